Source: an optimization exercise on an open RTL-to-GDS flow (aim: a short achievable clock period and few clock cycles per item). Production flows keep margins and buffers that such runs may drop.
RTL that was checked went through simulation tests only; none was proved equivalent to the original.
Runs are listed by start time; runs that overlapped did not see each other's results, and the first one shown may already differ from the original design.
Some runs may be left out. An edit can pass the tests and still lose a function that they never use.
For runs 4, 8 and 9, only the layout was checked, not whether the RTL still works.

File: config.mk
export PLATFORM = sky130hd
export DESIGN_NAME = virtio_mmio_top
export DESIGN_NICKNAME = virtio_mmio_top
export VERILOG_FILES = /design/flow/design.v
export SDC_FILE = /design/flow/constraint.sdc
export NUM_CORES = 4
export LEC_CHECK = 0
export CAP_MARGIN = 20
export CORE_MARGIN = 2
export CORE_UTILIZATION = 40
export SLEW_MARGIN = 20
File: constraint.sdc
create_clock -name core_clock -period 5.0 [get_ports {axi_aclk}]
set_input_delay 1.0000 -clock core_clock [delete_from_list [all_inputs] [get_ports {axi_aclk}]]
set_output_delay 1.0000 -clock core_clock [all_outputs]
set_load 0.01 [all_outputs]
File: design.v
`timescale 1ns/1ps
module axi_write_engine
#(
	parameter int ID_W = 1
)
(
	input  logic            axi_aclk,
	input  logic            axi_aresetn,
	input  logic [ID_W-1:0] awid,
	input  logic [11:0]     awaddr,
	input  logic [7:0]      awlen,
	input  logic [1:0]      awburst,
	input  logic            awvalid,
	output logic            awready,
	input  logic [31:0]     wdata,
	input  logic            wlast,
	input  logic            wvalid,
	output logic            wready,
	output logic [ID_W-1:0] bid,
	output logic [1:0]      bresp,
	output logic            bvalid,
	input  logic            bready,
	output logic            wr_req_write,
	output logic [11:0]     wr_req_addr,
	output logic [31:0]     wr_req_data,
	output logic            wr_valid,
	input  logic            wr_ready
);
	localparam [31:0] MAGIC_VALUE       = 32'h7472_6976;
	localparam [31:0] VERSION           = 32'd2;
	localparam [31:0] DEVICE_ID         = 32'd2;
	localparam [31:0] VENDOR_ID         = 32'hff00_1af4;
	localparam [31:0] QUEUE_NUM_MAX     = 32'd16;
	localparam [31:0] CONFIG_GENERATION = 32'd0;
	localparam [63:0] SECTOR_COUNT      = 64'd4;
	localparam [63:0] DEVICE_FEATURES   = 64'h0000_0003_0000_0000;
	localparam [11:0] WORD_BYTES = 12'd4;
	localparam [11:0] OFF_MAGIC            = 12'h000;
	localparam [11:0] OFF_VERSION          = 12'h004;
	localparam [11:0] OFF_DEVICE_ID        = 12'h008;
	localparam [11:0] OFF_VENDOR_ID        = 12'h00c;
	localparam [11:0] OFF_DEV_FEATURES     = 12'h010;
	localparam [11:0] OFF_DEV_FEATURES_SEL = 12'h014;
	localparam [11:0] OFF_QUEUE_SEL        = 12'h030;
	localparam [11:0] OFF_QUEUE_NUM_MAX    = 12'h034;
	localparam [11:0] OFF_QUEUE_NUM        = 12'h038;
	localparam [11:0] OFF_QUEUE_READY      = 12'h044;
	localparam [11:0] OFF_QUEUE_NOTIFY     = 12'h050;
	localparam [11:0] OFF_INT_STATUS       = 12'h060;
	localparam [11:0] OFF_INT_ACK          = 12'h064;
	localparam [11:0] OFF_STATUS           = 12'h070;
	localparam [11:0] OFF_DESC_LO          = 12'h080;
	localparam [11:0] OFF_DESC_HI          = 12'h084;
	localparam [11:0] OFF_DRIVER_LO        = 12'h090;
	localparam [11:0] OFF_DRIVER_HI        = 12'h094;
	localparam [11:0] OFF_DEVICE_LO        = 12'h0a0;
	localparam [11:0] OFF_DEVICE_HI        = 12'h0a4;
	localparam [11:0] OFF_CONFIG_GEN       = 12'h0fc;
	localparam [11:0] OFF_CAPACITY_LO      = 12'h100;
	localparam [11:0] OFF_CAPACITY_HI      = 12'h104;
	localparam STAT_ACK         = 0;
	localparam STAT_DRIVER      = 1;
	localparam STAT_DRIVER_OK   = 2;
	localparam STAT_FEATURES_OK = 3;
	localparam [1:0] DEV_RESET        = 2'd0;
	localparam [1:0] DEV_SETUP_BASE   = 2'd1;
	localparam [1:0] DEV_SETUP_DRIVER = 2'd2;
	localparam [1:0] DEV_IDLE         = 2'd3;
	localparam [1:0] BURST_FIXED = 2'b00;
	localparam [1:0] BURST_INCR  = 2'b01;
	localparam [1:0] BURST_WRAP  = 2'b10;
	localparam [1:0] OKAY = 2'b00;
	localparam [1:0] W_IDLE = 2'd0;
	localparam [1:0] W_ADDR = 2'd1;
	localparam [1:0] W_DATA = 2'd2;
	localparam [1:0] W_RESP = 2'd3;
	logic [1:0]  state;
	logic [11:0] beat_addr;
	logic [7:0]  beat_len;
	logic [7:0]  beat_cnt;
	logic [1:0]  beat_burst;
	logic        beat_done;
	logic        last_beat;
	assign wr_valid     = (state == W_DATA) && wvalid;
	assign wr_req_write = 1'b1;
	assign wr_req_addr  = beat_addr;
	assign wr_req_data  = wdata;
	assign wready       = wr_ready;
	assign beat_done    = wr_valid && wr_ready;
	assign last_beat    = wlast || (beat_cnt == beat_len);
	assign bresp        = OKAY;
	always_ff @(posedge axi_aclk)
	begin
		if (!axi_aresetn)
		begin
			state    <= W_IDLE;
			awready  <= 1'b0;
			bvalid   <= 1'b0;
			beat_cnt <= '0;
		end
		else
		begin
			case (state)
				W_IDLE:
					if (awvalid)
					begin
						awready  <= 1'b1;
						beat_cnt <= '0;
						state    <= W_ADDR;
					end
				W_ADDR:
				begin
					awready <= 1'b0;
					state   <= W_DATA;
				end
				W_DATA:
					if (beat_done)
					begin
						beat_cnt <= beat_cnt + 1'b1;
						if (last_beat)
						begin
							bvalid <= 1'b1;
							state  <= W_RESP;
						end
					end
				default:
					if (bready)
					begin
						bvalid <= 1'b0;
						state  <= W_IDLE;
					end
			endcase
		end
	end
	always_ff @(posedge axi_aclk)
	begin
		if (state == W_IDLE && awvalid)
		begin
			bid        <= awid;
			beat_addr  <= awaddr;
			beat_len   <= awlen;
			beat_burst <= awburst;
		end
		else if (beat_done && (beat_burst == BURST_INCR || beat_burst == BURST_WRAP))
			beat_addr <= beat_addr + WORD_BYTES;
	end
endmodule
`timescale 1ns/1ps
module axi_read_engine
#(
	parameter int ID_W = 1
)
(
	input  logic            axi_aclk,
	input  logic            axi_aresetn,
	input  logic [ID_W-1:0] arid,
	input  logic [11:0]     araddr,
	input  logic [7:0]      arlen,
	input  logic [1:0]      arburst,
	input  logic            arvalid,
	output logic            arready,
	output logic [ID_W-1:0] rid,
	output logic [31:0]     rdata,
	output logic [1:0]      rresp,
	output logic            rlast,
	output logic            rvalid,
	input  logic            rready,
	output logic            rd_req_write,
	output logic [11:0]     rd_req_addr,
	output logic [31:0]     rd_req_data,
	output logic            rd_valid,
	input  logic            rd_ready,
	input  logic [31:0]     bank_rdata
);
	localparam [31:0] MAGIC_VALUE       = 32'h7472_6976;
	localparam [31:0] VERSION           = 32'd2;
	localparam [31:0] DEVICE_ID         = 32'd2;
	localparam [31:0] VENDOR_ID         = 32'hff00_1af4;
	localparam [31:0] QUEUE_NUM_MAX     = 32'd16;
	localparam [31:0] CONFIG_GENERATION = 32'd0;
	localparam [63:0] SECTOR_COUNT      = 64'd4;
	localparam [63:0] DEVICE_FEATURES   = 64'h0000_0003_0000_0000;
	localparam [11:0] WORD_BYTES = 12'd4;
	localparam [11:0] OFF_MAGIC            = 12'h000;
	localparam [11:0] OFF_VERSION          = 12'h004;
	localparam [11:0] OFF_DEVICE_ID        = 12'h008;
	localparam [11:0] OFF_VENDOR_ID        = 12'h00c;
	localparam [11:0] OFF_DEV_FEATURES     = 12'h010;
	localparam [11:0] OFF_DEV_FEATURES_SEL = 12'h014;
	localparam [11:0] OFF_QUEUE_SEL        = 12'h030;
	localparam [11:0] OFF_QUEUE_NUM_MAX    = 12'h034;
	localparam [11:0] OFF_QUEUE_NUM        = 12'h038;
	localparam [11:0] OFF_QUEUE_READY      = 12'h044;
	localparam [11:0] OFF_QUEUE_NOTIFY     = 12'h050;
	localparam [11:0] OFF_INT_STATUS       = 12'h060;
	localparam [11:0] OFF_INT_ACK          = 12'h064;
	localparam [11:0] OFF_STATUS           = 12'h070;
	localparam [11:0] OFF_DESC_LO          = 12'h080;
	localparam [11:0] OFF_DESC_HI          = 12'h084;
	localparam [11:0] OFF_DRIVER_LO        = 12'h090;
	localparam [11:0] OFF_DRIVER_HI        = 12'h094;
	localparam [11:0] OFF_DEVICE_LO        = 12'h0a0;
	localparam [11:0] OFF_DEVICE_HI        = 12'h0a4;
	localparam [11:0] OFF_CONFIG_GEN       = 12'h0fc;
	localparam [11:0] OFF_CAPACITY_LO      = 12'h100;
	localparam [11:0] OFF_CAPACITY_HI      = 12'h104;
	localparam STAT_ACK         = 0;
	localparam STAT_DRIVER      = 1;
	localparam STAT_DRIVER_OK   = 2;
	localparam STAT_FEATURES_OK = 3;
	localparam [1:0] DEV_RESET        = 2'd0;
	localparam [1:0] DEV_SETUP_BASE   = 2'd1;
	localparam [1:0] DEV_SETUP_DRIVER = 2'd2;
	localparam [1:0] DEV_IDLE         = 2'd3;
	localparam [1:0] BURST_FIXED = 2'b00;
	localparam [1:0] BURST_INCR  = 2'b01;
	localparam [1:0] BURST_WRAP  = 2'b10;
	localparam [1:0] OKAY = 2'b00;
	localparam [2:0] R_IDLE = 3'd0;
	localparam [2:0] R_ADDR = 3'd1;
	localparam [2:0] R_REQ  = 3'd2;
	localparam [2:0] R_WAIT = 3'd3;
	localparam [2:0] R_DATA = 3'd4;
	logic [2:0]  state;
	logic [11:0] beat_addr;
	logic [7:0]  beat_len;
	logic [7:0]  beat_cnt;
	logic [1:0]  beat_burst;
	logic        next_beat;
	assign rd_valid     = (state == R_REQ);
	assign rd_req_write = 1'b0;
	assign rd_req_addr  = beat_addr;
	assign rd_req_data  = '0;
	assign rresp        = OKAY;
	assign next_beat    = rvalid && rready && !rlast;
	always_ff @(posedge axi_aclk)
	begin
		if (!axi_aresetn)
		begin
			state    <= R_IDLE;
			arready  <= 1'b0;
			rvalid   <= 1'b0;
			rlast    <= 1'b0;
			beat_cnt <= '0;
		end
		else
		begin
			case (state)
				R_IDLE:
					if (arvalid)
					begin
						arready  <= 1'b1;
						beat_cnt <= '0;
						state    <= R_ADDR;
					end
				R_ADDR:
				begin
					arready <= 1'b0;
					state   <= R_REQ;
				end
				R_REQ:
					if (rd_ready)
						state <= R_WAIT;
				R_WAIT:
				begin
					rvalid <= 1'b1;
					rlast  <= (beat_cnt == beat_len);
					state  <= R_DATA;
				end
				default:
					if (rready)
					begin
						rvalid   <= 1'b0;
						rlast    <= 1'b0;
						beat_cnt <= beat_cnt + 1'b1;
						state    <= rlast ? R_IDLE : R_REQ;
					end
			endcase
		end
	end
	always_ff @(posedge axi_aclk)
	begin
		if (state == R_IDLE && arvalid)
		begin
			rid        <= arid;
			beat_addr  <= araddr;
			beat_len   <= arlen;
			beat_burst <= arburst;
		end
		else if (next_beat && (beat_burst == BURST_INCR || beat_burst == BURST_WRAP))
			beat_addr <= beat_addr + WORD_BYTES;
		if (state == R_WAIT)
			rdata <= bank_rdata;
	end
endmodule
`timescale 1ns/1ps
module reg_arbiter
(
	input  logic        axi_aclk,
	input  logic        axi_aresetn,
	input  logic        wr_req_write,
	input  logic [11:0] wr_req_addr,
	input  logic [31:0] wr_req_data,
	input  logic        wr_valid,
	output logic        wr_ready,
	input  logic        rd_req_write,
	input  logic [11:0] rd_req_addr,
	input  logic [31:0] rd_req_data,
	input  logic        rd_valid,
	output logic        rd_ready,
	output logic        bank_req_write,
	output logic [11:0] bank_req_addr,
	output logic [31:0] bank_req_data,
	output logic        bank_valid
);
	logic rd_first;
	assign wr_ready       = wr_valid && !(rd_valid && rd_first);
	assign rd_ready       = rd_valid && !wr_ready;
	assign bank_valid     = wr_valid || rd_valid;
	assign bank_req_write = wr_ready ? wr_req_write : rd_req_write;
	assign bank_req_addr  = wr_ready ? wr_req_addr : rd_req_addr;
	assign bank_req_data  = wr_ready ? wr_req_data : rd_req_data;
	always_ff @(posedge axi_aclk)
	begin
		if (!axi_aresetn)
			rd_first <= 1'b0;
		else if (wr_valid && rd_valid)
			rd_first <= !rd_first;
	end
endmodule
`timescale 1ns/1ps
module device_status_fsm
(
	input  logic        axi_aclk,
	input  logic        axi_aresetn,
	input  logic        status_wr,
	input  logic [31:0] status_wdata,
	output logic [31:0] device_status,
	output logic [1:0]  dev_state
);
	localparam [31:0] MAGIC_VALUE       = 32'h7472_6976;
	localparam [31:0] VERSION           = 32'd2;
	localparam [31:0] DEVICE_ID         = 32'd2;
	localparam [31:0] VENDOR_ID         = 32'hff00_1af4;
	localparam [31:0] QUEUE_NUM_MAX     = 32'd16;
	localparam [31:0] CONFIG_GENERATION = 32'd0;
	localparam [63:0] SECTOR_COUNT      = 64'd4;
	localparam [63:0] DEVICE_FEATURES   = 64'h0000_0003_0000_0000;
	localparam [11:0] WORD_BYTES = 12'd4;
	localparam [11:0] OFF_MAGIC            = 12'h000;
	localparam [11:0] OFF_VERSION          = 12'h004;
	localparam [11:0] OFF_DEVICE_ID        = 12'h008;
	localparam [11:0] OFF_VENDOR_ID        = 12'h00c;
	localparam [11:0] OFF_DEV_FEATURES     = 12'h010;
	localparam [11:0] OFF_DEV_FEATURES_SEL = 12'h014;
	localparam [11:0] OFF_QUEUE_SEL        = 12'h030;
	localparam [11:0] OFF_QUEUE_NUM_MAX    = 12'h034;
	localparam [11:0] OFF_QUEUE_NUM        = 12'h038;
	localparam [11:0] OFF_QUEUE_READY      = 12'h044;
	localparam [11:0] OFF_QUEUE_NOTIFY     = 12'h050;
	localparam [11:0] OFF_INT_STATUS       = 12'h060;
	localparam [11:0] OFF_INT_ACK          = 12'h064;
	localparam [11:0] OFF_STATUS           = 12'h070;
	localparam [11:0] OFF_DESC_LO          = 12'h080;
	localparam [11:0] OFF_DESC_HI          = 12'h084;
	localparam [11:0] OFF_DRIVER_LO        = 12'h090;
	localparam [11:0] OFF_DRIVER_HI        = 12'h094;
	localparam [11:0] OFF_DEVICE_LO        = 12'h0a0;
	localparam [11:0] OFF_DEVICE_HI        = 12'h0a4;
	localparam [11:0] OFF_CONFIG_GEN       = 12'h0fc;
	localparam [11:0] OFF_CAPACITY_LO      = 12'h100;
	localparam [11:0] OFF_CAPACITY_HI      = 12'h104;
	localparam STAT_ACK         = 0;
	localparam STAT_DRIVER      = 1;
	localparam STAT_DRIVER_OK   = 2;
	localparam STAT_FEATURES_OK = 3;
	localparam [1:0] DEV_RESET        = 2'd0;
	localparam [1:0] DEV_SETUP_BASE   = 2'd1;
	localparam [1:0] DEV_SETUP_DRIVER = 2'd2;
	localparam [1:0] DEV_IDLE         = 2'd3;
	localparam [1:0] BURST_FIXED = 2'b00;
	localparam [1:0] BURST_INCR  = 2'b01;
	localparam [1:0] BURST_WRAP  = 2'b10;
	localparam [1:0] OKAY = 2'b00;
	logic [1:0] step_pos;
	logic       step_ok;
	always_comb
	begin
		case (dev_state)
			DEV_RESET:        step_pos = 2'(STAT_DRIVER);
			DEV_SETUP_BASE:   step_pos = 2'(STAT_FEATURES_OK);
			DEV_SETUP_DRIVER: step_pos = 2'(STAT_DRIVER_OK);
			default:          step_pos = 2'(STAT_ACK);
		endcase
	end
	assign step_ok = (dev_state != DEV_IDLE) && status_wdata[step_pos];
	always_ff @(posedge axi_aclk)
	begin
		if (!axi_aresetn)
		begin
			device_status <= '0;
			dev_state     <= DEV_RESET;
		end
		else if (status_wr)
		begin
			if (status_wdata == '0)
			begin
				device_status <= 32'd1 << STAT_ACK;
				dev_state     <= DEV_RESET;
			end
			else if (step_ok)
			begin
				device_status[step_pos] <= 1'b1;
				dev_state               <= dev_state + 2'd1;
			end
		end
	end
endmodule
`timescale 1ns/1ps
module virtio_regs
#(
	parameter int QUEUE_NUM = 1
)
(
	input  logic        axi_aclk,
	input  logic        axi_aresetn,
	input  logic        bank_req_write,
	input  logic [11:0] bank_req_addr,
	input  logic [31:0] bank_req_data,
	input  logic        bank_valid,
	output logic [31:0] bank_rdata,
	output logic        status_wr,
	output logic [31:0] status_wdata,
	input  logic [31:0] device_status,
	output logic        interrupt
);
	localparam [31:0] MAGIC_VALUE       = 32'h7472_6976;
	localparam [31:0] VERSION           = 32'd2;
	localparam [31:0] DEVICE_ID         = 32'd2;
	localparam [31:0] VENDOR_ID         = 32'hff00_1af4;
	localparam [31:0] QUEUE_NUM_MAX     = 32'd16;
	localparam [31:0] CONFIG_GENERATION = 32'd0;
	localparam [63:0] SECTOR_COUNT      = 64'd4;
	localparam [63:0] DEVICE_FEATURES   = 64'h0000_0003_0000_0000;
	localparam [11:0] WORD_BYTES = 12'd4;
	localparam [11:0] OFF_MAGIC            = 12'h000;
	localparam [11:0] OFF_VERSION          = 12'h004;
	localparam [11:0] OFF_DEVICE_ID        = 12'h008;
	localparam [11:0] OFF_VENDOR_ID        = 12'h00c;
	localparam [11:0] OFF_DEV_FEATURES     = 12'h010;
	localparam [11:0] OFF_DEV_FEATURES_SEL = 12'h014;
	localparam [11:0] OFF_QUEUE_SEL        = 12'h030;
	localparam [11:0] OFF_QUEUE_NUM_MAX    = 12'h034;
	localparam [11:0] OFF_QUEUE_NUM        = 12'h038;
	localparam [11:0] OFF_QUEUE_READY      = 12'h044;
	localparam [11:0] OFF_QUEUE_NOTIFY     = 12'h050;
	localparam [11:0] OFF_INT_STATUS       = 12'h060;
	localparam [11:0] OFF_INT_ACK          = 12'h064;
	localparam [11:0] OFF_STATUS           = 12'h070;
	localparam [11:0] OFF_DESC_LO          = 12'h080;
	localparam [11:0] OFF_DESC_HI          = 12'h084;
	localparam [11:0] OFF_DRIVER_LO        = 12'h090;
	localparam [11:0] OFF_DRIVER_HI        = 12'h094;
	localparam [11:0] OFF_DEVICE_LO        = 12'h0a0;
	localparam [11:0] OFF_DEVICE_HI        = 12'h0a4;
	localparam [11:0] OFF_CONFIG_GEN       = 12'h0fc;
	localparam [11:0] OFF_CAPACITY_LO      = 12'h100;
	localparam [11:0] OFF_CAPACITY_HI      = 12'h104;
	localparam STAT_ACK         = 0;
	localparam STAT_DRIVER      = 1;
	localparam STAT_DRIVER_OK   = 2;
	localparam STAT_FEATURES_OK = 3;
	localparam [1:0] DEV_RESET        = 2'd0;
	localparam [1:0] DEV_SETUP_BASE   = 2'd1;
	localparam [1:0] DEV_SETUP_DRIVER = 2'd2;
	localparam [1:0] DEV_IDLE         = 2'd3;
	localparam [1:0] BURST_FIXED = 2'b00;
	localparam [1:0] BURST_INCR  = 2'b01;
	localparam [1:0] BURST_WRAP  = 2'b10;
	localparam [1:0] OKAY = 2'b00;
	localparam int QIDX_W = (QUEUE_NUM > 1) ? $clog2(QUEUE_NUM) : 1;
	logic [31:0]       feature_sel;
	logic [31:0]       queue_sel;
	logic [31:0]       queue_num;
	logic [31:0]       int_status;
	logic [31:0]       queue_tab [QUEUE_NUM*7];
	logic [QIDX_W-1:0] sel_idx;
	logic              sel_ok;
	logic [2:0]        slot;
	logic              slot_hit;
	logic [31:0]       slot_data;
	logic [31:0]       feature_word;
	logic [31:0]       rd_value;
	logic              wr_en;
	logic              rd_en;
	assign wr_en   = bank_valid && bank_req_write;
	assign rd_en   = bank_valid && !bank_req_write;
	assign sel_ok  = queue_sel < 32'(QUEUE_NUM);
	assign sel_idx = queue_sel[QIDX_W-1:0];
	assign status_wr    = wr_en && (bank_req_addr == OFF_STATUS);
	assign status_wdata = bank_req_data;
	always_comb
	begin
		slot     = 3'd0;
		slot_hit = 1'b1;
		case (bank_req_addr)
			OFF_QUEUE_READY: slot = 3'd0;
			OFF_DESC_LO:     slot = 3'd1;
			OFF_DESC_HI:     slot = 3'd2;
			OFF_DRIVER_LO:   slot = 3'd3;
			OFF_DRIVER_HI:   slot = 3'd4;
			OFF_DEVICE_LO:   slot = 3'd5;
			OFF_DEVICE_HI:   slot = 3'd6;
			default:         slot_hit = 1'b0;
		endcase
	end
	assign slot_data    = (slot_hit && sel_ok) ? queue_tab[sel_idx*7 + slot] : '0;
	assign feature_word = (feature_sel == '0) ? DEVICE_FEATURES[31:0] :
		(feature_sel == 32'd1) ? DEVICE_FEATURES[63:32] : '0;
	always_ff @(posedge axi_aclk)
	begin
		if (!axi_aresetn)
		begin
			feature_sel <= '0;
			queue_sel   <= '0;
			queue_num   <= '0;
			int_status  <= '0;
			for (int i = 0; i < QUEUE_NUM*7; i++)
				queue_tab[i] <= '0;
		end
		else if (wr_en)
		begin
			case (bank_req_addr)
				OFF_DEV_FEATURES_SEL: feature_sel <= bank_req_data;
				OFF_QUEUE_SEL:        queue_sel <= bank_req_data;
				OFF_QUEUE_NUM:        queue_num <= bank_req_data;
				OFF_QUEUE_NOTIFY:     int_status[0] <= 1'b1;
				OFF_INT_ACK:          int_status <= int_status & ~bank_req_data;
				default:
					if (slot_hit && sel_ok)
						queue_tab[sel_idx*7 + slot] <= bank_req_data;
			endcase
		end
	end
	always_comb
	begin
		case (bank_req_addr)
			OFF_MAGIC:         rd_value = MAGIC_VALUE;
			OFF_VERSION:       rd_value = VERSION;
			OFF_DEVICE_ID:     rd_value = DEVICE_ID;
			OFF_VENDOR_ID:     rd_value = VENDOR_ID;
			OFF_DEV_FEATURES:  rd_value = feature_word;
			OFF_QUEUE_NUM_MAX: rd_value = QUEUE_NUM_MAX;
			OFF_QUEUE_NUM:     rd_value = queue_num;
			OFF_INT_STATUS:    rd_value = int_status;
			OFF_STATUS:        rd_value = device_status;
			OFF_CONFIG_GEN:    rd_value = CONFIG_GENERATION;
			OFF_CAPACITY_LO:   rd_value = SECTOR_COUNT[31:0];
			OFF_CAPACITY_HI:   rd_value = SECTOR_COUNT[63:32];
			default:           rd_value = slot_data;
		endcase
	end
	always_ff @(posedge axi_aclk)
	begin
		if (rd_en)
			bank_rdata <= rd_value;
	end
	always_ff @(posedge axi_aclk)
	begin
		if (!axi_aresetn)
			interrupt <= 1'b0;
		else
			interrupt <= int_status[0];
	end
endmodule
`timescale 1ns/1ps
module virtio_mmio_top
#(
	parameter int ID_W      = 1,
	parameter int QUEUE_NUM = 1
)
(
	input  logic            axi_aclk,
	input  logic            axi_aresetn,
	input  logic [ID_W-1:0] awid,
	input  logic [11:0]     awaddr,
	input  logic [7:0]      awlen,
	input  logic [1:0]      awburst,
	input  logic            awvalid,
	output logic            awready,
	input  logic [31:0]     wdata,
	input  logic            wlast,
	input  logic            wvalid,
	output logic            wready,
	output logic [ID_W-1:0] bid,
	output logic [1:0]      bresp,
	output logic            bvalid,
	input  logic            bready,
	input  logic [ID_W-1:0] arid,
	input  logic [11:0]     araddr,
	input  logic [7:0]      arlen,
	input  logic [1:0]      arburst,
	input  logic            arvalid,
	output logic            arready,
	output logic [ID_W-1:0] rid,
	output logic [31:0]     rdata,
	output logic [1:0]      rresp,
	output logic            rlast,
	output logic            rvalid,
	input  logic            rready,
	output logic            interrupt
);
	logic        wr_req_write;
	logic [11:0] wr_req_addr;
	logic [31:0] wr_req_data;
	logic        wr_valid;
	logic        wr_ready;
	logic        rd_req_write;
	logic [11:0] rd_req_addr;
	logic [31:0] rd_req_data;
	logic        rd_valid;
	logic        rd_ready;
	logic        bank_req_write;
	logic [11:0] bank_req_addr;
	logic [31:0] bank_req_data;
	logic        bank_valid;
	logic [31:0] bank_rdata;
	logic        status_wr;
	logic [31:0] status_wdata;
	logic [31:0] device_status;
	logic [1:0]  dev_state;
	axi_write_engine #(.ID_W(ID_W)) i_axi_write_engine (
		.axi_aclk(axi_aclk), .axi_aresetn(axi_aresetn),
		.awid(awid), .awaddr(awaddr), .awlen(awlen), .awburst(awburst),
		.awvalid(awvalid), .awready(awready),
		.wdata(wdata), .wlast(wlast), .wvalid(wvalid), .wready(wready),
		.bid(bid), .bresp(bresp), .bvalid(bvalid), .bready(bready),
		.wr_req_write(wr_req_write), .wr_req_addr(wr_req_addr), .wr_req_data(wr_req_data),
		.wr_valid(wr_valid), .wr_ready(wr_ready)
	);
	axi_read_engine #(.ID_W(ID_W)) i_axi_read_engine (
		.axi_aclk(axi_aclk), .axi_aresetn(axi_aresetn),
		.arid(arid), .araddr(araddr), .arlen(arlen), .arburst(arburst),
		.arvalid(arvalid), .arready(arready),
		.rid(rid), .rdata(rdata), .rresp(rresp), .rlast(rlast), .rvalid(rvalid),
		.rready(rready),
		.rd_req_write(rd_req_write), .rd_req_addr(rd_req_addr), .rd_req_data(rd_req_data),
		.rd_valid(rd_valid), .rd_ready(rd_ready), .bank_rdata(bank_rdata)
	);
	reg_arbiter i_reg_arbiter (
		.axi_aclk(axi_aclk), .axi_aresetn(axi_aresetn),
		.wr_req_write(wr_req_write), .wr_req_addr(wr_req_addr), .wr_req_data(wr_req_data),
		.wr_valid(wr_valid), .wr_ready(wr_ready),
		.rd_req_write(rd_req_write), .rd_req_addr(rd_req_addr), .rd_req_data(rd_req_data),
		.rd_valid(rd_valid), .rd_ready(rd_ready),
		.bank_req_write(bank_req_write), .bank_req_addr(bank_req_addr),
		.bank_req_data(bank_req_data), .bank_valid(bank_valid)
	);
	virtio_regs #(.QUEUE_NUM(QUEUE_NUM)) i_virtio_regs (
		.axi_aclk(axi_aclk), .axi_aresetn(axi_aresetn),
		.bank_req_write(bank_req_write), .bank_req_addr(bank_req_addr),
		.bank_req_data(bank_req_data), .bank_valid(bank_valid), .bank_rdata(bank_rdata),
		.status_wr(status_wr), .status_wdata(status_wdata),
		.device_status(device_status), .interrupt(interrupt)
	);
	device_status_fsm i_device_status_fsm (
		.axi_aclk(axi_aclk), .axi_aresetn(axi_aresetn),
		.status_wr(status_wr), .status_wdata(status_wdata),
		.device_status(device_status), .dev_state(dev_state)
	);
endmodule
File: run.sh
#!/bin/bash
# synth_recipe.tcl (not shown) runs the flow's synth.tcl, then flattens the netlist and writes it again
# the make line also repeats each setting of config.mk as NAME=value (left out here)
make -C /OpenROAD-flow-scripts/flow DESIGN_CONFIG=/design/flow/config.mk WORK_HOME=/design/flow/orfs CLKGATE_MAP_FILE= SYNTH_SCRIPT=/design/flow/synth_recipe.tcl finish
==> results.py, run 1 <==
metrics = {
    "sta": {
        "fin_setup_tns_ns": 0,
        "min_period_ns": 4.37,
        "slew_headroom_pct": 21.1,
        "hold_slack_ns": 0.419,
        "final_hold_viol_count": 0,
        "setup_viol": 0,
        "timing.fmax_mhz": 229,
        "skew_ns": 0.0195,
        "tightest_slew_ns": 1.18,
        "rsz0062_at_grt": "no",
        "period_share_pct": 87.5,
        "slew_violations": 0,
        "fin_ws_ns": 0.625,
    },
    "logic_synthesis": {
        "synth-seq-area-share_pct": 61.2,
        "synth_area_leaders": "edfxtp_1, dfxtp_1, mux4_2",
        "synth_edf_count": 334,
        "ys_seq_elements": 529,
        "ys_dominant_reg_cell": "edfxtp_1",
        "syn_inst": 1944,
        "synthArstFlopShare_pct": 0,
        "yosys_warnings": 5,
        "yosys.cell_types.count": 71,
        "synth_top_area_share_pct": 44.1,
        "synth_area_um2": 22800,
        "syn_avg_cell_area_um2": 11.7,
        "synth_top_area_cell": "edfxtp_1",
    },
    "placed_design": {
        "place.gp.congestion": 0.877,
        "place_ws_ns": 0.0130,
        "port_buffers": 126,
        "dpl.hpwl_um": 42100,
    },
    "cts": {
        "cts_made_buffers": 55,
        "cts_setup_buffers": 0,
        "clk_pin_slew_worst_paths_ns": 0.06,
        "cts_htree_levels": 2,
        "cts_tree": "built",
        "root_buffer": "clkbuf_16",
        "post_cts_resize_count": 0,
        "cts_hold_buffers": 0,
        "clk_latency_ns": 0.60,
        "clock_path_buffers": 3,
        "clock_sinks": 529,
    },
    "global_routing": {
        "grt_first_pass_wirelength_um": 98400,
        "grt-ovfl-total": 0,
        "grt_start_max_net_pins": 88,
        "grt_pass1_vias": 16065,
        "grt_antenna_before_repair": 1,
        "groute.usage.overall_pct": 21.9,
    },
    "drt": {
        "drtIter0Drc": 1412,
        "ant_nets": 0,
        "firstDrtPassIters": 8,
        "avgRoutedWirePerCell_um": 22.6,
        "finalWirelength_um": 64800,
        "vias": 15954,
        "drcViolationCount": 0,
        "via_per_inst": 5.56,
    },
    "run_status": {
        "run_status": "complete, no violations",
    },
    "worst_setup_path": {
        "critPathArrivalTime_ns": 4.71,
        "worst_setup_path_start_kind": "primary input",
        "critical_path.max_fanout": 16,
        "path_class": "primary input to flop",
        "end_kind": "flop",
        "cp.required_ns": 5.33,
    },
    "floorplan": {
        "die_h_um": 243,
        "coreArea_um2": 56300,
        "initial_core_util_pct": 40.4,
        "die_x_um": 243,
        "rows": 87,
        "dieArea_um2": 58800,
        "ios": 131,
    },
    "cells_and_area": {
        "fin_nets": 2166,
        "final_common_cell": "edfxtp_1",
        "drive_gt1_share_pct": 14.1,
        "final_util_pct": 48.1,
        "syn2layout_area_growth_pct": 18.8,
        "final_cell_mix": "edfxtp_1, nand2_1, dfxtp_1, a21oi_1, nor2_1",
    },
    "min_path": {
        "min_path_type": "flop to flop",
    },
    "flow_run": {
        "maxCapViolCount": 0,
    },
}
cell type report:
| cell class | instances | area (µm²) |
|---|---|---|
| timing repair buffer | 215 | 2130 |
| multi-input combinational | 1206 | 8070 |
| sequential | 529 | 13900 |
| fill | 4997 | 29200 |
| clock inverter | 16 | 104 |
| antenna | 1 | 2.50 |
| clock buffer | 87 | 1640 |
| inverter | 58 | 220 |
| tap | 756 | 946 |
critical path, cell delays in order:
cell             delay, ns
clkdlybuf4s50_1       0.49
and2_1                0.19
nand2_4               0.08
buf_4                 0.19
o31a_1                0.30
a2111o_1              0.39
fa_4                  1.00
buf_12                0.21
mux4_2                0.50
a31oi_1               0.20
o21ai_0               0.13
metal layers:
layer	global-route usage (%)	share of wire, %	vias up	routed length (µm)
met1	29.4	42	8094	27400
met4	7.26	3.2	0	2100
met5	0	0	-	0
li1	-	-	7189	-
met2	36.4	48	549	31100
met3	3.50	6.4	122	4110
logic make-up (layout without fill, tap and decap cells):
| kind of cell | after synthesis | in the layout | share of synthesized area [%] |
|---|---|---|---|
| AOI/OAI and AO/OA | 281 | 281 | 7.63 |
| xor gates and xnor gates | 50 | 50 | 1.92 |
| adders and majority gates | 15 | 15 | 0.858 |
| buffers and inverters | 212 | 376 | 4.05 |
| DFF | 529 | 529 | 61.2 |
| muxes | 129 | 129 | 9.27 |
| other | 1 | 5 | 0.0165 |
| and+or+nand+nor | 727 | 727 | 15.0 |
registers in the layout (all words and copies together) (netlist names), 2 cells and up:
register,cells
i_virtio_regs.queue_tab,256
i_axi_read_engine.rdata,32
i_virtio_regs.bank_rdata,32
i_virtio_regs.feature_sel,32
i_virtio_regs.int_status,32
i_virtio_regs.queue_num,32
i_virtio_regs.queue_sel,32
i_axi_read_engine.beat_addr,12
i_axi_write_engine.beat_addr,12
i_axi_read_engine.beat_cnt,8
i_axi_read_engine.beat_len,8
i_axi_write_engine.beat_cnt,8
i_axi_write_engine.beat_len,8
i_device_status_fsm.device_status,5
i_axi_read_engine.state,3
i_axi_read_engine.beat_burst,2
i_axi_write_engine.beat_burst,2
i_axi_write_engine.state,2
i_device_status_fsm.dev_state,2
through the flow:
stage | area, µm² | instances
global placement | 25300 | 2764
global route | 27000 | 2868
finish | 27000 | 2868
CTS | 27000 | 2867
detailed placement | 25300 | 2764
floorplan | 22900 | 1947
synth_stat cells, types with 2 or more instances:
cell type  instances
xnor2_1           13
mux4_2            65
o31ai_1            3
inv_1             58
buf_2             15
nand4_1           16
nand3_1           54
a221o_1            8
a31oi_1           27
nand4bb_1          3
clkbuf_2           4
nor2_1           128
nor2b_1            7
o211a_1           13
dfxtp_1          195
nand4b_1           2
and3_1            12
clkbuf_1         108
nor3_1            14
and2_1            74
or3_1              8
xor2_1            37
buf_1              5
o21a_1             3
a222oi_1           2
nand2b_1          11
nor4_1            34
mux2i_1           60
o211ai_1           3
buf_4             17
o21ai_0           51
nand3b_1           2
nor2_2            30
ha_1              14
a221oi_1          16
mux2_2             3
a22oi_1            9
o41ai_1            2
buf_6              5
a21o_1             3
a21oi_1          127
nand2_1          321
edfxtp_1         334
final timing paths:
kind                                                   from                                endpoint  slack [ns]  cells after the start
setup / recovery                                     wvalid  i_virtio_regs.bank_rdata[30]$_DFFE_PP_        0.63                     11
hold / removal       i_virtio_regs.bank_rdata[12]$_DFFE_PP_   i_axi_read_engine.rdata[12]$_DFFE_PP_        0.42                      0
setup reg to reg  i_axi_write_engine.beat_addr[9]$_DFFE_PP_  i_virtio_regs.bank_rdata[30]$_DFFE_PP_        0.65                     12
hold reg to reg      i_virtio_regs.bank_rdata[12]$_DFFE_PP_   i_axi_read_engine.rdata[12]$_DFFE_PP_        0.42                      0
Testbench counts, summed over its fixed seeds: cycles 26,025, items 11,627.
Power of run 1 is not shown: the default activity estimate is doubtful for this run.
==> run 2, diff against run 1 <==
==> design.v (replaced) <==
`timescale 1ns/1ps
module axi_write_engine
#(
	parameter int ID_W = 1
)
(
	input  logic            axi_aclk,
	input  logic            axi_aresetn,
	input  logic [ID_W-1:0] awid,
	input  logic [11:0]     awaddr,
	input  logic [7:0]      awlen,
	input  logic [1:0]      awburst,
	input  logic            awvalid,
	output logic            awready,
	input  logic [31:0]     wdata,
	input  logic            wlast,
	input  logic            wvalid,
	output logic            wready,
	output logic [ID_W-1:0] bid,
	output logic [1:0]      bresp,
	output logic            bvalid,
	input  logic            bready,
	output logic            bank_we,
	output logic [11:0]     bank_waddr,
	output logic [31:0]     bank_wdata
);
	localparam int MAX_OUT = 8;    
	localparam int WF_D    = 2;    
	localparam [1:0] BURST_FIXED = 2'b00;
	localparam [1:0] OKAY        = 2'b00;
	assign bresp = OKAY;
	logic [9:0]      awf_addr  [MAX_OUT];
	logic            awf_fixed [MAX_OUT];
	logic [ID_W-1:0] awf_id    [MAX_OUT];
	logic [2:0]      awf_rp, awf_wp;
	logic [3:0]      awf_cnt;
	logic [31:0]     wf_data [WF_D];
	logic            wf_last [WF_D];
	logic            wf_rp, wf_wp;
	logic [1:0]      wf_cnt;
	logic            run;
	logic [9:0]      run_addr;
	logic            run_fixed;
	logic [ID_W-1:0] run_id;
	logic [3:0]      out_cnt;
	logic [ID_W-1:0] bf_id [MAX_OUT];
	logic [2:0]      bf_rp, bf_wp;
	logic [3:0]      bf_cnt;
	logic            aw_hs, w_hs, b_hs;
	logic            beat_ok, ctx_ok, go;
	logic [31:0]     beat_data;
	logic            beat_last;
	logic            ctx_from_fifo, ctx_from_in;
	logic [9:0]      ctx_addr;
	logic            ctx_fixed;
	logic [ID_W-1:0] ctx_id;
	logic            awf_push, awf_pop, wf_push, wf_pop;
	logic            b_push;
	logic [3:0]      awf_cnt_n, out_cnt_n;
	logic [1:0]      wf_cnt_n;
	assign aw_hs = awvalid && awready;
	assign w_hs  = wvalid && wready;
	assign b_hs  = bvalid && bready;
	assign beat_ok   = (wf_cnt != 0) || w_hs;
	assign beat_data = (wf_cnt != 0) ? wf_data[wf_rp] : wdata;
	assign beat_last = (wf_cnt != 0) ? wf_last[wf_rp] : wlast;
	assign ctx_from_fifo = !run && (awf_cnt != 0);
	assign ctx_from_in   = !run && (awf_cnt == 0);
	assign ctx_ok        = run || (awf_cnt != 0) || aw_hs;
	always_comb
	begin
		if (run)
		begin
			ctx_addr  = run_addr;
			ctx_fixed = run_fixed;
			ctx_id    = run_id;
		end
		else if (awf_cnt != 0)
		begin
			ctx_addr  = awf_addr[awf_rp];
			ctx_fixed = awf_fixed[awf_rp];
			ctx_id    = awf_id[awf_rp];
		end
		else
		begin
			ctx_addr  = awaddr[11:2];
			ctx_fixed = (awburst == BURST_FIXED);
			ctx_id    = awid;
		end
	end
	assign go       = beat_ok && ctx_ok;
	assign wf_pop   = go && (wf_cnt != 0);
	assign wf_push  = w_hs && !(go && (wf_cnt == 0));
	assign awf_pop  = go && ctx_from_fifo;
	assign awf_push = aw_hs && !(go && ctx_from_in);
	assign b_push   = go && beat_last;
	assign awf_cnt_n = awf_cnt + 4'(awf_push) - 4'(awf_pop);
	assign wf_cnt_n  = wf_cnt + 2'(wf_push) - 2'(wf_pop);
	assign out_cnt_n = out_cnt + 4'(aw_hs) - 4'(b_hs);
	always_ff @(posedge axi_aclk)
	begin
		if (!axi_aresetn)
		begin
			awf_rp  <= '0;
			awf_wp  <= '0;
			awf_cnt <= '0;
			wf_rp   <= '0;
			wf_wp   <= '0;
			wf_cnt  <= '0;
			run     <= 1'b0;
			out_cnt <= '0;
			awready <= 1'b1;
			wready  <= 1'b1;
			bank_we <= 1'b0;
		end
		else
		begin
			if (awf_push)
				awf_wp <= awf_wp + 1'b1;
			if (awf_pop)
				awf_rp <= awf_rp + 1'b1;
			if (wf_push)
				wf_wp <= !wf_wp;
			if (wf_pop)
				wf_rp <= !wf_rp;
			awf_cnt <= awf_cnt_n;
			wf_cnt  <= wf_cnt_n;
			out_cnt <= out_cnt_n;
			awready <= (out_cnt_n < 4'(MAX_OUT));
			wready  <= (wf_cnt_n < 2'(WF_D));
			bank_we <= go;
			if (go)
				run <= !beat_last;
		end
	end
	always_ff @(posedge axi_aclk)
	begin
		if (awf_push)
		begin
			awf_addr[awf_wp]  <= awaddr[11:2];
			awf_fixed[awf_wp] <= (awburst == BURST_FIXED);
			awf_id[awf_wp]    <= awid;
		end
		if (wf_push)
		begin
			wf_data[wf_wp] <= wdata;
			wf_last[wf_wp] <= wlast;
		end
		if (go)
		begin
			run_addr   <= ctx_fixed ? ctx_addr : ctx_addr + 10'd1;
			run_fixed  <= ctx_fixed;
			run_id     <= ctx_id;
			bank_waddr <= {ctx_addr, 2'b00};
			bank_wdata <= beat_data;
		end
	end
	logic bf_push, bf_pop, out_load;
	assign out_load = !bvalid || b_hs;
	assign bf_pop   = out_load && (bf_cnt != 0);
	assign bf_push  = b_push && !(out_load && (bf_cnt == 0));
	always_ff @(posedge axi_aclk)
	begin
		if (!axi_aresetn)
		begin
			bvalid <= 1'b0;
			bf_rp  <= '0;
			bf_wp  <= '0;
			bf_cnt <= '0;
		end
		else
		begin
			if (out_load)
				bvalid <= (bf_cnt != 0) || b_push;
			if (bf_push)
				bf_wp <= bf_wp + 1'b1;
			if (bf_pop)
				bf_rp <= bf_rp + 1'b1;
			bf_cnt <= bf_cnt + 4'(bf_push) - 4'(bf_pop);
		end
	end
	always_ff @(posedge axi_aclk)
	begin
		if (out_load)
			bid <= (bf_cnt != 0) ? bf_id[bf_rp] : ctx_id;
		if (bf_push)
			bf_id[bf_wp] <= ctx_id;
	end
endmodule
`timescale 1ns/1ps
module axi_read_engine
#(
	parameter int ID_W = 1
)
(
	input  logic            axi_aclk,
	input  logic            axi_aresetn,
	input  logic [ID_W-1:0] arid,
	input  logic [11:0]     araddr,
	input  logic [7:0]      arlen,
	input  logic [1:0]      arburst,
	input  logic            arvalid,
	output logic            arready,
	output logic [ID_W-1:0] rid,
	output logic [31:0]     rdata,
	output logic [1:0]      rresp,
	output logic            rlast,
	output logic            rvalid,
	input  logic            rready,
	output logic [11:0]     bank_raddr,
	input  logic [31:0]     bank_rdata
);
	localparam int ARF_D = 8;
	localparam [1:0] BURST_FIXED = 2'b00;
	localparam [1:0] OKAY        = 2'b00;
	assign rresp = OKAY;
	logic [9:0]      arf_addr  [ARF_D];
	logic [7:0]      arf_len   [ARF_D];
	logic            arf_fixed [ARF_D];
	logic [ID_W-1:0] arf_id    [ARF_D];
	logic [2:0]      arf_rp, arf_wp;
	logic [3:0]      arf_cnt, arf_cnt_n;
	logic            run;
	logic [9:0]      run_addr;
	logic [7:0]      run_len;
	logic            run_fixed;
	logic [ID_W-1:0] run_id;
	logic            ar_hs, take, src_ok, go;
	logic            src_from_fifo, src_from_in;
	logic [9:0]      src_addr;
	logic [7:0]      src_len;
	logic            src_fixed;
	logic [ID_W-1:0] src_id;
	logic            arf_push, arf_pop;
	assign ar_hs = arvalid && arready;
	assign take  = !rvalid || rready;
	assign src_from_fifo = !run && (arf_cnt != 0);
	assign src_from_in   = !run && (arf_cnt == 0);
	assign src_ok        = run || (arf_cnt != 0) || ar_hs;
	always_comb
	begin
		if (run)
		begin
			src_addr  = run_addr;
			src_len   = run_len;
			src_fixed = run_fixed;
			src_id    = run_id;
		end
		else if (arf_cnt != 0)
		begin
			src_addr  = arf_addr[arf_rp];
			src_len   = arf_len[arf_rp];
			src_fixed = arf_fixed[arf_rp];
			src_id    = arf_id[arf_rp];
		end
		else
		begin
			src_addr  = araddr[11:2];
			src_len   = arlen;
			src_fixed = (arburst == BURST_FIXED);
			src_id    = arid;
		end
	end
	assign bank_raddr = {src_addr, 2'b00};
	assign go       = take && src_ok;
	assign arf_pop  = go && src_from_fifo;
	assign arf_push = ar_hs && !(go && src_from_in);
	assign arf_cnt_n = arf_cnt + 4'(arf_push) - 4'(arf_pop);
	always_ff @(posedge axi_aclk)
	begin
		if (!axi_aresetn)
		begin
			arf_rp  <= '0;
			arf_wp  <= '0;
			arf_cnt <= '0;
			run     <= 1'b0;
			rvalid  <= 1'b0;
			arready <= 1'b1;
		end
		else
		begin
			if (arf_push)
				arf_wp <= arf_wp + 1'b1;
			if (arf_pop)
				arf_rp <= arf_rp + 1'b1;
			arf_cnt <= arf_cnt_n;
			arready <= (arf_cnt_n < 4'(ARF_D));
			if (take)
				rvalid <= src_ok;
			if (go)
				run <= (src_len != 8'd0);
		end
	end
	always_ff @(posedge axi_aclk)
	begin
		if (arf_push)
		begin
			arf_addr[arf_wp]  <= araddr[11:2];
			arf_len[arf_wp]   <= arlen;
			arf_fixed[arf_wp] <= (arburst == BURST_FIXED);
			arf_id[arf_wp]    <= arid;
		end
		if (go)
		begin
			run_addr  <= src_fixed ? src_addr : src_addr + 10'd1;
			run_len   <= src_len - 8'd1;
			run_fixed <= src_fixed;
			run_id    <= src_id;
			rdata     <= bank_rdata;
			rlast     <= (src_len == 8'd0);
			rid       <= src_id;
		end
	end
endmodule
`timescale 1ns/1ps
`timescale 1ns/1ps
module device_status_fsm
(
	input  logic        axi_aclk,
	input  logic        axi_aresetn,
	input  logic        status_wr,
	input  logic [31:0] status_wdata,
	output logic [3:0]  device_status
);
	localparam [1:0] DEV_RESET        = 2'd0;
	localparam [1:0] DEV_SETUP_BASE   = 2'd1;
	localparam [1:0] DEV_SETUP_DRIVER = 2'd2;
	localparam [1:0] DEV_IDLE         = 2'd3;
	logic [1:0] dev_state;
	logic       step_ok;
	always_comb
	begin
		case (dev_state)
			DEV_RESET:        step_ok = status_wdata[1];
			DEV_SETUP_BASE:   step_ok = status_wdata[3];
			DEV_SETUP_DRIVER: step_ok = status_wdata[2];
			default:          step_ok = 1'b0;
		endcase
	end
	always_ff @(posedge axi_aclk)
	begin
		if (!axi_aresetn)
		begin
			device_status <= '0;
			dev_state     <= DEV_RESET;
		end
		else if (status_wr)
		begin
			if (status_wdata == '0)
			begin
				device_status <= 4'b0001;
				dev_state     <= DEV_RESET;
			end
			else if (step_ok)
			begin
				case (dev_state)
					DEV_RESET:      device_status[1] <= 1'b1;
					DEV_SETUP_BASE: device_status[3] <= 1'b1;
					default:        device_status[2] <= 1'b1;
				endcase
				dev_state <= dev_state + 2'd1;
			end
		end
	end
endmodule
`timescale 1ns/1ps
module virtio_regs
#(
	parameter int QUEUE_NUM = 1
)
(
	input  logic        axi_aclk,
	input  logic        axi_aresetn,
	input  logic        bank_we,
	input  logic [11:0] bank_waddr,
	input  logic [31:0] bank_wdata,
	input  logic [11:0] bank_raddr,
	output logic [31:0] bank_rdata,
	output logic        interrupt
);
	localparam [31:0] MAGIC_VALUE       = 32'h7472_6976;
	localparam [31:0] VERSION           = 32'd2;
	localparam [31:0] DEVICE_ID         = 32'd2;
	localparam [31:0] VENDOR_ID         = 32'hff00_1af4;
	localparam [31:0] QUEUE_NUM_MAX     = 32'd16;
	localparam [31:0] CONFIG_GENERATION = 32'd0;
	localparam [63:0] SECTOR_COUNT      = 64'd4;
	localparam [63:0] DEVICE_FEATURES   = 64'h0000_0003_0000_0000;
	localparam [9:0] W_MAGIC            = 10'h000;
	localparam [9:0] W_VERSION          = 10'h001;
	localparam [9:0] W_DEVICE_ID        = 10'h002;
	localparam [9:0] W_VENDOR_ID        = 10'h003;
	localparam [9:0] W_DEV_FEATURES     = 10'h004;
	localparam [9:0] W_DEV_FEATURES_SEL = 10'h005;
	localparam [9:0] W_QUEUE_SEL        = 10'h00c;
	localparam [9:0] W_QUEUE_NUM_MAX    = 10'h00d;
	localparam [9:0] W_QUEUE_NUM        = 10'h00e;
	localparam [9:0] W_QUEUE_READY      = 10'h011;
	localparam [9:0] W_QUEUE_NOTIFY     = 10'h014;
	localparam [9:0] W_INT_STATUS       = 10'h018;
	localparam [9:0] W_INT_ACK          = 10'h019;
	localparam [9:0] W_STATUS           = 10'h01c;
	localparam [9:0] W_DESC_LO          = 10'h020;
	localparam [9:0] W_DESC_HI          = 10'h021;
	localparam [9:0] W_DRIVER_LO        = 10'h024;
	localparam [9:0] W_DRIVER_HI        = 10'h025;
	localparam [9:0] W_DEVICE_LO        = 10'h028;
	localparam [9:0] W_DEVICE_HI        = 10'h029;
	localparam [9:0] W_CONFIG_GEN       = 10'h03f;
	localparam [9:0] W_CAPACITY_LO      = 10'h040;
	localparam [9:0] W_CAPACITY_HI      = 10'h041;
	logic        fsel_one;      
	logic        qsel_ok;       
	logic [31:0] queue_num;
	logic        int_status;
	logic [31:0] queue_tab [7];
	logic [3:0]  device_status;
	logic [9:0]  wa, ra;
	logic [2:0]  wslot;
	logic        wslot_hit;
	assign wa = bank_waddr[11:2];
	assign ra = bank_raddr[11:2];
	assign interrupt = int_status;
	device_status_fsm i_device_status_fsm (
		.axi_aclk(axi_aclk), .axi_aresetn(axi_aresetn),
		.status_wr(bank_we && (wa == W_STATUS)), .status_wdata(bank_wdata),
		.device_status(device_status)
	);
	always_comb
	begin
		wslot     = 3'd0;
		wslot_hit = 1'b1;
		case (wa)
			W_QUEUE_READY: wslot = 3'd0;
			W_DESC_LO:     wslot = 3'd1;
			W_DESC_HI:     wslot = 3'd2;
			W_DRIVER_LO:   wslot = 3'd3;
			W_DRIVER_HI:   wslot = 3'd4;
			W_DEVICE_LO:   wslot = 3'd5;
			W_DEVICE_HI:   wslot = 3'd6;
			default:       wslot_hit = 1'b0;
		endcase
	end
	always_ff @(posedge axi_aclk)
	begin
		if (!axi_aresetn)
		begin
			fsel_one   <= 1'b0;
			qsel_ok    <= 1'b1;
			queue_num  <= '0;
			int_status <= 1'b0;
			for (int i = 0; i < 7; i++)
				queue_tab[i] <= '0;
		end
		else if (bank_we)
		begin
			case (wa)
				W_DEV_FEATURES_SEL: fsel_one <= (bank_wdata == 32'd1);
				W_QUEUE_SEL:        qsel_ok <= (bank_wdata < 32'(QUEUE_NUM));
				W_QUEUE_NUM:        queue_num <= bank_wdata;
				W_QUEUE_NOTIFY:     int_status <= 1'b1;
				W_INT_ACK:          int_status <= int_status && !bank_wdata[0];
				default:
					if (wslot_hit && qsel_ok)
						queue_tab[wslot] <= bank_wdata;
			endcase
		end
	end
	always_comb
	begin
		case (ra)
			W_MAGIC:          bank_rdata = MAGIC_VALUE;
			W_VERSION:        bank_rdata = VERSION;
			W_DEVICE_ID:      bank_rdata = DEVICE_ID;
			W_VENDOR_ID:      bank_rdata = VENDOR_ID;
			W_DEV_FEATURES:   bank_rdata = fsel_one ? DEVICE_FEATURES[63:32] : DEVICE_FEATURES[31:0];
			W_QUEUE_NUM_MAX:  bank_rdata = QUEUE_NUM_MAX;
			W_QUEUE_NUM:      bank_rdata = queue_num;
			W_INT_STATUS:     bank_rdata = {31'd0, int_status};
			W_STATUS:         bank_rdata = {28'd0, device_status};
			W_CONFIG_GEN:     bank_rdata = CONFIG_GENERATION;
			W_CAPACITY_LO:    bank_rdata = SECTOR_COUNT[31:0];
			W_CAPACITY_HI:    bank_rdata = SECTOR_COUNT[63:32];
			W_QUEUE_READY:    bank_rdata = qsel_ok ? queue_tab[0] : '0;
			W_DESC_LO:        bank_rdata = qsel_ok ? queue_tab[1] : '0;
			W_DESC_HI:        bank_rdata = qsel_ok ? queue_tab[2] : '0;
			W_DRIVER_LO:      bank_rdata = qsel_ok ? queue_tab[3] : '0;
			W_DRIVER_HI:      bank_rdata = qsel_ok ? queue_tab[4] : '0;
			W_DEVICE_LO:      bank_rdata = qsel_ok ? queue_tab[5] : '0;
			W_DEVICE_HI:      bank_rdata = qsel_ok ? queue_tab[6] : '0;
			default:          bank_rdata = '0;
		endcase
	end
endmodule
`timescale 1ns/1ps
module virtio_mmio_top
#(
	parameter int ID_W      = 1,
	parameter int QUEUE_NUM = 1
)
(
	input  logic            axi_aclk,
	input  logic            axi_aresetn,
	input  logic [ID_W-1:0] awid,
	input  logic [11:0]     awaddr,
	input  logic [7:0]      awlen,
	input  logic [1:0]      awburst,
	input  logic            awvalid,
	output logic            awready,
	input  logic [31:0]     wdata,
	input  logic            wlast,
	input  logic            wvalid,
	output logic            wready,
	output logic [ID_W-1:0] bid,
	output logic [1:0]      bresp,
	output logic            bvalid,
	input  logic            bready,
	input  logic [ID_W-1:0] arid,
	input  logic [11:0]     araddr,
	input  logic [7:0]      arlen,
	input  logic [1:0]      arburst,
	input  logic            arvalid,
	output logic            arready,
	output logic [ID_W-1:0] rid,
	output logic [31:0]     rdata,
	output logic [1:0]      rresp,
	output logic            rlast,
	output logic            rvalid,
	input  logic            rready,
	output logic            interrupt
);
	logic        bank_we;
	logic [11:0] bank_waddr;
	logic [31:0] bank_wdata;
	logic [11:0] bank_raddr;
	logic [31:0] bank_rdata;
	axi_write_engine #(.ID_W(ID_W)) i_axi_write_engine (
		.axi_aclk(axi_aclk), .axi_aresetn(axi_aresetn),
		.awid(awid), .awaddr(awaddr), .awlen(awlen), .awburst(awburst),
		.awvalid(awvalid), .awready(awready),
		.wdata(wdata), .wlast(wlast), .wvalid(wvalid), .wready(wready),
		.bid(bid), .bresp(bresp), .bvalid(bvalid), .bready(bready),
		.bank_we(bank_we), .bank_waddr(bank_waddr), .bank_wdata(bank_wdata)
	);
	axi_read_engine #(.ID_W(ID_W)) i_axi_read_engine (
		.axi_aclk(axi_aclk), .axi_aresetn(axi_aresetn),
		.arid(arid), .araddr(araddr), .arlen(arlen), .arburst(arburst),
		.arvalid(arvalid), .arready(arready),
		.rid(rid), .rdata(rdata), .rresp(rresp), .rlast(rlast), .rvalid(rvalid),
		.rready(rready),
		.bank_raddr(bank_raddr), .bank_rdata(bank_rdata)
	);
	virtio_regs #(.QUEUE_NUM(QUEUE_NUM)) i_virtio_regs (
		.axi_aclk(axi_aclk), .axi_aresetn(axi_aresetn),
		.bank_we(bank_we), .bank_waddr(bank_waddr), .bank_wdata(bank_wdata),
		.bank_raddr(bank_raddr), .bank_rdata(bank_rdata),
		.interrupt(interrupt)
	);
endmodule
==> run 2 against run 1 <==
Sequential share of layout area grew 6.6 points. Final cell count grew 22%. Flip-flop and latch count grew 230. Largest cell class unchanged. Global-route usage shrank 3.1 points. Critical path depth shrank 2. Worst setup slack gained 0.21 ns. Register-to-register slack gained 0.18 ns. Core utilization shrank 1.1 points.
==> results.py, run 2 <==
metrics = {
    "run_status": {
        "run_status": "complete, no violations",
    },
    "cells_and_area": {
        "largest_reg_flops": 224,
        "largest-register": "i_virtio_regs.queue_tab",
        "antenna_cells": 0,
        "final_cell_mix": "edfxtp_1, nand2_1, nor2_1, dfxtp_1, mux2i_1",
        "final_common_cell": "edfxtp_1",
        "fin_nets": 2515,
        "final_cell_area_um2": 37000,
        "fillers": 6759,
        "finalNonFillerCells": 3502,
        "drive_gt1_share_pct": 12.6,
        "biggestRegsByFlops": "i_virtio_regs.queue_tab: 224 flops, i_axi_read_engine.arf_addr: 80 flops, i_axi_write_engine.awf_addr: 80 flops",
        "syn2layout_area_growth_pct": 16.7,
    },
    "logic_synthesis": {
        "synth_top_area_share_pct": 59.7,
        "synth_area_um2": 31700,
        "ys_seq_elements": 759,
        "ys_dominant_reg_cell": "edfxtp_1",
        "synth_top_area_cell": "edfxtp_1",
        "synth_common_cells": "edfxtp_1, nand2_1, nor2_1",
        "syn_avg_cell_area_um2": 14.2,
        "yosysMostFrequentCell": "edfxtp_1",
        "yosys.cell_types.count": 82,
        "synth_edf_count": 630,
        "synthArstFlopShare_pct": 0,
        "syn_inst": 2232,
        "synth_area_leaders": "edfxtp_1, dfxtp_1, mux4_2",
        "yosys_warnings": 4,
        "synth-seq-area-share_pct": 67.8,
    },
    "worst_setup_path": {
        "worst_r2r_path_depth": 9,
        "path_class": "flop to flop",
        "critPathTopFamily": "simple AND/OR/NAND/NOR gates",
        "worstPathCellList": "nand3b_1, a2111oi_0, a311o_1, nor3_4, buf_4, nand3_1, nand4b_1, nand2_1, buf_4",
        "critPathArrivalTime_ns": 4.43,
        "critical_path.max_fanout": 36,
        "end_kind": "flop",
        "cp.buffers_inverters": 2,
        "path_common_cell": "buf_4",
        "worst_setup_path_start_kind": "flop",
        "cp.required_ns": 5.26,
        "cpMaxStageDelayCell": "edfxtp_1",
        "crit_cells": 9,
        "slowest_delay_ns": 0.55,
    },
    "placed_design": {
        "place_inst": 3356,
        "place.gp.congestion": 0.795,
        "port_buffers": 114,
        "dpl_cell_area_um2": 34300,
        "dpl.hpwl_um": 47600,
    },
    "drt": {
        "via_per_inst": 5.43,
        "ant_nets": 0,
        "avgRoutedWirePerCell_um": 22.0,
        "drcViolationCount": 0,
        "finalWirelength_um": 77200,
        "firstDrtPassIters": 8,
        "vias": 19000,
        "drtIter0Drc": 1688,
    },
    "cts": {
        "clock_path_buffers": 3,
        "clk_latency_ns": 0.65,
        "root_buffer": "clkbuf_16",
        "cts_tree": "built",
        "post_cts_resize_count": 0,
        "cts_hold_buffers": 0,
        "cts_setup_buffers": 0,
        "clk_pin_slew_worst_paths_ns": 0.06,
        "cts_htree_levels": 3,
        "cts_made_buffers": 80,
        "clock_sinks": 759,
    },
    "floorplan": {
        "die_h_um": 286,
        "coreArea_um2": 78700,
        "dieArea_um2": 81500,
        "ios": 131,
        "die_x_um": 286,
        "rows": 103,
        "initial_core_util_pct": 40.3,
    },
    "sta": {
        "slew_headroom_pct": 26.1,
        "fin_setup_tns_ns": 0,
        "final_hold_viol_count": 0,
        "rsz0062_at_grt": "no",
        "tightest_slew_ns": 1.11,
        "min_period_ns": 4.17,
        "period_share_pct": 83.3,
        "hold_slack_ns": 0.463,
        "slew_violations": 0,
        "skew_ns": 0.0478,
        "setup_viol": 0,
        "timing.fmax_mhz": 240,
    },
    "min_path": {
        "holdPathStages": 2,
        "min_path_type": "flop to flop",
    },
    "global_routing": {
        "groute.usage.overall_pct": 18.8,
        "grt-ovfl-total": 0,
        "grt_start_max_net_pins": 70,
        "grt_first_pass_wirelength_um": 117000,
        "grt_pass1_vias": 19328,
        "grt_antenna_before_repair": 0,
    },
    "flow_run": {
        "maxCapViolCount": 0,
    },
}
## run 2: changes by cell type after synthesis, sizes merged, moves of 28 or more
cell / change
nor2b: +58
edfxtp: +296
a21boi: +37
dfxtp: -66
a21oi: -93
a22oi: +76
nand2: -134
clkbuf: -50
and2: +28
mux2i: +54
## run 2: logic make-up (layout without fill, tap and decap cells)
kind of cell             count (synthesis)  count (layout)  share of synthesized area, %
multiplexers                           173             173                          7.74
flip-flops                             759             759                          67.8
buffers and inverters                  204             421                          2.90
AND/OR/NAND/NOR                        674             674                          10.8
XOR/XNOR                                47              47                          1.30
AO/OA/AOI/OAI                          333             333                          7.72
adder cells (fa/ha/maj)                 41              41                          1.71
other                                    1               4                        0.0118
## run 2: final cells by class
cell class	instances	area (µm²)	area share, %
timing repair buffer	194	1760	4.77
clock buffer	103	2180	5.90
tap	1050	1310	3.55
inverter	81	304	0.822
clock inverter	43	532	1.44
multi-input combinational	1272	9400	25.4
sequential	759	21500	58.1
## run 2: worst reg2reg max path: cells and delay by family, from the launching register on
family / cells / cell delay (ns)
buf+inv: 2 / 1.03
compound gates: 2 / 0.59
simple gates: 5 / 1.63
flops: 1 / 0.55
## run 2: final timing paths
| check | start | end | slack (ns) |
|---|---|---|---|
| worst max-delay path | i_axi_write_engine.bank_waddr[2]$_DFFE_PN_ | i_virtio_regs.queue_tab[3][26]$_SDFFCE_PN0P_ | 0.83 |
| worst max register to register | i_axi_write_engine.bank_waddr[2]$_DFFE_PN_ | i_virtio_regs.queue_tab[3][26]$_SDFFCE_PN0P_ | 0.83 |
| worst min register to register | i_virtio_regs.queue_num[11]$_SDFFE_PN0P_ | i_virtio_regs.queue_num[11]$_SDFFE_PN0P_ | 0.46 |
| worst min-delay path | i_virtio_regs.queue_num[11]$_SDFFE_PN0P_ | i_virtio_regs.queue_num[11]$_SDFFE_PN0P_ | 0.46 |
## run 2: metal layers
| layer | track usage, % | routed length (µm) | share of wire (%) | vias to the layer above |
|---|---|---|---|---|
| met5 | 0 | 0 | 0 | - |
| met4 | 5.84 | 1780 | 2.3 | 0 |
| met3 | 3.76 | 5910 | 7.7 | 124 |
| met2 | 31.7 | 37600 | 49 | 683 |
| met1 | 24.5 | 31900 | 41 | 9544 |
| li1 | - | - | - | 8649 |
## run 2: stage by stage
| stage | setup WS [ns] | utilization, % |
|---|---|---|
| 3_5_place_dp | 0.440 | 43.5 |
| 4_1_cts | 0.759 | 47.0 |
| 2_1_floorplan | 0.380 | - |
| 5_1_grt | 0.590 | 47.0 |
| 3_3_place_gp | 0.526 | 43.5 |
| 6_report | 0.833 | 47.0 |
Testbench counts for the RTL of run 2, summed over its fixed seeds: cycles 8,757, items 11,627.
Power of run 2 is not shown: the default activity estimate is doubtful for this run.
==> run 3, diff against run 2 <==
--- a/config.mk
+++ b/config.mk
@@ -5,7 +5,9 @@
 export SDC_FILE = /design/flow/constraint.sdc
 export NUM_CORES = 4
 export LEC_CHECK = 0
+export ABC_CLOCK_PERIOD_IN_PS = 2000
 export CAP_MARGIN = 20
 export CORE_MARGIN = 2
 export CORE_UTILIZATION = 40
+export SETUP_SLACK_MARGIN = 3.0
 export SLEW_MARGIN = 20
==> run 3 against run 2 <==
Still clean on timing, DRC and antenna. First-iteration DRC count up 51%. Hold slack better by 0.0079 ns. Clock skew up 0.010 ns. Fmax up 28%.
==> results.py, run 3 <==
metrics = {
    "global_routing": {
        "groute.usage.overall_pct": 24.7,
        "grt-ovfl-total": 0,
        "grt_first_pass_wirelength_um": 148000,
        "grt_pass1_vias": 22519,
        "grt_start_max_net_pins": 78,
        "grt_antenna_before_repair": 3,
    },
    "logic_synthesis": {
        "synth_comb_area_leader": "simple AND/OR/NAND/NOR gates",
        "synth-simple-area-share_pct": 10.8,
        "ys_dominant_reg_cell": "edfxtp_1",
        "yosys.cell_types.count": 82,
        "syn_avg_cell_area_um2": 14.2,
        "synthXorXnorAreaFrac_pct": 1.30,
        "synth_area_um2": 31700,
        "synth-seq-area-share_pct": 67.8,
        "yosys_warnings": 4,
        "yosysMostFrequentCell": "edfxtp_1",
        "synth_area_leaders": "edfxtp_1, dfxtp_1, mux4_2",
        "synth_mux_area_share_pct": 7.74,
        "synthAdderAreaFrac_pct": 1.71,
        "synth_edf_count": 630,
        "ys_seq_elements": 759,
        "syn_inst": 2232,
        "synth_top_area_share_pct": 59.7,
        "synth_common_cells": "edfxtp_1, nand2_1, nor2_1",
        "synth_top_area_cell": "edfxtp_1",
        "synth_compound_area_share_pct": 7.72,
        "synthArstFlopShare_pct": 0,
    },
    "cts": {
        "clk_latency_ns": 0.69,
        "cts_tree": "built",
        "clock_path_buffers": 3,
        "clk_pin_slew_worst_paths_ns": 0.06,
        "cts_htree_levels": 3,
        "cts_made_buffers": 82,
        "clock_sinks": 759,
        "root_buffer": "clkbuf_16",
    },
    "sta": {
        "rsz0062_at_grt": "yes",
        "timing.fmax_mhz": 307,
        "setup_viol": 0,
        "skew_ns": 0.0581,
        "slew_headroom_pct": 29.7,
        "slew_violations": 0,
        "final_hold_viol_count": 0,
        "period_share_pct": 65.0,
        "fin_setup_tns_ns": 0,
        "min_period_ns": 3.25,
        "tightest_slew_ns": 1.06,
    },
    "floorplan": {
        "initial_core_util_pct": 40.3,
        "die_x_um": 286,
        "coreArea_um2": 78700,
        "dieArea_um2": 81500,
        "die_h_um": 286,
        "ios": 131,
        "rows": 103,
    },
    "drt": {
        "via_per_inst": 5.79,
        "drtIter0Drc": 2553,
        "firstDrtPassIters": 8,
        "finalWirelength_um": 110000,
        "drcViolationCount": 0,
        "ant_nets": 0,
        "vias": 22725,
        "avgRoutedWirePerCell_um": 27.9,
    },
    "worst_setup_path": {
        "worst_setup_path_start_kind": "flop",
        "cp.required_ns": 5.38,
        "critPathArrivalTime_ns": 3.63,
        "critical_path.max_fanout": 9,
        "path_class": "flop to flop",
        "end_kind": "flop",
    },
    "cells_and_area": {
        "syn2layout_area_growth_pct": 48.3,
        "fin_nets": 2936,
        "largest-register": "i_virtio_regs.queue_tab",
        "drive_gt1_share_pct": 46.3,
        "final_common_cell": "edfxtp_1",
        "fillers": 5496,
        "final_cell_mix": "edfxtp_1, buf_6, buf_4, nor2_4, dfxtp_1",
        "largest_reg_flops": 224,
        "biggestRegsByFlops": "i_virtio_regs.queue_tab: 224 flops, i_axi_read_engine.arf_addr: 80 flops, i_axi_write_engine.awf_addr: 80 flops",
    },
    "min_path": {
        "min_path_type": "flop to flop",
    },
    "flow_run": {
        "maxCapViolCount": 0,
    },
    "run_status": {
        "run_status": "complete, no violations",
    },
    "placed_design": {
        "place.gp.congestion": 0.826,
        "dpl.hpwl_um": 47200,
        "port_buffers": 114,
    },
}
## run 3: cell counts after synthesis
No cell type changed its count.
## run 3: layout make-up
class / count / area [µm²] / area share [%]
flip-flops and latches: 759 / 21500 / 45.8
multi-input cells: 1286 / 13100 / 27.9
repair buffers: 599 / 7970 / 17.0
clock buffers: 104 / 2210 / 4.69
well taps: 1050 / 1310 / 2.80
clock inverters: 48 / 520 / 1.11
inverters: 81 / 317 / 0.674
diodes: 1 / 2.50 / 0.00532
## run 3: repair_timing
item | in CTS | in global routing
endpoints found under the setup margin | 1059 | 1018
setup buffers | 229 | 90
pin swaps | 129 | 143
hold buffers | 0 | 0
gates cloned | 87 | 18
resized for setup | 956 | 494
## run 3: worst max-delay path, stage by stage, from the launching register on
cell and delay (ns):
dfxtp_2 0.32, inv_2 0.07, ha_4 0.12, or3b_4 0.48, buf_12 0.17, nand2b_4 0.11, buf_12 0.15, o31a_1 0.34
nor2_4 0.08, buf_6 0.17, and4_2 0.27, a221o_1 0.35, a221oi_2 0.23, nand2_1 0.12
## run 3: final timing paths
path / start / endpoint / slack [ns] / depth (start not counted)
worst min register to register: i_virtio_regs.queue_num[9]$_SDFFE_PN0P_ / i_virtio_regs.queue_num[9]$_SDFFE_PN0P_ / 0.47 / 2
worst max-delay path: i_axi_read_engine.arf_cnt[2]$_SDFF_PN0_ / i_axi_read_engine.rdata[3]$_DFFE_PN_ / 1.75 / 13
worst min-delay path: i_virtio_regs.queue_num[9]$_SDFFE_PN0P_ / i_virtio_regs.queue_num[9]$_SDFFE_PN0P_ / 0.47 / 2
worst max register to register: i_axi_read_engine.arf_cnt[2]$_SDFF_PN0_ / i_axi_read_engine.rdata[3]$_DFFE_PN_ / 1.75 / 13
## run 3: per-stage QoR
stage	utilization (%)	setup WS, ns	hold WS (ns)	cell area [µm²]	cells
after floorplan	-	1.36	0.433	32100	2235
after global placement	43.8	0.615	0.448	34500	3351
after detailed placement	43.8	0.550	0.456	34500	3351
after CTS	55.8	1.85	0.455	44000	3819
after global routing	59.7	1.66	0.483	47000	3928
final	59.7	1.75	0.471	47000	3928
## run 3: logic make-up after synthesis
group | count (synthesis)
fa+ha+maj | 41
xor+xnor | 47
mux | 173
buf+inv | 204
compound gates | 333
flops | 759
simple gates | 674
other cells | 1
## run 3: routing by layer
metal	global-route usage (%)	vias to the layer above	wire, µm
met5	0	-	52
met1	30.2	11387	39000
met3	5.99	410	10900
met4	12.4	4	7040
met2	41.1	1321	52700
li1	-	9603	-
Power of run 3 is not shown: the default activity estimate is doubtful for this run.
==> run 4, diff against run 3 <==
==> design.v (replaced) <==
`timescale 1ns/1ps
module axi_write_engine
#(
	parameter int ID_W = 1
)
(
	input  logic            axi_aclk,
	input  logic            axi_aresetn,
	input  logic [ID_W-1:0] awid,
	input  logic [11:0]     awaddr,
	input  logic [7:0]      awlen,
	input  logic [1:0]      awburst,
	input  logic            awvalid,
	output logic            awready,
	input  logic [31:0]     wdata,
	input  logic            wlast,
	input  logic            wvalid,
	output logic            wready,
	output logic [ID_W-1:0] bid,
	output logic [1:0]      bresp,
	output logic            bvalid,
	input  logic            bready,
	output logic            bank_we,
	output logic [12:0]     bank_wsel,
	output logic [31:0]     bank_wdata,
	output logic            bank_wzero,
	output logic            bank_whzero
);
	localparam int MAX_OUT = 8;    
	localparam int WF_D    = 2;    
	localparam int AWF_D   = 2;    
	localparam [1:0] BURST_FIXED = 2'b00;
	localparam [1:0] OKAY        = 2'b00;
	assign bresp = OKAY;
	logic [12:0]     awf_sel   [AWF_D];
	logic [9:0]      awf_addr  [AWF_D];
	logic            awf_fixed [AWF_D];
	logic [ID_W-1:0] awf_id    [AWF_D];
	logic            awf_rp, awf_wp;
	logic [1:0]      awf_cnt, awf_cnt_n;
	logic [31:0]     wf_data [WF_D];
	logic            wf_last [WF_D];
	logic            wf_rp, wf_wp;
	logic [1:0]      wf_cnt, wf_cnt_n;
	logic            cur;
	logic [12:0]     cur_sel;
	logic [9:0]      cur_addr;
	logic            cur_fixed;
	logic [ID_W-1:0] cur_id;
	logic [3:0]      out_cnt, out_cnt_n;
	logic [ID_W-1:0] bf_id [MAX_OUT];
	logic [2:0]      bf_rp, bf_wp;
	logic [3:0]      bf_cnt;
	logic            aw_hs, w_hs, b_hs;
	logic            beat_ok, go;
	logic [31:0]     beat_data;
	logic            beat_last;
	logic [12:0]     in_sel, ctx_sel, ctx_sel_next;
	logic            in_fixed;
	logic [9:0]      ctx_addr;
	logic            ctx_fixed;
	logic [ID_W-1:0] ctx_id;
	logic            in_to_cur, awf_push, awf_pop, wf_push, wf_pop;
	logic            b_push;
	assign aw_hs    = awvalid && awready;
	assign w_hs     = wvalid && wready;
	assign b_hs     = bvalid && bready;
	assign in_fixed = (awburst == BURST_FIXED);
	wr_slot_decode #(.NEXT(0)) i_dec_in (.addr(awaddr[11:2]), .sel(in_sel));
	assign beat_ok   = (wf_cnt != 0) || w_hs;
	assign beat_data = (wf_cnt != 0) ? wf_data[wf_rp] : wdata;
	assign beat_last = (wf_cnt != 0) ? wf_last[wf_rp] : wlast;
	assign ctx_sel   = cur ? cur_sel   : in_sel;
	assign ctx_addr  = cur ? cur_addr  : awaddr[11:2];
	assign ctx_fixed = cur ? cur_fixed : in_fixed;
	assign ctx_id    = cur ? cur_id    : awid;
	wr_slot_decode #(.NEXT(1)) i_dec_next (.addr(ctx_addr), .sel(ctx_sel_next));
	assign go = beat_ok && (cur || aw_hs);
	assign in_to_cur = (go && cur && beat_last && (awf_cnt == 0)) || (!go && !cur);
	assign awf_push  = aw_hs && !(go && !cur) && !in_to_cur;
	assign awf_pop   = go && beat_last && (awf_cnt != 0);
	assign wf_pop    = go && (wf_cnt != 0);
	assign wf_push   = w_hs && !(go && (wf_cnt == 0));
	assign b_push    = go && beat_last;
	assign awf_cnt_n = awf_cnt + 2'(awf_push) - 2'(awf_pop);
	assign wf_cnt_n  = wf_cnt + 2'(wf_push) - 2'(wf_pop);
	assign out_cnt_n = out_cnt + 4'(aw_hs) - 4'(b_hs);
	always_ff @(posedge axi_aclk)
	begin
		if (!axi_aresetn)
		begin
			awf_rp  <= '0;
			awf_wp  <= '0;
			awf_cnt <= '0;
			wf_rp   <= '0;
			wf_wp   <= '0;
			wf_cnt  <= '0;
			cur     <= 1'b0;
			out_cnt <= '0;
			awready <= 1'b1;
			wready  <= 1'b1;
			bank_we <= 1'b0;
		end
		else
		begin
			if (awf_push)
				awf_wp <= !awf_wp;
			if (awf_pop)
				awf_rp <= !awf_rp;
			if (wf_push)
				wf_wp <= !wf_wp;
			if (wf_pop)
				wf_rp <= !wf_rp;
			awf_cnt <= awf_cnt_n;
			wf_cnt  <= wf_cnt_n;
			out_cnt <= out_cnt_n;
			awready <= (out_cnt_n < 4'(MAX_OUT)) && (awf_cnt_n < 2'(AWF_D));
			wready  <= (wf_cnt_n < 2'(WF_D));
			bank_we <= go;
			if (go)
				cur <= !beat_last || (awf_cnt != 0) || (aw_hs && cur);
			else if (aw_hs)
				cur <= 1'b1;
		end
	end
	always_ff @(posedge axi_aclk)
	begin
		if (awf_push)
		begin
			awf_sel[awf_wp]   <= in_sel;
			awf_addr[awf_wp]  <= awaddr[11:2];
			awf_fixed[awf_wp] <= in_fixed;
			awf_id[awf_wp]    <= awid;
		end
		if (wf_push)
		begin
			wf_data[wf_wp] <= wdata;
			wf_last[wf_wp] <= wlast;
		end
		if (go)
		begin
			bank_wsel   <= ctx_sel;
			bank_wdata  <= beat_data;
			bank_wzero  <= (beat_data == 32'd0);
			bank_whzero <= (beat_data[31:1] == 31'd0);
		end
		if (go && !beat_last)
		begin
			cur_sel   <= ctx_fixed ? ctx_sel : ctx_sel_next;
			cur_addr  <= ctx_fixed ? ctx_addr : ctx_addr + 10'd1;
			cur_fixed <= ctx_fixed;
			cur_id    <= ctx_id;
		end
		else if (go && (awf_cnt != 0))
		begin
			cur_sel   <= awf_sel[awf_rp];
			cur_addr  <= awf_addr[awf_rp];
			cur_fixed <= awf_fixed[awf_rp];
			cur_id    <= awf_id[awf_rp];
		end
		else if (in_to_cur)
		begin
			cur_sel   <= in_sel;
			cur_addr  <= awaddr[11:2];
			cur_fixed <= in_fixed;
			cur_id    <= awid;
		end
	end
	logic bf_push, bf_pop, out_load;
	assign out_load = !bvalid || b_hs;
	assign bf_pop   = out_load && (bf_cnt != 0);
	assign bf_push  = b_push && !(out_load && (bf_cnt == 0));
	always_ff @(posedge axi_aclk)
	begin
		if (!axi_aresetn)
		begin
			bvalid <= 1'b0;
			bf_rp  <= '0;
			bf_wp  <= '0;
			bf_cnt <= '0;
		end
		else
		begin
			if (out_load)
				bvalid <= (bf_cnt != 0) || b_push;
			if (bf_push)
				bf_wp <= bf_wp + 1'b1;
			if (bf_pop)
				bf_rp <= bf_rp + 1'b1;
			bf_cnt <= bf_cnt + 4'(bf_push) - 4'(bf_pop);
		end
	end
	always_ff @(posedge axi_aclk)
	begin
		if (!axi_aresetn)
			bid <= '0;
		else if (out_load)
			bid <= (bf_cnt != 0) ? bf_id[bf_rp] : ctx_id;
	end
	always_ff @(posedge axi_aclk)
	begin
		if (bf_push)
			bf_id[bf_wp] <= ctx_id;
	end
endmodule
module wr_slot_decode
#(
	parameter int NEXT = 0
)
(
	input  logic [9:0]  addr,
	output logic [12:0] sel
);
	localparam logic [13*10-1:0] SLOT_ADDR = {
		10'h029, 10'h028, 10'h025, 10'h024, 10'h021, 10'h020, 10'h011, 10'h01c,
		10'h019, 10'h014, 10'h00e, 10'h00c, 10'h005};
	always_comb
		for (int k = 0; k < 13; k++)
			sel[k] = (addr == 10'(SLOT_ADDR[k*10 +: 10] - 10'(NEXT)));
endmodule
`timescale 1ns/1ps
module axi_read_engine
#(
	parameter int ID_W = 1
)
(
	input  logic            axi_aclk,
	input  logic            axi_aresetn,
	input  logic [ID_W-1:0] arid,
	input  logic [11:0]     araddr,
	input  logic [7:0]      arlen,
	input  logic [1:0]      arburst,
	input  logic            arvalid,
	output logic            arready,
	output logic [ID_W-1:0] rid,
	output logic [31:0]     rdata,
	output logic [1:0]      rresp,
	output logic            rlast,
	output logic            rvalid,
	input  logic            rready,
	output logic [16:0]     bank_rsel,
	input  logic [31:0]     bank_rdata,
	output logic [16:0]     bank_rsel_in,
	input  logic [31:0]     bank_rdata_in
);
	localparam int ARF_D = 2;
	localparam [1:0] BURST_FIXED = 2'b00;
	localparam [1:0] OKAY        = 2'b00;
	assign rresp = OKAY;
	logic [16:0]     arf_sel   [ARF_D];
	logic [9:0]      arf_addr  [ARF_D];
	logic [7:0]      arf_len   [ARF_D];
	logic            arf_fixed [ARF_D];
	logic [ID_W-1:0] arf_id    [ARF_D];
	logic            arf_rp, arf_wp;
	logic [1:0]      arf_cnt, arf_cnt_n;
	logic            cur;
	logic [16:0]     cur_sel;
	logic [9:0]      cur_addr;
	logic [7:0]      cur_len;
	logic            cur_fixed;
	logic [ID_W-1:0] cur_id;
	logic            ar_hs, take, go;
	logic [16:0]     in_sel, in_sel_next, src_sel_next;
	logic            in_fixed;
	logic [16:0]     src_sel;
	logic [9:0]      src_addr;
	logic [7:0]      src_len;
	logic            src_fixed;
	logic [ID_W-1:0] src_id;
	logic            in_used, arf_push, arf_pop;
	logic [16:0]     cur_sel_n;
	logic            cur_n;
	assign ar_hs    = arvalid && arready;
	assign take     = !rvalid || rready;
	assign in_fixed = (arburst == BURST_FIXED);
	rd_slot_decode #(.NEXT(0)) i_dec_in (.addr(araddr[11:2]), .sel(in_sel));
	assign src_sel   = cur ? cur_sel   : in_sel;
	assign src_addr  = cur ? cur_addr  : araddr[11:2];
	assign src_len   = cur ? cur_len   : arlen;
	assign src_fixed = cur ? cur_fixed : in_fixed;
	assign src_id    = cur ? cur_id    : arid;
	assign go        = take && (cur || ar_hs);
	rd_slot_decode #(.NEXT(1)) i_dec_next (.addr(src_addr), .sel(src_sel_next));
	assign bank_rsel    = cur_sel;
	assign bank_rsel_in = in_sel;
	assign in_used  = ar_hs && !cur && (arf_cnt == 0);
	assign arf_push = ar_hs && !in_used && !(go && cur && (cur_len == 8'd0) && (arf_cnt == 0));
	assign arf_pop  = go && (src_len == 8'd0) && (arf_cnt != 0);
	assign arf_cnt_n = arf_cnt + 2'(arf_push) - 2'(arf_pop);
	always_ff @(posedge axi_aclk)
	begin
		if (!axi_aresetn)
		begin
			arf_rp  <= '0;
			arf_wp  <= '0;
			arf_cnt <= '0;
			cur     <= 1'b0;
			rvalid  <= 1'b0;
			arready <= 1'b1;
		end
		else
		begin
			if (arf_push)
				arf_wp <= !arf_wp;
			if (arf_pop)
				arf_rp <= !arf_rp;
			arf_cnt <= arf_cnt_n;
			arready <= (arf_cnt_n < 2'(ARF_D));
			if (take)
				rvalid <= cur || ar_hs;
			if (go)
				cur <= (src_len != 8'd0) || (arf_cnt != 0) || (ar_hs && cur);
			else if (ar_hs)
				cur <= 1'b1;
		end
	end
	always_ff @(posedge axi_aclk)
	begin
		if (!axi_aresetn)
		begin
			rdata <= '0;
			rlast <= 1'b0;
			rid   <= '0;
		end
		else if (go)
		begin
			rdata <= cur ? bank_rdata : bank_rdata_in;
			rlast <= (src_len == 8'd0);
			rid   <= src_id;
		end
	end
	always_ff @(posedge axi_aclk)
	begin
		if (arf_push)
		begin
			arf_sel[arf_wp]   <= in_sel;
			arf_addr[arf_wp]  <= araddr[11:2];
			arf_len[arf_wp]   <= arlen;
			arf_fixed[arf_wp] <= in_fixed;
			arf_id[arf_wp]    <= arid;
		end
		if (go && (src_len != 8'd0))
		begin
			cur_sel   <= src_fixed ? src_sel : src_sel_next;
			cur_addr  <= src_fixed ? src_addr : src_addr + 10'd1;
			cur_len   <= src_len - 8'd1;
			cur_fixed <= src_fixed;
			cur_id    <= src_id;
		end
		else if (go && (arf_cnt != 0))
		begin
			cur_sel   <= arf_sel[arf_rp];
			cur_addr  <= arf_addr[arf_rp];
			cur_len   <= arf_len[arf_rp];
			cur_fixed <= arf_fixed[arf_rp];
			cur_id    <= arf_id[arf_rp];
		end
		else if ((go && cur) || (!go && !cur))
		begin
			cur_sel   <= in_sel;
			cur_addr  <= araddr[11:2];
			cur_len   <= arlen;
			cur_fixed <= in_fixed;
			cur_id    <= arid;
		end
	end
endmodule
module rd_slot_decode
#(
	parameter int NEXT = 0
)
(
	input  logic [9:0]  addr,
	output logic [16:0] sel
);
	localparam logic [17*10-1:0] SLOT_ADDR = {
		10'h029, 10'h028, 10'h025, 10'h024, 10'h021, 10'h020, 10'h011, 10'h040,
		10'h01c, 10'h018, 10'h00e, 10'h00d, 10'h004, 10'h003, 10'h002, 10'h001,
		10'h000};
	always_comb
		for (int k = 0; k < 17; k++)
			sel[k] = (addr == 10'(SLOT_ADDR[k*10 +: 10] - 10'(NEXT)));
endmodule
`timescale 1ns/1ps
`timescale 1ns/1ps
module device_status_fsm
(
	input  logic        axi_aclk,
	input  logic        axi_aresetn,
	input  logic        status_wr,
	input  logic [31:0] status_wdata,
	input  logic        status_wzero,    
	output logic [3:0]  device_status
);
	localparam [1:0] DEV_RESET        = 2'd0;
	localparam [1:0] DEV_SETUP_BASE   = 2'd1;
	localparam [1:0] DEV_SETUP_DRIVER = 2'd2;
	localparam [1:0] DEV_IDLE         = 2'd3;
	logic [1:0] dev_state;
	logic       step_ok;
	always_comb
	begin
		case (dev_state)
			DEV_RESET:        step_ok = status_wdata[1];
			DEV_SETUP_BASE:   step_ok = status_wdata[3];
			DEV_SETUP_DRIVER: step_ok = status_wdata[2];
			default:          step_ok = 1'b0;
		endcase
	end
	always_ff @(posedge axi_aclk)
	begin
		if (!axi_aresetn)
		begin
			device_status <= '0;
			dev_state     <= DEV_RESET;
		end
		else if (status_wr)
		begin
			if (status_wzero)
			begin
				device_status <= 4'b0001;
				dev_state     <= DEV_RESET;
			end
			else if (step_ok)
			begin
				case (dev_state)
					DEV_RESET:      device_status[1] <= 1'b1;
					DEV_SETUP_BASE: device_status[3] <= 1'b1;
					default:        device_status[2] <= 1'b1;
				endcase
				dev_state <= dev_state + 2'd1;
			end
		end
	end
endmodule
`timescale 1ns/1ps
module virtio_regs
#(
	parameter int QUEUE_NUM = 1
)
(
	input  logic        axi_aclk,
	input  logic        axi_aresetn,
	input  logic        bank_we,
	input  logic [12:0] bank_wsel,
	input  logic [31:0] bank_wdata,
	input  logic        bank_wzero,
	input  logic        bank_whzero,
	input  logic [16:0] bank_rsel,
	output logic [31:0] bank_rdata,
	input  logic [16:0] bank_rsel_in,
	output logic [31:0] bank_rdata_in,
	output logic        interrupt
);
	logic        fsel_one;      
	logic        qsel_ok;       
	logic [31:0] queue_num;
	logic        int_status;
	logic [31:0] queue_tab [7];
	logic [3:0]  device_status;
	assign interrupt = int_status;
	device_status_fsm i_device_status_fsm (
		.axi_aclk(axi_aclk), .axi_aresetn(axi_aresetn),
		.status_wr(bank_we && bank_wsel[5]), .status_wdata(bank_wdata),
		.status_wzero(bank_wzero),
		.device_status(device_status)
	);
	always_ff @(posedge axi_aclk)
	begin
		if (!axi_aresetn)
		begin
			fsel_one   <= 1'b0;
			qsel_ok    <= 1'b1;
			queue_num  <= '0;
			int_status <= 1'b0;
			for (int i = 0; i < 7; i++)
				queue_tab[i] <= '0;
		end
		else if (bank_we)
		begin
			if (bank_wsel[0])
				fsel_one <= bank_whzero && bank_wdata[0];
			if (bank_wsel[1])
				qsel_ok <= bank_wzero;
			if (bank_wsel[2])
				queue_num <= bank_wdata;
			if (bank_wsel[3])
				int_status <= 1'b1;
			if (bank_wsel[4])
				int_status <= int_status && !bank_wdata[0];
			for (int i = 0; i < 7; i++)
				if (bank_wsel[6+i] && qsel_ok)
					queue_tab[i] <= bank_wdata;
		end
	end
	logic [32*7-1:0] qtab_flat;
	always_comb
		for (int i = 0; i < 7; i++)
			qtab_flat[i*32 +: 32] = queue_tab[i];
	rd_value_mux i_rd_mux (
		.sel(bank_rsel), .fsel_one(fsel_one), .qsel_ok(qsel_ok), .queue_num(queue_num),
		.int_status(int_status), .device_status(device_status), .queue_tab(qtab_flat),
		.value(bank_rdata)
	);
	rd_value_mux i_rd_mux_in (
		.sel(bank_rsel_in), .fsel_one(fsel_one), .qsel_ok(qsel_ok), .queue_num(queue_num),
		.int_status(int_status), .device_status(device_status), .queue_tab(qtab_flat),
		.value(bank_rdata_in)
	);
endmodule
module rd_value_mux
(
	input  logic [16:0] sel,
	input  logic        fsel_one,
	input  logic        qsel_ok,
	input  logic [31:0] queue_num,
	input  logic        int_status,
	input  logic [3:0]  device_status,
	input  logic [32*7-1:0] queue_tab,
	output logic [31:0] value
);
	localparam [31:0] MAGIC_VALUE   = 32'h7472_6976;
	localparam [31:0] VERSION       = 32'd2;
	localparam [31:0] DEVICE_ID     = 32'd2;
	localparam [31:0] VENDOR_ID     = 32'hff00_1af4;
	localparam [31:0] QUEUE_NUM_MAX = 32'd16;
	localparam [63:0] SECTOR_COUNT  = 64'd4;
	localparam [31:0] FEATURES_HI   = 32'd3;
	always_comb
	begin
		value = ({32{sel[0]}} & MAGIC_VALUE)
			| ({32{sel[1]}} & VERSION)
			| ({32{sel[2]}} & DEVICE_ID)
			| ({32{sel[3]}} & VENDOR_ID)
			| ({32{sel[4] && fsel_one}} & FEATURES_HI)
			| ({32{sel[5]}} & QUEUE_NUM_MAX)
			| ({32{sel[6]}} & queue_num)
			| ({32{sel[7]}} & {31'd0, int_status})
			| ({32{sel[8]}} & {28'd0, device_status})
			| ({32{sel[9]}} & SECTOR_COUNT[31:0]);
		for (int i = 0; i < 7; i++)
			value = value | ({32{sel[10+i] && qsel_ok}} & queue_tab[i*32 +: 32]);
	end
endmodule
`timescale 1ns/1ps
module virtio_mmio_top
#(
	parameter int ID_W      = 1,
	parameter int QUEUE_NUM = 1
)
(
	input  logic            axi_aclk,
	input  logic            axi_aresetn,
	input  logic [ID_W-1:0] awid,
	input  logic [11:0]     awaddr,
	input  logic [7:0]      awlen,
	input  logic [1:0]      awburst,
	input  logic            awvalid,
	output logic            awready,
	input  logic [31:0]     wdata,
	input  logic            wlast,
	input  logic            wvalid,
	output logic            wready,
	output logic [ID_W-1:0] bid,
	output logic [1:0]      bresp,
	output logic            bvalid,
	input  logic            bready,
	input  logic [ID_W-1:0] arid,
	input  logic [11:0]     araddr,
	input  logic [7:0]      arlen,
	input  logic [1:0]      arburst,
	input  logic            arvalid,
	output logic            arready,
	output logic [ID_W-1:0] rid,
	output logic [31:0]     rdata,
	output logic [1:0]      rresp,
	output logic            rlast,
	output logic            rvalid,
	input  logic            rready,
	output logic            interrupt
);
	logic        bank_we;
	logic [12:0] bank_wsel;
	logic        bank_wzero;
	logic        bank_whzero;
	logic [31:0] bank_wdata;
	logic [16:0] bank_rsel;
	logic [31:0] bank_rdata;
	logic [16:0] bank_rsel_in;
	logic [31:0] bank_rdata_in;
	axi_write_engine #(.ID_W(ID_W)) i_axi_write_engine (
		.axi_aclk(axi_aclk), .axi_aresetn(axi_aresetn),
		.awid(awid), .awaddr(awaddr), .awlen(awlen), .awburst(awburst),
		.awvalid(awvalid), .awready(awready),
		.wdata(wdata), .wlast(wlast), .wvalid(wvalid), .wready(wready),
		.bid(bid), .bresp(bresp), .bvalid(bvalid), .bready(bready),
		.bank_we(bank_we), .bank_wsel(bank_wsel), .bank_wdata(bank_wdata),
		.bank_wzero(bank_wzero), .bank_whzero(bank_whzero)
	);
	axi_read_engine #(.ID_W(ID_W)) i_axi_read_engine (
		.axi_aclk(axi_aclk), .axi_aresetn(axi_aresetn),
		.arid(arid), .araddr(araddr), .arlen(arlen), .arburst(arburst),
		.arvalid(arvalid), .arready(arready),
		.rid(rid), .rdata(rdata), .rresp(rresp), .rlast(rlast), .rvalid(rvalid),
		.rready(rready),
		.bank_rsel(bank_rsel), .bank_rdata(bank_rdata),
		.bank_rsel_in(bank_rsel_in), .bank_rdata_in(bank_rdata_in)
	);
	virtio_regs #(.QUEUE_NUM(QUEUE_NUM)) i_virtio_regs (
		.axi_aclk(axi_aclk), .axi_aresetn(axi_aresetn),
		.bank_we(bank_we), .bank_wsel(bank_wsel), .bank_wdata(bank_wdata),
		.bank_wzero(bank_wzero), .bank_whzero(bank_whzero),
		.bank_rsel(bank_rsel), .bank_rdata(bank_rdata),
		.bank_rsel_in(bank_rsel_in), .bank_rdata_in(bank_rdata_in),
		.interrupt(interrupt)
	);
endmodule
==> flow/run.sh (new file) <==
#!/bin/bash
# The standard layout, with two sizing options changed so timing repair can
# work on the port buffers: port buffers start as buf_4 instead of a delay
# cell, and resizing may change a cell's footprint.
set -euo pipefail
bash standard.sh MATCH_CELL_FOOTPRINT=0 "BUFFER_PORTS_ARGS=-buffer_cell sky130_fd_sc_hd__buf_4" finish > standard_flow.log 2>&1
==> standard.sh (new file) <==
#!/bin/bash
# synth_recipe.tcl (not shown) runs the flow's synth.tcl, then flattens the netlist and writes it again
# the make line also repeats each setting of config.mk as NAME=value (left out here)
make -C /OpenROAD-flow-scripts/flow DESIGN_CONFIG=/design/flow/config.mk WORK_HOME=/design/flow/orfs CLKGATE_MAP_FILE= SYNTH_SCRIPT=/design/flow/synth_recipe.tcl "${@:-finish}"
removed: run.sh
==> run 4 against run 3 <==
Worst setup slack better by 0.78 ns. Design area is 16% lower. Routed wire length is 5.4% higher. Highest routed layer is now met4.
==> results.py, run 4 <==
metrics = {
    "cts": {
        "clock_sinks": 647,
        "clk_pin_slew_worst_paths_ns": 0.06,
        "clock_path_buffers": 3,
        "cts_tree": "built",
        "root_buffer": "clkbuf_16",
        "cts_made_buffers": 71,
        "clk_latency_ns": 0.63,
        "cts_htree_levels": 3,
    },
    "worst_setup_path": {
        "cp.required_ns": 5.34,
        "timing.rr.start": "i_axi_read_engine.cur$_SDFFE_PN0P_",
        "critical_path.max_fanout": 8,
        "end_kind": "flop",
        "critPathLaunch": "i_axi_read_engine.cur$_SDFFE_PN0P_",
        "path_class": "flop to flop",
        "critPathArrivalTime_ns": 2.81,
        "worst_setup_path_start_kind": "flop",
    },
    "global_routing": {
        "grt_antenna_before_repair": 1,
        "grt_first_pass_wirelength_um": 169000,
        "groute.usage.overall_pct": 28.5,
        "grt-ovfl-total": 0,
        "grt_start_max_net_pins": 150,
        "grt_pass1_vias": 26447,
    },
    "logic_synthesis": {
        "synth_common_cells": "nand2_1, dfxtp_1, a21oi_1",
        "synth_edf_count": 307,
        "ys_seq_elements": 647,
        "synth-simple-area-share_pct": 15.3,
        "synth_top_area_share_pct": 30.3,
        "synth_area_leaders": "edfxtp_1, dfxtp_1, nand2_1",
        "yosys.cell_types.count": 90,
        "syn_inst": 3138,
        "synth_area_um2": 30500,
        "synth_comb_area_leader": "compound AO/OA/AOI/OAI gates",
        "yosys_warnings": 10,
        "synth_compound_area_share_pct": 17.8,
        "synthArstFlopShare_pct": 0,
        "synth_top_area_cell": "edfxtp_1",
        "synth-seq-area-share_pct": 52.6,
        "syn_avg_cell_area_um2": 9.71,
        "ys_dominant_reg_cell": "dfxtp_1",
        "synth_mux_area_share_pct": 6.52,
        "synthXorXnorAreaFrac_pct": 1.12,
        "synthAdderAreaFrac_pct": 1.40,
        "yosysMostFrequentCell": "nand2_1",
    },
    "sta": {
        "slew_violations": 0,
        "skew_ns": 0.0216,
        "tightest_slew_ns": 0.807,
        "fin_setup_tns_ns": 0,
        "min_period_ns": 2.47,
        "timing.fmax_mhz": 405,
        "setup_viol": 0,
        "rsz0062_at_grt": "yes",
        "final_hold_viol_count": 0,
        "period_share_pct": 49.4,
        "slew_headroom_pct": 46.2,
    },
    "cells_and_area": {
        "largest-register": "i_virtio_regs.queue_tab",
        "largest_reg_flops": 224,
        "biggestRegsByFlops": "i_virtio_regs.queue_tab: 224 flops, i_axi_write_engine.wf_data: 64 flops, i_axi_read_engine.arf_sel: 34 flops",
        "final_cell_mix": "nand2_1, edfxtp_1, a21oi_1, dfxtp_1, buf_4",
        "fin_nets": 3483,
        "drive_gt1_share_pct": 27.1,
        "syn2layout_area_growth_pct": 30.0,
        "final_common_cell": "nand2_1",
    },
    "drt": {
        "firstDrtPassIters": 7,
        "ant_nets": 0,
        "drcViolationCount": 0,
        "drtIter0Drc": 3369,
        "finalWirelength_um": 116000,
        "via_per_inst": 6.19,
        "avgRoutedWirePerCell_um": 26.3,
        "vias": 27225,
    },
    "placed_design": {
        "place.gp.congestion": 0.916,
        "dpl.hpwl_um": 63500,
        "port_buffers": 114,
    },
    "floorplan": {
        "die_x_um": 280,
        "coreArea_um2": 75700,
        "ios": 131,
        "dieArea_um2": 78400,
        "initial_core_util_pct": 40.2,
        "rows": 101,
        "die_h_um": 280,
    },
    "min_path": {
        "hp-start": "i_virtio_regs.queue_tab[6][8]$_SDFFE_PN0P_",
        "min_path_type": "flop to flop",
    },
    "flow_run": {
        "maxCapViolCount": 0,
    },
    "run_status": {
        "run_status": "complete, no violations",
    },
}
run 4: cell count changes after synthesis, sizes merged, moves of 37 or more:
cell / change
nand2: +471
edfxtp: -323
a21oi: +283
dfxtp: +211
clkbuf: +141
and2: -76
nor2: -70
mux2: +58
mux4: -54
nor2b: -50
a21boi: -37
run 4: path summary, 6_finish.rpt:
path,end,depth (start not counted),slack (ns)
setup / recovery,i_axi_read_engine.cur_sel[4]$_DFFE_PP_,9,2.53
hold / removal,i_virtio_regs.queue_tab[6][8]$_SDFFE_PN0P_,2,0.47
setup reg to reg,i_axi_read_engine.cur_sel[4]$_DFFE_PP_,9,2.53
hold reg to reg,i_virtio_regs.queue_tab[6][8]$_SDFFE_PN0P_,2,0.47
run 4: layout make-up:
type / instances / area (µm²)
timing repair buffer: 399 / 4420
multi-input combinational: 2129 / 15000
inverter: 117 / 479
tap: 978 / 1220
clock inverter: 12 / 95.1
sequential: 647 / 16100
clock buffer: 118 / 2260
fill: 6388 / 36100
antenna: 1 / 2.50
run 4: worst max-delay path: stages, from the launching register on:
cell and delay, ns:
dfxtp_4 0.45, buf_8 0.16, mux2i_4 0.24, ha_2 0.22, o21ai_4 0.12, buf_4 0.17
o21a_4 0.23, a21oi_4 0.15, a2bb2oi_4 0.22, clkbuf_16 0.21
run 4: logic make-up (layout without fill, tap and decap cells):
| group | Yosys count | count (layout) |
|---|---|---|
| other | 1 | 5 |
| AOI/OAI and AO/OA | 806 | 808 |
| buffers and inverters | 381 | 646 |
| adders and majority gates | 33 | 33 |
| DFF | 647 | 647 |
| xor gates and xnor gates | 39 | 39 |
| muxes | 188 | 188 |
| and+or+nand+nor | 1043 | 1057 |
run 4: repair_timing:
item | 4_1_cts | 5_1_grt
setup buffers | 174 | 38
setup endpoints to repair | 663 | 567
hold buffers | 0 | 0
cloned | 32 | 6
pin swaps | 103 | 62
endpoints found under the hold margin | 0 | 0
resized for setup | 377 | 113
run 4: stage by stage:
step / instance area [µm²] / hold slack, ns / utilization, % / setup WS, ns / instances
final: 39600 / 0.469 / 52.3 / 2.53 / 4401
after global routing: 39600 / 0.490 / 52.3 / 2.48 / 4401
after CTS: 38600 / 0.467 / 51.0 / 2.65 / 4356
after detailed placement: 32700 / 0.460 / 43.2 / 1.43 / 4020
after global placement: 32700 / 0.452 / 43.2 / 1.44 / 4020
after floorplan: 31600 / 0.438 / - / 1.75 / 3141
run 4: metal layers:
layer  up-vias  routed length (µm)  share of wire (%)  GRT usage (%)
met1     13126               43200                 37           36.2
met5         -                   0                  0              0
met3       455               13000                 11           7.03
met4         0                6890                6.0           15.2
li1      11889                   -                  -              -
met2      1755               52600                 46           44.9
Power of run 4 is not shown: the default activity estimate is doubtful for this run.
==> run 5, diff against run 4 <==
--- a/design.v
+++ b/design.v
@@ -192,13 +192,8 @@
 	end
 	always_ff @(posedge axi_aclk)
 	begin
-		if (!axi_aresetn)
-			bid <= '0;
-		else if (out_load)
+		if (out_load)
 			bid <= (bf_cnt != 0) ? bf_id[bf_rp] : ctx_id;
-	end
-	always_ff @(posedge axi_aclk)
-	begin
 		if (bf_push)
 			bf_id[bf_wp] <= ctx_id;
 	end
@@ -317,21 +312,6 @@
 	end
 	always_ff @(posedge axi_aclk)
 	begin
-		if (!axi_aresetn)
-		begin
-			rdata <= '0;
-			rlast <= 1'b0;
-			rid   <= '0;
-		end
-		else if (go)
-		begin
-			rdata <= cur ? bank_rdata : bank_rdata_in;
-			rlast <= (src_len == 8'd0);
-			rid   <= src_id;
-		end
-	end
-	always_ff @(posedge axi_aclk)
-	begin
 		if (arf_push)
 		begin
 			arf_sel[arf_wp]   <= in_sel;
@@ -340,6 +320,12 @@
 			arf_fixed[arf_wp] <= in_fixed;
 			arf_id[arf_wp]    <= arid;
 		end
+		if (go)
+		begin
+			rdata <= cur ? bank_rdata : bank_rdata_in;
+			rlast <= (src_len == 8'd0);
+			rid   <= src_id;
+		end
 		if (go && (src_len != 8'd0))
 		begin
 			cur_sel   <= src_fixed ? src_sel : src_sel_next;
==> run.sh (new file) <==
#!/bin/bash
# synth_recipe.tcl (not shown) runs the flow's synth.tcl, then flattens the netlist and writes it again
# the make line also repeats each setting of config.mk as NAME=value (left out here)
make -C /OpenROAD-flow-scripts/flow DESIGN_CONFIG=/design/flow/config.mk WORK_HOME=/design/flow/orfs CLKGATE_MAP_FILE= SYNTH_SCRIPT=/design/flow/synth_recipe.tcl finish
removed: flow/run.sh
removed: standard.sh
==> run 5 against run 4 <==
Critical path depth unchanged. Fmax increased by 1.6%. Non-clock buffer count increased by 47. Global-route usage decreased by 0.92 points. Design area increased by 4.2%. Core utilization increased by 1.0 points. First-iteration DRC count increased by 0.74%. Sequential share of layout area decreased by 0.98 points. Register-to-register slack improved by 0.09 ns. Count of clock-buffer cells in the layout decreased by 11. Critical path type is now primary input to flop.
==> results.py, run 5 <==
metrics = {
    "worst_setup_path": {
        "end_kind": "flop",
        "path_class": "primary input to flop",
        "critical_path.max_fanout": 5,
        "worst_setup_path_start_kind": "primary input",
        "cp.required_ns": 5.45,
        "critPathArrivalTime_ns": 2.88,
    },
    "cells_and_area": {
        "drive_gt1_share_pct": 28.5,
        "finalNonFillerCells": 4474,
        "final_common_cell": "nand2_1",
        "largest-register": "i_virtio_regs.queue_tab",
        "syn2layout_area_growth_pct": 32.4,
        "final_cell_mix": "nand2_1, edfxtp_1, dfxtp_1, a21boi_0, buf_4",
        "fin_nets": 3489,
        "biggestRegsByFlops": "i_virtio_regs.queue_tab: 224 flops, i_axi_write_engine.wf_data: 64 flops, i_axi_read_engine.arf_sel: 34 flops",
        "fillers": 6556,
        "largest_reg_flops": 224,
    },
    "global_routing": {
        "groute.usage.overall_pct": 27.6,
        "grt_first_pass_wirelength_um": 169000,
        "grt-ovfl-total": 0,
        "grt_start_max_net_pins": 176,
        "grt_pass1_vias": 26485,
        "grt_antenna_before_repair": 1,
    },
    "drt": {
        "avgRoutedWirePerCell_um": 26.5,
        "via_per_inst": 6.16,
        "ant_nets": 0,
        "drcViolationCount": 0,
        "drtIter0Drc": 3394,
        "vias": 27555,
        "firstDrtPassIters": 8,
        "finalWirelength_um": 119000,
    },
    "logic_synthesis": {
        "synth_top_area_share_pct": 32.9,
        "synth_area_um2": 31200,
        "yosys_warnings": 10,
        "synth-seq-area-share_pct": 52.5,
        "yosysMostFrequentCell": "nand2_1",
        "syn_inst": 3075,
        "synth_edf_count": 342,
        "ys_dominant_reg_cell": "edfxtp_1",
        "synth_top_area_cell": "edfxtp_1",
        "synth_common_cells": "nand2_1, edfxtp_1, dfxtp_1",
        "syn_avg_cell_area_um2": 10.1,
        "synthArstFlopShare_pct": 0,
        "ys_seq_elements": 647,
        "yosys.cell_types.count": 91,
        "synth_area_leaders": "edfxtp_1, dfxtp_1, nand2_1",
    },
    "placed_design": {
        "dpl.hpwl_um": 62000,
        "place_ws_ns": 0.851,
        "port_buffers": 114,
        "place_inst": 4040,
        "place.gp.congestion": 0.911,
    },
    "cts": {
        "clock_path_buffers": 3,
        "cts_htree_levels": 3,
        "clk_pin_slew_worst_paths_ns": 0.06,
        "root_buffer": "clkbuf_16",
        "clock_sinks": 647,
        "cts_tree": "built",
        "cts_made_buffers": 74,
        "clk_latency_ns": 0.63,
        "cts_hold_buffers": 0,
    },
    "sta": {
        "setup_viol": 0,
        "slew_headroom_pct": 19.1,
        "period_share_pct": 48.7,
        "timing.fmax_mhz": 411,
        "skew_ns": 0.0184,
        "min_period_ns": 2.43,
        "fin_setup_tns_ns": 0,
        "final_hold_viol_count": 0,
        "fin_ws_ns": 2.57,
        "rsz0062_at_grt": "yes",
        "slew_violations": 0,
        "tightest_slew_ns": 1.21,
        "hold_slack_ns": 0.483,
    },
    "floorplan": {
        "die_h_um": 283,
        "die_x_um": 283,
        "rows": 102,
        "initial_core_util_pct": 40.3,
        "coreArea_um2": 77300,
        "ios": 131,
        "dieArea_um2": 80200,
    },
    "flow_run": {
        "maxCapViolCount": 0,
    },
    "min_path": {
        "min_path_type": "flop to flop",
    },
    "run_status": {
        "run_status": "complete, no violations",
    },
}
[run 5: repair_timing]
action                     4_1_cts  5_1_grt
setup endpoints to repair      811      455
gates resized for setup        623      174
cloned                          35       10
setup buffers                  189       61
pin swaps                      113       94
[run 5: area by class of cell]
class	count	area, µm²	share of cell area, %
well taps	1040	1300	3.15
flip-flops and latches	647	16400	39.8
clock inverters	31	310	0.752
repair inverters	2	20.0	0.0485
repair buffers	446	4710	11.4
diodes	1	2.50	0.00606
inverters	112	475	1.15
multi-input cells	2088	15900	38.5
clock buffers	107	2140	5.18
[run 5: stage by stage]
stage	util [%]	area [µm²]
floorplan	-	32600
global placement	44.0	34100
detailed placement	44.0	34100
CTS	51.5	39900
global route	53.4	41300
finish	53.4	41300
[run 5: path summary, 6_finish.rpt]
path / startpoint / endpoint / slack, ns / cells after the start
worst max-delay path: araddr[9] / i_axi_read_engine.rdata[10]$_DFFE_PP_ / 2.57 / 9
worst min-delay path: i_virtio_regs.queue_tab[6][11]$_SDFFE_PN0P_ / i_virtio_regs.queue_tab[6][11]$_SDFFE_PN0P_ / 0.48 / 2
worst max register to register: i_axi_read_engine.cur$_SDFFE_PN0P_ / i_axi_read_engine.cur_sel[2]$_DFFE_PP_ / 2.62 / 7
worst min register to register: i_virtio_regs.queue_tab[6][11]$_SDFFE_PN0P_ / i_virtio_regs.queue_tab[6][11]$_SDFFE_PN0P_ / 0.48 / 2
[run 5: logic make-up after synthesis]
| logic type | after synthesis | share of synthesized area [%] |
|---|---|---|
| buf+inv | 367 | 5.05 |
| compound gates | 781 | 18.7 |
| xor+xnor | 39 | 1.10 |
| other cells | 1 | 0.0120 |
| flops | 647 | 52.5 |
| mux | 185 | 6.30 |
| simple gates | 1021 | 14.9 |
| fa+ha+maj | 34 | 1.40 |
[run 5: layer usage]
metal  up-vias  part of all wire (%)  GRT usage (%)
met5         -                     0              0
met4         0                   5.4           12.9
met3       447                    11           6.57
met2      1910                    46           43.9
met1     13369                    38           35.6
li1      11829                     -              -
[run 5: worst max-delay path: stages]
cell and delay, ns:
buf_6 0.09, buf_6 0.11, or4_4 0.56, or3_4 0.43, nor2_4 0.13, buf_6 0.15
buf_6 0.13, a22oi_2 0.07, a31oi_1 0.20
Testbench counts for the RTL of run 5, summed over its fixed seeds: cycles 8,757, items 11,627.
Power of run 5 is not shown: the default activity estimate is doubtful for this run.
==> run 6, diff against run 5 <==
--- a/design.v
+++ b/design.v
@@ -37,17 +37,18 @@
 	logic            awf_fixed [AWF_D];
 	logic [ID_W-1:0] awf_id    [AWF_D];
 	logic            awf_rp, awf_wp;
-	logic [1:0]      awf_cnt, awf_cnt_n;
+	logic            awf_ne, awf_full, awf_ne_n, awf_full_n;
 	logic [31:0]     wf_data [WF_D];
 	logic            wf_last [WF_D];
 	logic            wf_rp, wf_wp;
-	logic [1:0]      wf_cnt, wf_cnt_n;
+	logic            wf_ne, wf_full, wf_ne_n, wf_full_n;
 	logic            cur;
 	logic [12:0]     cur_sel;
 	logic [9:0]      cur_addr;
 	logic            cur_fixed;
 	logic [ID_W-1:0] cur_id;
-	logic [3:0]      out_cnt, out_cnt_n;
+	logic [3:0]      out_cnt;
+	logic            out_full, out_full_n;
 	logic [ID_W-1:0] bf_id [MAX_OUT];
 	logic [2:0]      bf_rp, bf_wp;
 	logic [3:0]      bf_cnt;
@@ -67,34 +68,66 @@
 	assign b_hs     = bvalid && bready;
 	assign in_fixed = (awburst == BURST_FIXED);
 	wr_slot_decode #(.NEXT(0)) i_dec_in (.addr(awaddr[11:2]), .sel(in_sel));
-	assign beat_ok   = (wf_cnt != 0) || w_hs;
-	assign beat_data = (wf_cnt != 0) ? wf_data[wf_rp] : wdata;
-	assign beat_last = (wf_cnt != 0) ? wf_last[wf_rp] : wlast;
+	assign beat_ok   = wf_ne || w_hs;
+	assign beat_data = wf_ne ? wf_data[wf_rp] : wdata;
+	assign beat_last = wf_ne ? wf_last[wf_rp] : wlast;
 	assign ctx_sel   = cur ? cur_sel   : in_sel;
 	assign ctx_addr  = cur ? cur_addr  : awaddr[11:2];
 	assign ctx_fixed = cur ? cur_fixed : in_fixed;
 	assign ctx_id    = cur ? cur_id    : awid;
 	wr_slot_decode #(.NEXT(1)) i_dec_next (.addr(ctx_addr), .sel(ctx_sel_next));
 	assign go = beat_ok && (cur || aw_hs);
-	assign in_to_cur = (go && cur && beat_last && (awf_cnt == 0)) || (!go && !cur);
-	assign awf_push  = aw_hs && !(go && !cur) && !in_to_cur;
-	assign awf_pop   = go && beat_last && (awf_cnt != 0);
-	assign wf_pop    = go && (wf_cnt != 0);
-	assign wf_push   = w_hs && !(go && (wf_cnt == 0));
+	assign in_to_cur = (go && cur && beat_last && !awf_ne) || (!go && !cur);
+	assign awf_push  = aw_hs && cur && !(go && beat_last && !awf_ne);
+	assign awf_pop   = go && beat_last && awf_ne;
+	assign wf_pop    = go && wf_ne;
+	assign wf_push   = w_hs && !(go && !wf_ne);
 	assign b_push    = go && beat_last;
-	assign awf_cnt_n = awf_cnt + 2'(awf_push) - 2'(awf_pop);
-	assign wf_cnt_n  = wf_cnt + 2'(wf_push) - 2'(wf_pop);
-	assign out_cnt_n = out_cnt + 4'(aw_hs) - 4'(b_hs);
+	always_comb
+	begin
+		awf_ne_n   = awf_ne;
+		awf_full_n = awf_full;
+		if (awf_push && !awf_pop)
+		begin
+			awf_ne_n   = 1'b1;
+			awf_full_n = awf_ne;
+		end
+		else if (awf_pop && !awf_push)
+		begin
+			awf_ne_n   = awf_full;
+			awf_full_n = 1'b0;
+		end
+		wf_ne_n   = wf_ne;
+		wf_full_n = wf_full;
+		if (wf_push && !wf_pop)
+		begin
+			wf_ne_n   = 1'b1;
+			wf_full_n = wf_ne;
+		end
+		else if (wf_pop && !wf_push)
+		begin
+			wf_ne_n   = wf_full;
+			wf_full_n = 1'b0;
+		end
+		out_full_n = out_full;
+		if (aw_hs && !b_hs)
+			out_full_n = (out_cnt == 4'(MAX_OUT - 1));
+		else if (b_hs && !aw_hs)
+			out_full_n = 1'b0;
+	end
 	always_ff @(posedge axi_aclk)
 	begin
 		if (!axi_aresetn)
 		begin
 			awf_rp  <= '0;
 			awf_wp  <= '0;
-			awf_cnt <= '0;
+			awf_ne   <= 1'b0;
+			awf_full <= 1'b0;
 			wf_rp   <= '0;
 			wf_wp   <= '0;
-			wf_cnt  <= '0;
+			wf_ne    <= 1'b0;
+			wf_full  <= 1'b0;
+			out_full <= 1'b0;
 			cur     <= 1'b0;
 			out_cnt <= '0;
 			awready <= 1'b1;
@@ -111,14 +144,17 @@
 				wf_wp <= !wf_wp;
 			if (wf_pop)
 				wf_rp <= !wf_rp;
-			awf_cnt <= awf_cnt_n;
-			wf_cnt  <= wf_cnt_n;
-			out_cnt <= out_cnt_n;
-			awready <= (out_cnt_n < 4'(MAX_OUT)) && (awf_cnt_n < 2'(AWF_D));
-			wready  <= (wf_cnt_n < 2'(WF_D));
+			awf_ne   <= awf_ne_n;
+			awf_full <= awf_full_n;
+			wf_ne    <= wf_ne_n;
+			wf_full  <= wf_full_n;
+			out_full <= out_full_n;
+			out_cnt  <= out_cnt + 4'(aw_hs) - 4'(b_hs);
+			awready  <= !out_full_n && !awf_full_n;
+			wready   <= !wf_full_n;
 			bank_we <= go;
 			if (go)
-				cur <= !beat_last || (awf_cnt != 0) || (aw_hs && cur);
+				cur <= !beat_last || awf_ne || (aw_hs && cur);
 			else if (aw_hs)
 				cur <= 1'b1;
 		end
@@ -151,7 +187,7 @@
 			cur_fixed <= ctx_fixed;
 			cur_id    <= ctx_id;
 		end
-		else if (go && (awf_cnt != 0))
+		else if (go && awf_ne)
 		begin
 			cur_sel   <= awf_sel[awf_rp];
 			cur_addr  <= awf_addr[awf_rp];
@@ -192,8 +228,13 @@
 	end
 	always_ff @(posedge axi_aclk)
 	begin
-		if (out_load)
+		if (!axi_aresetn)
+			bid <= '0;
+		else if (out_load)
 			bid <= (bf_cnt != 0) ? bf_id[bf_rp] : ctx_id;
+	end
+	always_ff @(posedge axi_aclk)
+	begin
 		if (bf_push)
 			bf_id[bf_wp] <= ctx_id;
 	end
@@ -238,21 +279,23 @@
 	output logic [16:0]     bank_rsel_in,
 	input  logic [31:0]     bank_rdata_in
 );
-	localparam int ARF_D = 2;
+	localparam int ARF_D = 2;    
 	localparam [1:0] BURST_FIXED = 2'b00;
 	localparam [1:0] OKAY        = 2'b00;
 	assign rresp = OKAY;
 	logic [16:0]     arf_sel   [ARF_D];
 	logic [9:0]      arf_addr  [ARF_D];
 	logic [7:0]      arf_len   [ARF_D];
+	logic            arf_last  [ARF_D];    
 	logic            arf_fixed [ARF_D];
 	logic [ID_W-1:0] arf_id    [ARF_D];
 	logic            arf_rp, arf_wp;
-	logic [1:0]      arf_cnt, arf_cnt_n;
+	logic            arf_ne, arf_full, arf_ne_n, arf_full_n;
 	logic            cur;
 	logic [16:0]     cur_sel;
 	logic [9:0]      cur_addr;
 	logic [7:0]      cur_len;
+	logic            cur_last;             
 	logic            cur_fixed;
 	logic [ID_W-1:0] cur_id;
 	logic            ar_hs, take, go;
@@ -261,6 +304,7 @@
 	logic [16:0]     src_sel;
 	logic [9:0]      src_addr;
 	logic [7:0]      src_len;
+	logic            src_last, src_last_next, in_last;
 	logic            src_fixed;
 	logic [ID_W-1:0] src_id;
 	logic            in_used, arf_push, arf_pop;
@@ -273,24 +317,42 @@
 	assign src_sel   = cur ? cur_sel   : in_sel;
 	assign src_addr  = cur ? cur_addr  : araddr[11:2];
 	assign src_len   = cur ? cur_len   : arlen;
+	assign in_last   = (arlen == 8'd0);
+	assign src_last  = cur ? cur_last  : in_last;
+	assign src_last_next = cur ? (cur_len == 8'd1) : (arlen == 8'd1);
 	assign src_fixed = cur ? cur_fixed : in_fixed;
 	assign src_id    = cur ? cur_id    : arid;
 	assign go        = take && (cur || ar_hs);
 	rd_slot_decode #(.NEXT(1)) i_dec_next (.addr(src_addr), .sel(src_sel_next));
 	assign bank_rsel    = cur_sel;
 	assign bank_rsel_in = in_sel;
-	assign in_used  = ar_hs && !cur && (arf_cnt == 0);
-	assign arf_push = ar_hs && !in_used && !(go && cur && (cur_len == 8'd0) && (arf_cnt == 0));
-	assign arf_pop  = go && (src_len == 8'd0) && (arf_cnt != 0);
-	assign arf_cnt_n = arf_cnt + 2'(arf_push) - 2'(arf_pop);
+	assign in_used  = ar_hs && !cur;
+	assign arf_push = ar_hs && cur && !(take && cur_last && !arf_ne);
+	assign arf_pop  = take && cur && cur_last && arf_ne;
+	always_comb
+	begin
+		arf_ne_n   = arf_ne;
+		arf_full_n = arf_full;
+		if (arf_push && !arf_pop)
+		begin
+			arf_ne_n   = 1'b1;
+			arf_full_n = arf_ne;
+		end
+		else if (arf_pop && !arf_push)
+		begin
+			arf_ne_n   = arf_full;
+			arf_full_n = 1'b0;
+		end
+	end
 	always_ff @(posedge axi_aclk)
 	begin
 		if (!axi_aresetn)
 		begin
 			arf_rp  <= '0;
 			arf_wp  <= '0;
-			arf_cnt <= '0;
-			cur     <= 1'b0;
+			arf_ne   <= 1'b0;
+			arf_full <= 1'b0;
+			cur      <= 1'b0;
 			rvalid  <= 1'b0;
 			arready <= 1'b1;
 		end
@@ -300,45 +362,58 @@
 				arf_wp <= !arf_wp;
 			if (arf_pop)
 				arf_rp <= !arf_rp;
-			arf_cnt <= arf_cnt_n;
-			arready <= (arf_cnt_n < 2'(ARF_D));
+			arf_ne   <= arf_ne_n;
+			arf_full <= arf_full_n;
+			arready  <= !arf_full_n;
 			if (take)
 				rvalid <= cur || ar_hs;
 			if (go)
-				cur <= (src_len != 8'd0) || (arf_cnt != 0) || (ar_hs && cur);
+				cur <= !src_last || arf_ne || (ar_hs && cur);
 			else if (ar_hs)
 				cur <= 1'b1;
 		end
 	end
 	always_ff @(posedge axi_aclk)
 	begin
+		if (!axi_aresetn)
+		begin
+			rdata <= '0;
+			rlast <= 1'b0;
+			rid   <= '0;
+		end
+		else if (go)
+		begin
+			rdata <= cur ? bank_rdata : bank_rdata_in;
+			rlast <= src_last;
+			rid   <= src_id;
+		end
+	end
+	always_ff @(posedge axi_aclk)
+	begin
 		if (arf_push)
 		begin
 			arf_sel[arf_wp]   <= in_sel;
 			arf_addr[arf_wp]  <= araddr[11:2];
 			arf_len[arf_wp]   <= arlen;
+			arf_last[arf_wp]  <= in_last;
 			arf_fixed[arf_wp] <= in_fixed;
 			arf_id[arf_wp]    <= arid;
 		end
-		if (go)
-		begin
-			rdata <= cur ? bank_rdata : bank_rdata_in;
-			rlast <= (src_len == 8'd0);
-			rid   <= src_id;
-		end
-		if (go && (src_len != 8'd0))
+		if (go && !src_last)
 		begin
 			cur_sel   <= src_fixed ? src_sel : src_sel_next;
 			cur_addr  <= src_fixed ? src_addr : src_addr + 10'd1;
 			cur_len   <= src_len - 8'd1;
+			cur_last  <= src_last_next;
 			cur_fixed <= src_fixed;
 			cur_id    <= src_id;
 		end
-		else if (go && (arf_cnt != 0))
+		else if (go && arf_ne)
 		begin
 			cur_sel   <= arf_sel[arf_rp];
 			cur_addr  <= arf_addr[arf_rp];
 			cur_len   <= arf_len[arf_rp];
+			cur_last  <= arf_last[arf_rp];
 			cur_fixed <= arf_fixed[arf_rp];
 			cur_id    <= arf_id[arf_rp];
 		end
@@ -347,6 +422,7 @@
 			cur_sel   <= in_sel;
 			cur_addr  <= araddr[11:2];
 			cur_len   <= arlen;
+			cur_last  <= in_last;
 			cur_fixed <= in_fixed;
 			cur_id    <= arid;
 		end
==> flow/run.sh (new file) <==
#!/bin/bash
# The standard layout, with two sizing options changed so timing repair can
# work on the port buffers: port buffers start as buf_4 instead of a delay
# cell, and resizing may change a cell's footprint.
set -euo pipefail
bash standard.sh MATCH_CELL_FOOTPRINT=0 "BUFFER_PORTS_ARGS=-buffer_cell sky130_fd_sc_hd__buf_4" finish > standard_flow.log 2>&1
==> standard.sh (new file) <==
#!/bin/bash
# synth_recipe.tcl (not shown) runs the flow's synth.tcl, then flattens the netlist and writes it again
# the make line also repeats each setting of config.mk as NAME=value (left out here)
make -C /OpenROAD-flow-scripts/flow DESIGN_CONFIG=/design/flow/config.mk WORK_HOME=/design/flow/orfs CLKGATE_MAP_FILE= SYNTH_SCRIPT=/design/flow/synth_recipe.tcl "${@:-finish}"
removed: run.sh
==> run 6 against run 5 <==
Count of clock-buffer cells in the layout fell by 1. Final cell count fell by 0.69%. Sequential share of layout area increased by 1.1 points. Clock skew grew 0.026 ns. Core utilization about the same. Hold slack lost 0.035 ns. Synthesized cell count rose by 3.2%. Non-clock buffer count down 32. Still clean on timing, DRC and antenna. Design area decreased by 3.8%.
==> results.py, run 6 <==
metrics = {
    "logic_synthesis": {
        "syn_avg_cell_area_um2": 9.49,
        "ys_seq_elements": 651,
        "synth_top_area_cell": "edfxtp_1",
        "synthArstFlopShare_pct": 0,
        "synth_area_leaders": "edfxtp_1, dfxtp_1, nand2_1",
        "synth_comb_area_leader": "compound AO/OA/AOI/OAI gates",
        "yosys.cell_types.count": 83,
        "yosysMostFrequentCell": "nand2_1",
        "synth-simple-area-share_pct": 16.2,
        "synthXorXnorAreaFrac_pct": 1.08,
        "synth_mux_area_share_pct": 5.32,
        "synth_common_cells": "nand2_1, a21oi_1, dfxtp_1",
        "yosys_warnings": 10,
        "synth_edf_count": 310,
        "synth_area_um2": 30100,
        "synth-seq-area-share_pct": 53.6,
        "synthAdderAreaFrac_pct": 1.42,
        "ys_dominant_reg_cell": "dfxtp_1",
        "synth_top_area_share_pct": 30.9,
        "synth_compound_area_share_pct": 18.0,
        "syn_inst": 3172,
    },
    "worst_setup_path": {
        "worst_setup_path_start_kind": "primary input",
        "worstPathCellList": "buf_12, or4_4, buf_6, nor4_4, buf_4, buf_12, buf_12, a221o_1, a211oi_1, o31ai_1",
        "cp.buffers_inverters": 5,
        "cp.required_ns": 5.55,
        "path_class": "primary input to flop",
        "critPathArrivalTime_ns": 2.86,
        "path_common_cell": "buf_12",
        "critical_path.max_fanout": 7,
        "slowest_delay_ns": 0.55,
        "cpMaxStageDelayCell": "or4_4",
        "critPathTopFamily": "simple AND/OR/NAND/NOR gates",
        "end_kind": "flop",
    },
    "drt": {
        "ant_nets": 0,
        "firstDrtPassIters": 7,
        "finalWirelength_um": 117000,
        "drtIter0Drc": 3741,
        "drcViolationCount": 0,
        "vias": 27485,
        "via_per_inst": 6.19,
        "avgRoutedWirePerCell_um": 26.2,
    },
    "sta": {
        "slew_violations": 0,
        "min_period_ns": 2.31,
        "fin_setup_tns_ns": 0,
        "timing.fmax_mhz": 434,
        "final_hold_viol_count": 0,
        "period_share_pct": 46.1,
        "slew_headroom_pct": 19.6,
        "rsz0062_at_grt": "yes",
        "skew_ns": 0.0447,
        "setup_viol": 0,
        "tightest_slew_ns": 1.20,
    },
    "floorplan": {
        "initial_core_util_pct": 40.4,
        "die_h_um": 278,
        "ios": 131,
        "coreArea_um2": 74400,
        "rows": 100,
        "die_x_um": 278,
        "dieArea_um2": 77400,
    },
    "cells_and_area": {
        "fin_nets": 3532,
        "final_util_pct": 53.3,
        "largest_reg_flops": 224,
        "final_cell_mix": "nand2_1, a21oi_1, edfxtp_1, dfxtp_1, buf_4",
        "largest-register": "i_virtio_regs.queue_tab",
        "drive_gt1_share_pct": 27.5,
        "final_common_cell": "nand2_1",
        "biggestRegsByFlops": "i_virtio_regs.queue_tab: 224 flops, i_axi_write_engine.wf_data: 64 flops, i_axi_read_engine.arf_sel: 34 flops",
        "syn2layout_area_growth_pct": 31.9,
    },
    "cts": {
        "clk_latency_ns": 0.65,
        "clock_sinks": 651,
        "cts_tree": "built",
        "cts_made_buffers": 72,
        "clock_path_buffers": 3,
        "cts_htree_levels": 3,
        "root_buffer": "clkbuf_16",
        "cts_hold_buffers": 0,
        "clk_pin_slew_worst_paths_ns": 0.06,
    },
    "global_routing": {
        "grt_antenna_before_repair": 2,
        "groute.usage.overall_pct": 28.7,
        "grt_pass1_vias": 26402,
        "grt_first_pass_wirelength_um": 168000,
        "grt_start_max_net_pins": 121,
        "grt-ovfl-total": 0,
    },
    "placed_design": {
        "port_buffers": 114,
        "dpl.hpwl_um": 62600,
        "place.gp.congestion": 0.878,
    },
    "flow_run": {
        "maxCapViolCount": 0,
    },
    "min_path": {
        "min_path_type": "flop to flop",
    },
    "run_status": {
        "run_status": "complete, no violations",
    },
}
-- run 6: changes by cell type in the layout (fill, tap and decap cells not counted), sizes merged, moves of 32 or more --
cell           delta
a21oi           +288
a21boi          -261
nor2             +95
nand2            +60
inv              -56
mux2             -55
o21ai            +37
dfxtp            +36
clkdlybuf4s50    -33
edfxtp           -32
-- run 6: repair_timing --
action | 4_1_cts | 5_1_grt
gates resized for setup | 398 | 178
endpoints found under the setup margin | 675 | 562
pin swaps | 118 | 93
setup buffers | 164 | 68
cloned | 26 | 6
-- run 6: area by class of cell --
class,instances,area (µm²)
Fill cell,6306,34700
Sequential cell,651,16300
Multi-Input combinational cell,2220,15000
Timing Repair Buffer,414,4510
Clock buffer,106,2150
Tap cell,969,1210
Clock inverter,28,300
Inverter,54,229
Antenna cell,1,2.50
-- run 6: layer usage --
| metal | routed length, µm | global-route usage, % | part of all wire, % |
|---|---|---|---|
| met5 | 97 | 0.188 | 0.083 |
| met4 | 6650 | 14.1 | 5.7 |
| met3 | 13800 | 7.44 | 12 |
| met2 | 52400 | 45.0 | 45 |
| met1 | 43700 | 36.7 | 37 |
-- run 6: worst reg2reg max path, cell delays in order, from the launching register on --
cell and delay, ns:
dfxtp_4 0.37, mux2i_4 0.20, a2111oi_4 0.44, buf_4 0.19, and2_4 0.16, ha_4 0.14, inv_2 0.04, fa_2 0.35
xor2_1 0.16, nor2_1 0.05
-- run 6: worst paths after layout --
check	start	endpoint	slack, ns	cells after the start
setup / recovery	araddr[10]	i_axi_read_engine.rdata[18]$_SDFFE_PN0P_	2.69	10
hold / removal	i_axi_read_engine.rdata[14]$_SDFFE_PN0P_	i_axi_read_engine.rdata[14]$_SDFFE_PN0P_	0.45	2
setup reg to reg	flop	i_axi_write_engine.bf_cnt[2]$_SDFF_PN0_	2.76	9
hold reg to reg	i_axi_read_engine.rdata[14]$_SDFFE_PN0P_	i_axi_read_engine.rdata[14]$_SDFFE_PN0P_	0.45	2
-- run 6: through the flow --
| step | area, µm² | hold WS, ns | instances | setup slack (ns) |
|---|---|---|---|---|
| after floorplan | 31300 | 0.435 | 3175 | 2.12 |
| after detailed placement | 32400 | 0.451 | 4044 | 1.30 |
| final | 39700 | 0.448 | 4443 | 2.69 |
| after global routing | 39700 | 0.473 | 4442 | 2.63 |
| after CTS | 38200 | 0.457 | 4368 | 2.64 |
| after global placement | 32400 | 0.450 | 4044 | 1.31 |
-- run 6: cells by family after synthesis --
family,Yosys count
AO/OA/AOI/OAI,848
XOR/XNOR,37
adder cells (fa/ha/maj),33
buffers and inverters,318
flip-flops,651
multiplexers,153
other,1
AND/OR/NAND/NOR,1131
Testbench counts for the RTL of run 6, summed over its fixed seeds: cycles 8,757, items 11,627.
Power of run 6 is not shown: the default activity estimate is doubtful for this run.
==> run 7, diff against run 6 <==
==> run.sh (new file) <==
#!/bin/bash
# synth_recipe.tcl (not shown) runs the flow's synth.tcl, then flattens the netlist and writes it again
# the make line also repeats each setting of config.mk as NAME=value (left out here)
make -C /OpenROAD-flow-scripts/flow DESIGN_CONFIG=/design/flow/config.mk WORK_HOME=/design/flow/orfs CLKGATE_MAP_FILE= SYNTH_SCRIPT=/design/flow/synth_recipe.tcl finish
--- a/config.mk
+++ b/config.mk
@@ -5,9 +5,9 @@
 export SDC_FILE = /design/flow/constraint.sdc
 export NUM_CORES = 4
 export LEC_CHECK = 0
-export ABC_CLOCK_PERIOD_IN_PS = 2000
+export ABC_CLOCK_PERIOD_IN_PS = 1000
 export CAP_MARGIN = 20
 export CORE_MARGIN = 2
 export CORE_UTILIZATION = 40
-export SETUP_SLACK_MARGIN = 3.0
+export SETUP_SLACK_MARGIN = 3.3
 export SLEW_MARGIN = 20
removed: flow/run.sh
removed: standard.sh
==> run 7 against run 6 <==
Critical endpoint is now i_axi_read_engine.cur_len[5]$_DFFE_PP_. Count of clock-buffer cells in the layout is 1 higher. Synthesized cell count stayed put. Hold slack better by 0.015 ns. Final cell count rose by 5.1%. First-iteration DRC count grew 24%. Flip-flop and latch count unchanged. Sequential share of layout area decreased by 3.9 points.
==> results.py, run 7 <==
metrics = {
    "drt": {
        "finalWirelength_um": 138000,
        "via_per_inst": 6.45,
        "drtIter0Drc": 4657,
        "avgRoutedWirePerCell_um": 29.6,
        "drcViolationCount": 0,
        "vias": 30140,
        "firstDrtPassIters": 10,
        "ant_nets": 0,
    },
    "floorplan": {
        "die_x_um": 278,
        "ios": 131,
        "coreArea_um2": 74400,
        "rows": 100,
        "die_h_um": 278,
        "dieArea_um2": 77400,
        "initial_core_util_pct": 40.4,
    },
    "worst_setup_path": {
        "worst_setup_path_start_kind": "flop",
        "reg2reg_slack_ns": 2.68,
        "path_class": "flop to flop",
        "worstPathCellList": "buf_6, buf_12, buf_16, nor3_4, nor2_2, or3_1, xor2_1, a211oi_1, a311o_1",
        "reg2reg_to": "i_axi_read_engine.cur_len[5]$_DFFE_PP_",
        "slowest_delay_ns": 0.38,
        "critPathTopFamily": "simple AND/OR/NAND/NOR gates",
        "critical_path.max_fanout": 6,
        "cp.required_ns": 5.40,
        "timing.rr.start": "i_axi_read_engine.cur$_SDFFE_PN0P_",
        "worst_r2r_path_depth": 9,
        "end_kind": "flop",
        "cpMaxStageDelayCell": "dfxtp_4",
        "critPathArrivalTime_ns": 2.71,
        "cp.buffers_inverters": 3,
    },
    "cells_and_area": {
        "final_cell_mix": "nand2_1, a21oi_1, edfxtp_1, dfxtp_1, buf_4",
        "final_util_pct": 58.9,
        "finalNonFillerCells": 4670,
        "biggestRegsByFlops": "i_virtio_regs.queue_tab: 224 flops, i_axi_write_engine.wf_data: 64 flops, i_axi_read_engine.arf_sel: 34 flops",
        "drive_gt1_share_pct": 33.1,
        "syn2layout_area_growth_pct": 45.8,
        "final_common_cell": "nand2_1",
        "largest_reg_flops": 224,
        "largest-register": "i_virtio_regs.queue_tab",
        "fin_nets": 3764,
    },
    "placed_design": {
        "place_inst": 4050,
        "place.gp.congestion": 0.893,
        "dpl.hpwl_um": 62600,
        "port_buffers": 114,
    },
    "run_status": {
        "run_status": "complete, no violations",
    },
    "cts": {
        "clk_latency_ns": 0.65,
        "clk_pin_slew_worst_paths_ns": 0.07,
        "clock_path_buffers": 3,
        "cts_hold_buffers": 0,
        "root_buffer": "clkbuf_16",
        "cts_tree": "built",
        "clock_sinks": 651,
        "cts_made_buffers": 71,
        "cts_htree_levels": 3,
    },
    "logic_synthesis": {
        "syn_inst": 3172,
        "synth_top_area_cell": "edfxtp_1",
        "synth_area_leaders": "edfxtp_1, dfxtp_1, nand2_1",
        "synthArstFlopShare_pct": 0,
        "ys_seq_elements": 651,
        "synth_area_um2": 30100,
        "synth-seq-area-share_pct": 53.6,
        "synth_top_area_share_pct": 30.9,
        "syn_avg_cell_area_um2": 9.49,
        "ys_dominant_reg_cell": "dfxtp_1",
        "synth_edf_count": 310,
        "yosys.cell_types.count": 83,
        "yosysMostFrequentCell": "nand2_1",
        "synth_common_cells": "nand2_1, a21oi_1, dfxtp_1",
        "yosys_warnings": 10,
    },
    "sta": {
        "fin_setup_tns_ns": 0,
        "setup_viol": 0,
        "slew_headroom_pct": 46.0,
        "skew_ns": 0.0339,
        "rsz0062_at_grt": "yes",
        "min_period_ns": 2.32,
        "hold_slack_ns": 0.463,
        "final_hold_viol_count": 0,
        "tightest_slew_ns": 0.810,
        "timing.fmax_mhz": 432,
        "period_share_pct": 46.3,
        "slew_violations": 0,
    },
    "min_path": {
        "hp-start": "i_axi_read_engine.rdata[14]$_SDFFE_PN0P_",
        "holdPathStages": 2,
        "min_to": "i_axi_read_engine.rdata[14]$_SDFFE_PN0P_",
        "min_path_type": "flop to flop",
    },
    "global_routing": {
        "grt_start_max_net_pins": 96,
        "grt_pass1_vias": 28038,
        "grt_first_pass_wirelength_um": 187000,
        "grt_antenna_before_repair": 8,
        "groute.usage.overall_pct": 32.5,
        "grt-ovfl-total": 0,
    },
    "flow_run": {
        "maxCapViolCount": 0,
    },
}
run 7: cell types whose count changed in the layout (fill, tap and decap cells not counted), sizes merged, moves of 7 or more:
| cell | delta |
|---|---|
| clkbuf | -7 |
| and3 | +7 |
| nand2 | +13 |
| clkdlybuf4s50 | +33 |
| buf | +174 |
| bufbuf | +7 |
run 7: layout make-up:
| cell class | instances | area, µm² |
|---|---|---|
| Antenna cell | 2 | 5.00 |
| Clock buffer | 107 | 2080 |
| Clock inverter | 20 | 173 |
| Fill cell | 5619 | 30600 |
| Inverter | 54 | 234 |
| Multi-Input combinational cell | 2241 | 16000 |
| Sequential cell | 651 | 16300 |
| Tap cell | 969 | 1210 |
| Timing Repair Buffer | 625 | 7910 |
| Timing Repair inverter | 1 | 8.76 |
run 7: cell families after synthesis:
group / count (synthesis) / share of synthesized area, %
compound gates: 848 / 18.0
buf+inv: 318 / 4.30
simple gates: 1131 / 16.2
fa+ha+maj: 33 / 1.42
mux: 153 / 5.32
other cells: 1 / 0.0125
flops: 651 / 53.6
xor+xnor: 37 / 1.08
run 7: tightest hold or removal path, delay by kind of cell, from the launching register on:
kind / cells / cell delay (ns)
flops: 1 / 0.33
simple gates: 2 / 0.09
run 7: worst max-delay path by stage:
stage	from	endpoint	slack, ns	cells after the start
floorplan	awvalid	i_axi_write_engine.cur_sel[12]$_DFFE_PP_	2.12	6
global placement	araddr[9]	i_axi_read_engine.rdata[28]$_SDFFE_PN0P_	1.0	8
detailed placement	araddr[9]	i_axi_read_engine.rdata[23]$_SDFFE_PN0P_	1.01	8
CTS	flop	i_axi_write_engine.bf_cnt[2]$_SDFF_PN0_	2.68	10
global route	i_axi_read_engine.cur$_SDFFE_PN0P_	i_axi_read_engine.cur_len[5]$_DFFE_PP_	2.61	9
finish	i_axi_read_engine.cur$_SDFFE_PN0P_	i_axi_read_engine.cur_len[5]$_DFFE_PP_	2.68	9
run 7: through the flow:
step / cell area, µm² / setup WS, ns
CTS: 41600 / 2.68
global placement: 32900 / 0.998
global route: 43900 / 2.61
detailed placement: 32900 / 1.01
finish: 43900 / 2.68
floorplan: 31900 / 2.12
run 7: timing repair:
item	in CTS	in global routing
cloned	65	16
hold endpoints to repair	0	0
setup endpoints to repair	835	745
setup buffers	294	116
gates resized for setup	1017	190
pin swaps	176	130
run 7: layer usage:
layer	up-vias	part of all wire (%)	global-route usage [%]
met5	-	0.038	0
met4	8	7.6	18.8
met3	792	15	11.6
met2	2502	43	49.3
met1	14357	35	40.0
li1	12481	-	-
Power of run 7 is not shown: the default activity estimate is doubtful for this run.
==> run 8, diff against run 7 <==
--- a/design.v
+++ b/design.v
@@ -75,7 +75,10 @@
 	assign ctx_addr  = cur ? cur_addr  : awaddr[11:2];
 	assign ctx_fixed = cur ? cur_fixed : in_fixed;
 	assign ctx_id    = cur ? cur_id    : awid;
-	wr_slot_decode #(.NEXT(1)) i_dec_next (.addr(ctx_addr), .sel(ctx_sel_next));
+	logic [12:0] cur_sel_next, in_sel_next;
+	wr_slot_decode #(.NEXT(1)) i_dec_next (.addr(cur_addr), .sel(cur_sel_next));
+	wr_slot_decode #(.NEXT(1)) i_dec_next_in (.addr(awaddr[11:2]), .sel(in_sel_next));
+	assign ctx_sel_next = cur ? cur_sel_next : in_sel_next;
 	assign go = beat_ok && (cur || aw_hs);
 	assign in_to_cur = (go && cur && beat_last && !awf_ne) || (!go && !cur);
 	assign awf_push  = aw_hs && cur && !(go && beat_last && !awf_ne);
@@ -323,7 +326,10 @@
 	assign src_fixed = cur ? cur_fixed : in_fixed;
 	assign src_id    = cur ? cur_id    : arid;
 	assign go        = take && (cur || ar_hs);
-	rd_slot_decode #(.NEXT(1)) i_dec_next (.addr(src_addr), .sel(src_sel_next));
+	logic [16:0] cur_sel_next;
+	rd_slot_decode #(.NEXT(1)) i_dec_next (.addr(cur_addr), .sel(cur_sel_next));
+	rd_slot_decode #(.NEXT(1)) i_dec_next_in (.addr(araddr[11:2]), .sel(in_sel_next));
+	assign src_sel_next = cur ? cur_sel_next : in_sel_next;
 	assign bank_rsel    = cur_sel;
 	assign bank_rsel_in = in_sel;
 	assign in_used  = ar_hs && !cur;
@@ -381,7 +387,7 @@
 			rlast <= 1'b0;
 			rid   <= '0;
 		end
-		else if (go)
+		else if (take)
 		begin
 			rdata <= cur ? bank_rdata : bank_rdata_in;
 			rlast <= src_last;
==> run 8 against run 7 <==
Still clean. Count of clock-buffer cells in the layout shrank 8. Non-clock buffer count shrank 39. Worst setup slack lost 0.12 ns. Design area shrank 2.1%. Clock skew shrank 0.0066 ns. Critical path depth is the same. Synthesized cell count grew 0.38%. Routed wire length shrank 5.7%. Via count shrank 2.6%. Sequential share of layout area grew 0.84 points. Die area grew 1.1%. Global-route usage shrank 1.5 points.
==> results.py, run 8 <==
metrics = {
    "logic_synthesis": {
        "synth_top_area_share_pct": 30.6,
        "yosysMostFrequentCell": "nand2_1",
        "synth-seq-area-share_pct": 53.1,
        "synthArstFlopShare_pct": 0,
        "synth_common_cells": "nand2_1, dfxtp_1, a21oi_1",
        "ys_dominant_reg_cell": "dfxtp_1",
        "syn_avg_cell_area_um2": 9.55,
        "synth_top_area_cell": "edfxtp_1",
        "ys_seq_elements": 651,
        "syn_inst": 3184,
        "synth_edf_count": 310,
        "yosys_warnings": 10,
        "synth_area_um2": 30400,
        "yosys.cell_types.count": 90,
        "synth_area_leaders": "edfxtp_1, dfxtp_1, nand2_1",
    },
    "placed_design": {
        "dpl.hpwl_um": 65200,
        "port_buffers": 114,
        "dpl_cell_area_um2": 33300,
        "place.gp.congestion": 0.931,
    },
    "sta": {
        "period_share_pct": 48.8,
        "min_period_ns": 2.44,
        "slew_headroom_pct": 35.6,
        "final_hold_viol_count": 0,
        "setup_viol": 0,
        "slew_violations": 0,
        "rsz0062_at_grt": "yes",
        "fin_setup_tns_ns": 0,
        "timing.fmax_mhz": 410,
        "tightest_slew_ns": 0.958,
        "skew_ns": 0.0273,
    },
    "drt": {
        "firstDrtPassIters": 9,
        "via_per_inst": 6.33,
        "drtIter0Drc": 4334,
        "vias": 29357,
        "ant_nets": 0,
        "avgRoutedWirePerCell_um": 28.1,
        "finalWirelength_um": 130000,
        "drcViolationCount": 0,
    },
    "cts": {
        "clock_sinks": 651,
        "cts_tree": "built",
        "clk_latency_ns": 0.64,
        "cts_htree_levels": 3,
        "root_buffer": "clkbuf_16",
        "clk_pin_slew_worst_paths_ns": 0.07,
        "cts_made_buffers": 72,
        "clock_path_buffers": 3,
    },
    "worst_setup_path": {
        "path_common_cell": "buf_6",
        "critPathLaunch": "arlen[1]",
        "reg2reg_slack_ns": 2.61,
        "cpMaxStageDelayCell": "or4_4",
        "critPathArrivalTime_ns": 2.80,
        "worstPathCellList": "buf_8, or4_4, nor3_4, buf_6, o41ai_4, buf_6, buf_4, a31oi_1, o21ai_2",
        "path_class": "primary input to flop",
        "reg2reg_to": "i_axi_read_engine.cur_sel[1]$_DFFE_PP_",
        "critical_path.max_fanout": 6,
        "cp.required_ns": 5.36,
        "timing.rr.start": "i_axi_read_engine.cur_addr[6]$_DFFE_PP_",
        "end_kind": "flop",
        "worst_r2r_path_depth": 7,
        "worst_setup_path_start_kind": "primary input",
        "slowest_delay_ns": 0.56,
    },
    "global_routing": {
        "grt-ovfl-total": 0,
        "groute.usage.overall_pct": 31.0,
        "grt_antenna_before_repair": 2,
        "grt_first_pass_wirelength_um": 182000,
        "grt_pass1_vias": 27945,
        "grt_start_max_net_pins": 85,
    },
    "flow_run": {
        "maxCapViolCount": 0,
    },
    "floorplan": {
        "coreArea_um2": 75600,
        "initial_core_util_pct": 40.2,
        "die_h_um": 280,
        "rows": 101,
        "dieArea_um2": 78300,
        "ios": 131,
        "die_x_um": 280,
    },
    "cells_and_area": {
        "regArea_um2": 16300,
        "largest-register": "i_virtio_regs.queue_tab",
        "largest_reg_flops": 224,
        "final_cell_area_um2": 42900,
        "syn2layout_area_growth_pct": 41.2,
        "fillers": 6082,
        "biggestRegsByFlops": "i_virtio_regs.queue_tab: 224 flops, i_axi_write_engine.wf_data: 64 flops, i_axi_read_engine.arf_sel: 34 flops",
        "fin_nets": 3719,
        "antenna_cells": 0,
        "final_cell_mix": "nand2_1, edfxtp_1, dfxtp_1, a21oi_1, buf_4",
        "drive_gt1_share_pct": 32.9,
        "multiInputGateArea_um2": 16000,
        "final_common_cell": "nand2_1",
    },
    "min_path": {
        "min_to": "i_virtio_regs.queue_tab[4][1]$_SDFFE_PN0P_",
        "holdPathStages": 2,
        "hp-start": "i_virtio_regs.queue_tab[4][1]$_SDFFE_PN0P_",
        "min_path_type": "flop to flop",
    },
    "run_status": {
        "run_status": "complete, no violations",
    },
}
## run 8: critical path: cells and delay by family
family | cells | cell delay [ns]
AND/OR/NAND/NOR | 2 | 0.75
buffers and inverters | 4 | 0.54
AO/OA/AOI/OAI | 3 | 0.49
## run 8: cells by family after synthesis
kind of cell,synth area share (%)
other,0.0123
buffers and inverters,4.27
DFF,53.1
adders and majority gates,1.32
AOI/OAI and AO/OA,18.9
xor gates and xnor gates,1.04
and+or+nand+nor,16.5
muxes,4.85
## run 8: stage by stage
stage          setup WS [ns]  hold slack [ns]  util (%)  instances
2_1_floorplan           2.08            0.442         -       3187
3_3_place_gp           0.872            0.455      44.0       4075
3_5_place_dp           0.894            0.460      44.0       4075
6_report                2.56            0.469      56.8       4635
5_1_grt                 2.56            0.492      56.8       4635
4_1_cts                 2.56            0.468      53.8       4502
## run 8: routing by layer
layer / wire, µm / part of all wire, % / GRT usage, %
met5: 18 / 0.014 / 0
met4: 8480 / 6.5 / 17.1
met3: 17200 / 13 / 8.07
met2: 57500 / 44 / 47.7
met1: 47300 / 36 / 39.9
## run 8: how the worst max path moves through the flow
| stage | depth (start not counted) | endpoint | slack, ns |
|---|---|---|---|
| finish | 9 | i_axi_read_engine.cur_sel[11]$_DFFE_PP_ | 2.56 |
| global route | 9 | i_axi_read_engine.cur_sel[11]$_DFFE_PP_ | 2.56 |
| CTS | 9 | i_axi_read_engine.cur_sel[0]$_DFFE_PP_ | 2.56 |
| detailed placement | 7 | i_axi_read_engine.rdata[30]$_SDFFE_PN0N_ | 0.89 |
| global placement | 7 | i_axi_read_engine.rdata[30]$_SDFFE_PN0N_ | 0.87 |
| floorplan | 10 | i_axi_write_engine.awready$_SDFF_PN1_ | 2.08 |
## run 8: final cells by class
| cell class | count | area share, % |
|---|---|---|
| repair buffers | 586 | 15.9 |
| clock inverters | 30 | 0.737 |
| well taps | 978 | 2.85 |
| clock buffers | 99 | 4.82 |
| flip-flops and latches | 651 | 37.9 |
| inverters | 49 | 0.562 |
| multi-input cells | 2242 | 37.2 |
## run 8: what timing repair did
action                                  in CTS  in global routing
hold buffers                                 0                  0
endpoints found under the setup margin     833                757
setup buffers                              249                123
gates cloned                                49                 10
pin swaps                                  182                164
gates resized for setup                    881                263
Power of run 8 is not shown: the default activity estimate is doubtful for this run.
==> run 9, diff against run 8 <==
--- a/design.v
+++ b/design.v
@@ -51,7 +51,7 @@
 	logic            out_full, out_full_n;
 	logic [ID_W-1:0] bf_id [MAX_OUT];
 	logic [2:0]      bf_rp, bf_wp;
-	logic [3:0]      bf_cnt;
+	logic            bf_ne;
 	logic            aw_hs, w_hs, b_hs;
 	logic            beat_ok, go;
 	logic [31:0]     beat_data;
@@ -79,6 +79,9 @@
 	wr_slot_decode #(.NEXT(1)) i_dec_next (.addr(cur_addr), .sel(cur_sel_next));
 	wr_slot_decode #(.NEXT(1)) i_dec_next_in (.addr(awaddr[11:2]), .sel(in_sel_next));
 	assign ctx_sel_next = cur ? cur_sel_next : in_sel_next;
+	logic [9:0] cur_addr_next, in_addr_next;
+	assign cur_addr_next = cur_fixed ? cur_addr : cur_addr + 10'd1;
+	assign in_addr_next  = in_fixed ? awaddr[11:2] : awaddr[11:2] + 10'd1;
 	assign go = beat_ok && (cur || aw_hs);
 	assign in_to_cur = (go && cur && beat_last && !awf_ne) || (!go && !cur);
 	assign awf_push  = aw_hs && cur && !(go && beat_last && !awf_ne);
@@ -186,7 +189,7 @@
 		if (go && !beat_last)
 		begin
 			cur_sel   <= ctx_fixed ? ctx_sel : ctx_sel_next;
-			cur_addr  <= ctx_fixed ? ctx_addr : ctx_addr + 10'd1;
+			cur_addr  <= cur ? cur_addr_next : in_addr_next;
 			cur_fixed <= ctx_fixed;
 			cur_id    <= ctx_id;
 		end
@@ -207,8 +210,9 @@
 	end
 	logic bf_push, bf_pop, out_load;
 	assign out_load = !bvalid || b_hs;
-	assign bf_pop   = out_load && (bf_cnt != 0);
-	assign bf_push  = b_push && !(out_load && (bf_cnt == 0));
+	assign bf_ne    = (bf_rp != bf_wp);
+	assign bf_pop   = out_load && bf_ne;
+	assign bf_push  = b_push && !(out_load && !bf_ne);
 	always_ff @(posedge axi_aclk)
 	begin
 		if (!axi_aresetn)
@@ -216,17 +220,15 @@
 			bvalid <= 1'b0;
 			bf_rp  <= '0;
 			bf_wp  <= '0;
-			bf_cnt <= '0;
 		end
 		else
 		begin
 			if (out_load)
-				bvalid <= (bf_cnt != 0) || b_push;
+				bvalid <= bf_ne || b_push;
 			if (bf_push)
 				bf_wp <= bf_wp + 1'b1;
 			if (bf_pop)
 				bf_rp <= bf_rp + 1'b1;
-			bf_cnt <= bf_cnt + 4'(bf_push) - 4'(bf_pop);
 		end
 	end
 	always_ff @(posedge axi_aclk)
@@ -234,7 +236,7 @@
 		if (!axi_aresetn)
 			bid <= '0;
 		else if (out_load)
-			bid <= (bf_cnt != 0) ? bf_id[bf_rp] : ctx_id;
+			bid <= bf_ne ? bf_id[bf_rp] : ctx_id;
 	end
 	always_ff @(posedge axi_aclk)
 	begin
@@ -330,6 +332,9 @@
 	rd_slot_decode #(.NEXT(1)) i_dec_next (.addr(cur_addr), .sel(cur_sel_next));
 	rd_slot_decode #(.NEXT(1)) i_dec_next_in (.addr(araddr[11:2]), .sel(in_sel_next));
 	assign src_sel_next = cur ? cur_sel_next : in_sel_next;
+	logic [9:0] cur_addr_next, in_addr_next;
+	assign cur_addr_next = cur_fixed ? cur_addr : cur_addr + 10'd1;
+	assign in_addr_next  = in_fixed ? araddr[11:2] : araddr[11:2] + 10'd1;
 	assign bank_rsel    = cur_sel;
 	assign bank_rsel_in = in_sel;
 	assign in_used  = ar_hs && !cur;
@@ -408,7 +413,7 @@
 		if (go && !src_last)
 		begin
 			cur_sel   <= src_fixed ? src_sel : src_sel_next;
-			cur_addr  <= src_fixed ? src_addr : src_addr + 10'd1;
+			cur_addr  <= cur ? cur_addr_next : in_addr_next;
 			cur_len   <= src_len - 8'd1;
 			cur_last  <= src_last_next;
 			cur_fixed <= src_fixed;
==> flow/run.sh (new file) <==
#!/bin/bash
# The standard layout, with two sizing options changed so timing repair can
# work on the port buffers: port buffers start as buf_4 instead of a delay
# cell, and resizing may change a cell's footprint.
set -euo pipefail
bash standard.sh MATCH_CELL_FOOTPRINT=0 "BUFFER_PORTS_ARGS=-buffer_cell sky130_fd_sc_hd__buf_4" finish > standard_flow.log 2>&1
==> standard.sh (new file) <==
#!/bin/bash
# synth_recipe.tcl (not shown) runs the flow's synth.tcl, then flattens the netlist and writes it again
# the make line also repeats each setting of config.mk as NAME=value (left out here)
make -C /OpenROAD-flow-scripts/flow DESIGN_CONFIG=/design/flow/config.mk WORK_HOME=/design/flow/orfs CLKGATE_MAP_FILE= SYNTH_SCRIPT=/design/flow/synth_recipe.tcl "${@:-finish}"
removed: run.sh
==> run 9 against run 8 <==
Largest cell class unchanged. Sequential share of layout area rose by 0.27 points. Still clean. Die area rose by 1.0%. Flip-flop and latch count fell by 4. Non-clock buffer count fell by 55. Global-route usage rose by 0.070 points. Synthesized area rose by 1.0%. Synthesized cell count rose by 1.7%. First-iteration DRC count fell by 3.9%. Clock skew rose by 0.0072 ns. Critical path depth fell by 2.
==> results.py, run 9 <==
metrics = {
    "cts": {
        "cts_made_buffers": 73,
        "clock_path_buffers": 3,
        "cts_tree": "built",
        "clock_sinks": 647,
        "cts_htree_levels": 3,
        "clk_pin_slew_worst_paths_ns": 0.07,
        "root_buffer": "clkbuf_16",
        "clk_latency_ns": 0.63,
    },
    "min_path": {
        "min_path_type": "flop to flop",
        "min_to": "i_axi_read_engine.rdata[12]$_SDFFE_PN0N_",
        "hp-start": "i_axi_read_engine.rdata[12]$_SDFFE_PN0N_",
        "holdPathStages": 1,
    },
    "sta": {
        "rsz0062_at_grt": "yes",
        "skew_ns": 0.0345,
        "fin_ws_ns": 2.53,
        "final_hold_viol_count": 0,
        "slew_headroom_pct": 42.8,
        "fin_setup_tns_ns": 0,
        "min_period_ns": 2.47,
        "setup_viol": 0,
        "period_share_pct": 49.3,
        "slew_violations": 0,
        "tightest_slew_ns": 0.857,
        "timing.fmax_mhz": 405,
    },
    "logic_synthesis": {
        "synthArstFlopShare_pct": 0,
        "synth-seq-area-share_pct": 52.3,
        "syn_avg_cell_area_um2": 9.49,
        "syn_inst": 3237,
        "synth_top_area_share_pct": 30.3,
        "synth_common_cells": "nand2_1, a21oi_1, dfxtp_1",
        "yosys_warnings": 10,
        "synth_area_leaders": "edfxtp_1, dfxtp_1, nand2_1",
        "synth_edf_count": 310,
        "ys_dominant_reg_cell": "dfxtp_1",
        "yosysMostFrequentCell": "nand2_1",
        "synth_mux_area_share_pct": 4.78,
        "synth_top_area_cell": "edfxtp_1",
        "synth_area_um2": 30700,
        "ys_seq_elements": 647,
        "synthAdderAreaFrac_pct": 1.41,
        "synth-simple-area-share_pct": 16.9,
        "synth_comb_area_leader": "compound AO/OA/AOI/OAI gates",
        "synthXorXnorAreaFrac_pct": 1.54,
        "synth_compound_area_share_pct": 18.5,
        "yosys.cell_types.count": 95,
    },
    "global_routing": {
        "grt_pass1_vias": 28135,
        "grt_antenna_before_repair": 3,
        "grt_first_pass_wirelength_um": 183000,
        "grt_start_max_net_pins": 138,
        "groute.usage.overall_pct": 31.1,
        "grt-ovfl-total": 0,
    },
    "placed_design": {
        "place_ws_ns": 1.29,
        "dpl_cell_area_um2": 33200,
        "place.gp.congestion": 0.922,
        "dpl.hpwl_um": 66600,
        "port_buffers": 114,
    },
    "floorplan": {
        "initial_core_util_pct": 40.5,
        "die_x_um": 281,
        "die_h_um": 281,
        "rows": 101,
        "ios": 131,
        "coreArea_um2": 75900,
        "dieArea_um2": 79000,
    },
    "drt": {
        "drcViolationCount": 0,
        "via_per_inst": 6.31,
        "ant_nets": 0,
        "firstDrtPassIters": 9,
        "finalWirelength_um": 129000,
        "vias": 29443,
        "drtIter0Drc": 4164,
        "avgRoutedWirePerCell_um": 27.7,
    },
    "cells_and_area": {
        "drive_gt1_share_pct": 31.4,
        "largest_reg_flops": 224,
        "largest-register": "i_virtio_regs.queue_tab",
        "final_cell_area_um2": 42400,
        "syn2layout_area_growth_pct": 38.1,
        "final_cell_mix": "nand2_1, a21oi_1, edfxtp_1, dfxtp_1, buf_4",
        "biggestRegsByFlops": "i_virtio_regs.queue_tab: 224 flops, i_axi_write_engine.wf_data: 64 flops, i_axi_read_engine.arf_sel: 34 flops",
        "antenna_cells": 0,
        "fin_nets": 3707,
        "final_common_cell": "nand2_1",
        "fillers": 6228,
    },
    "worst_setup_path": {
        "reg2reg_slack_ns": 2.71,
        "worst_r2r_path_depth": 5,
        "critPathArrivalTime_ns": 2.84,
        "end_kind": "flop",
        "worstPathCellList": "buf_8, or4_4, o31a_4, o21ai_4, buf_6, nor2_4, o221a_1",
        "critical_path.max_fanout": 7,
        "worst_setup_path_start_kind": "primary input",
        "timing.rr.start": "i_axi_read_engine.cur$_SDFFE_PN0P_",
        "path_class": "primary input to flop",
        "cp.required_ns": 5.37,
        "cpMaxStageDelayCell": "or4_4",
        "reg2reg_to": "i_axi_read_engine.cur_sel[7]$_DFFE_PP_",
        "slowest_delay_ns": 0.54,
    },
    "flow_run": {
        "maxCapViolCount": 0,
    },
    "run_status": {
        "run_status": "complete, no violations",
    },
}
==> run 9: metal layers <==
metal  track usage [%]  up-vias  routed length [µm]
li1                  -    12533                   -
met1              39.7    14062               47000
met2              47.3     2193               55800
met3              8.68      653               17000
met4              17.6        2                9670
met5                 0        -                  39
==> run 9: through the flow <==
stage	util, %	cells	hold WS, ns
final	55.9	4669	0.472
after global routing	55.9	4669	0.488
after CTS	53.3	4582	0.470
after detailed placement	43.7	4146	0.458
after global placement	43.7	4145	0.453
after floorplan	-	3240	0.438
==> run 9: what timing repair did <==
item                                    4_1_cts  5_1_grt
setup buffers                               275       72
cloned                                       34       15
endpoints found under the setup margin      775      718
gates resized for setup                     498      215
endpoints found under the hold margin         0        0
pin swaps                                   135      124
hold buffers                                  0        0
==> run 9: worst max path at each step <==
stage                     slack, ns                                        to      start
after floorplan                2.15   i_axi_read_engine.cur_addr[5]$_DFFE_PP_   arlen[0]
after global placement         1.35  i_axi_read_engine.rdata[20]$_SDFFE_PN0N_  araddr[5]
after detailed placement       1.29  i_axi_read_engine.rdata[20]$_SDFFE_PN0N_  araddr[5]
after CTS                      2.61   i_axi_read_engine.cur_addr[4]$_DFFE_PP_   arlen[5]
after global routing           2.52   i_axi_read_engine.cur_sel[16]$_DFFE_PP_   arlen[3]
final                          2.53   i_axi_read_engine.cur_sel[16]$_DFFE_PP_   arlen[3]
==> run 9: layout make-up <==
cell class	count	area, µm²	area share (%)
Tap cell	1030	1290	3.04
Timing Repair Buffer	531	6130	14.4
Clock buffer	104	2100	4.94
Timing Repair inverter	1	16.3	0.0383
Clock inverter	23	198	0.466
Sequential cell	647	16200	38.2
Inverter	66	345	0.814
Multi-Input combinational cell	2267	16200	38.1
==> run 9: critical path, delay by kind of cell <==
kind / cells / cell delay (ns)
AND/OR/NAND/NOR: 2 / 0.60
AO/OA/AOI/OAI: 3 / 0.96
buffers and inverters: 2 / 0.26
==> run 9: cells by family (layout without fill, tap and decap cells) <==
logic type / count (synthesis) / count (layout)
AO/OA/AOI/OAI: 860 / 861
adder cells (fa/ha/maj): 34 / 34
XOR/XNOR: 54 / 54
flip-flops: 647 / 647
multiplexers: 140 / 140
AND/OR/NAND/NOR: 1155 / 1174
other: 1 / 4
buffers and inverters: 346 / 725
Power of run 9 is not shown: the default activity estimate is doubtful for this run.
==> run 10, diff against run 9 <==
==> design.v: back to that of run 6 <==
==> run.sh (new file) <==
#!/bin/bash
# synth_recipe.tcl (not shown) runs the flow's synth.tcl, then flattens the netlist and writes it again
# the make line also repeats each setting of config.mk as NAME=value (left out here)
make -C /OpenROAD-flow-scripts/flow DESIGN_CONFIG=/design/flow/config.mk WORK_HOME=/design/flow/orfs CLKGATE_MAP_FILE= SYNTH_SCRIPT=/design/flow/synth_recipe.tcl finish
--- a/config.mk
+++ b/config.mk
@@ -5,9 +5,9 @@
 export SDC_FILE = /design/flow/constraint.sdc
 export NUM_CORES = 4
 export LEC_CHECK = 0
-export ABC_CLOCK_PERIOD_IN_PS = 1000
+export ABC_CLOCK_PERIOD_IN_PS = 2000
 export CAP_MARGIN = 20
 export CORE_MARGIN = 2
 export CORE_UTILIZATION = 40
-export SETUP_SLACK_MARGIN = 3.3
+export SETUP_SLACK_MARGIN = 3.0
 export SLEW_MARGIN = 20
removed: flow/run.sh
removed: standard.sh
==> run 10 against run 9 <==
Register-to-register slack better by 0.07 ns. Die area down 2.0%. Non-clock buffer count down 69. First-iteration DRC count down 14%. Critical path depth up 5. Clock skew up 0.0032 ns. Design area down 5.6%. Routed wire length down 8.2%. Global-route usage down 2.3 points. Hold slack worse by 0.022 ns. Fmax up 2.9%.
==> results.py, run 10 <==
metrics = {
    "floorplan": {
        "coreArea_um2": 74400,
        "initial_core_util_pct": 40.4,
        "die_h_um": 278,
        "ios": 131,
        "die_x_um": 278,
        "dieArea_um2": 77400,
        "rows": 100,
    },
    "logic_synthesis": {
        "synth-simple-area-share_pct": 16.2,
        "syn_avg_cell_area_um2": 9.49,
        "synth_common_cells": "nand2_1, a21oi_1, dfxtp_1",
        "synth_mux_area_share_pct": 5.32,
        "synth_top_area_share_pct": 30.9,
        "synth_area_um2": 30100,
        "ys_seq_elements": 651,
        "synthXorXnorAreaFrac_pct": 1.08,
        "synthAdderAreaFrac_pct": 1.42,
        "synth_edf_count": 310,
        "yosys.cell_types.count": 83,
        "synth_top_area_cell": "edfxtp_1",
        "synth_compound_area_share_pct": 18.0,
        "synth_comb_area_leader": "compound AO/OA/AOI/OAI gates",
        "synth_area_leaders": "edfxtp_1, dfxtp_1, nand2_1",
        "ys_dominant_reg_cell": "dfxtp_1",
        "yosys_warnings": 10,
        "synthArstFlopShare_pct": 0,
        "yosysMostFrequentCell": "nand2_1",
        "synth-seq-area-share_pct": 53.6,
        "syn_inst": 3172,
    },
    "placed_design": {
        "place_inst": 4055,
        "place.gp.congestion": 0.906,
        "port_buffers": 114,
        "dpl.hpwl_um": 62400,
    },
    "run_status": {
        "run_status": "complete, no violations",
    },
    "cts": {
        "clock_path_buffers": 3,
        "cts_hold_buffers": 0,
        "clk_latency_ns": 0.65,
        "clock_sinks": 651,
        "root_buffer": "clkbuf_16",
        "cts_made_buffers": 73,
        "clk_pin_slew_worst_paths_ns": 0.05,
        "cts_tree": "built",
        "cts_htree_levels": 3,
    },
    "worst_setup_path": {
        "path_class": "primary input to flop",
        "cpMaxStageDelayCell": "or4_4",
        "critical_path.max_fanout": 8,
        "cp.required_ns": 5.58,
        "critPathArrivalTime_ns": 2.98,
        "end_kind": "flop",
        "worstPathCellList": "buf_12, buf_6, or4_4, nor4_4, buf_4, buf_12, buf_12, buf_4, a22oi_2, nand3_1, o21ai_2, nand2_1",
        "critPathTopFamily": "simple AND/OR/NAND/NOR gates",
        "cp.buffers_inverters": 6,
        "path_common_cell": "buf_12",
        "worst_setup_path_start_kind": "primary input",
        "slowest_delay_ns": 0.57,
    },
    "drt": {
        "drcViolationCount": 0,
        "ant_nets": 0,
        "firstDrtPassIters": 10,
        "via_per_inst": 6.23,
        "vias": 27958,
        "drtIter0Drc": 3583,
        "avgRoutedWirePerCell_um": 26.5,
        "finalWirelength_um": 119000,
    },
    "cells_and_area": {
        "final_util_pct": 53.8,
        "fin_nets": 3581,
        "drive_gt1_share_pct": 26.7,
        "syn2layout_area_growth_pct": 33.2,
        "finalNonFillerCells": 4488,
        "largest_reg_flops": 224,
        "final_cell_mix": "nand2_1, a21oi_1, edfxtp_1, dfxtp_1, buf_4",
        "biggestRegsByFlops": "i_virtio_regs.queue_tab: 224 flops, i_axi_write_engine.wf_data: 64 flops, i_axi_read_engine.arf_sel: 34 flops",
        "final_common_cell": "nand2_1",
        "largest-register": "i_virtio_regs.queue_tab",
    },
    "global_routing": {
        "grt_start_max_net_pins": 95,
        "groute.usage.overall_pct": 28.8,
        "grt_pass1_vias": 26733,
        "grt_first_pass_wirelength_um": 169000,
        "grt_antenna_before_repair": 4,
        "grt-ovfl-total": 0,
    },
    "sta": {
        "setup_viol": 0,
        "rsz0062_at_grt": "yes",
        "tightest_slew_ns": 1.15,
        "fin_setup_tns_ns": 0,
        "period_share_pct": 48.0,
        "slew_violations": 0,
        "timing.fmax_mhz": 417,
        "min_period_ns": 2.40,
        "final_hold_viol_count": 0,
        "slew_headroom_pct": 23.4,
        "skew_ns": 0.0377,
    },
    "min_path": {
        "min_path_type": "flop to flop",
    },
    "flow_run": {
        "maxCapViolCount": 0,
    },
}
run 10: cell count changes in the layout (fill, tap and decap cells not counted), moves of 22 or more:
cell,before,now
buf_4,255,231
o21ai_1,19,46
mux2i_1,99,121
nand4_1,47,12
buf_6,162,94
nand2_1,638,676
clkdlybuf4s50_1,0,32
nor2_1,109,136
a22oi_1,107,78
run 10: per-layer routing:
| layer | part of all wire [%] | GRT usage (%) | vias up | wire, µm |
|---|---|---|---|---|
| li1 | - | - | 12052 | - |
| met1 | 37 | 36.4 | 13548 | 44500 |
| met2 | 44 | 44.5 | 1854 | 52700 |
| met3 | 12 | 8.29 | 502 | 13900 |
| met4 | 6.5 | 15.8 | 2 | 7770 |
| met5 | 0.049 | 0 | - | 58 |
run 10: cell type report:
type                            count  area [µm²]
Inverter                           54         243
Clock inverter                     24         211
Antenna cell                        2        5.00
Multi-Input combinational cell   2219       15000
Timing Repair inverter              1        8.76
Fill cell                        6228       34400
Tap cell                          969        1210
Clock buffer                      106        2030
Timing Repair Buffer              462        5110
Sequential cell                   651       16300
run 10: through the flow:
step,hold WS (ns),worst slack [ns],area (µm²)
2_1_floorplan,0.435,2.12,31400
3_3_place_gp,0.443,1.13,32800
3_5_place_dp,0.444,1.10,32800
4_1_cts,0.453,2.67,38200
5_1_grt,0.480,2.55,40100
6_report,0.450,2.60,40100
run 10: repair_timing:
item / 4_1_cts / 5_1_grt
cloned: 27 / 11
setup buffers: 162 / 101
resized for setup: 663 / 214
setup endpoints to repair: 800 / 604
pin swaps: 83 / 123
run 10: cell families after synthesis:
logic type      after synthesis
buf+inv                     318
simple gates               1131
flops                       651
fa+ha+maj                    33
compound gates              848
xor+xnor                     37
other cells                   1
mux                         153
run 10: worst reg2reg max path, stage by stage (launching register included):
cell	delay, ns
dfxtp_4	0.37
buf_6	0.13
buf_6	0.10
buf_4	0.12
nand2b_1	0.43
nor2_1	0.23
buf_4	0.31
nand3_1	0.11
nor3_1	0.24
a211oi_2	0.07
run 10: path summary, 6_finish.rpt:
kind | startpoint | endpoint | slack [ns] | cells after the start
max | araddr[9] | i_axi_read_engine.rdata[14]$_SDFFE_PN0P_ | 2.60 | 12
min | i_axi_read_engine.rdata[14]$_SDFFE_PN0P_ | i_axi_read_engine.rdata[14]$_SDFFE_PN0P_ | 0.45 | 2
max reg2reg | i_axi_read_engine.cur$_SDFFE_PN0P_ | i_axi_read_engine.rdata[2]$_SDFFE_PN0P_ | 2.78 | 9
min reg2reg | i_axi_read_engine.rdata[14]$_SDFFE_PN0P_ | i_axi_read_engine.rdata[14]$_SDFFE_PN0P_ | 0.45 | 2
Testbench counts for the RTL of run 10, summed over its fixed seeds: cycles 8,757, items 11,627.
Power of run 10 is not shown: the default activity estimate is doubtful for this run.
==> run 11, diff against run 10 <==
--- a/design.v
+++ b/design.v
@@ -32,7 +32,6 @@
 	localparam [1:0] BURST_FIXED = 2'b00;
 	localparam [1:0] OKAY        = 2'b00;
 	assign bresp = OKAY;
-	logic [12:0]     awf_sel   [AWF_D];
 	logic [9:0]      awf_addr  [AWF_D];
 	logic            awf_fixed [AWF_D];
 	logic [ID_W-1:0] awf_id    [AWF_D];
@@ -44,6 +43,7 @@
 	logic            wf_ne, wf_full, wf_ne_n, wf_full_n;
 	logic            cur;
 	logic [12:0]     cur_sel;
+	logic            cur_hi;
 	logic [9:0]      cur_addr;
 	logic            cur_fixed;
 	logic [ID_W-1:0] cur_id;
@@ -51,12 +51,13 @@
 	logic            out_full, out_full_n;
 	logic [ID_W-1:0] bf_id [MAX_OUT];
 	logic [2:0]      bf_rp, bf_wp;
-	logic [3:0]      bf_cnt;
+	logic            bf_ne;
 	logic            aw_hs, w_hs, b_hs;
 	logic            beat_ok, go;
 	logic [31:0]     beat_data;
 	logic            beat_last;
 	logic [12:0]     in_sel, ctx_sel, ctx_sel_next;
+	logic            in_hi, ctx_hi, ctx_hi_next;
 	logic            in_fixed;
 	logic [9:0]      ctx_addr;
 	logic            ctx_fixed;
@@ -67,15 +68,30 @@
 	assign w_hs     = wvalid && wready;
 	assign b_hs     = bvalid && bready;
 	assign in_fixed = (awburst == BURST_FIXED);
-	wr_slot_decode #(.NEXT(0)) i_dec_in (.addr(awaddr[11:2]), .sel(in_sel));
+	wr_slot_decode #(.NEXT(0)) i_dec_in (.addr(awaddr[11:2]), .sel(in_sel), .hi(in_hi));
 	assign beat_ok   = wf_ne || w_hs;
 	assign beat_data = wf_ne ? wf_data[wf_rp] : wdata;
 	assign beat_last = wf_ne ? wf_last[wf_rp] : wlast;
 	assign ctx_sel   = cur ? cur_sel   : in_sel;
+	assign ctx_hi    = cur ? cur_hi    : in_hi;
 	assign ctx_addr  = cur ? cur_addr  : awaddr[11:2];
 	assign ctx_fixed = cur ? cur_fixed : in_fixed;
 	assign ctx_id    = cur ? cur_id    : awid;
-	wr_slot_decode #(.NEXT(1)) i_dec_next (.addr(ctx_addr), .sel(ctx_sel_next));
+	logic [12:0] awf_head_sel;
+	logic        awf_head_hi;
+	wr_slot_decode #(.NEXT(0)) i_dec_head (.addr(awf_addr[awf_rp]), .sel(awf_head_sel),
+		.hi(awf_head_hi));
+	logic [12:0] cur_sel_next, in_sel_next;
+	logic        cur_hi_next, in_hi_next;
+	wr_slot_decode #(.NEXT(1)) i_dec_next (.addr(cur_addr), .sel(cur_sel_next),
+		.hi(cur_hi_next));
+	wr_slot_decode #(.NEXT(1)) i_dec_next_in (.addr(awaddr[11:2]), .sel(in_sel_next),
+		.hi(in_hi_next));
+	assign ctx_sel_next = cur ? cur_sel_next : in_sel_next;
+	assign ctx_hi_next  = cur ? cur_hi_next : in_hi_next;
+	logic [9:0] cur_addr_next, in_addr_next;
+	assign cur_addr_next = cur_fixed ? cur_addr : cur_addr + 10'd1;
+	assign in_addr_next  = in_fixed ? awaddr[11:2] : awaddr[11:2] + 10'd1;
 	assign go = beat_ok && (cur || aw_hs);
 	assign in_to_cur = (go && cur && beat_last && !awf_ne) || (!go && !cur);
 	assign awf_push  = aw_hs && cur && !(go && beat_last && !awf_ne);
@@ -152,7 +168,7 @@
 			out_cnt  <= out_cnt + 4'(aw_hs) - 4'(b_hs);
 			awready  <= !out_full_n && !awf_full_n;
 			wready   <= !wf_full_n;
-			bank_we <= go;
+			bank_we <= go && !ctx_hi;
 			if (go)
 				cur <= !beat_last || awf_ne || (aw_hs && cur);
 			else if (aw_hs)
@@ -163,7 +179,6 @@
 	begin
 		if (awf_push)
 		begin
-			awf_sel[awf_wp]   <= in_sel;
 			awf_addr[awf_wp]  <= awaddr[11:2];
 			awf_fixed[awf_wp] <= in_fixed;
 			awf_id[awf_wp]    <= awid;
@@ -183,13 +198,15 @@
 		if (go && !beat_last)
 		begin
 			cur_sel   <= ctx_fixed ? ctx_sel : ctx_sel_next;
-			cur_addr  <= ctx_fixed ? ctx_addr : ctx_addr + 10'd1;
+			cur_hi    <= ctx_fixed ? ctx_hi : ctx_hi_next;
+			cur_addr  <= cur ? cur_addr_next : in_addr_next;
 			cur_fixed <= ctx_fixed;
 			cur_id    <= ctx_id;
 		end
 		else if (go && awf_ne)
 		begin
-			cur_sel   <= awf_sel[awf_rp];
+			cur_sel   <= awf_head_sel;
+			cur_hi    <= awf_head_hi;
 			cur_addr  <= awf_addr[awf_rp];
 			cur_fixed <= awf_fixed[awf_rp];
 			cur_id    <= awf_id[awf_rp];
@@ -197,6 +214,7 @@
 		else if (in_to_cur)
 		begin
 			cur_sel   <= in_sel;
+			cur_hi    <= in_hi;
 			cur_addr  <= awaddr[11:2];
 			cur_fixed <= in_fixed;
 			cur_id    <= awid;
@@ -204,8 +222,9 @@
 	end
 	logic bf_push, bf_pop, out_load;
 	assign out_load = !bvalid || b_hs;
-	assign bf_pop   = out_load && (bf_cnt != 0);
-	assign bf_push  = b_push && !(out_load && (bf_cnt == 0));
+	assign bf_ne    = (bf_rp != bf_wp);
+	assign bf_pop   = out_load && bf_ne;
+	assign bf_push  = b_push && !(out_load && !bf_ne);
 	always_ff @(posedge axi_aclk)
 	begin
 		if (!axi_aresetn)
@@ -213,17 +232,15 @@
 			bvalid <= 1'b0;
 			bf_rp  <= '0;
 			bf_wp  <= '0;
-			bf_cnt <= '0;
 		end
 		else
 		begin
 			if (out_load)
-				bvalid <= (bf_cnt != 0) || b_push;
+				bvalid <= bf_ne || b_push;
 			if (bf_push)
 				bf_wp <= bf_wp + 1'b1;
 			if (bf_pop)
 				bf_rp <= bf_rp + 1'b1;
-			bf_cnt <= bf_cnt + 4'(bf_push) - 4'(bf_pop);
 		end
 	end
 	always_ff @(posedge axi_aclk)
@@ -231,7 +248,7 @@
 		if (!axi_aresetn)
 			bid <= '0;
 		else if (out_load)
-			bid <= (bf_cnt != 0) ? bf_id[bf_rp] : ctx_id;
+			bid <= bf_ne ? bf_id[bf_rp] : ctx_id;
 	end
 	always_ff @(posedge axi_aclk)
 	begin
@@ -245,14 +262,21 @@
 )
 (
 	input  logic [9:0]  addr,
-	output logic [12:0] sel
+	output logic [12:0] sel,
+	output logic        hi
 );
 	localparam logic [13*10-1:0] SLOT_ADDR = {
 		10'h029, 10'h028, 10'h025, 10'h024, 10'h021, 10'h020, 10'h011, 10'h01c,
 		10'h019, 10'h014, 10'h00e, 10'h00c, 10'h005};
 	always_comb
+	begin
 		for (int k = 0; k < 13; k++)
-			sel[k] = (addr == 10'(SLOT_ADDR[k*10 +: 10] - 10'(NEXT)));
+			sel[k] = (addr[5:0] == 6'(SLOT_ADDR[k*10 +: 10] - 10'(NEXT)));
+		if (NEXT == 0)
+			hi = (addr[9:6] != 4'd0);
+		else
+			hi = !(((addr[9:6] == 4'd0) && (addr[5:0] != 6'h3f)) || (addr == 10'h3ff));
+	end
 endmodule
 `timescale 1ns/1ps
 module axi_read_engine
@@ -283,7 +307,6 @@
 	localparam [1:0] BURST_FIXED = 2'b00;
 	localparam [1:0] OKAY        = 2'b00;
 	assign rresp = OKAY;
-	logic [16:0]     arf_sel   [ARF_D];
 	logic [9:0]      arf_addr  [ARF_D];
 	logic [7:0]      arf_len   [ARF_D];
 	logic            arf_last  [ARF_D];    
@@ -293,6 +316,7 @@
 	logic            arf_ne, arf_full, arf_ne_n, arf_full_n;
 	logic            cur;
 	logic [16:0]     cur_sel;
+	logic            cur_hi;
 	logic [9:0]      cur_addr;
 	logic [7:0]      cur_len;
 	logic            cur_last;             
@@ -300,6 +324,7 @@
 	logic [ID_W-1:0] cur_id;
 	logic            ar_hs, take, go;
 	logic [16:0]     in_sel, in_sel_next, src_sel_next;
+	logic            in_hi, in_hi_next, src_hi_next, src_hi;
 	logic            in_fixed;
 	logic [16:0]     src_sel;
 	logic [9:0]      src_addr;
@@ -313,8 +338,9 @@
 	assign ar_hs    = arvalid && arready;
 	assign take     = !rvalid || rready;
 	assign in_fixed = (arburst == BURST_FIXED);
-	rd_slot_decode #(.NEXT(0)) i_dec_in (.addr(araddr[11:2]), .sel(in_sel));
+	rd_slot_decode #(.NEXT(0)) i_dec_in (.addr(araddr[11:2]), .sel(in_sel), .hi(in_hi));
 	assign src_sel   = cur ? cur_sel   : in_sel;
+	assign src_hi    = cur ? cur_hi    : in_hi;
 	assign src_addr  = cur ? cur_addr  : araddr[11:2];
 	assign src_len   = cur ? cur_len   : arlen;
 	assign in_last   = (arlen == 8'd0);
@@ -323,9 +349,24 @@
 	assign src_fixed = cur ? cur_fixed : in_fixed;
 	assign src_id    = cur ? cur_id    : arid;
 	assign go        = take && (cur || ar_hs);
-	rd_slot_decode #(.NEXT(1)) i_dec_next (.addr(src_addr), .sel(src_sel_next));
-	assign bank_rsel    = cur_sel;
-	assign bank_rsel_in = in_sel;
+	logic [16:0] arf_head_sel;
+	logic        arf_head_hi;
+	rd_slot_decode #(.NEXT(0)) i_dec_head (.addr(arf_addr[arf_rp]), .sel(arf_head_sel),
+		.hi(arf_head_hi));
+	logic [16:0] cur_sel_next;
+	logic        cur_hi_next;
+	rd_slot_decode #(.NEXT(1)) i_dec_next (.addr(cur_addr), .sel(cur_sel_next),
+		.hi(cur_hi_next));
+	rd_slot_decode #(.NEXT(1)) i_dec_next_in (.addr(araddr[11:2]), .sel(in_sel_next),
+		.hi(in_hi_next));
+	assign src_sel_next = cur ? cur_sel_next : in_sel_next;
+	assign src_hi_next  = cur ? cur_hi_next : in_hi_next;
+	logic [9:0] cur_addr_next, in_addr_next;
+	assign cur_addr_next = cur_fixed ? cur_addr : cur_addr + 10'd1;
+	assign in_addr_next  = in_fixed ? araddr[11:2] : araddr[11:2] + 10'd1;
+	localparam logic [16:0] HI_SLOTS = 17'h00200;
+	assign bank_rsel    = cur_sel & (cur_hi ? HI_SLOTS : ~HI_SLOTS);
+	assign bank_rsel_in = in_sel & ~HI_SLOTS;
 	assign in_used  = ar_hs && !cur;
 	assign arf_push = ar_hs && cur && !(take && cur_last && !arf_ne);
 	assign arf_pop  = take && cur && cur_last && arf_ne;
@@ -381,9 +422,10 @@
 			rlast <= 1'b0;
 			rid   <= '0;
 		end
-		else if (go)
+		else if (take)
 		begin
-			rdata <= cur ? bank_rdata : bank_rdata_in;
+			rdata <= cur ? bank_rdata :
+				in_hi ? (in_sel[9] ? 32'd4 : 32'd0) : bank_rdata_in;
 			rlast <= src_last;
 			rid   <= src_id;
 		end
@@ -392,17 +434,17 @@
 	begin
 		if (arf_push)
 		begin
-			arf_sel[arf_wp]   <= in_sel;
 			arf_addr[arf_wp]  <= araddr[11:2];
 			arf_len[arf_wp]   <= arlen;
 			arf_last[arf_wp]  <= in_last;
 			arf_fixed[arf_wp] <= in_fixed;
 			arf_id[arf_wp]    <= arid;
 		end
-		if (go && !src_last)
+		if (go && (!cur || !cur_last))
 		begin
 			cur_sel   <= src_fixed ? src_sel : src_sel_next;
-			cur_addr  <= src_fixed ? src_addr : src_addr + 10'd1;
+			cur_hi    <= src_fixed ? src_hi : src_hi_next;
+			cur_addr  <= cur ? cur_addr_next : in_addr_next;
 			cur_len   <= src_len - 8'd1;
 			cur_last  <= src_last_next;
 			cur_fixed <= src_fixed;
@@ -410,7 +452,8 @@
 		end
 		else if (go && arf_ne)
 		begin
-			cur_sel   <= arf_sel[arf_rp];
+			cur_sel   <= arf_head_sel;
+			cur_hi    <= arf_head_hi;
 			cur_addr  <= arf_addr[arf_rp];
 			cur_len   <= arf_len[arf_rp];
 			cur_last  <= arf_last[arf_rp];
@@ -420,6 +463,7 @@
 		else if ((go && cur) || (!go && !cur))
 		begin
 			cur_sel   <= in_sel;
+			cur_hi    <= in_hi;
 			cur_addr  <= araddr[11:2];
 			cur_len   <= arlen;
 			cur_last  <= in_last;
@@ -434,15 +478,25 @@
 )
 (
 	input  logic [9:0]  addr,
-	output logic [16:0] sel
+	output logic [16:0] sel,
+	output logic        hi
 );
 	localparam logic [17*10-1:0] SLOT_ADDR = {
 		10'h029, 10'h028, 10'h025, 10'h024, 10'h021, 10'h020, 10'h011, 10'h040,
 		10'h01c, 10'h018, 10'h00e, 10'h00d, 10'h004, 10'h003, 10'h002, 10'h001,
 		10'h000};
 	always_comb
+	begin
 		for (int k = 0; k < 17; k++)
-			sel[k] = (addr == 10'(SLOT_ADDR[k*10 +: 10] - 10'(NEXT)));
+			if (k == 9)
+				sel[k] = (addr == 10'(SLOT_ADDR[k*10 +: 10] - 10'(NEXT)));
+			else
+				sel[k] = (addr[5:0] == 6'(SLOT_ADDR[k*10 +: 10] - 10'(NEXT)));
+		if (NEXT == 0)
+			hi = (addr[9:6] != 4'd0);
+		else
+			hi = !(((addr[9:6] == 4'd0) && (addr[5:0] != 6'h3f)) || (addr == 10'h3ff));
+	end
 endmodule
 `timescale 1ns/1ps
 `timescale 1ns/1ps
--- a/config.mk
+++ b/config.mk
@@ -5,9 +5,8 @@
 export SDC_FILE = /design/flow/constraint.sdc
 export NUM_CORES = 4
 export LEC_CHECK = 0
-export ABC_CLOCK_PERIOD_IN_PS = 2000
 export CAP_MARGIN = 20
 export CORE_MARGIN = 2
 export CORE_UTILIZATION = 40
-export SETUP_SLACK_MARGIN = 3.0
+export SETUP_SLACK_MARGIN = 3.3
 export SLEW_MARGIN = 20
==> run 11 against run 10 <==
Routed wire length up 2.8%. Still clean on timing, DRC and antenna. Fmax grew 2.1%. Critical path type unchanged. Critical path depth down 2.
==> results.py, run 11 <==
metrics = {
    "cts": {
        "clk_latency_ns": 0.62,
        "cts_made_buffers": 66,
        "root_buffer": "clkbuf_16",
        "clock_sinks": 589,
        "clk_pin_slew_worst_paths_ns": 0.06,
        "clock_path_buffers": 3,
        "cts_tree": "built",
        "cts_htree_levels": 3,
    },
    "logic_synthesis": {
        "yosysMostFrequentCell": "nand2_1",
        "syn_avg_cell_area_um2": 9.27,
        "yosys.cell_types.count": 94,
        "synth_edf_count": 252,
        "synth_area_um2": 29100,
        "synth_top_area_share_pct": 26.0,
        "synthArstFlopShare_pct": 0,
        "ys_dominant_reg_cell": "dfxtp_1",
        "synth_area_leaders": "edfxtp_1, dfxtp_1, nand2_1",
        "yosys_warnings": 10,
        "synth_top_area_cell": "edfxtp_1",
        "synth-seq-area-share_pct": 49.1,
        "ys_seq_elements": 589,
        "synth_common_cells": "nand2_1, a21oi_1, dfxtp_1",
        "syn_inst": 3141,
    },
    "worst_setup_path": {
        "reg2reg_to": "i_axi_read_engine.rdata[22]$_SDFFE_PN0N_",
        "critPathArrivalTime_ns": 2.89,
        "worst_setup_path_start_kind": "primary input",
        "path_class": "primary input to flop",
        "reg2reg_slack_ns": 2.86,
        "critical_path.max_fanout": 8,
        "end_kind": "flop",
        "cp.required_ns": 5.55,
        "timing.rr.start": "i_axi_read_engine.cur_hi$_DFFE_PP_",
        "worst_r2r_path_depth": 6,
    },
    "drt": {
        "finalWirelength_um": 122000,
        "ant_nets": 0,
        "drcViolationCount": 0,
        "via_per_inst": 6.40,
        "vias": 29011,
        "firstDrtPassIters": 10,
        "drtIter0Drc": 3687,
        "avgRoutedWirePerCell_um": 26.9,
    },
    "floorplan": {
        "dieArea_um2": 75000,
        "die_x_um": 274,
        "coreArea_um2": 71700,
        "rows": 98,
        "ios": 131,
        "die_h_um": 274,
        "initial_core_util_pct": 40.6,
    },
    "cells_and_area": {
        "largest-register": "i_virtio_regs.queue_tab",
        "biggestRegsByFlops": "i_virtio_regs.queue_tab: 224 flops, i_axi_write_engine.wf_data: 64 flops",
        "largest_reg_flops": 224,
        "drive_gt1_share_pct": 31.5,
        "syn2layout_area_growth_pct": 40.2,
        "final_util_pct": 56.9,
        "fin_nets": 3651,
        "final_common_cell": "nand2_1",
        "fillers": 5824,
        "final_cell_mix": "nand2_1, a21oi_1, dfxtp_1, edfxtp_1, buf_4",
        "final_cell_area_um2": 40800,
    },
    "sta": {
        "tightest_slew_ns": 0.843,
        "min_period_ns": 2.35,
        "slew_headroom_pct": 43.6,
        "skew_ns": 0.0294,
        "timing.fmax_mhz": 426,
        "fin_setup_tns_ns": 0,
        "setup_viol": 0,
        "period_share_pct": 47.0,
        "rsz0062_at_grt": "yes",
        "slew_violations": 0,
        "final_hold_viol_count": 0,
    },
    "global_routing": {
        "groute.usage.overall_pct": 30.4,
        "grt_pass1_vias": 27301,
        "grt-ovfl-total": 0,
        "grt_first_pass_wirelength_um": 173000,
        "grt_antenna_before_repair": 3,
        "grt_start_max_net_pins": 91,
    },
    "flow_run": {
        "maxCapViolCount": 0,
    },
    "placed_design": {
        "dpl.hpwl_um": 59700,
        "port_buffers": 114,
        "place.gp.congestion": 0.901,
        "dpl_cell_area_um2": 31400,
    },
    "min_path": {
        "min_to": "i_virtio_regs.queue_tab[4][19]$_SDFFE_PN0P_",
        "holdPathStages": 2,
        "min_path_type": "flop to flop",
        "hp-start": "i_virtio_regs.queue_tab[4][19]$_SDFFE_PN0P_",
    },
    "run_status": {
        "run_status": "complete, no violations",
    },
}
run 11: cell count changes after synthesis, moves of 27 or more:
cell / previous run / this run
mux2_2: 16 / 49
nand4_1: 12 / 39
nand2_1: 705 / 662
buf_2: 28 / 110
edfxtp_1: 310 / 252
clkbuf_1: 185 / 124
a211oi_1: 37 / 9
run 11: kinds of logic after synthesis:
kind of cell	after synthesis	share of synthesized area, %
buffers and inverters	319	5.03
adders and majority gates	34	1.49
DFF	589	49.1
other	1	0.0129
AOI/OAI and AO/OA	889	20.0
and+or+nand+nor	1093	16.8
xor gates and xnor gates	53	1.59
muxes	163	5.95
run 11: worst max path at each step:
stage	from	end	slack [ns]
after global routing	araddr[3]	i_axi_read_engine.rdata[16]$_SDFFE_PN0N_	2.59
after global placement	araddr[2]	i_axi_read_engine.rdata[28]$_SDFFE_PN0N_	1.04
after CTS	i_axi_read_engine.rdata[8]$_SDFFE_PN0N_	rdata[8]	2.88
after detailed placement	araddr[2]	i_axi_read_engine.rdata[28]$_SDFFE_PN0N_	1.02
final	araddr[3]	i_axi_read_engine.rdata[16]$_SDFFE_PN0N_	2.65
after floorplan	awvalid	i_axi_write_engine.cur_sel[11]$_DFFE_PP_	1.98
run 11: cell type report:
class                           instances  area, µm²  area share (%)
Timing Repair Buffer                  559       6610            16.2
Tap cell                              950       1190            2.91
Sequential cell                       589      14400            35.4
Inverter                               49        284           0.696
Clock buffer                          102       2020            4.94
Timing Repair inverter                  1       8.76          0.0215
Clock inverter                         19        160           0.392
Antenna cell                            2       5.00          0.0123
Multi-Input combinational cell       2265      16100            39.4
run 11: repair_timing:
| action | CTS | global route |
|---|---|---|
| gates cloned | 51 | 8 |
| pin swaps | 183 | 128 |
| resized for setup | 888 | 208 |
| setup endpoints to repair | 704 | 556 |
| setup buffers | 292 | 84 |
| hold buffers | 0 | 0 |
| hold endpoints to repair | 0 | 0 |
run 11: per-layer routing:
metal  vias up  share of wire [%]  track usage, %
met2      2128                 45            47.9
met1     13871                 37            38.5
met3       680                 11            6.62
li1      12328                  -               -
met5         -              0.021               0
met4         4                6.9            17.8
run 11: critical path, stage by stage:
cell and delay [ns]:
buf_12 0.11, buf_4 0.13, ha_4 0.15, nor4b_4 0.44
buf_4 0.23, buf_12 0.14, buf_12 0.16, a22oi_1 0.10
a31o_2 0.26, a31oi_1 0.14
run 11: per-stage QoR:
stage	hold slack (ns)	std cells	worst slack, ns
after global placement	0.454	3978	1.04
after floorplan	0.436	3144	1.98
after CTS	0.469	4442	2.88
final	0.471	4536	2.65
after global routing	0.488	4534	2.59
after detailed placement	0.461	3978	1.02
Testbench counts for the RTL of run 11, summed over its fixed seeds: cycles 8,757, items 11,627.
Power of run 11 is not shown: the default activity estimate is doubtful for this run.
==> run 12, diff against run 11 <==
==> flow/run.sh (new file) <==
#!/bin/bash
# The standard layout, with two sizing options changed so timing repair can
# work on the port buffers: port buffers start as buf_4 instead of a delay
# cell, and resizing may change a cell's footprint.
set -euo pipefail
bash standard.sh MATCH_CELL_FOOTPRINT=0 "BUFFER_PORTS_ARGS=-buffer_cell sky130_fd_sc_hd__buf_4" finish > standard_flow.log 2>&1
==> standard.sh (new file) <==
#!/bin/bash
# synth_recipe.tcl (not shown) runs the flow's synth.tcl, then flattens the netlist and writes it again
# the make line also repeats each setting of config.mk as NAME=value (left out here)
make -C /OpenROAD-flow-scripts/flow DESIGN_CONFIG=/design/flow/config.mk WORK_HOME=/design/flow/orfs CLKGATE_MAP_FILE= SYNTH_SCRIPT=/design/flow/synth_recipe.tcl "${@:-finish}"
removed: run.sh
==> run 12 against run 11 <==
Highest routed layer is now met4. Synthesized cell count is the same. Clock skew increased by 0.0036 ns. Final cell count grew 0.18%. Still clean. Global-route usage increased by 1.3 points. Worst setup slack gained 0.22 ns. Via count grew 1.4%. Flip-flop and latch count did not move. Non-clock buffer count down 3. Largest cell class unchanged. Design area grew 1.1%. Count of clock-buffer cells in the layout decreased by 4. Fmax up 11%. First-iteration DRC count grew 14%.
==> results.py, run 12 <==
metrics = {
    "cells_and_area": {
        "largest_reg_flops": 224,
        "final_common_cell": "nand2_1",
        "fillers": 5684,
        "syn2layout_area_growth_pct": 41.7,
        "biggestRegsByFlops": "i_virtio_regs.queue_tab: 224 flops, i_axi_write_engine.wf_data: 64 flops",
        "fin_nets": 3658,
        "final_cell_mix": "nand2_1, a21oi_1, dfxtp_1, buf_4, edfxtp_1",
        "final_util_pct": 57.5,
        "largest-register": "i_virtio_regs.queue_tab",
        "multiInputGateArea_um2": 16500,
        "drive_gt1_share_pct": 33.6,
        "regArea_um2": 14400,
    },
    "worst_setup_path": {
        "worst_r2r_path_depth": 5,
        "critPathArrivalTime_ns": 1.12,
        "critical_path.endpoint": "rdata[12]",
        "slowest_delay_ns": 0.38,
        "critPathLaunch": "i_axi_read_engine.rdata[12]$_SDFFE_PN0N_",
        "worst_setup_path_start_kind": "flop",
        "critical_path.max_fanout": 2,
        "worstPathCellList": "buf_6",
        "cpMaxStageDelayCell": "dfxtp_4",
        "critPathTopFamily": "flip-flops",
        "end_kind": "primary output",
        "crit_cells": 1,
        "reg2reg_to": "i_axi_read_engine.rdata[4]$_SDFFE_PN0N_",
        "timing.rr.start": "i_axi_read_engine.cur_sel[10]$_DFFE_PP_",
        "path_class": "flop to primary output",
        "reg2reg_slack_ns": 2.96,
        "cp.buffers_inverters": 1,
        "cp.required_ns": 4.00,
    },
    "floorplan": {
        "rows": 98,
        "initial_core_util_pct": 40.6,
        "die_h_um": 274,
        "ios": 131,
        "die_x_um": 274,
        "dieArea_um2": 75000,
        "coreArea_um2": 71700,
    },
    "sta": {
        "tightest_slew_ns": 0.865,
        "slew_violations": 0,
        "timing.fmax_mhz": 471,
        "period_share_pct": 42.5,
        "final_hold_viol_count": 0,
        "rsz0062_at_grt": "yes",
        "setup_viol": 0,
        "slew_headroom_pct": 42.1,
        "min_period_ns": 2.12,
        "fin_setup_tns_ns": 0,
        "skew_ns": 0.0331,
    },
    "drt": {
        "ant_nets": 0,
        "avgRoutedWirePerCell_um": 27.9,
        "via_per_inst": 6.47,
        "finalWirelength_um": 127000,
        "drtIter0Drc": 4195,
        "firstDrtPassIters": 10,
        "drcViolationCount": 0,
        "vias": 29415,
    },
    "cts": {
        "clk_latency_ns": 0.63,
        "clk_pin_slew_worst_paths_ns": 0.06,
        "root_buffer": "clkbuf_16",
        "clock_sinks": 589,
        "cts_hold_buffers": 0,
        "cts_tree": "built",
        "cts_made_buffers": 67,
        "cts_htree_levels": 3,
        "clock_path_buffers": 3,
    },
    "logic_synthesis": {
        "yosysMostFrequentCell": "nand2_1",
        "synth_compound_area_share_pct": 20.0,
        "yosys.cell_types.count": 94,
        "synth_top_area_share_pct": 26.0,
        "yosys_warnings": 10,
        "synthXorXnorAreaFrac_pct": 1.59,
        "synth-simple-area-share_pct": 16.8,
        "synth-seq-area-share_pct": 49.1,
        "syn_inst": 3141,
        "synthArstFlopShare_pct": 0,
        "synth_area_leaders": "edfxtp_1, dfxtp_1, nand2_1",
        "synth_area_um2": 29100,
        "synth_common_cells": "nand2_1, a21oi_1, dfxtp_1",
        "syn_avg_cell_area_um2": 9.27,
        "synthAdderAreaFrac_pct": 1.49,
        "ys_dominant_reg_cell": "dfxtp_1",
        "synth_edf_count": 252,
        "ys_seq_elements": 589,
        "synth_top_area_cell": "edfxtp_1",
        "synth_comb_area_leader": "compound AO/OA/AOI/OAI gates",
        "synth_mux_area_share_pct": 5.95,
    },
    "flow_run": {
        "maxCapViolCount": 0,
    },
    "global_routing": {
        "grt_antenna_before_repair": 2,
        "groute.usage.overall_pct": 31.8,
        "grt-ovfl-total": 0,
        "grt_pass1_vias": 27778,
        "grt_first_pass_wirelength_um": 179000,
        "grt_start_max_net_pins": 99,
    },
    "placed_design": {
        "port_buffers": 114,
        "place.gp.congestion": 0.908,
        "dpl.hpwl_um": 58900,
    },
    "min_path": {
        "min_path_type": "flop to flop",
    },
    "run_status": {
        "run_status": "complete, no violations",
    },
}
run 12: cell count changes in the layout (fill, tap and decap cells not counted), sizes merged, moves of 6 or more:
cell and change:
bufbuf -8, buf +23, dlygate4sd2 -8, clkbuf +15
clkdlybuf4s50 -25, clkinv +6
run 12: final cells by class:
type | count | share of cell area [%]
multi-input combinational | 2273 | 40.0
sequential | 589 | 35.0
timing repair buffer | 556 | 15.7
clock buffer | 98 | 4.92
tap | 950 | 2.88
inverter | 49 | 0.764
clock inverter | 24 | 0.637
timing repair inverter | 2 | 0.0546
antenna | 3 | 0.0182
run 12: repair_timing:
item | CTS | global route
setup buffers | 294 | 84
setup endpoints to repair | 675 | 530
pin swaps | 184 | 145
gates cloned | 62 | 8
resized for setup | 591 | 208
run 12: worst min path at each step:
stage	from	endpoint	slack (ns)	cells after the start
2_1_floorplan	flop	flop	0.44	2
3_3_place_gp	i_virtio_regs.queue_tab[3][10]$_SDFFE_PN0P_	i_virtio_regs.queue_tab[3][10]$_SDFFE_PN0P_	0.45	2
3_5_place_dp	i_virtio_regs.queue_tab[3][10]$_SDFFE_PN0P_	i_virtio_regs.queue_tab[3][10]$_SDFFE_PN0P_	0.46	2
4_1_cts	i_virtio_regs.queue_tab[3][10]$_SDFFE_PN0P_	i_virtio_regs.queue_tab[3][10]$_SDFFE_PN0P_	0.47	2
5_1_grt	i_virtio_regs.queue_tab[1][19]$_SDFFE_PN0P_	i_virtio_regs.queue_tab[1][19]$_SDFFE_PN0P_	0.49	2
6_report	i_virtio_regs.queue_tab[3][10]$_SDFFE_PN0P_	i_virtio_regs.queue_tab[3][10]$_SDFFE_PN0P_	0.47	2
run 12: logic make-up (layout without fill, tap and decap cells):
| family | Yosys count | after routing |
|---|---|---|
| AND/OR/NAND/NOR | 1093 | 1128 |
| multiplexers | 163 | 163 |
| adder cells (fa/ha/maj) | 34 | 34 |
| other | 1 | 7 |
| XOR/XNOR | 53 | 53 |
| buffers and inverters | 319 | 729 |
| flip-flops | 589 | 589 |
| AO/OA/AOI/OAI | 889 | 891 |
run 12: per-layer routing:
metal | GRT usage [%] | wire, µm | vias to the layer above
li1 | - | - | 12355
met1 | 40.1 | 46000 | 14029
met2 | 48.4 | 55000 | 2307
met3 | 8.11 | 15600 | 724
met4 | 20.2 | 10200 | 0
met5 | 0 | 0 | -
run 12: through the flow:
stage / hold slack, ns / setup WS [ns] / area (µm²) / instances
finish: 0.471 / 2.88 / 41300 / 4544
floorplan: 0.438 / 1.98 / 30400 / 3144
global placement: 0.453 / 1.58 / 31100 / 3971
detailed placement: 0.461 / 1.53 / 31100 / 3971
CTS: 0.469 / 2.87 / 39400 / 4449
global route: 0.486 / 2.87 / 41300 / 4541
Power of run 12 is not shown: the default activity estimate is doubtful for this run.

==> separate check: timing with driven ports <==
The results above use ideal ports. As a check the final layouts listed here were re-extracted and re-timed, cells and wires unchanged.
Step 1 assumes that a clkbuf_16 drives the clock port and a buf_2 every other input.
Step 2 moves the port delays by t, midway between the first and last clock arrival at a register: inputs arrive t later, outputs are due t later. That takes back most of the time a late clock gives input paths.
Three values: ideal, step 1, step 2; two values: the first two.
run | t, ns | setup WS [ns] | worst data-port slew with drivers (ns)
run 1 | 0.651 | 0.625 / 0.649 / 0.010 | 0.07
run 2 | 0.692 | 0.833 / 0.833 / 0.431 | 0.08
run 3 | 0.730 | 1.748 / 1.748 / 1.168 | 0.08
run 4 | 0.683 | 2.528 / 2.528 / 1.966 | 0.09
run 5 | 0.685 | 2.566 / 2.573 / 1.888 | 0.07
run 6 | 0.689 | 2.694 / 2.610 / 1.921 | 0.23
run 7 | 0.699 | 2.684 / 2.652 / 1.953 | 0.20
run 8 | 0.689 | 2.561 / 2.584 / 1.895 | 0.10
run 9 | 0.674 | 2.533 / 2.552 / 1.878 | 0.20
run 10 | 0.688 | 2.602 / 2.576 / 1.888 | 0.20
run 11 | 0.669 | 2.652 / 2.571 / 1.902 | 0.25
run 12 | 0.678 | 2.876 / 2.760 / 2.082 | 0.23
After both steps setup and hold are still met in every run listed. For run 12, which loses most, drivers alone change the setup slack by -0.116 ns; drivers and shift together by -0.794 ns.
